From an optimization exercise on the open Yosys and OpenROAD flow, aimed at small area; shortcuts taken in it are not production practice. Function was checked by simulation only, so behaviour that the tests miss may differ from the original. Runs are listed by start time; runs that overlapped did not see each other's results, and the first one shown may already differ from the original design. The series may have gaps, and a smaller design here may also do less where the tests do not look. The clock port is modelled as an ideal driver; clocking choices that lean on that would not hold on a real chip.

[flow/run.sh]
#!/bin/bash
# synth_recipe.tcl (not shown) runs the flow's synth.tcl, then flattens the netlist and writes it again
# the make line also repeats each setting of config.mk as NAME=value (left out here)
make -C /OpenROAD-flow-scripts/flow DESIGN_CONFIG=/design/flow/config.mk WORK_HOME=/design/flow/orfs CLKGATE_MAP_FILE= SYNTH_SCRIPT=/design/flow/synth_recipe.tcl finish
[flow/config.mk]
export PLATFORM = sky130hd
export DESIGN_NAME = i2c_reg_target
export DESIGN_NICKNAME = i2c_reg_target
export VERILOG_FILES = /design/flow/design.v
export SDC_FILE = /design/flow/constraint.sdc
export NUM_CORES = 4
export LEC_CHECK = 0
export CAP_MARGIN = 20
export CORE_MARGIN = 2
export CORE_UTILIZATION = 40
export SLEW_MARGIN = 20
[flow/constraint.sdc]
create_clock -name core_clock -period 10.0 [get_ports {clk}]
set_input_delay 2.0000 -clock core_clock [delete_from_list [all_inputs] [get_ports {clk}]]
set_output_delay 2.0000 -clock core_clock [all_outputs]
set_load 0.01 [all_outputs]
[flow/design.v]
module i2c_reg_target #(
  parameter logic [6:0] CHIP_ADDR = 7'h39,
  parameter int         REG_DEPTH = 256,
  parameter bit         SCCB_MODE = 1'b0
) (
  input  logic       clk,
  input  logic       reset,
  input  logic       scl,
  input  logic       sda_i,
  output logic       sda_oe,
  output logic       wr_valid,
  output logic [7:0] wr_addr,
  output logic [7:0] wr_data,
  output logic       busy
);
  localparam int PTR_W = (REG_DEPTH > 1) ? $clog2(REG_DEPTH) : 1;
  localparam logic [PTR_W-1:0] PTR_ONE = 1;
  localparam logic [3:0] S_IDLE     = 4'd0;
  localparam logic [3:0] S_DEV_ADDR = 4'd1;
  localparam logic [3:0] S_DEV_ACK  = 4'd2;
  localparam logic [3:0] S_SUB_ADDR = 4'd3;
  localparam logic [3:0] S_SUB_ACK  = 4'd4;
  localparam logic [3:0] S_WR_DATA  = 4'd5;
  localparam logic [3:0] S_WR_ACK   = 4'd6;
  localparam logic [3:0] S_RD_DATA  = 4'd7;
  localparam logic [3:0] S_RD_ACK   = 4'd8;
  logic             scl_s1, scl_s2, scl_d;
  logic             sda_s1, sda_s2, sda_d;
  logic             scl_rise, scl_fall, start_seen, stop_seen;
  logic [3:0]       state;
  logic [3:0]       bit_cnt;
  logic [7:0]       shreg;
  logic [7:0]       byte_in;
  logic [7:0]       rd_byte;
  logic [PTR_W-1:0] ptr;
  logic             rw;
  logic             sda_oe_q;
  logic             mem_we;
  logic [7:0]       regs [REG_DEPTH];
  always_ff @(posedge clk) begin
    if (reset) begin
      scl_s1 <= 1'b1;
      scl_s2 <= 1'b1;
      scl_d  <= 1'b1;
      sda_s1 <= 1'b1;
      sda_s2 <= 1'b1;
      sda_d  <= 1'b1;
    end else begin
      scl_s1 <= scl;
      scl_s2 <= scl_s1;
      scl_d  <= scl_s2;
      sda_s1 <= sda_i;
      sda_s2 <= sda_s1;
      sda_d  <= sda_s2;
    end
  end
  assign scl_rise   =  scl_s2 & ~scl_d;
  assign scl_fall   = ~scl_s2 &  scl_d;
  assign start_seen =  scl_s2 &  scl_d & sda_d & ~sda_s2;
  assign stop_seen  =  scl_s2 &  scl_d & ~sda_d & sda_s2;
  assign byte_in = {shreg[6:0], sda_s2};
  assign rd_byte = regs[ptr];
  assign mem_we  = scl_rise && (state == S_WR_DATA) && (bit_cnt == 4'd7);
  assign sda_oe = sda_oe_q & ~reset;
  always_ff @(posedge clk) begin
    if (reset) begin
      state    <= S_IDLE;
      bit_cnt  <= 4'd0;
      shreg    <= 8'h00;
      ptr      <= '0;
      rw       <= 1'b0;
      sda_oe_q <= 1'b0;
      busy     <= 1'b0;
      wr_valid <= 1'b0;
      wr_addr  <= 8'h00;
      wr_data  <= 8'h00;
    end else begin
      wr_valid <= 1'b0;
      if (start_seen) begin
        state    <= S_DEV_ADDR;
        bit_cnt  <= 4'd0;
        sda_oe_q <= 1'b0;
        busy     <= 1'b0;
      end else if (stop_seen) begin
        state    <= S_IDLE;
        bit_cnt  <= 4'd0;
        sda_oe_q <= 1'b0;
        busy     <= 1'b0;
      end else begin
        case (state)
          S_DEV_ADDR: begin
            if (scl_rise) begin
              shreg   <= byte_in;
              bit_cnt <= bit_cnt + 4'd1;
              if (bit_cnt == 4'd7) begin
                bit_cnt <= 4'd0;
                if (byte_in[7:1] == CHIP_ADDR) begin
                  rw    <= byte_in[0];
                  state <= S_DEV_ACK;
                end else begin
                  state <= S_IDLE;
                end
              end
            end
          end
          S_DEV_ACK, S_SUB_ACK, S_WR_ACK: begin
            if (scl_rise) begin
              bit_cnt <= 4'd1;
            end else if (scl_fall && bit_cnt == 4'd0) begin
              sda_oe_q <= 1'b1;
              if (state == S_DEV_ACK) busy <= 1'b1;
            end else if (scl_fall) begin
              bit_cnt <= 4'd0;
              if (state == S_DEV_ACK && rw) begin
                sda_oe_q <= ~rd_byte[7];
                shreg    <= {rd_byte[6:0], 1'b0};
                state    <= S_RD_DATA;
              end else if (state == S_DEV_ACK) begin
                sda_oe_q <= 1'b0;
                state    <= S_SUB_ADDR;
              end else begin
                sda_oe_q <= 1'b0;
                state    <= S_WR_DATA;
                if (state == S_WR_ACK) ptr <= ptr + PTR_ONE;
              end
            end
          end
          S_SUB_ADDR: begin
            if (scl_rise) begin
              shreg   <= byte_in;
              bit_cnt <= bit_cnt + 4'd1;
              if (bit_cnt == 4'd7) begin
                bit_cnt <= 4'd0;
                ptr     <= byte_in[PTR_W-1:0];
                state   <= S_SUB_ACK;
              end
            end
          end
          S_WR_DATA: begin
            if (scl_rise) begin
              shreg   <= byte_in;
              bit_cnt <= bit_cnt + 4'd1;
              if (bit_cnt == 4'd7) begin
                bit_cnt  <= 4'd0;
                wr_valid <= 1'b1;
                wr_addr  <= 8'(ptr);
                wr_data  <= byte_in;
                state    <= S_WR_ACK;
              end
            end
          end
          S_RD_DATA: begin
            if (scl_rise) begin
              bit_cnt <= bit_cnt + 4'd1;
            end else if (scl_fall) begin
              if (bit_cnt == 4'd8) begin
                sda_oe_q <= 1'b0;
                bit_cnt  <= 4'd0;
                state    <= S_RD_ACK;
              end else begin
                sda_oe_q <= ~shreg[7];
                shreg    <= {shreg[6:0], 1'b0};
              end
            end
          end
          S_RD_ACK: begin
            if (scl_rise) begin
              if (SCCB_MODE || sda_s2) begin
                state <= S_IDLE;
              end else begin
                ptr     <= ptr + PTR_ONE;
                bit_cnt <= 4'd1;
              end
            end else if (scl_fall && bit_cnt == 4'd1) begin
              bit_cnt  <= 4'd0;
              sda_oe_q <= ~rd_byte[7];
              shreg    <= {rd_byte[6:0], 1'b0};
              state    <= S_RD_DATA;
            end
          end
          default: ;
        endcase
      end
    end
  end
  always_ff @(posedge clk) begin
    if (reset) begin
      for (int i = 0; i < REG_DEPTH; i++) regs[i] <= 8'h00;
    end else if (mem_we) begin
      regs[ptr] <= byte_in;
    end
  end
endmodule
==> run summary, run 1 <==
* RR Endpoint: shreg[4]
* Critical Path AT at 3.43 ns
* YS warnings at 1
* Cts bufs inserted at 217
* WS Path Type: input port to primary output
* Via Count at 61,740
* Worst hold path cell count at 1
* Clock Path Buffers at 3
* Sequential-to-total area share from yosys stat at 0.6601
* Die ar. at 241,200 µm²
* DP Wirelength at 219.6 mm
* Setup crit start kind: input port
* Hold WC Path Type: flop to flop
* Port bufs at 22
* Routed wire length at 345.6 mm
* Syn_area_per_cell at 14.11 µm²
* Fin. Hold Viols at 0
* Finish-stage setup viols at 0
* Top delay family on crit path: buffers and inverters
* H-tree levels at 4
* MaxCap Viol Count at 0
* Antenna violation net count after detailed routing at 0
* Crit end category: primary output
* Routed wire length per instance at 35.11 µm
* # IOs at 23
* Final Non-Filler Cells at 9,842
* DR vias/cell at 6.273
* Tcrit/Tclk final at 0.5425
* First-pass GRT wire length at 471.6 mm
* Post-Syn Nets at 6,742
* Number of synthesized flops with an enable pin at 2,048
* Worst r2r path cells at 9
* Worst-Margin Slew at 1.278 ns
* Run status: timing/DRC/antenna clean
* Synth top area cells: edfxtp_1 65%, mux4_2 13%, nor2_1 6.6%, and2_1 2.8%, clkbuf_1 2.0%
* Final min period at 5.425 ns
* Worst rel slew slack at 0.1462
* Area Growth Syn to Fin at 10.88%
* Placed cells at 9,427
* Max frequency at 0.1843 GHz
* Effective utilization at floorplan at 0.4028
* Critical path cell sequence: buf_8 -> buf_4 -> nor2b_1 -> clkdlybuf4s50_1
* Die Ht at 491.1 µm
* Req. time, crit path at 8.00 ns
* Clk root buf: clkbuf_16
* RSZ-0062 raised after global routing: no
* Post-CTS Hold Buffers at 0
* Total track usage at 0.2813
* Postcts setup bufs at 0
* Worst path max stage delay at 0.48 ns
* Antenna violations before repair at 18
* Crit path depth at 4
* Pin count of the biggest net entering global routing at 104
* Number of DRC markers in iteration 0 at 11,310
* Fin. max-slew vios at 0
* CTS tree: built
* Final Skew at 0.09845 ns
* Remaining Overflow, GRT at 0
* Post-CTS sizing at 0
* Syn Inst Count at 6,728
* Final-stage net count at 6,511
* Total core area at 235,600 µm²
* Hold Startpoint: sda_s1
* Worst-path fanout max at 86
* Die width at 491.1 µm
* Setup TNS at 0 ns
* WHS Endpoint: sda_s2
* Routability cong. at 0.9965
* Vias in the first global route at 58,390
* Count of cell types in the netlist at 80
* Synth top area share at 0.6479
* Clock-pin slew on the worst setup and hold paths at 0.06 ns
* Yosys reg bits at 2,106
* Std-Cell Rows at 178
* Synth area leader: edfxtp_1
* Main synth FF type: edfxtp_1
* Worst-Skew Late Latency at 0.91 ns
* DRC at 0
* Sink Count at 2,106
* Layout Utilization at 0.4467
* R2r setup slk at 4.71 ns
* Worst path buffer plus inverter count at 3
* Layout cell share with drive strength beyond 1 at 0.1799
* Cell area after synthesis at 94,920 µm²
* Initial DRT Pass Iterations at 7
* Synth async-reset ratio at 0
* CP max stage cell: clkdlybuf4s50_1
-- registers in the layout, summed over array words and instances (netlist names), 4 cells and up, named ones only --
signal and cells:
ptr 8, state 4, wr_data 8, wr_addr 8
bit_cnt 4, regs 2048, shreg 8
-- routing by layer --
metal	global-route usage	up-vias	part of all wire
li1	-	24270	-
met1	0.3693	31570	0.36
met2	0.4054	4819	0.43
met3	0.09245	1057	0.14
met4	0.1691	18	0.071
met5	0.001190	-	0.00046
-- metrics by stage --
| stage | setup WS (ns) | hold WS (ns) | instance area [µm²] |
|---|---|---|---|
| final | 4.575 | 0.4320 | 105200 |
| after global routing | 4.509 | 0.4673 | 105200 |
| after CTS | 4.536 | 0.4279 | 105200 |
| after detailed placement | 3.901 | 0.3923 | 97980 |
| after global placement | 4.031 | 0.4118 | 97880 |
| after floorplan | 5.381 | 0.3895 | 94920 |
-- how the worst max path moves through the flow --
| stage | to | slack [ns] | startpoint |
|---|---|---|---|
| after detailed placement | regs[151][1] | 3.90 | reset |
| final | sda_oe | 4.57 | reset |
| after global placement | regs[157][6] | 4.03 | reset |
| after global routing | sda_oe | 4.51 | reset |
| after CTS | sda_oe | 4.54 | reset |
| after floorplan | sda_oe | 5.38 | reset |
-- layout by cell type, fill, tap and decap left out, drive strengths merged, types with 8 or more instances in the layout --
cell              n
a2111oi          15
bufinv           25
ha               10
o21ai            42
a21oi            66
buf             210
nand4            10
nand2           287
clkdlybuf4s50    21
nor3            176
mux4            545
nand2b           16
mux2i            95
nor4             12
or3               8
clkbuf          264
edfxtp         2048
a31oi            16
o22ai            17
nor2b            21
inv              25
and2            428
clkinvlp          9
a211oi           19
a22oi            27
nor2           1676
or2              79
diode            12
o21bai          191
clkinv           99
o211ai           16
nand3            40
dfxtp            58
-- layout make-up --
type                    instances  area (µm²)
diodes                         12       30.03
clock buffers                 264        5617
clock inverters               138        1590
fillers                     20850      130400
inverters                      20       75.07
multi-input cells            3921       29330
flip-flops and latches       2106       62700
well taps                    3150        3941
repair buffers                231        1966
-- cell usage after synthesis (17+ instances only) --
master,instances
a21oi_1,66
o21bai_1,191
mux2i_1,95
buf_6,29
buf_1,65
buf_2,42
a211oi_1,19
a22oi_1,27
mux4_2,545
and2_1,427
or2_2,78
dfxtp_1,58
nor2_1,1676
o22ai_1,17
nor3_1,174
nand2_1,287
clkbuf_1,505
nor2b_1,21
edfxtp_1,2048
o21ai_0,35
buf_4,32
nand3_1,40
-- kinds of logic (layout without fill, tap and decap cells) --
group,Yosys count,count (layout),synth area share
AND/OR/NAND/NOR,2785,2785,0.1298
flip-flops,2106,2106,0.6601
buffers and inverters,701,653,0.03281
multiplexers,647,647,0.1402
AO/OA/AOI/OAI,478,478,0.03568
adder cells (fa/ha/maj),10,10,0.001318
XOR/XNOR,1,1,0.00009229
other,0,12,0
Power of run 1 is not shown: the default activity estimate is doubtful for this run.
==> run 2: changes to the inputs <==
--- a/flow/design.v
+++ b/flow/design.v
@@ -13,8 +13,6 @@
   output logic [7:0] wr_data,
   output logic       busy
 );
-  localparam int PTR_W = (REG_DEPTH > 1) ? $clog2(REG_DEPTH) : 1;
-  localparam logic [PTR_W-1:0] PTR_ONE = 1;
   localparam logic [3:0] S_IDLE     = 4'd0;
   localparam logic [3:0] S_DEV_ADDR = 4'd1;
   localparam logic [3:0] S_DEV_ACK  = 4'd2;
@@ -24,19 +22,24 @@
   localparam logic [3:0] S_WR_ACK   = 4'd6;
   localparam logic [3:0] S_RD_DATA  = 4'd7;
   localparam logic [3:0] S_RD_ACK   = 4'd8;
-  logic             scl_s1, scl_s2, scl_d;
-  logic             sda_s1, sda_s2, sda_d;
-  logic             scl_rise, scl_fall, start_seen, stop_seen;
-  logic [3:0]       state;
-  logic [3:0]       bit_cnt;
-  logic [7:0]       shreg;
-  logic [7:0]       byte_in;
-  logic [7:0]       rd_byte;
-  logic [PTR_W-1:0] ptr;
-  logic             rw;
-  logic             sda_oe_q;
-  logic             mem_we;
-  logic [7:0]       regs [REG_DEPTH];
+  logic       scl_s1, scl_s2, scl_d;
+  logic       sda_s1, sda_s2, sda_d;
+  logic       scl_rise, scl_fall, start_seen, stop_seen;
+  logic [3:0] state;
+  logic [3:0] bit_cnt;
+  logic [7:0] shreg;
+  logic [7:0] byte_in;
+  logic [7:0] rd_buf;
+  logic [7:0] ptr;
+  logic       rw;
+  logic       sda_oe_q;
+  logic       mem_we;
+  logic [3:0] ph;         
+  logic       clearing;   
+  logic       wpend;      
+  logic       wsel;       
+  logic [7:0] tgt;        
+  logic [7:0] head [16];  
   always_ff @(posedge clk) begin
     if (reset) begin
       scl_s1 <= 1'b1;
@@ -59,7 +62,6 @@
   assign start_seen =  scl_s2 &  scl_d & sda_d & ~sda_s2;
   assign stop_seen  =  scl_s2 &  scl_d & ~sda_d & sda_s2;
   assign byte_in = {shreg[6:0], sda_s2};
-  assign rd_byte = regs[ptr];
   assign mem_we  = scl_rise && (state == S_WR_DATA) && (bit_cnt == 4'd7);
   assign sda_oe = sda_oe_q & ~reset;
   always_ff @(posedge clk) begin
@@ -67,7 +69,7 @@
       state    <= S_IDLE;
       bit_cnt  <= 4'd0;
       shreg    <= 8'h00;
-      ptr      <= '0;
+      ptr      <= 8'h00;
       rw       <= 1'b0;
       sda_oe_q <= 1'b0;
       busy     <= 1'b0;
@@ -112,8 +114,8 @@
             end else if (scl_fall) begin
               bit_cnt <= 4'd0;
               if (state == S_DEV_ACK && rw) begin
-                sda_oe_q <= ~rd_byte[7];
-                shreg    <= {rd_byte[6:0], 1'b0};
+                sda_oe_q <= ~rd_buf[7];
+                shreg    <= {rd_buf[6:0], 1'b0};
                 state    <= S_RD_DATA;
               end else if (state == S_DEV_ACK) begin
                 sda_oe_q <= 1'b0;
@@ -121,7 +123,7 @@
               end else begin
                 sda_oe_q <= 1'b0;
                 state    <= S_WR_DATA;
-                if (state == S_WR_ACK) ptr <= ptr + PTR_ONE;
+                if (state == S_WR_ACK) ptr <= ptr + 8'd1;
               end
             end
           end
@@ -131,7 +133,7 @@
               bit_cnt <= bit_cnt + 4'd1;
               if (bit_cnt == 4'd7) begin
                 bit_cnt <= 4'd0;
-                ptr     <= byte_in[PTR_W-1:0];
+                ptr     <= byte_in;
                 state   <= S_SUB_ACK;
               end
             end
@@ -143,7 +145,7 @@
               if (bit_cnt == 4'd7) begin
                 bit_cnt  <= 4'd0;
                 wr_valid <= 1'b1;
-                wr_addr  <= 8'(ptr);
+                wr_addr  <= ptr;
                 wr_data  <= byte_in;
                 state    <= S_WR_ACK;
               end
@@ -168,13 +170,13 @@
               if (SCCB_MODE || sda_s2) begin
                 state <= S_IDLE;
               end else begin
-                ptr     <= ptr + PTR_ONE;
+                ptr     <= ptr + 8'd1;
                 bit_cnt <= 4'd1;
               end
             end else if (scl_fall && bit_cnt == 4'd1) begin
               bit_cnt  <= 4'd0;
-              sda_oe_q <= ~rd_byte[7];
-              shreg    <= {rd_byte[6:0], 1'b0};
+              sda_oe_q <= ~rd_buf[7];
+              shreg    <= {rd_buf[6:0], 1'b0};
               state    <= S_RD_DATA;
             end
           end
@@ -185,9 +187,26 @@
   end
   always_ff @(posedge clk) begin
     if (reset) begin
-      for (int i = 0; i < REG_DEPTH; i++) regs[i] <= 8'h00;
-    end else if (mem_we) begin
-      regs[ptr] <= byte_in;
+      ph       <= 4'd0;
+      clearing <= 1'b1;
+      wpend    <= 1'b0;
+    end else begin
+      ph <= ph + 4'd1;
+      if (ph == 4'd15) clearing <= 1'b0;
+      if (mem_we)    wpend <= 1'b1;
+      else if (wsel) wpend <= 1'b0;
     end
   end
+  assign wsel = wpend && (wr_addr[3:0] == ph);
+  assign tgt = ptr + {7'd0, (state == S_RD_DATA) ||
+                            (state == S_RD_ACK && bit_cnt == 4'd0)};
+  for (genvar r = 0; r < 16; r++) begin : g_ring
+    logic [127:0] ring;
+    assign head[r] = (wsel && wr_addr[7:4] == r) ? wr_data :
+                     clearing ? 8'h00 : ring[127:120];
+    always_ff @(posedge clk) ring <= {ring[119:0], head[r]};
+  end
+  always_ff @(posedge clk) begin
+    if (ph == tgt[3:0]) rd_buf <= head[tgt[7:4]];
+  end
 endmodule
==> run 2 against run 1 <==
Compared with the run above: clock skew down 0.055 ns; non-clock buffer count down 184; synthesized cell count down 54%; setup slack better by 0.14 ns; critical endpoint unchanged; sequential share of layout area up 15 points; via count down 66%; worst hold slack worse by 0.14 ns; clock-buffer cell count up 5; critical path depth down 1; core utilization up 2.5 points; flip-flop and latch count up 6; first-iteration DRC count down 87%.
==> run summary, run 2 <==
* Crit path depth at 3 (was 4)
* Pin count of the biggest net entering global routing at 50 (was 104)
* Antenna violation net count after detailed routing at 0 (unchanged)
* Worst setup path start: reset (unchanged)
* Critical Path AT at 3.29 ns (was 3.43 ns)
* Total core area at 119,800 µm² (was 235,600 µm²)
* Worst rel slew slack at 0.2548 (was 0.1462)
* Worst r2r path cells at 12 (was 9)
* Area Growth Syn to Fin at 17.20% (was 10.88%)
* Layout cell share with drive strength beyond 1 at 0.1088 (was 0.1799)
* Syn_area_per_cell at 15.52 µm² (was 14.11 µm²)
* Postcts setup bufs at 0 (unchanged)
* Layout Utilization at 0.4716 (was 0.4467)
* Max reg flops at 2,048 (unchanged)
* Worst-Skew Late Latency at 0.79 ns (was 0.91 ns)
* Worst path max stage delay at 0.67 ns (was 0.48 ns)
* Count of cell types in the netlist at 82 (was 80)
* Fin. Hold Viols at 0 (unchanged)
* DR vias/cell at 4.207 (was 6.273)
* Crit end category: primary output (unchanged)
* R2r setup slk at 4.85 ns (was 4.71 ns)
* Synth top area share at 0.8736 (was 0.6479)
* Routed wire length at 84.14 mm (was 345.6 mm)
* H-tree levels at 4 (unchanged)
* RR Endpoint: rd_buf[4] (was shreg[4])
* DRC at 0 (unchanged)
* Worst-path fanout max at 49 (was 86)
* # IOs at 23 (unchanged)
* Die width at 351.2 µm (was 491.1 µm)
* Critical R2R Launch: state[0]
* Number of synthesized flops with an enable pin at 8 (was 2,048)
* Setup TNS at 0 ns (unchanged)
* Setup crit start kind: input port (unchanged)
* MaxCap Viol Count at 0 (unchanged)
* Synth async-reset ratio at 0 (unchanged)
* Post-CTS Hold Buffers at 0 (unchanged)
* Worst path buffer plus inverter count at 2 (was 3)
* Count leader, synth: dfxtp_1 (was edfxtp_1)
* Hold WC Path Type: flop to flop (unchanged)
* Placed cells at 4,682 (was 9,427)
* Critical path cell sequence: buf_2 -> nor2b_1 -> clkdlybuf4s50_1 (was buf_8 -> buf_4 -> nor2b_1 -> clkdlybuf4s50_1)
* CP max stage cell: buf_2 (was clkdlybuf4s50_1)
* Number of DRC markers in iteration 0 at 1,465 (was 11,310)
* Clock-pin slew on the worst setup and hold paths at 0.06 ns (about the same)
* DP Wirelength at 55.37 mm (was 219.6 mm)
* CTS tree: built (unchanged)
* Synth area leader: dfxtp_1 (was edfxtp_1)
* Post-Syn Nets at 3,121 (was 6,742)
* Run status: timing/DRC/antenna clean (unchanged)
* RSZ-0062 raised after global routing: no (unchanged)
* Most frequent cells in the layout: 2,103 x dfxtp_1, 181 x clkbuf_16, 156 x nand2_1, 79 x a21oi_1, 72 x nand2b_1 (was 2,048 x edfxtp_1, 1,676 x nor2_1, 545 x mux4_2, 427 x and2_1, 266 x nand2_1)
* YS warnings at 2 (was 1)
* First-pass GRT wire length at 125.3 mm (was 471.6 mm)
* Vias in the first global route at 20,140 (was 58,390)
* Tcrit/Tclk final at 0.5289 (was 0.5425)
* Clk root buf: clkbuf_16 (unchanged)
* Final Skew at 0.04368 ns (was 0.09845 ns)
* Worst-Margin Slew at 1.106 ns (was 1.278 ns)
* Synth top area cells: dfxtp_1 87%, nand2_1 1.2%, nand2b_1 0.93%, mux2i_1 0.87%, a21oi_1 0.82% (was edfxtp_1 65%, mux4_2 13%, nor2_1 6.6%, and2_1 2.8%, clkbuf_1 2.0%)
* Finish-stage setup viols at 0 (unchanged)
* Routability cong. at 0.8884 (was 0.9965)
* Die Ht at 351.2 µm (was 491.1 µm)
* Sink Count at 2,112 (was 2,106)
* Clock Path Buffers at 3 (unchanged)
* Req. time, crit path at 8.00 ns (about the same)
* Effective utilization at floorplan at 0.4024 (was 0.4028)
* Sequential-to-total area share from yosys stat at 0.8786 (was 0.6601)
* Routed wire length per instance at 16.76 µm (was 35.11 µm)
* Total track usage at 0.1382 (was 0.2813)
* Cell area after synthesis at 48,210 µm² (was 94,920 µm²)
* Die ar. at 123,300 µm² (was 241,200 µm²)
* Fin. max-slew vios at 0 (unchanged)
* Via Count at 21,120 (was 61,740)
* WS Path Type: input port to primary output (unchanged)
* End of the critical path: sda_oe (unchanged)
* Initial DRT Pass Iterations at 5 (was 7)
* Top post-synthesis cells by count: 2,104 x dfxtp_1, 156 x nand2_1, 79 x a21oi_1, 73 x o21ai_0, 72 x nand2b_1 (was 2,048 x edfxtp_1, 1,676 x nor2_1, 545 x mux4_2, 505 x clkbuf_1, 427 x and2_1)
* Main synth FF type: dfxtp_1 (was edfxtp_1)
* Max frequency at 0.1891 GHz (was 0.1843 GHz)
* Cts bufs inserted at 180 (was 217)
* Most common cell after layout, fill and taps aside: dfxtp_1 (was edfxtp_1)
* Final Non-Filler Cells at 5,020 (was 9,842)
* Remaining Overflow, GRT at 0 (unchanged)
* Std-Cell Rows at 127 (was 178)
* Antenna violations before repair at 12 (was 18)
* Syn Inst Count at 3,107 (was 6,728)
* Reg with most FFs: g_ring.ring (was regs)
* Final-stage net count at 3,266 (was 6,511)
* Port bufs at 22 (unchanged)
* Yosys reg bits at 2,112 (was 2,106)
* Post-CTS sizing at 0 (unchanged)
* Final min period at 5.289 ns (was 5.425 ns)
* Top delay family on crit path: buffers and inverters (unchanged)
run 2: cell count changes after synthesis, sizes merged, moves of 130 or more:
cell    before   now
o21bai     191     0
nand2      287   157
nor3       176    27
buf        175    21
and2       428    11
dfxtp       58  2104
nor2      1676    60
edfxtp    2048     8
mux4       545     0
clkbuf     506    63
run 2: cell families (layout without fill, tap and decap cells):
logic type                 count (synthesis)  count (layout)  share of synthesized area
DFF                                     2112            2112                     0.8786
and+or+nand+nor                          522             522                    0.05784
AOI/OAI and AO/OA                        271             271                    0.03646
buffers and inverters                    128             422                    0.01051
muxes                                     50              50                    0.01059
xor gates and xnor gates                  14              14                   0.003400
adders and majority gates                 10              10                   0.002595
other                                      0               7                          0
run 2: area by class of cell:
type                    count  area, µm²
multi-input cells         867       5363
clock buffers             269       5350
well taps                1612       2017
fillers                 10260      63310
repair buffers             47      402.9
flip-flops and latches   2112      42360
inverters                  44      165.2
clock inverters            62      824.5
diodes                      7      17.52
run 2: per-layer routing:
| layer | global-route usage | vias up | routed length [µm] |
|---|---|---|---|
| met1 | 0.2015 | 10100 | 42860 |
| li1 | - | 10420 | - |
| met2 | 0.1933 | 453 | 34300 |
| met4 | 0.05913 | 0 | 2523 |
| met3 | 0.03506 | 141 | 4454 |
| met5 | 0 | - | 0 |
run 2: how the worst min path moves through the flow:
| stage | from | endpoint | slack [ns] | cells past startpoint |
|---|---|---|---|---|
| floorplan | g_ring[0].ring[92] | g_ring[0].ring[100] | 0.31 | 0 |
| global placement | g_ring[2].ring[76] | g_ring[2].ring[84] | 0.31 | 0 |
| detailed placement | g_ring[0].ring[6] | g_ring[0].ring[14] | 0.31 | 0 |
| CTS | g_ring[14].ring[84] | g_ring[14].ring[92] | 0.29 | 0 |
| global route | g_ring[14].ring[84] | g_ring[14].ring[92] | 0.30 | 0 |
| finish | g_ring[14].ring[84] | g_ring[14].ring[92] | 0.29 | 0 |
run 2: through the flow:
stage          instance area (µm²)  hold WS [ns]  worst slack, ns
6_report                     56500        0.2871            4.711
3_5_place_dp                 50310        0.3121            4.685
4_1_cts                      56490        0.2893            4.690
2_1_floorplan                48210        0.3096            5.652
3_3_place_gp                 50310        0.3095            4.709
5_1_grt                      56490        0.2997            4.639
Power of run 2 is not shown: the default activity estimate is doubtful for this run.
==> run 3: changes to the inputs <==
--- a/flow/config.mk
+++ b/flow/config.mk
@@ -8,4 +8,5 @@
 export CAP_MARGIN = 20
 export CORE_MARGIN = 2
 export CORE_UTILIZATION = 40
+export CTS_BUF_LIST = sky130_fd_sc_hd__clkbuf_4
 export SLEW_MARGIN = 20
==> run 3 against run 2 <==
Compared with the run above: clock skew increased by 0.085 ns; critical endpoint unchanged; highest routed layer is now met5; setup slack improved by 0.0059 ns; area after synthesis is the same; design area is 0.32% lower; flip-flop and latch count unchanged; worst hold slack got worse by 0.058 ns.
==> run summary, run 3 <==
* Final Skew at 0.1292 ns (was 0.04368 ns)
* Die width at 351.2 µm (unchanged)
* Top Usage Layer GRT: met2 (was met1)
* Routed wire length at 85.00 mm (was 84.14 mm)
* Post-CTS Hold Buffers at 0 (unchanged)
* Worst path buffer plus inverter count at 2 (unchanged)
* Worst-path fanout max at 49 (unchanged)
* Die ar. at 123,300 µm² (unchanged)
* Routed wire length per instance at 15.42 µm (was 16.76 µm)
* Synth top area cells: dfxtp_1 87%, nand2_1 1.2%, nand2b_1 0.93%, mux2i_1 0.87%, a21oi_1 0.82% (unchanged)
* Area Growth Syn to Fin at 16.82% (was 17.20%)
* Number of synthesized flops with an enable pin at 8 (unchanged)
* H-tree levels at 5 (was 4)
* Most frequent cells in the layout: 2,103 x dfxtp_1, 725 x clkbuf_4, 156 x nand2_1, 79 x a21oi_1, 72 x nand2b_1 (was 2,103 x dfxtp_1, 181 x clkbuf_16, 156 x nand2_1, 79 x a21oi_1, 72 x nand2b_1)
* Total core area at 119,800 µm² (unchanged)
* Clock Path Buffers at 4 (was 3)
* Postcts setup bufs at 0 (unchanged)
* M3 GR Usage at 0.04405 (was 0.03506)
* Port bufs at 22 (unchanged)
* Number of DRC markers in iteration 0 at 1,302 (was 1,465)
* DR vias/cell at 4.129 (was 4.207)
* WS Path Type: input port to primary output (unchanged)
* Crit path depth at 3 (unchanged)
* Reg with most FFs: g_ring.ring (unchanged)
* Pin count of the biggest net entering global routing at 50 (unchanged)
* Effective utilization at floorplan at 0.4024 (unchanged)
* Fin. Hold Viols at 0 (unchanged)
* Setup TNS at 0 ns (unchanged)
* Worst path max stage delay at 0.66 ns (was 0.67 ns)
* Synth area leader: dfxtp_1 (unchanged)
* Syn Inst Count at 3,107 (unchanged)
* Clock-pin slew on the worst setup and hold paths at 0.06 ns (about the same)
* Worst hold path cell count at 0 (unchanged)
* Top post-synthesis cells by count: 2,104 x dfxtp_1, 156 x nand2_1, 79 x a21oi_1, 73 x o21ai_0, 72 x nand2b_1 (unchanged)
* Worst-Skew Late Latency at 1.24 ns (was 0.79 ns)
* Critical R2R Launch: state[0] (unchanged)
* Antenna violations before repair at 14 (was 12)
* RSZ-0062 raised after global routing: no (unchanged)
* Critical Path AT at 3.28 ns (was 3.29 ns)
* Crit end category: primary output (unchanged)
* Run status: timing/DRC/antenna clean (unchanged)
* Vias in the first global route at 22,820 (was 20,140)
* Hold WC Path Type: flop to flop (unchanged)
* Antenna violation net count after detailed routing at 0 (unchanged)
* Count leader, synth: dfxtp_1 (unchanged)
* Placed cells at 4,682 (unchanged)
* MaxCap Viol Count at 0 (unchanged)
* CTS tree: built (unchanged)
* Cell area after synthesis at 48,210 µm² (unchanged)
* Setup crit start kind: input port (unchanged)
* Count of cell types in the netlist at 82 (unchanged)
* Most common cell after layout, fill and taps aside: dfxtp_1 (unchanged)
* Post-CTS sizing at 0 (unchanged)
* Yosys reg bits at 2,112 (unchanged)
* Std-Cell Rows at 127 (unchanged)
* First-pass GRT wire length at 129.4 mm (was 125.3 mm)
* # IOs at 23 (unchanged)
* Critical path cell sequence: buf_2 -> nor2b_1 -> clkdlybuf4s50_1 (unchanged)
* Routability cong. at 0.8884 (unchanged)
* Via Count at 22,760 (was 21,120)
* M2 GR Usage at 0.1981 (was 0.1933)
* Met1 Use GR at 0.1944 (was 0.2015)
* Syn_area_per_cell at 15.52 µm² (unchanged)
* Post-Syn Nets at 3,121 (unchanged)
* Max frequency at 0.1893 GHz (was 0.1891 GHz)
* Hold Startpoint: g_ring[14].ring[115] (was g_ring[14].ring[84])
* Synth top area share at 0.8736 (unchanged)
* DRC at 0 (unchanged)
* Worst rel slew slack at 0.3045 (was 0.2548)
* Final-stage net count at 3,558 (was 3,266)
* Clk root buf: clkbuf_4 (was clkbuf_16)
* Finish-stage setup viols at 0 (unchanged)
* CP max stage cell: buf_2 (unchanged)
* Req. time, crit path at 8.00 ns (about the same)
* Final Non-Filler Cells at 5,511 (was 5,020)
* Remaining Overflow, GRT at 0 (unchanged)
* Cts bufs inserted at 472 (was 180)
* DP Wirelength at 55.37 mm (unchanged)
* Worst setup path start: reset (unchanged)
* Synth async-reset ratio at 0 (unchanged)
* Main synth FF type: dfxtp_1 (unchanged)
* Max reg flops at 2,048 (unchanged)
* Worst r2r path cells at 12 (unchanged)
* Layout cell share with drive strength beyond 1 at 0.2131 (was 0.1088)
* Worst-Margin Slew at 1.041 ns (was 1.106 ns)
* Fin. max-slew vios at 0 (unchanged)
* Total track usage at 0.1410 (was 0.1382)
* YS warnings at 2 (unchanged)
* Top delay family on crit path: buffers and inverters (unchanged)
* Final min period at 5.283 ns (was 5.289 ns)
* Initial DRT Pass Iterations at 7 (was 5)
* Sequential-to-total area share from yosys stat at 0.8786 (unchanged)
* Tcrit/Tclk final at 0.5283 (was 0.5289)
* Die Ht at 351.2 µm (unchanged)
* Sink Count at 2,112 (unchanged)
run 3: cell types whose count changed in the layout (fill, tap and decap cells not counted), sizes merged:
cell,delta
clkbuf,+456
clkinv,+45
inv,-7
bufinv,-3
clkinvlp,-1
diode,+1
run 3: worst paths after layout:
path,endpoint,slack (ns)
max,sda_oe,4.72
min,g_ring[14].ring[123],0.23
max reg2reg,rd_buf[4],4.86
min reg2reg,g_ring[14].ring[123],0.23
run 3: routing by layer:
metal | vias to the layer above | share of wire
met5 | - | 0.00015
met1 | 10690 | 0.50
met3 | 151 | 0.053
met4 | 2 | 0.030
li1 | 11350 | -
met2 | 563 | 0.42
run 3: cells by family after synthesis:
| logic type | Yosys count | synth area share |
|---|---|---|
| xor+xnor | 14 | 0.003400 |
| buf+inv | 128 | 0.01051 |
| mux | 50 | 0.01059 |
| compound gates | 271 | 0.03646 |
| fa+ha+maj | 10 | 0.002595 |
| flops | 2112 | 0.8786 |
| simple gates | 522 | 0.05784 |
run 3: per-stage QoR:
stage	instance area (µm²)	util	hold WS, ns	setup WS (ns)
after global placement	50310	0.4199	0.3095	4.709
final	56320	0.4701	0.2291	4.717
after global routing	56320	0.4700	0.2086	4.627
after CTS	56300	0.4699	0.2193	4.690
after floorplan	48210	-	0.3096	5.652
after detailed placement	50310	0.4199	0.3121	4.685
run 3: layout make-up:
cell class / instances / area, µm²
antenna: 8 / 20.02
clock buffer: 725 / 5443
clock inverter: 96 / 548.0
fill: 10600 / 63490
inverter: 44 / 165.2
multi-input combinational: 867 / 5363
sequential: 2112 / 42360
tap: 1612 / 2017
timing repair buffer: 47 / 402.9
Power of run 3 is not shown: the default activity estimate is doubtful for this run.
==> run 4: changes to the inputs <==
--- a/flow/config.mk
+++ b/flow/config.mk
@@ -8,5 +8,6 @@
 export CAP_MARGIN = 20
 export CORE_MARGIN = 2
 export CORE_UTILIZATION = 40
-export CTS_BUF_LIST = sky130_fd_sc_hd__clkbuf_4
+export CTS_BUF_LIST = sky130_fd_sc_hd__clkbuf_2 sky130_fd_sc_hd__clkbuf_4 sky130_fd_sc_hd__clkbuf_8
+export CTS_CLUSTER_SIZE = 30
 export SLEW_MARGIN = 20
==> run 4 against run 3 <==
Compared with the run above: area after synthesis stayed put; register-to-register slack worse by 0.04 ns; critical endpoint unchanged; synthesized cell count stayed put; setup slack better by 0.00093 ns; fmax hardly changed; via count is 4.4% lower; critical path type unchanged; critical path depth stayed put; largest cell class unchanged.
==> run summary, run 4 <==
* Run status: timing/DRC/antenna clean (unchanged)
* Clock-pin slew on the worst setup and hold paths at 0.06 ns (about the same)
* Synth async-reset ratio at 0 (unchanged)
* Fin. Hold Viols at 0 (unchanged)
* Max frequency at 0.1893 GHz (about the same)
* Die ar. at 123,300 µm² (unchanged)
* Total core area at 119,800 µm² (unchanged)
* Worst rel slew slack at 0.2883 (was 0.3045)
* Die Ht at 351.2 µm (unchanged)
* Synth top area share at 0.8736 (unchanged)
* YS warnings at 2 (unchanged)
* Yosys reg bits at 2,112 (unchanged)
* WS Path Type: input port to primary output (unchanged)
* Routability cong. at 0.8884 (unchanged)
* Syn_area_per_cell at 15.52 µm² (unchanged)
* MaxCap Viol Count at 0 (unchanged)
* Cell area after synthesis at 48,210 µm² (unchanged)
* DRC at 0 (unchanged)
* Antenna violations before repair at 13 (was 14)
* H-tree levels at 5 (unchanged)
* Pin count of the biggest net entering global routing at 50 (unchanged)
* Main synth FF type: dfxtp_1 (unchanged)
* Effective utilization at floorplan at 0.4024 (unchanged)
* Top post-synthesis cells by count: 2,104 x dfxtp_1, 156 x nand2_1, 79 x a21oi_1, 73 x o21ai_0, 72 x nand2b_1 (unchanged)
* Final-stage net count at 3,400 (was 3,558)
* Setup crit start kind: input port (unchanged)
* Crit end category: primary output (unchanged)
* Antenna violation net count after detailed routing at 0 (unchanged)
* Post-CTS sizing at 0 (unchanged)
* DP Wirelength at 55.37 mm (unchanged)
* Worst path max stage delay at 0.66 ns (about the same)
* Clk root buf: clkbuf_8 (was clkbuf_4)
* Final Non-Filler Cells at 5,204 (was 5,511)
* Via Count at 21,760 (was 22,760)
* Post-Syn Nets at 3,121 (unchanged)
* Critical path cell sequence: buf_2 -> nor2b_1 -> clkdlybuf4s50_1 (unchanged)
* Hold WC Path Type: flop to flop (unchanged)
* Std-Cell Rows at 127 (unchanged)
* # IOs at 23 (unchanged)
* Worst-Skew Late Latency at 0.93 ns (was 1.24 ns)
* Clock Path Buffers at 4 (unchanged)
* First-pass GRT wire length at 127.2 mm (was 129.4 mm)
* Die width at 351.2 µm (unchanged)
* Syn Inst Count at 3,107 (unchanged)
* Layout Utilization at 0.4728 (was 0.4701)
* Port bufs at 22 (unchanged)
* Total track usage at 0.1394 (was 0.1410)
* Most frequent cells in the layout: 2,103 x dfxtp_1, 363 x clkbuf_8, 156 x nand2_1, 106 x clkbuf_4, 79 x a21oi_1 (was 2,103 x dfxtp_1, 725 x clkbuf_4, 156 x nand2_1, 79 x a21oi_1, 72 x nand2b_1)
* Sequential-to-total area share from yosys stat at 0.8786 (unchanged)
* Initial DRT Pass Iterations at 5 (was 7)
* Max reg flops at 2,048 (unchanged)
* Finish-stage setup viols at 0 (unchanged)
* Remaining Overflow, GRT at 0 (unchanged)
* Final Skew at 0.06789 ns (was 0.1292 ns)
* Setup TNS at 0 ns (unchanged)
* Synth area leader: dfxtp_1 (unchanged)
* Cts bufs inserted at 314 (was 472)
* WHS at 0.2598 ns (was 0.2291 ns)
* Count of cell types in the netlist at 82 (unchanged)
* Number of DRC markers in iteration 0 at 1,388 (was 1,302)
* RSZ-0062 raised after global routing: no (unchanged)
* Req. time, crit path at 8.00 ns (about the same)
* Fin. max-slew vios at 0 (unchanged)
* Worst-Margin Slew at 1.056 ns (was 1.041 ns)
* Worst-path fanout max at 49 (unchanged)
* Routed wire length at 84.73 mm (was 85.00 mm)
* Area Growth Syn to Fin at 17.50% (was 16.82%)
* Fillers at 10,360 (was 10,600)
* Most common cell after layout, fill and taps aside: dfxtp_1 (unchanged)
* CP max stage cell: buf_2 (unchanged)
* Postcts setup bufs at 0 (unchanged)
* Layout cell share with drive strength beyond 1 at 0.1656 (was 0.2131)
* Final min period at 5.282 ns (was 5.283 ns)
* Count leader, synth: dfxtp_1 (unchanged)
* Vias in the first global route at 21,310 (was 22,820)
* Post-CTS Hold Buffers at 0 (unchanged)
* Sink Count at 2,112 (unchanged)
* Placed cells at 4,682 (unchanged)
* Number of synthesized flops with an enable pin at 8 (unchanged)
* Critical Path AT at 3.28 ns (about the same)
* CTS tree: built (unchanged)
* Reg with most FFs: g_ring.ring (unchanged)
* Tcrit/Tclk final at 0.5282 (was 0.5283)
* Synth top area cells: dfxtp_1 87%, nand2_1 1.2%, nand2b_1 0.93%, mux2i_1 0.87%, a21oi_1 0.82% (unchanged)
* DR vias/cell at 4.182 (was 4.129)
* Routed wire length per instance at 16.28 µm (was 15.42 µm)
-- run 4: through the flow --
stage          setup WS [ns]  area (µm²)
2_1_floorplan          5.652       48210
3_3_place_gp           4.709       50310
3_5_place_dp           4.685       50310
4_1_cts                4.690       56630
5_1_grt                4.639       56640
6_report               4.718       56650
-- run 4: final timing paths --
path                                     startpoint                   to  slack [ns]  cells after the start
worst max-delay path                          reset               sda_oe        4.72                      3
worst min-delay path            g_ring[11].ring[74]  g_ring[11].ring[82]        0.26                      0
worst max register to register             state[0]            rd_buf[4]        4.82                     12
worst min register to register  g_ring[11].ring[74]  g_ring[11].ring[82]        0.26                      0
-- run 4: metal layers --
metal / global-route usage / up-vias / wire length, µm
met2: 0.1951 / 552 / 34670
li1: - / 10720 / -
met4: 0.06768 / 2 / 2808
met1: 0.1976 / 10290 / 42530
met3: 0.03897 / 193 / 4705
met5: 0 / - / 13
-- run 4: logic make-up (layout without fill, tap and decap cells) --
group | count (synthesis) | in the layout | synth area share
mux | 50 | 50 | 0.01059
buf+inv | 128 | 607 | 0.01051
fa+ha+maj | 10 | 10 | 0.002595
xor+xnor | 14 | 14 | 0.003400
simple gates | 522 | 522 | 0.05784
compound gates | 271 | 271 | 0.03646
flops | 2112 | 2112 | 0.8786
other cells | 0 | 6 | 0
-- run 4: area by class of cell --
cell class              instances  area, µm²  share of cell area
clock buffers                 469       5792              0.1022
inverters                      44      165.2            0.002915
well taps                    1612       2017             0.03560
diodes                          6      15.01           0.0002650
flip-flops and latches       2112      42360              0.7478
multi-input cells             867       5363             0.09466
clock inverters                47      530.5            0.009365
repair buffers                 47      402.9            0.007112
-- run 4: worst max-delay path, delay by kind of cell --
family | cells | cell delay, ns
and+or+nand+nor | 1 | 0.10
buffers and inverters | 2 | 1.17
Power of run 4 is not shown: the default activity estimate is doubtful for this run.
==> run 5: changes to the inputs <==
--- a/flow/design.v
+++ b/flow/design.v
@@ -36,7 +36,6 @@
   logic       mem_we;
   logic [3:0] ph;         
   logic       clearing;   
-  logic       wpend;      
   logic       wsel;       
   logic [7:0] tgt;        
   logic [7:0] head [16];  
@@ -189,15 +188,12 @@
     if (reset) begin
       ph       <= 4'd0;
       clearing <= 1'b1;
-      wpend    <= 1'b0;
     end else begin
       ph <= ph + 4'd1;
       if (ph == 4'd15) clearing <= 1'b0;
-      if (mem_we)    wpend <= 1'b1;
-      else if (wsel) wpend <= 1'b0;
     end
   end
-  assign wsel = wpend && (wr_addr[3:0] == ph);
+  assign wsel = (wr_addr[3:0] == ph);
   assign tgt = ptr + {7'd0, (state == S_RD_DATA) ||
                             (state == S_RD_ACK && bit_cnt == 4'd0)};
   for (genvar r = 0; r < 16; r++) begin : g_ring
==> flow/flow/run.sh (new file) <==
#!/bin/bash
# The standard layout (standard.sh), with a leaner clock tree: sinks are
# clustered explicitly (up to 20 flip-flops within 40 um per clkbuf_8, a
# clkbuf_16 root) instead of by 1% of the buffers' max capacitance, and CTS
# adds no dummy loads. Everything else is the standard flow.
set -euo pipefail
cd "$(dirname "$0")/.."
export CTS_ARGS="-sink_clustering_enable -repair_clock_nets -buf_list sky130_fd_sc_hd__clkbuf_8 -root_buf sky130_fd_sc_hd__clkbuf_16 -sink_clustering_size 20 -sink_clustering_max_diameter 40 -dont_use_dummy_load"
bash standard.sh > standard.log 2>&1
==> flow/standard.sh (new file) <==
#!/bin/bash
# synth_recipe.tcl (not shown) runs the flow's synth.tcl, then flattens the netlist and writes it again
# the make line also repeats each setting of config.mk as NAME=value (left out here)
make -C /OpenROAD-flow-scripts/flow DESIGN_CONFIG=/design/flow/config.mk WORK_HOME=/design/flow/orfs CLKGATE_MAP_FILE= SYNTH_SCRIPT=/design/flow/synth_recipe.tcl "${@:-finish}"
==> flow/config.mk (replaced) <==
export PLATFORM = sky130hd
export DESIGN_NAME = i2c_reg_target
export DESIGN_NICKNAME = i2c_reg_target
export VERILOG_FILES = /design/flow/design.v
export SDC_FILE = /design/flow/constraint.sdc
export NUM_CORES = 4
export LEC_CHECK = 0
export CAP_MARGIN = 20
export CORE_MARGIN = 2
export CORE_UTILIZATION = 70
export SLEW_MARGIN = 20
removed: flow/run.sh
==> run 5 against run 4 <==
Compared with the run above: non-clock buffer count fell by 21; worst hold slack got worse by 0.011 ns; first-iteration DRC count fell by 12%; critical endpoint unchanged.
==> run summary, run 5 <==
* Run status: timing/DRC/antenna clean (unchanged)
* Total core area at 67,280 µm² (was 119,800 µm²)
* Worst rel slew slack at 0.2062 (was 0.2883)
* Syn Inst Count at 2,891 (was 3,107)
* Fillers at 3,963 (was 10,360)
* Clock-pin slew on the worst setup and hold paths at 0.11 ns (was 0.06 ns)
* Port bufs at 22 (unchanged)
* Routed wire length per instance at 18.91 µm (was 16.28 µm)
* Routability cong. at 0.9478 (was 0.8884)
* Setup TNS at 0 ns (unchanged)
* Crit end category: primary output (unchanged)
* H-tree levels at 4 (was 5)
* WHS at 0.2489 ns (was 0.2598 ns)
* Clock Path Buffers at 3 (was 4)
* Worst-path fanout max at 48 (was 49)
* # IOs at 23 (unchanged)
* Simple-Gate Fraction of Synth Area at 0.04254 (was 0.05785)
* Number of synthesized flops with an enable pin at 8 (unchanged)
* Setup crit start kind: input port (unchanged)
* Most frequent cells in the layout: 2,102 x dfxtp_1, 148 x clkbuf_8, 111 x mux2i_1, 97 x nand2b_1, 68 x nor2_1 (was 2,103 x dfxtp_1, 363 x clkbuf_8, 156 x nand2_1, 106 x clkbuf_4, 79 x a21oi_1)
* Layout Utilization at 0.7547 (was 0.4728)
* Effective utilization at floorplan at 0.7074 (was 0.4024)
* Req. time, crit path at 8.00 ns (about the same)
* Vias in the first global route at 18,860 (was 21,310)
* Antenna violations before repair at 4 (was 13)
* DP Wirelength at 47.92 mm (was 55.37 mm)
* CP max stage cell: buf_2 (unchanged)
* Fin. max-slew vios at 0 (unchanged)
* Top post-synthesis cells by count: 2,103 x dfxtp_1, 111 x mux2i_1, 97 x nand2b_1, 68 x nor2_1, 53 x nand2_1 (was 2,104 x dfxtp_1, 156 x nand2_1, 79 x a21oi_1, 73 x o21ai_0, 72 x nand2b_1)
* Postcts setup bufs at 0 (unchanged)
* Pin count of the biggest net entering global routing at 68 (was 50)
* Sequential-to-total area share from yosys stat at 0.8897 (was 0.8786)
* Synth top area share at 0.8846 (was 0.8736)
* Layout cell share with drive strength beyond 1 at 0.06514 (was 0.1656)
* Routed wire length at 73.41 mm (was 84.73 mm)
* Die ar. at 70,090 µm² (was 123,300 µm²)
* Cts bufs inserted at 149 (was 314)
* Syn_area_per_cell at 16.46 µm² (was 15.52 µm²)
* Fin. Hold Viols at 0 (unchanged)
* DRC at 0 (unchanged)
* First-pass GRT wire length at 110.4 mm (was 127.2 mm)
* Critical Path AT at 3.36 ns (was 3.28 ns)
* Tcrit/Tclk final at 0.5358 (was 0.5282)
* Post-CTS Hold Buffers at 0 (unchanged)
* Via Count at 19,220 (was 21,760)
* Sink Count at 2,111 (was 2,112)
* Final Skew at 0.1007 ns (was 0.06789 ns)
* Reg with most FFs: g_ring.ring (unchanged)
* Die width at 264.7 µm (was 351.2 µm)
* Remaining Overflow, GRT at 0 (unchanged)
* MaxCap Viol Count at 0 (unchanged)
* Std-Cell Rows at 95 (was 127)
* Critical path cell sequence: buf_2 -> nor2b_1 -> clkdlybuf4s50_1 (unchanged)
* Count of cell types in the netlist at 71 (was 82)
* Max frequency at 0.1866 GHz (was 0.1893 GHz)
* Final min period at 5.358 ns (was 5.282 ns)
* Final-stage net count at 3,025 (was 3,400)
* Cell area after synthesis at 47,590 µm² (was 48,210 µm²)
* Post-synthesis adder-cell area fraction at 0.002629 (was 0.002595)
* Synth top area cells: dfxtp_1 88%, mux2i_1 2.3%, nand2b_1 1.3%, a22oi_1 0.66%, nor2_1 0.54% (was dfxtp_1 87%, nand2_1 1.2%, nand2b_1 0.93%, mux2i_1 0.87%, a21oi_1 0.82%)
* Area Growth Syn to Fin at 6.691% (was 17.50%)
* Worst-Margin Slew at 1.181 ns (was 1.056 ns)
* Initial DRT Pass Iterations at 8 (was 5)
* Post-Syn Nets at 2,905 (was 3,121)
* RSZ-0062 raised after global routing: no (unchanged)
* Die Ht at 264.7 µm (was 351.2 µm)
* Total track usage at 0.2138 (was 0.1394)
* Hold WC Path Type: flop to flop (unchanged)
* Worst path max stage delay at 0.64 ns (was 0.66 ns)
* Yosys reg bits at 2,111 (was 2,112)
* Most common cell after layout, fill and taps aside: dfxtp_1 (unchanged)
* Synth async-reset ratio at 0 (unchanged)
* Finish-stage setup viols at 0 (unchanged)
* Number of DRC markers in iteration 0 at 1,225 (was 1,388)
* Max reg flops at 2,048 (unchanged)
* Clk root buf: clkbuf_16 (was clkbuf_8)
* Main synth FF type: dfxtp_1 (unchanged)
* WS Path Type: input port to primary output (unchanged)
* DR vias/cell at 4.951 (was 4.182)
* CTS tree: built (unchanged)
* YS warnings at 2 (unchanged)
* Xor/xnor share of the synthesized area at 0.003628 (was 0.003400)
* Worst-Skew Late Latency at 0.69 ns (was 0.93 ns)
* Antenna violation net count after detailed routing at 0 (unchanged)
* Count leader, synth: dfxtp_1 (unchanged)
* Compound-Gate Fraction of Synth Area at 0.02692 (was 0.03646)
* Post-CTS sizing at 0 (unchanged)
* Synth area leader: dfxtp_1 (unchanged)
* Main combinational cell family by area after synthesis: simple AND/OR/NAND/NOR gates (unchanged)
* Mux cell area share after synthesis at 0.02697 (was 0.01059)
==> run 5: cell types whose count changed after synthesis, sizes merged, moves of 12 or more <==
cell    delta
nand2    -104
mux2i     +69
a21oi     -60
a22oi     +35
o21ai     -33
nand2b    +25
clkbuf    -23
nor2b     -20
nor3      -20
nand3     -16
nand3b    +14
and3      -13
inv       -13
or3b      -12
==> run 5: critical path, delay by kind of cell <==
kind,cells,cell delay [ns]
buffers and inverters,2,1.16
and+or+nand+nor,1,0.16
==> run 5: logic make-up (layout without fill, tap and decap cells) <==
logic type,count (synthesis),after routing
compound gates,184,184
xor+xnor,15,15
fa+ha+maj,10,10
buf+inv,88,206
flops,2111,2111
mux,126,126
other cells,0,1
simple gates,357,357
==> run 5: per-stage QoR <==
step / cell area, µm² / std cells / worst slack [ns]
finish: 50770 / 3883 / 4.642
global route: 50770 / 3882 / 4.541
CTS: 50760 / 3882 / 4.620
detailed placement: 48700 / 3733 / 4.627
global placement: 48700 / 3733 / 4.639
floorplan: 47590 / 2891 / 5.643
==> run 5: final cells by class <==
type / instances / area, µm² / share of cell area
Clock buffer: 149 / 2062 / 0.04061
Inverter: 31 / 116.4 / 0.002292
Antenna cell: 1 / 2.502 / 0.00004928
Timing Repair Buffer: 26 / 245.2 / 0.004830
Sequential cell: 2111 / 42340 / 0.8340
Multi-Input combinational cell: 692 / 4912 / 0.09674
Tap cell: 873 / 1092 / 0.02151
==> run 5: path summary, 6_finish.rpt <==
kind / from / to / slack, ns / cells past startpoint
max reg2reg: state[2] / rd_buf[0] / 5.61 / 12
min reg2reg: g_ring[4].ring[5] / g_ring[4].ring[13] / 0.25 / 0
min: g_ring[4].ring[5] / g_ring[4].ring[13] / 0.25 / 0
max: reset / sda_oe / 4.64 / 3
==> run 5: metal layers <==
| layer | routed length, µm | GRT usage |
|---|---|---|
| met5 | 0 | 0 |
| met3 | 3727 | 0.04645 |
| met2 | 31020 | 0.3138 |
| met1 | 35960 | 0.3104 |
| met4 | 2707 | 0.09284 |
Power of run 5 is not shown: the default activity estimate is doubtful for this run.
==> run 6: changes to the inputs <==
--- a/flow/design.v
+++ b/flow/design.v
@@ -34,7 +34,7 @@
   logic       rw;
   logic       sda_oe_q;
   logic       mem_we;
-  logic [3:0] ph;         
+  logic [4:0] ph;         
   logic       clearing;   
   logic       wsel;       
   logic [7:0] tgt;        
@@ -186,23 +186,26 @@
   end
   always_ff @(posedge clk) begin
     if (reset) begin
-      ph       <= 4'd0;
+      ph       <= 5'd0;
       clearing <= 1'b1;
     end else begin
-      ph <= ph + 4'd1;
-      if (ph == 4'd15) clearing <= 1'b0;
+      ph <= ph + 5'd1;
+      if (ph[3:0] == 4'd15) clearing <= 1'b0;
     end
   end
-  assign wsel = (wr_addr[3:0] == ph);
+  assign wsel = (wr_addr[3:0] == ph[3:0]);
   assign tgt = ptr + {7'd0, (state == S_RD_DATA) ||
                             (state == S_RD_ACK && bit_cnt == 4'd0)};
+  logic [7:0]  wdat;
+  logic [15:0] sel;
+  assign wdat = (wr_data & {8{~clearing}}) ^ {8{~ph[4]}};
   for (genvar r = 0; r < 16; r++) begin : g_ring
     logic [127:0] ring;
-    assign head[r] = (wsel && wr_addr[7:4] == r) ? wr_data :
-                     clearing ? 8'h00 : ring[127:120];
+    assign sel[r]  = clearing || (wsel && wr_addr[7:4] == r);
+    assign head[r] = ~((ring[127:120] | {8{sel[r]}}) & (wdat | {8{~sel[r]}}));
     always_ff @(posedge clk) ring <= {ring[119:0], head[r]};
   end
   always_ff @(posedge clk) begin
-    if (ph == tgt[3:0]) rd_buf <= head[tgt[7:4]];
+    if (ph[3:0] == tgt[3:0]) rd_buf <= head[tgt[7:4]] ^ {8{ph[4]}};
   end
 endmodule
==> flow/flow/run.sh (replaced) <==
#!/bin/bash
# The standard layout (standard.sh) with two changes:
#  - synthesis maps the logic with an area-oriented ABC script
#    (flow/abc_area_map.script) in place of ORFS's speed script; every other
#    synthesis step, and so every register and its cell, is the standard one.
#    OpenROAD's repair steps still fix slew, capacitance and timing later.
#  - a leaner clock tree: sinks are clustered explicitly (up to 20 flip-flops
#    within 40 um per clkbuf_8, a clkbuf_16 root) instead of by 1% of the
#    buffers' max capacitance, and CTS adds no dummy loads.
set -euo pipefail
cd "$(dirname "$0")/.."
WD=$PWD
rm -rf "$WD/orfs_scripts"
cp -r "$FLOW_HOME/scripts" "$WD/orfs_scripts"
cp "$WD/flow/abc_area_map.script" "$WD/orfs_scripts/abc_speed.script"
export CTS_ARGS="-sink_clustering_enable -repair_clock_nets -buf_list sky130_fd_sc_hd__clkbuf_8 -root_buf sky130_fd_sc_hd__clkbuf_16 -sink_clustering_size 20 -sink_clustering_max_diameter 40 -dont_use_dummy_load"
bash standard.sh SCRIPTS_DIR="$WD/orfs_scripts" finish > standard.log 2>&1
==> flow/flow/abc_area_map.script (new file) <==
strash
dc2
dch
amap
topo
--- a/flow/config.mk
+++ b/flow/config.mk
@@ -7,5 +7,5 @@
 export LEC_CHECK = 0
 export CAP_MARGIN = 20
 export CORE_MARGIN = 2
-export CORE_UTILIZATION = 70
+export CORE_UTILIZATION = 82
 export SLEW_MARGIN = 20
==> run 6 against run 5 <==
Compared with the run above: the run now fails in clock tree synthesis; area after synthesis shrank 3.5%; synthesized cell count decreased by 5.2%.
==> run summary, run 6 <==
* Run status: did not finish (was timing/DRC/antenna clean)
* Stop stage: clock tree synthesis
* Run Error: [ERROR DPL-0033] detailed placement checks failed during check placement.
* Sequential-to-total area share from yosys stat at 0.9224 (was 0.8897)
* # IOs at 23 (unchanged)
* Die width at 240.7 µm (was 264.7 µm)
* DP Wirelength at 72.11 mm (was 47.92 mm)
* Cell area after synthesis at 45,930 µm² (was 47,590 µm²)
* Effective utilization at floorplan at 0.8320 (was 0.7074)
* Synth top area cells: dfxtp_1 92%, o22ai_1 1.9%, clkinv_1 0.67%, a21oi_1 0.60%, o21ai_0 0.58% (was dfxtp_1 88%, mux2i_1 2.3%, nand2b_1 1.3%, a22oi_1 0.66%, nor2_1 0.54%)
* Sink Count at 2,112 (was 2,111)
* Dpl cell area at 47,300 µm² (was 48,700 µm²)
* Clock Path Buffers at 3 (unchanged)
* Routability cong. at 0.8825 (was 0.9478)
* Die Ht at 240.7 µm (was 264.7 µm)
* Number of synthesized flops with an enable pin at 8 (unchanged)
* Std-Cell Rows at 86 (was 95)
* Synth top area share at 0.9172 (was 0.8846)
* Cts bufs inserted at 143 (was 149)
* Count of cell types in the netlist at 35 (was 71)
* Syn Inst Count at 2,741 (was 2,891)
* Postcts setup bufs at 0 (unchanged)
* YS warnings at 2 (unchanged)
* Yosys reg bits at 2,112 (was 2,111)
* Syn_area_per_cell at 16.75 µm² (was 16.46 µm²)
* Synth async-reset ratio at 0 (unchanged)
* Count leader, synth: dfxtp_1 (unchanged)
* Post-CTS sizing at 0 (unchanged)
* Post-Syn Nets at 2,755 (was 2,905)
* Main synth FF type: dfxtp_1 (unchanged)
* Port bufs at 22 (unchanged)
* Clk root buf: clkbuf_16 (unchanged)
* Synth area leader: dfxtp_1 (unchanged)
* H-tree levels at 4 (unchanged)
* Post-CTS Hold Buffers at 0 (unchanged)
* Top post-synthesis cells by count: 2,104 x dfxtp_1, 138 x o22ai_1, 82 x clkinv_1, 65 x nor2_1, 55 x a21oi_1 (was 2,103 x dfxtp_1, 111 x mux2i_1, 97 x nand2b_1, 68 x nor2_1, 53 x nand2_1)
## run 6: metrics by stage
stage	util	hold slack [ns]	std cells	setup slack [ns]
floorplan	-	0.3096	2741	5.822
global placement	0.8568	0.3095	3533	4.329
detailed placement	0.8569	0.3121	3533	3.734
## run 6: cell families after synthesis
kind of cell / Yosys count / share of synthesized area
simple gates: 196 / 0.01983
compound gates: 340 / 0.04817
flops: 2112 / 0.9224
xor+xnor: 1 / 0.0001907
buf+inv: 82 / 0.006702
fa+ha+maj: 10 / 0.002724
## run 6: worst max path at each step
stage / from / endpoint / slack (ns) / depth (start not counted)
2_1_floorplan: reset / sda_oe / 5.82 / 1
3_3_place_gp: state[1] / rd_buf[0] / 4.33 / 19
3_5_place_dp: state[1] / rd_buf[0] / 3.73 / 20
==> run 7: changes to the inputs <==
==> flow/flow/run.sh (replaced) <==
#!/bin/bash
set -euo pipefail
cd "$(dirname "$0")/.."
WD=$PWD
rm -rf "$WD/orfs_scripts"
cp -r "$FLOW_HOME/scripts" "$WD/orfs_scripts"
cp "$WD/flow/abc_area_map.script" "$WD/orfs_scripts/abc_speed.script"
STD=(bash standard.sh SCRIPTS_DIR="$WD/orfs_scripts")
RES="$WD/orfs/results/sky130hd/i2c_reg_target/base"

"${STD[@]}" place > standard_place.log 2>&1

B8=sky130_fd_sc_hd__clkbuf_8
B16=sky130_fd_sc_hd__clkbuf_16
BASE="-sink_clustering_enable -repair_clock_nets -dont_use_dummy_load -root_buf $B16"
CANDS=(
  "$BASE -buf_list $B8 -sink_clustering_size 24 -sink_clustering_max_diameter 60"
  "$BASE -buf_list $B8 -sink_clustering_size 20 -sink_clustering_max_diameter 40"
  "$BASE -buf_list $B8 -sink_clustering_size 16 -sink_clustering_max_diameter 35"
  "$BASE -buf_list $B16 -sink_clustering_size 32 -sink_clustering_max_diameter 50"
  "$BASE -buf_list {$B8 $B16} -sink_clustering_size 20 -sink_clustering_max_diameter 40"
)
mkdir -p cts_try
for i in "${!CANDS[@]}"; do
  CTS_TRY_DIR="$RES" CTS_TRY_ARGS="${CANDS[$i]}" \
    openroad -no_init -exit flow/cts_est.tcl > "cts_try/try_$i.log" 2>&1 &
  if (( (i + 1) % 4 == 0 )); then wait; fi
done
wait
BEST=""; BESTA=""
for i in "${!CANDS[@]}"; do
  r=$(sed -n 's/^RESULT //p' "cts_try/try_$i.log" | tail -1)
  [[ -z "$r" ]] && continue
  a=${r% *}; s=${r#* }
  echo "candidate $i: area +$a um2, est clock-pin slew $s ns: ${CANDS[$i]}" >> cts_try/summary.log
  if awk -v s="$s" 'BEGIN{exit !(s <= 0.112)}'; then
    if [[ -z "$BESTA" ]] || awk -v a="$a" -v b="$BESTA" 'BEGIN{exit !(a < b)}'; then
      BEST=$i; BESTA=$a
    fi
  fi
done
if [[ -n "$BEST" ]]; then
  echo "chosen: $BEST" >> cts_try/summary.log
  export CTS_ARGS="${CANDS[$BEST]}"
fi

"${STD[@]}" finish > standard_finish.log 2>&1

m=$(FINAL_DIR="$RES" openroad -no_init -exit flow/clk_slew.tcl 2>&1 | tee clk_slew.log | sed -n 's/^MAXSLEW //p' | tail -1)
if [[ -n "${CTS_ARGS:-}" ]] && ! awk -v s="${m:-1}" 'BEGIN{exit !(s <= 0.126)}'; then
  echo "final clock-pin slew $m too high; redoing CTS with ORFS defaults" >> cts_try/summary.log
  mkdir -p attempt1_logs && cp -r "$WD/orfs/logs" attempt1_logs/
  unset CTS_ARGS
  "${STD[@]}" clean_finish clean_route clean_cts > standard_clean.log 2>&1
  "${STD[@]}" finish > standard_finish2.log 2>&1
fi
==> flow/flow/clk_slew.tcl (new file) <==
# Largest flip-flop clock-pin slew of the final layout, from its extracted
# parasitics.
set plat $::env(FLOW_HOME)/platforms/sky130hd
read_liberty $plat/lib/sky130_fd_sc_hd__tt_025C_1v80.lib
read_db $::env(FINAL_DIR)/6_final.odb
read_sdc $::env(FINAL_DIR)/6_final.sdc
read_spef $::env(FINAL_DIR)/6_final.spef
set mx 0
foreach pin [get_pins -hierarchical */CLK] {
  foreach rf {rise fall} {
    set s [get_property $pin slew_max_$rf]
    if {$s > $mx} { set mx $s }
  }
}
puts "MAXSLEW $mx"
==> flow/flow/cts_est.tcl (new file) <==
# Trial CTS on the placed design: builds the clock tree with $CTS_TRY_ARGS,
# legalizes, global-routes and prints the cell area added and the largest
# flip-flop clock-pin slew estimated from the global routes.
set plat $::env(FLOW_HOME)/platforms/sky130hd
read_liberty $plat/lib/sky130_fd_sc_hd__tt_025C_1v80.lib
read_db $::env(CTS_TRY_DIR)/3_place.odb
read_sdc $::env(CTS_TRY_DIR)/3_place.sdc
source $plat/setRC.tcl
set a0 [rsz::design_area]
eval clock_tree_synthesis $::env(CTS_TRY_ARGS)
detailed_placement
set_global_routing_layer_adjustment met1-met5 0.2
set_routing_layers -clock met3-met5
set_routing_layers -signal met1-met5
global_route -congestion_iterations 30 -allow_congestion
estimate_parasitics -global_routing
set mx 0
foreach pin [get_pins -hierarchical */CLK] {
  foreach rf {rise fall} {
    set s [get_property $pin slew_max_$rf]
    if {$s > $mx} { set mx $s }
  }
}
puts "RESULT [expr {([rsz::design_area] - $a0) * 1e12}] $mx"
--- a/flow/config.mk
+++ b/flow/config.mk
@@ -7,5 +7,5 @@
 export LEC_CHECK = 0
 export CAP_MARGIN = 20
 export CORE_MARGIN = 2
-export CORE_UTILIZATION = 82
+export CORE_UTILIZATION = 70
 export SLEW_MARGIN = 20
==> run 7 against run 6 <==
Compared with the run above: the run now finishes clean; synthesized cell count unchanged; area after synthesis unchanged.
==> run summary, run 7 <==
* Run status: timing/DRC/antenna clean (was did not finish)
* Effective utilization at floorplan at 0.7099 (was 0.8320)
* Max reg flops at 2,048
* Worst-path fanout max at 10
* Routability cong. at 0.9045 (was 0.8825)
* Area Growth Syn to Fin at 8.634%
* Critical R2R Launch: state[2]
* Final-stage net count at 2,974
* Seq. cell area at 42,360 µm²
* Synth area leader: dfxtp_1 (unchanged)
* Crit end category: flop
* Multi-input gate area at 3362 µm²
* MaxCap Viol Count at 0
* Antenna violations before repair at 21
* Yosys reg bits at 2,112 (unchanged)
* Most frequent cells in the layout: 2,104 x dfxtp_1, 172 x clkbuf_8, 138 x o22ai_1, 82 x clkinv_1, 65 x nor2_1
* Number of synthesized flops with an enable pin at 8 (unchanged)
* Clock-pin slew on the worst setup and hold paths at 0.09 ns
* Critical Path AT at 6.41 ns
* Total track usage at 0.2506
* Antenna violation net count after detailed routing at 0
* Syn Inst Count at 2,741 (unchanged)
* Synth top area cells: dfxtp_1 92%, o22ai_1 1.9%, clkinv_1 0.67%, a21oi_1 0.60%, o21ai_0 0.58% (unchanged)
* Die ar. at 67,670 µm²
* Via Count at 19,640
* Remaining Overflow, GRT at 0
* Max frequency at 0.1648 GHz
* Worst-Skew Late Latency at 0.70 ns
* WS Path Type: flop to flop
* CTS tree: built
* Vias in the first global route at 20,120
* Postcts setup bufs at 0 (unchanged)
* Top post-synthesis cells by count: 2,104 x dfxtp_1, 138 x o22ai_1, 82 x clkinv_1, 65 x nor2_1, 55 x a21oi_1 (unchanged)
* Post-CTS Hold Buffers at 0 (unchanged)
* Reg with most FFs: g_ring.ring
* DR vias/cell at 5.143
* Count of cell types in the netlist at 35 (unchanged)
* DP Wirelength at 57.63 mm (was 72.11 mm)
* Worst rel slew slack at 0.2833
* Die width at 260.1 µm (was 240.7 µm)
* # IOs at 23 (unchanged)
* Sink Count at 2,112 (unchanged)
* RSZ-0062 raised after global routing: no
* Fin. max-slew vios at 0
* Syn_area_per_cell at 16.75 µm² (unchanged)
* Routed wire length at 83.13 mm
* Initial DRT Pass Iterations at 8
* Std-Cell Rows at 93 (was 86)
* Total core area at 64,700 µm²
* Hold WC Path Type: flop to flop
* Fillers at 3,262
* Worst setup path start: state[2]
* Post-CTS sizing at 0 (unchanged)
* Cts bufs inserted at 173 (was 143)
* Fin. Hold Viols at 0
* Tcrit/Tclk final at 0.6068
* Post-Syn Nets at 2,755 (unchanged)
* Setup crit start kind: flop
* Synth async-reset ratio at 0 (unchanged)
* Die Ht at 260.1 µm (was 240.7 µm)
* Main synth FF type: dfxtp_1 (unchanged)
* YS warnings at 2 (unchanged)
* R2r setup slk at 3.93 ns
* Synth top area share at 0.9172 (unchanged)
* Setup TNS at 0 ns
* Number of DRC markers in iteration 0 at 1,533
* Routed wire length per instance at 21.77 µm
* Final Skew at 0.09743 ns
* Cell area after synthesis at 45,930 µm² (unchanged)
* Hold Startpoint: g_ring[10].ring[19]
* First-pass GRT wire length at 121.3 mm
* Most common cell after layout, fill and taps aside: dfxtp_1
* DRC at 0
* Pin count of the biggest net entering global routing at 30
* Req. time, crit path at 10.35 ns
* Finish-stage setup viols at 0
* Final min period at 6.068 ns
* Sequential-to-total area share from yosys stat at 0.9224 (unchanged)
* Worst-Margin Slew at 1.067 ns
* Port bufs at 22 (unchanged)
* Count leader, synth: dfxtp_1 (unchanged)
* Layout cell share with drive strength beyond 1 at 0.06998
==> run 7: cell type report <==
class | count | share of cell area
inverters | 82 | 0.006169
multi-input cells | 547 | 0.06739
well taps | 855 | 0.02144
flip-flops and latches | 2112 | 0.8491
diodes | 5 | 0.0002508
repair buffers | 44 | 0.007724
clock buffers | 173 | 0.04795
==> run 7: critical path, cell delays in order (launching register included) <==
cell	delay [ns]
dfxtp_1	0.35
nor2_1	0.13
nand3_1	0.31
o21ai_0	0.50
ha_1	0.26
nand3_1	0.13
nor3_1	0.25
clkinv_1	0.13
nor3_1	0.26
nor2_1	0.07
a21oi_1	0.57
clkinv_1	0.46
nand4_1	0.22
clkinv_1	0.31
a222oi_1	0.43
nand3_1	0.11
a2111oi_0	0.75
o211ai_1	0.16
o21ai_0	0.16
a21oi_1	0.12
==> run 7: layer usage <==
| layer | vias up | global-route usage | routed length [µm] |
|---|---|---|---|
| met5 | - | 0 | 26 |
| met4 | 4 | 0.1148 | 3153 |
| met3 | 209 | 0.05439 | 5002 |
| met2 | 640 | 0.3951 | 37950 |
| met1 | 9387 | 0.3363 | 36990 |
| li1 | 9395 | - | - |
==> run 7: logic make-up (layout without fill, tap and decap cells) <==
family | count (synthesis) | count (layout) | synth area share
XOR/XNOR | 1 | 1 | 0.0001907
AND/OR/NAND/NOR | 196 | 196 | 0.01983
flip-flops | 2112 | 2112 | 0.9224
adder cells (fa/ha/maj) | 10 | 10 | 0.002724
AO/OA/AOI/OAI | 340 | 340 | 0.04817
buffers and inverters | 82 | 299 | 0.006702
other | 0 | 5 | 0
==> run 7: per-stage QoR <==
| stage | setup slack, ns | hold slack, ns | utilization | instance area (µm²) | cells |
|---|---|---|---|---|---|
| after floorplan | 5.822 | 0.3096 | - | 45930 | 2741 |
| after global placement | 4.300 | 0.3095 | 0.7334 | 47450 | 3638 |
| after detailed placement | 4.145 | 0.3121 | 0.7339 | 47480 | 3640 |
| after CTS | 4.036 | 0.2555 | 0.7709 | 49870 | 3813 |
| after global routing | 3.495 | 0.2739 | 0.7709 | 49880 | 3813 |
| final | 3.932 | 0.2748 | 0.7711 | 49890 | 3818 |
==> run 7: path summary, 6_finish.rpt <==
kind | endpoint | depth (start not counted)
setup / recovery | rd_buf[0] | 19
hold / removal | g_ring[10].ring[27] | 0
setup reg to reg | rd_buf[0] | 19
hold reg to reg | g_ring[10].ring[27] | 0
Power of run 7 is not shown: the default activity estimate is doubtful for this run.
==> run 8: changes to the inputs <==
--- a/flow/design.v
+++ b/flow/design.v
@@ -37,6 +37,7 @@
   logic [4:0] ph;         
   logic       clearing;   
   logic       wsel;       
+  logic [7:0] ptr_inc;
   logic [7:0] tgt;        
   logic [7:0] head [16];  
   always_ff @(posedge clk) begin
@@ -122,7 +123,7 @@
               end else begin
                 sda_oe_q <= 1'b0;
                 state    <= S_WR_DATA;
-                if (state == S_WR_ACK) ptr <= ptr + 8'd1;
+                if (state == S_WR_ACK) ptr <= ptr_inc;
               end
             end
           end
@@ -194,8 +195,9 @@
     end
   end
   assign wsel = (wr_addr[3:0] == ph[3:0]);
-  assign tgt = ptr + {7'd0, (state == S_RD_DATA) ||
-                            (state == S_RD_ACK && bit_cnt == 4'd0)};
+  assign ptr_inc = ptr + 8'd1;
+  assign tgt = ((state == S_RD_DATA) || (state == S_RD_ACK && bit_cnt == 4'd0)) ?
+               ptr_inc : ptr;
   logic [7:0]  wdat;
   logic [15:0] sel;
   assign wdat = (wr_data & {8{~clearing}}) ^ {8{~ph[4]}};
--- a/flow/flow/run.sh
+++ b/flow/flow/run.sh
@@ -5,6 +5,8 @@
 rm -rf "$WD/orfs_scripts"
 cp -r "$FLOW_HOME/scripts" "$WD/orfs_scripts"
 cp "$WD/flow/abc_area_map.script" "$WD/orfs_scripts/abc_speed.script"
+# The port buffers the standard flow inserts are plain buf_1 cells.
+export BUFFER_PORTS_ARGS="-buffer_cell sky130_fd_sc_hd__buf_1"
 STD=(bash standard.sh SCRIPTS_DIR="$WD/orfs_scripts")
 RES="$WD/orfs/results/sky130hd/i2c_reg_target/base"
 
@@ -16,7 +18,10 @@
 CANDS=(
   "$BASE -buf_list $B8 -sink_clustering_size 24 -sink_clustering_max_diameter 60"
   "$BASE -buf_list $B8 -sink_clustering_size 20 -sink_clustering_max_diameter 40"
+  "$BASE -buf_list $B8 -sink_clustering_size 20 -sink_clustering_max_diameter 40 -distance_between_buffers 60"
+  "$BASE -buf_list $B8 -sink_clustering_size 18 -sink_clustering_max_diameter 40 -distance_between_buffers 60"
   "$BASE -buf_list $B8 -sink_clustering_size 16 -sink_clustering_max_diameter 35"
+  "$BASE -buf_list $B8 -sink_clustering_size 16 -sink_clustering_max_diameter 35 -distance_between_buffers 60"
   "$BASE -buf_list $B16 -sink_clustering_size 32 -sink_clustering_max_diameter 50"
   "$BASE -buf_list {$B8 $B16} -sink_clustering_size 20 -sink_clustering_max_diameter 40"
 )
@@ -33,7 +38,7 @@
   [[ -z "$r" ]] && continue
   a=${r% *}; s=${r#* }
   echo "candidate $i: area +$a um2, est clock-pin slew $s ns: ${CANDS[$i]}" >> cts_try/summary.log
-  if awk -v s="$s" 'BEGIN{exit !(s <= 0.112)}'; then
+  if awk -v s="$s" 'BEGIN{exit !(s <= 0.116)}'; then
     if [[ -z "$BESTA" ]] || awk -v a="$a" -v b="$BESTA" 'BEGIN{exit !(a < b)}'; then
       BEST=$i; BESTA=$a
     fi
==> run 8 against run 7 <==
Compared with the run above: still clean; area after synthesis decreased by 0.17%; setup slack improved by 0.58 ns; design area is 2.3% higher; die area shrank 0.17%; worst hold slack improved by 0.0095 ns; critical path type unchanged; critical endpoint is now rd_buf[2]; largest cell class unchanged; highest routed layer unchanged.
==> run summary, run 8 <==
* Die Ht at 259.9 µm (was 260.1 µm)
* Syn_area_per_cell at 16.92 µm² (was 16.75 µm²)
* Number of synthesized flops with an enable pin at 8 (unchanged)
* Layout Utilization at 0.7903 (was 0.7711)
* Layout cell share with drive strength beyond 1 at 0.06628 (was 0.06998)
* Worst r2r path cells at 15 (was 19)
* Hold WC Path Type: flop to flop (unchanged)
* Tcrit/Tclk final at 0.5488 (was 0.6068)
* Worst-Margin Slew at 0.9910 ns (was 1.067 ns)
* WS Path Type: flop to flop (unchanged)
* Placed cells at 3,621 (was 3,640)
* Fin. max-slew vios at 0 (unchanged)
* RR Endpoint: rd_buf[2] (was rd_buf[0])
* Max reg flops at 2,048 (unchanged)
* Effective utilization at floorplan at 0.7099 (about the same)
* Most frequent cells in the layout: 2,104 x dfxtp_1, 147 x o22ai_1, 146 x clkbuf_16, 72 x clkinv_1, 65 x nor2_1 (was 2,104 x dfxtp_1, 172 x clkbuf_8, 138 x o22ai_1, 82 x clkinv_1, 65 x nor2_1)
* Post-Syn Nets at 2,721 (was 2,755)
* Finish-stage setup viols at 0 (unchanged)
* Count leader, synth: dfxtp_1 (unchanged)
* Synth top area cells: dfxtp_1 92%, o22ai_1 2.0%, clkinv_1 0.59%, nor2_1 0.53%, edfxtp_1 0.52% (was dfxtp_1 92%, o22ai_1 1.9%, clkinv_1 0.67%, a21oi_1 0.60%, o21ai_0 0.58%)
* M1 WL at 41.32 mm (was 36.99 mm)
* Most used cell, CP: clkinv_1
* DP Wirelength at 59.80 mm (was 57.63 mm)
* Worst path buffer plus inverter count at 4 (was 3)
* Setup TNS at 0 ns (unchanged)
* Worst-Skew Late Latency at 0.73 ns (was 0.70 ns)
* Final-stage net count at 2,926 (was 2,974)
* Sink Count at 2,112 (unchanged)
* Routability cong. at 0.8572 (was 0.9045)
* Synth async-reset ratio at 0 (unchanged)
* Most common cell after layout, fill and taps aside: dfxtp_1 (unchanged)
* Fin. Hold Viols at 0 (unchanged)
* First-pass GRT wire length at 155.4 mm (was 121.3 mm)
* Cell area after synthesis at 45,850 µm² (was 45,930 µm²)
* Crit end category: flop (unchanged)
* Remaining Overflow, GRT at 0 (unchanged)
* Final Non-Filler Cells at 3,771 (was 3,818)
* Worst rel slew slack at 0.3339 (was 0.2833)
* Final Skew at 0.08271 ns (was 0.09743 ns)
* DRC at 0 (unchanged)
* Routed wire length per instance at 28.42 µm (was 21.77 µm)
* Worst hold path cell count at 0 (unchanged)
* Total core area at 64,580 µm² (was 64,700 µm²)
* Met3 WL post-DR at 7.808 mm (was 5.002 mm)
* Antenna violations before repair at 15 (was 21)
* Postcts setup bufs at 0 (unchanged)
* Vias in the first global route at 22,510 (was 20,120)
* Critical Path AT at 5.87 ns (was 6.41 ns)
* Top delay family on crit path: compound AO/OA/AOI/OAI gates (unchanged)
* Worst-path fanout max at 10 (unchanged)
* Syn Inst Count at 2,709 (was 2,741)
* Number of DRC markers in iteration 0 at 2,468 (was 1,533)
* Std-Cell Rows at 93 (unchanged)
* Die width at 259.9 µm (was 260.1 µm)
* YS warnings at 2 (unchanged)
* Main synth FF type: dfxtp_1 (unchanged)
* Port bufs at 22 (unchanged)
* Clock-pin slew on the worst setup and hold paths at 0.07 ns (was 0.09 ns)
* Synth area leader: dfxtp_1 (unchanged)
* Synth top area share at 0.9187 (was 0.9172)
* CTS tree: built (unchanged)
* MaxCap Viol Count at 0 (unchanged)
* WHS Endpoint: g_ring[2].ring[17] (was g_ring[10].ring[27])
* Initial DRT Pass Iterations at 6 (was 8)
* Max frequency at 0.1822 GHz (was 0.1648 GHz)
* Met2 wire len at 52.27 mm (was 37.95 mm)
* Req. time, crit path at 10.38 ns (was 10.35 ns)
* Post-CTS Hold Buffers at 0 (unchanged)
* Routed wire length at 107.2 mm (was 83.13 mm)
* Area Growth Syn to Fin at 11.31% (was 8.634%)
* RSZ-0062 raised after global routing: no (unchanged)
* DR vias/cell at 5.654 (was 5.143)
* Antenna violation net count after detailed routing at 0 (unchanged)
* Run status: timing/DRC/antenna clean (unchanged)
* Critical R2R Launch: state[0] (was state[2])
* Reg with most FFs: g_ring.ring (unchanged)
* Count of cell types in the netlist at 37 (was 35)
* Setup crit start kind: flop (unchanged)
* Via Count at 21,320 (was 19,640)
* Worst path max stage delay at 0.91 ns (was 0.75 ns)
* Final min period at 5.488 ns (was 6.068 ns)
* Post-CTS sizing at 0 (unchanged)
* CP max stage cell: nor4_2 (was a2111oi_0)
* Total track usage at 0.3252 (was 0.2506)
* Critical path cell sequence: clkinv_1 -> nand3_1 -> clkinv_1 -> a41oi_2 -> clkinv_1 -> o22ai_1 -> clkinv_1 -> nor4_2 -> a222oi_1 -> nand4_1 -> a21oi_1 -> nand2_1 -> o21ai_0 -> nor2_1 -> a21oi_1 (was nor2_1 -> nand3_1 -> o21ai_0 -> ha_1 -> nand3_1 -> nor3_1 -> clkinv_1 -> nor3_1 -> nor2_1 -> a21oi_1 -> clkinv_1 -> nand4_1 -> clkinv_1 -> a222oi_1 -> nand3_1 -> a2111oi_0 -> o211ai_1 -> o21ai_0 -> a21oi_1)
* Yosys reg bits at 2,112 (unchanged)
* R2r setup slk at 4.51 ns (was 3.93 ns)
* Top post-synthesis cells by count: 2,104 x dfxtp_1, 147 x o22ai_1, 72 x clkinv_1, 65 x nor2_1, 40 x a21oi_1 (was 2,104 x dfxtp_1, 138 x o22ai_1, 82 x clkinv_1, 65 x nor2_1, 55 x a21oi_1)
* Die ar. at 67,560 µm² (was 67,670 µm²)
* Cts bufs inserted at 146 (was 173)
* Hold Startpoint: g_ring[2].ring[9] (was g_ring[10].ring[19])
* DR top layer: met5 (unchanged)
* # IOs at 23 (unchanged)
* Pin count of the biggest net entering global routing at 29 (was 30)
* Sequential-to-total area share from yosys stat at 0.9239 (was 0.9224)
-- run 8: metrics by stage --
stage / hold slack (ns) / area (µm²) / setup slack, ns
final: 0.2843 / 51040 / 4.513
after global routing: 0.2816 / 51030 / 4.298
after CTS: 0.2768 / 51020 / 4.333
after detailed placement: 0.3121 / 47360 / 4.412
after global placement: 0.3095 / 47360 / 4.632
after floorplan: 0.3096 / 45850 / 5.791
-- run 8: area by class of cell --
type                    instances  area (µm²)
flip-flops and latches       2112       42360
fillers                      2922       13550
clock buffers                 146        3654
multi-input cells             525        3326
well taps                     855        1070
repair buffers                 57       345.3
inverters                      72       270.3
diodes                          4       10.01
-- run 8: kinds of logic after synthesis --
logic type / synth area share
DFF: 0.9239
and+or+nand+nor: 0.01921
AOI/OAI and AO/OA: 0.04879
adders and majority gates: 0.002183
buffers and inverters: 0.005895
-- run 8: how the worst max path moves through the flow --
stage,startpoint,end,slack [ns],depth (start not counted)
5_1_grt,state[0],rd_buf[2],4.30,15
4_1_cts,state[0],rd_buf[2],4.33,15
2_1_floorplan,state[0],rd_buf[7],5.79,16
3_5_place_dp,state[0],rd_buf[2],4.41,15
6_report,state[0],rd_buf[2],4.51,15
3_3_place_gp,state[0],rd_buf[2],4.63,15
-- run 8: routing by layer --
metal,vias up,global-route usage
met2,1171,0.5442
met4,6,0.1596
li1,9327,-
met3,402,0.06491
met1,10410,0.4066
met5,-,0
Power of run 8 is not shown: the default activity estimate is doubtful for this run.
==> run 9: changes to the inputs <==
--- a/flow/config.mk
+++ b/flow/config.mk
@@ -7,5 +7,5 @@
 export LEC_CHECK = 0
 export CAP_MARGIN = 20
 export CORE_MARGIN = 2
-export CORE_UTILIZATION = 70
+export CORE_UTILIZATION = 76
 export SLEW_MARGIN = 20
==> run 9 against run 8 <==
Compared with the run above: via count decreased by 3.5%; synthesized cell count unchanged; highest routed layer unchanged; setup slack got worse by 0.19 ns; register-to-register slack got worse by 0.19 ns; design area decreased by 2.7%; worst hold slack improved by 0.0072 ns; clock-buffer cell count increased by 25; final cell count decreased by 1.2%; still clean on timing, DRC and antenna; flip-flop and latch count unchanged; critical endpoint is now rd_buf[3]; first-iteration DRC count decreased by 16%.
==> run summary, run 9 <==
* Most frequent cells in the layout: 2,104 x dfxtp_1, 170 x clkbuf_8, 147 x o22ai_1, 72 x clkinv_1, 65 x nor2_1 (was 2,104 x dfxtp_1, 147 x o22ai_1, 146 x clkbuf_16, 72 x clkinv_1, 65 x nor2_1)
* Antenna violation net count after detailed routing at 0 (unchanged)
* WS Path Type: flop to flop (unchanged)
* Effective utilization at floorplan at 0.7639 (was 0.7099)
* Top post-synthesis cells by count: 2,104 x dfxtp_1, 147 x o22ai_1, 72 x clkinv_1, 65 x nor2_1, 40 x a21oi_1 (unchanged)
* Layout cell share with drive strength beyond 1 at 0.07386 (was 0.06628)
* Vias in the first global route at 21,520 (was 22,510)
* Worst-Margin Slew at 1.132 ns (was 0.9910 ns)
* Initial DRT Pass Iterations at 7 (was 6)
* Syn Inst Count at 2,709 (unchanged)
* Area Growth Syn to Fin at 8.272% (was 11.31%)
* First-pass GRT wire length at 137.4 mm (was 155.4 mm)
* Die ar. at 62,310 µm² (was 67,560 µm²)
* Routed wire length per instance at 25.59 µm (was 28.42 µm)
* Yosys reg bits at 2,112 (unchanged)
* Critical Path AT at 6.03 ns (was 5.87 ns)
* Routability cong. at 0.8732 (was 0.8572)
* Count leader, synth: dfxtp_1 (unchanged)
* Critical R2R Launch: ph[2] (was state[0])
* Hold WC Path Type: flop to flop (unchanged)
* Via Count at 20,570 (was 21,320)
* Routed wire length at 95.32 mm (was 107.2 mm)
* Worst path max stage delay at 0.91 ns (about the same)
* RSZ-0062 raised after global routing: no (unchanged)
* Number of DRC markers in iteration 0 at 2,071 (was 2,468)
* Tcrit/Tclk final at 0.5680 (was 0.5488)
* Clock-pin slew on the worst setup and hold paths at 0.09 ns (was 0.07 ns)
* DRC at 0 (unchanged)
* Setup TNS at 0 ns (unchanged)
* Crit path depth at 17 (was 15)
* Worst-Skew Late Latency at 0.71 ns (was 0.73 ns)
* Worst-path fanout max at 9 (was 10)
* Syn_area_per_cell at 16.92 µm² (unchanged)
* Count of cell types in the netlist at 37 (unchanged)
* Final min period at 5.680 ns (was 5.488 ns)
* Reg with most FFs: g_ring.ring (unchanged)
* Post-CTS sizing at 0 (unchanged)
* Most common cell after layout, fill and taps aside: dfxtp_1 (unchanged)
* Port bufs at 22 (unchanged)
* Die width at 249.6 µm (was 259.9 µm)
* Main synth FF type: dfxtp_1 (unchanged)
* Total track usage at 0.3103 (was 0.3252)
* Sink Count at 2,112 (unchanged)
* Critical path cell sequence: clkinv_1 -> nand2_1 -> o21ai_0 -> or4_1 -> or3_1 -> o21ai_0 -> buf_4 -> clkinv_1 -> o22ai_1 -> a22oi_1 -> nand2_1 -> a221oi_1 -> nand4_1 -> a211o_1 -> o21ai_0 -> nor2_1 -> a21oi_1 (was clkinv_1 -> nand3_1 -> clkinv_1 -> a41oi_2 -> clkinv_1 -> o22ai_1 -> clkinv_1 -> nor4_2 -> a222oi_1 -> nand4_1 -> a21oi_1 -> nand2_1 -> o21ai_0 -> nor2_1 -> a21oi_1)
* Max reg flops at 2,048 (unchanged)
* Cts bufs inserted at 171 (was 146)
* Finish-stage setup viols at 0 (unchanged)
* Worst rel slew slack at 0.2372 (was 0.3339)
* RR Endpoint: rd_buf[3] (was rd_buf[2])
* CTS tree: built (unchanged)
* # IOs at 23 (unchanged)
* Worst setup path start: ph[2] (was state[0])
* Final Skew at 0.09801 ns (was 0.08271 ns)
* Layout Utilization at 0.8271 (was 0.7903)
* Fin. max-slew vios at 0 (unchanged)
* Pin count of the biggest net entering global routing at 29 (unchanged)
* Die Ht at 249.6 µm (was 259.9 µm)
* Std-Cell Rows at 90 (was 93)
* Cell area after synthesis at 45,850 µm² (unchanged)
* Final-stage net count at 2,952 (was 2,926)
* Setup crit start kind: flop (unchanged)
* Synth top area share at 0.9187 (unchanged)
* Top delay family on crit path: compound AO/OA/AOI/OAI gates (unchanged)
* Fin. Hold Viols at 0 (unchanged)
* Remaining Overflow, GRT at 0 (unchanged)
* End of the critical path: rd_buf[3] (was rd_buf[2])
* Run status: timing/DRC/antenna clean (unchanged)
* DR vias/cell at 5.523 (was 5.654)
* Total core area at 60,020 µm² (was 64,580 µm²)
* Number of synthesized flops with an enable pin at 8 (unchanged)
* Sequential-to-total area share from yosys stat at 0.9239 (unchanged)
* Post-Syn Nets at 2,721 (unchanged)
* Most used cell, CP: o21ai_0 (was clkinv_1)
* Placed cells at 3,548 (was 3,621)
* Post-CTS Hold Buffers at 0 (unchanged)
* YS warnings at 2 (unchanged)
* Postcts setup bufs at 0 (unchanged)
* Final Non-Filler Cells at 3,724 (was 3,771)
* MaxCap Viol Count at 0 (unchanged)
* Max frequency at 0.1761 GHz (was 0.1822 GHz)
* WHS at 0.2915 ns (was 0.2843 ns)
* R2r setup slk at 4.32 ns (was 4.51 ns)
* Worst hold path cell count at 0 (unchanged)
* Antenna violations before repair at 13 (was 15)
* Worst r2r path cells at 17 (was 15)
* Crit end category: flop (unchanged)
* Worst path buffer plus inverter count at 3 (was 4)
* CP max stage cell: o21ai_0 (was nor4_2)
* DP Wirelength at 62.64 mm (was 59.80 mm)
* Synth area leader: dfxtp_1 (unchanged)
* Req. time, crit path at 10.35 ns (was 10.38 ns)
* Synth top area cells: dfxtp_1 92%, o22ai_1 2.0%, clkinv_1 0.59%, nor2_1 0.53%, edfxtp_1 0.52% (unchanged)
* Synth async-reset ratio at 0 (unchanged)
## run 9: worst min-delay path by stage
stage	start	end	slack, ns
3_3_place_gp	g_ring[3].ring[72]	g_ring[3].ring[80]	0.31
3_5_place_dp	g_ring[0].ring[53]	g_ring[0].ring[61]	0.31
2_1_floorplan	g_ring[0].ring[92]	g_ring[0].ring[100]	0.31
4_1_cts	g_ring[6].ring[101]	g_ring[6].ring[109]	0.28
6_report	g_ring[6].ring[101]	g_ring[6].ring[109]	0.29
5_1_grt	g_ring[6].ring[101]	g_ring[6].ring[109]	0.30
## run 9: metal layers
layer  global-route usage  up-vias  part of all wire
met1               0.3886     9879              0.40
met4               0.1823        2             0.063
met2               0.5035      984              0.47
met3              0.06706      352             0.071
li1                     -     9352                 -
met5                    0        -           0.00015
## run 9: worst register-to-register path: stages (launching register included)
cell and delay, ns:
dfxtp_1 0.41, clkinv_1 0.17, nand2_1 0.10, o21ai_0 0.11, or4_1 0.69, or3_1 0.48
o21ai_0 0.91, buf_4 0.32, clkinv_1 0.23, o22ai_1 0.78, a22oi_1 0.21, nand2_1 0.21
a221oi_1 0.08, nand4_1 0.21, a211o_1 0.14, o21ai_0 0.11, nor2_1 0.12, a21oi_1 0.05
## run 9: cell type report
type                    instances  area (µm²)
diodes                          4       10.01
clock buffers                 171        2365
fillers                      2372       10380
inverters                      72       270.3
multi-input cells             525        3307
flip-flops and latches       2112       42360
well taps                     782       978.4
repair buffers                 58       350.3
## run 9: kinds of logic after synthesis
logic type / count (synthesis) / synth area share
flip-flops: 2112 / 0.9239
adder cells (fa/ha/maj): 8 / 0.002183
buffers and inverters: 72 / 0.005895
AND/OR/NAND/NOR: 187 / 0.01921
AO/OA/AOI/OAI: 330 / 0.04879
## run 9: through the flow
| stage | instance area, µm² | setup slack (ns) |
|---|---|---|
| floorplan | 45850 | 5.791 |
| global placement | 47260 | 4.777 |
| detailed placement | 47260 | 4.639 |
| CTS | 49630 | 4.700 |
| global route | 49630 | 4.134 |
| finish | 49640 | 4.320 |
Power of run 9 is not shown: the default activity estimate is doubtful for this run.
==> run 10: changes to the inputs <==
==> flow/flow/run.sh (replaced) <==
#!/bin/bash
set -euo pipefail
cd "$(dirname "$0")/.."
WD=$PWD
rm -rf "$WD/orfs_scripts"
cp -r "$FLOW_HOME/scripts" "$WD/orfs_scripts"
cp "$WD/flow/abc_area_map.script" "$WD/orfs_scripts/abc_speed.script"
# The port buffers the standard flow inserts are plain buf_1 cells.
export BUFFER_PORTS_ARGS="-buffer_cell sky130_fd_sc_hd__buf_1"
STD=(bash standard.sh SCRIPTS_DIR="$WD/orfs_scripts")
RES="$WD/orfs/results/sky130hd/i2c_reg_target/base"

"${STD[@]}" place > standard_place.log 2>&1

B8=sky130_fd_sc_hd__clkbuf_8
B16=sky130_fd_sc_hd__clkbuf_16
BASE="-sink_clustering_enable -repair_clock_nets -dont_use_dummy_load -root_buf $B16"
CANDS=(
  "$BASE -buf_list $B8 -sink_clustering_size 24 -sink_clustering_max_diameter 60"
  "$BASE -buf_list $B8 -sink_clustering_size 20 -sink_clustering_max_diameter 40"
  "$BASE -buf_list $B8 -sink_clustering_size 20 -sink_clustering_max_diameter 40 -distance_between_buffers 60"
  "$BASE -buf_list $B8 -sink_clustering_size 18 -sink_clustering_max_diameter 40 -distance_between_buffers 60"
  "$BASE -buf_list $B8 -sink_clustering_size 16 -sink_clustering_max_diameter 35"
  "$BASE -buf_list $B16 -sink_clustering_buffer $B8 -sink_clustering_size 16 -sink_clustering_max_diameter 35 -distance_between_buffers 60"
  "$BASE -buf_list $B8 -sink_clustering_size 14 -sink_clustering_max_diameter 30"
  "$BASE -buf_list $B16 -sink_clustering_size 32 -sink_clustering_max_diameter 50"
  "$BASE -buf_list {$B8 $B16} -sink_clustering_size 20 -sink_clustering_max_diameter 40"
)
mkdir -p cts_try
for i in "${!CANDS[@]}"; do
  CTS_TRY_DIR="$RES" CTS_TRY_ARGS="${CANDS[$i]}" \
    openroad -no_init -exit flow/cts_est.tcl > "cts_try/try_$i.log" 2>&1 &
  if (( (i + 1) % 4 == 0 )); then wait; fi
done
wait
# Order the candidates: those whose estimated slew is within the margin by
# area, then the rest by slew. Each is tried in turn until the final layout's
# clock-pin slew is under the limit with a little margin.
: > cts_try/table
for i in "${!CANDS[@]}"; do
  r=$(sed -n 's/^RESULT //p' "cts_try/try_$i.log" | tail -1)
  [[ -z "$r" ]] && continue
  a=${r% *}; s=${r#* }
  echo "candidate $i: area +$a um2, est clock-pin slew $s ns: ${CANDS[$i]}" >> cts_try/summary.log
  if awk -v s="$s" 'BEGIN{exit !(s <= 0.118)}'; then k=0; else k=1; fi
  if [[ $k == 0 ]]; then echo "$k $a $s $i"; else echo "$k $s $a $i"; fi >> cts_try/table
done
ORDER=$(sort -k1,1n -k2,2g cts_try/table | awk '{print $4}')

n=0; ok=0
for i in $ORDER; do
  n=$((n + 1))
  if (( n > 3 )); then break; fi
  if (( n > 1 )); then
    mkdir -p "attempt$((n - 1))_logs" && cp -r "$WD/orfs/logs" "attempt$((n - 1))_logs/"
    "${STD[@]}" clean_finish clean_route clean_cts > "standard_clean$n.log" 2>&1
  fi
  echo "attempt $n: candidate $i" >> cts_try/summary.log
  export CTS_ARGS="${CANDS[$i]}"
  "${STD[@]}" finish > "standard_finish$n.log" 2>&1
  m=$(FINAL_DIR="$RES" openroad -no_init -exit flow/clk_slew.tcl 2>&1 | tee "clk_slew$n.log" | sed -n 's/^MAXSLEW //p' | tail -1 || true)
  echo "attempt $n: final clock-pin slew ${m:-?} ns" >> cts_try/summary.log
  if awk -v s="${m:-1}" 'BEGIN{exit !(s <= 0.126)}'; then ok=1; break; fi
done
if (( ok == 0 )); then
  echo "falling back to ORFS's default CTS" >> cts_try/summary.log
  mkdir -p attempt_last_logs && cp -r "$WD/orfs/logs" attempt_last_logs/
  unset CTS_ARGS
  "${STD[@]}" clean_finish clean_route clean_cts > standard_clean_last.log 2>&1
  "${STD[@]}" finish > standard_finish_last.log 2>&1
fi
==> run 10 against run 9 <==
Compared with the run above: fmax unchanged; first-iteration DRC count unchanged; worst hold slack unchanged; global-route usage unchanged; clock skew unchanged; core utilization unchanged; register-to-register slack about the same; area after synthesis is the same; critical path depth did not move; non-clock buffer count stayed put; largest cell class unchanged.
==> run summary, run 10 <==
* Number of DRC markers in iteration 0 at 2,071 (unchanged)
* Crit end category: flop (unchanged)
* WS Path Type: flop to flop (unchanged)
* Total track usage at 0.3103 (unchanged)
* Final Non-Filler Cells at 3,724 (unchanged)
* Syn Inst Count at 2,709 (unchanged)
* DRC at 0 (unchanged)
* Die Ht at 249.6 µm (unchanged)
* MaxCap Viol Count at 0 (unchanged)
* Top Usage Layer GRT: met2 (unchanged)
* Most frequent cells in the layout: 2,104 x dfxtp_1, 170 x clkbuf_8, 147 x o22ai_1, 72 x clkinv_1, 65 x nor2_1 (unchanged)
* First-pass GRT wire length at 137.4 mm (unchanged)
* Cell area after synthesis at 45,850 µm² (unchanged)
* Yosys reg bits at 2,112 (unchanged)
* Clock-pin slew on the worst setup and hold paths at 0.09 ns (about the same)
* Area Growth Syn to Fin at 8.272% (unchanged)
* Fin. max-slew vios at 0 (unchanged)
* Reg with most FFs: g_ring.ring (unchanged)
* Setup crit start kind: flop (unchanged)
* Die ar. at 62,310 µm² (unchanged)
* Synth area leader: dfxtp_1 (unchanged)
* Finish-stage setup viols at 0 (unchanged)
* Fin. Hold Viols at 0 (unchanged)
* CTS tree: built (unchanged)
* Synth top area share at 0.9187 (unchanged)
* Main synth FF type: dfxtp_1 (unchanged)
* YS warnings at 2 (unchanged)
* Routed wire length at 95.32 mm (unchanged)
* Pin count of the biggest net entering global routing at 29 (unchanged)
* Hold WC Path Type: flop to flop (unchanged)
* Max reg flops at 2,048 (unchanged)
* Seq. cell area at 42,360 µm² (unchanged)
* Dpl ws at 4.639 ns (unchanged)
* Count of cell types in the netlist at 37 (unchanged)
* M2 GR Usage at 0.5035 (unchanged)
* DP Wirelength at 62.64 mm (unchanged)
* Top post-synthesis cells by count: 2,104 x dfxtp_1, 147 x o22ai_1, 72 x clkinv_1, 65 x nor2_1, 40 x a21oi_1 (unchanged)
* Layout Utilization at 0.8271 (unchanged)
* # IOs at 23 (unchanged)
* Routed wire length per instance at 25.59 µm (unchanged)
* Final-stage net count at 2,952 (unchanged)
* Worst hold path cell count at 0 (unchanged)
* Worst-Margin Slew at 1.132 ns (unchanged)
* Count leader, synth: dfxtp_1 (unchanged)
* Post-CTS Hold Buffers at 0 (unchanged)
* Fillers at 2,372 (unchanged)
* Final min period at 5.680 ns (unchanged)
* DR vias/cell at 5.523 (unchanged)
* Die width at 249.6 µm (unchanged)
* Worst r2r path cells at 17 (unchanged)
* Postcts setup bufs at 0 (unchanged)
* RSZ-0062 raised after global routing: no (unchanged)
* Multi-input gate area at 3307 µm² (unchanged)
* Sequential-to-total area share from yosys stat at 0.9239 (unchanged)
* Worst setup path start: ph[2] (unchanged)
* Hold Startpoint: g_ring[6].ring[101] (unchanged)
* Post-CTS sizing at 0 (unchanged)
* Number of synthesized flops with an enable pin at 8 (unchanged)
* Final worst setup slack at 4.320 ns (unchanged)
* Setup TNS at 0 ns (unchanged)
* Max frequency at 0.1761 GHz (unchanged)
* Critical R2R Launch: ph[2] (unchanged)
* Critical Path AT at 6.03 ns (about the same)
* Effective utilization at floorplan at 0.7639 (unchanged)
* Req. time, crit path at 10.35 ns (about the same)
* Tcrit/Tclk final at 0.5680 (unchanged)
* Std-Cell Rows at 90 (unchanged)
* Worst-path fanout max at 9 (unchanged)
* Vias in the first global route at 21,520 (unchanged)
* Final Skew at 0.09801 ns (unchanged)
* Routability cong. at 0.8732 (unchanged)
* Port bufs at 22 (unchanged)
* Antenna violations before repair at 13 (unchanged)
* M3 GR Usage at 0.06706 (unchanged)
* Worst-Skew Late Latency at 0.71 ns (about the same)
* Initial DRT Pass Iterations at 7 (unchanged)
* Post-Syn Nets at 2,721 (unchanged)
* Synth top area cells: dfxtp_1 92%, o22ai_1 2.0%, clkinv_1 0.59%, nor2_1 0.53%, edfxtp_1 0.52% (unchanged)
* Remaining Overflow, GRT at 0 (unchanged)
* Placed cells at 3,548 (unchanged)
* Met1 Use GR at 0.3886 (unchanged)
* Layout cell share with drive strength beyond 1 at 0.07386 (unchanged)
* Cts bufs inserted at 171 (unchanged)
* Sink Count at 2,112 (unchanged)
* Antenna violation net count after detailed routing at 0 (unchanged)
* Run status: timing/DRC/antenna clean (unchanged)
* Total core area at 60,020 µm² (unchanged)
* Most common cell after layout, fill and taps aside: dfxtp_1 (unchanged)
* Synth async-reset ratio at 0 (unchanged)
* Syn_area_per_cell at 16.92 µm² (unchanged)
* Worst rel slew slack at 0.2372 (unchanged)
* Via Count at 20,570 (unchanged)
==> run 10: cell counts after synthesis <==
No cell type changed its count.
==> run 10: final cells by class <==
class | instances | area share
antenna | 4 | 0.0002016
tap | 782 | 0.01971
multi-input combinational | 525 | 0.06662
sequential | 2112 | 0.8533
inverter | 72 | 0.005444
clock buffer | 171 | 0.04764
timing repair buffer | 58 | 0.007057
==> run 10: stage by stage <==
| stage | cell area, µm² | hold slack [ns] |
|---|---|---|
| 2_1_floorplan | 45850 | 0.3096 |
| 3_3_place_gp | 47260 | 0.3095 |
| 3_5_place_dp | 47260 | 0.3121 |
| 4_1_cts | 49630 | 0.2774 |
| 5_1_grt | 49630 | 0.2954 |
| 6_report | 49640 | 0.2915 |
==> run 10: metal layers <==
layer	vias up	routed length, µm	share of wire
li1	9352	-	-
met2	984	44860	0.47
met5	-	14	0.00015
met3	352	6780	0.071
met4	2	5964	0.063
met1	9879	37700	0.40
==> run 10: critical path, cell delays in order (launching register included) <==
cell      delay, ns
dfxtp_1        0.41
clkinv_1       0.17
nand2_1        0.10
o21ai_0        0.11
or4_1          0.69
or3_1          0.48
o21ai_0        0.91
buf_4          0.32
clkinv_1       0.23
o22ai_1        0.78
a22oi_1        0.21
nand2_1        0.21
a221oi_1       0.08
nand4_1        0.21
a211o_1        0.14
o21ai_0        0.11
nor2_1         0.12
a21oi_1        0.05
==> run 10: path summary, 6_finish.rpt <==
| path | end | slack [ns] |
|---|---|---|
| hold / removal | g_ring[6].ring[109] | 0.29 |
| setup reg to reg | rd_buf[3] | 4.32 |
| hold reg to reg | g_ring[6].ring[109] | 0.29 |
| setup / recovery | rd_buf[3] | 4.32 |
==> run 10: logic make-up after synthesis <==
logic type / synth area share
and+or+nand+nor: 0.01921
buffers and inverters: 0.005895
AOI/OAI and AO/OA: 0.04879
adders and majority gates: 0.002183
DFF: 0.9239
Power of run 10 is not shown: the default activity estimate is doubtful for this run.
==> run 11: changes to the inputs <==
--- a/flow/config.mk
+++ b/flow/config.mk
@@ -7,5 +7,5 @@
 export LEC_CHECK = 0
 export CAP_MARGIN = 20
 export CORE_MARGIN = 2
-export CORE_UTILIZATION = 76
+export CORE_UTILIZATION = 79
 export SLEW_MARGIN = 20
==> run 11 against run 10 <==
Compared with the run above: synthesized cell count stayed put; clock skew is 0.0075 ns lower; via count is 9.1% higher; largest cell class unchanged; fmax is 14% lower; flip-flop and latch count stayed put; critical endpoint is now rd_buf[0]; final cell count is 0.19% lower; worst hold slack worse by 0.017 ns.
==> run summary, run 11 <==
* Worst rel slew slack at 0.2091 (was 0.2372)
* Top post-synthesis cells by count: 2,104 x dfxtp_1, 147 x o22ai_1, 72 x clkinv_1, 65 x nor2_1, 40 x a21oi_1 (unchanged)
* Post-CTS Hold Buffers at 0 (unchanged)
* Cell area after synthesis at 45,850 µm² (unchanged)
* Worst r2r path cells at 15 (was 17)
* RSZ-0062 raised after global routing: no (unchanged)
* Max frequency at 0.1518 GHz (was 0.1761 GHz)
* Die width at 244.9 µm (was 249.6 µm)
* Number of synthesized flops with an enable pin at 8 (unchanged)
* Hold WC Path Type: flop to flop (unchanged)
* Final Non-Filler Cells at 3,717 (was 3,724)
* Count leader, synth: dfxtp_1 (unchanged)
* Yosys reg bits at 2,112 (unchanged)
* MaxCap Viol Count at 0 (unchanged)
* Syn_area_per_cell at 16.92 µm² (unchanged)
* Run status: timing/DRC/antenna clean (unchanged)
* Req. time, crit path at 10.43 ns (was 10.35 ns)
* # IOs at 23 (unchanged)
* Sequential-to-total area share from yosys stat at 0.9239 (unchanged)
* Total core area at 57,590 µm² (was 60,020 µm²)
* Final-stage net count at 2,948 (was 2,952)
* Routed wire length per instance at 30.56 µm (was 25.59 µm)
* Most common cell after layout, fill and taps aside: dfxtp_1 (unchanged)
* Antenna violations before repair at 37 (was 13)
* Number of DRC markers in iteration 0 at 3,127 (was 2,071)
* Port bufs at 22 (unchanged)
* Routed wire length at 113.6 mm (was 95.32 mm)
* Cts bufs inserted at 170 (was 171)
* Post-CTS sizing at 0 (unchanged)
* Tcrit/Tclk final at 0.6586 (was 0.5680)
* Pin count of the biggest net entering global routing at 29 (unchanged)
* Fin. Hold Viols at 0 (unchanged)
* DR vias/cell at 6.035 (was 5.523)
* Most frequent cells in the layout: 2,104 x dfxtp_1, 169 x clkbuf_8, 147 x o22ai_1, 72 x clkinv_1, 65 x nor2_1 (was 2,104 x dfxtp_1, 170 x clkbuf_8, 147 x o22ai_1, 72 x clkinv_1, 65 x nor2_1)
* Vias in the first global route at 23,440 (was 21,520)
* Postcts setup bufs at 0 (unchanged)
* Setup TNS at 0 ns (unchanged)
* Max reg flops at 2,048 (unchanged)
* Via Count at 22,430 (was 20,570)
* Synth area leader: dfxtp_1 (unchanged)
* Die Ht at 244.9 µm (was 249.6 µm)
* Final min period at 6.586 ns (was 5.680 ns)
* Fin. max-slew vios at 0 (unchanged)
* Worst-path fanout max at 10 (was 9)
* Clock-pin slew on the worst setup and hold paths at 0.09 ns (about the same)
* Placed cells at 3,529 (was 3,548)
* Final Skew at 0.09049 ns (was 0.09801 ns)
* Worst-Margin Slew at 1.171 ns (was 1.132 ns)
* WS Path Type: flop to flop (unchanged)
* DRC at 0 (unchanged)
* DP Wirelength at 67.60 mm (was 62.64 mm)
* Count of cell types in the netlist at 37 (unchanged)
* Sink Count at 2,112 (unchanged)
* Synth top area cells: dfxtp_1 92%, o22ai_1 2.0%, clkinv_1 0.59%, nor2_1 0.53%, edfxtp_1 0.52% (unchanged)
* Critical R2R Launch: state[0] (was ph[2])
* Area Growth Syn to Fin at 8.214% (was 8.272%)
* Remaining Overflow, GRT at 0 (unchanged)
* Syn Inst Count at 2,709 (unchanged)
* Main synth FF type: dfxtp_1 (unchanged)
* R2r setup slk at 3.41 ns (was 4.32 ns)
* Dpl ws at 4.400 ns (was 4.639 ns)
* Antenna violation net count after detailed routing at 0 (unchanged)
* Post-Syn Nets at 2,721 (unchanged)
* Effective utilization at floorplan at 0.7962 (was 0.7639)
* End of the critical path: rd_buf[0] (was rd_buf[3])
* Total track usage at 0.3928 (was 0.3103)
* RR Endpoint: rd_buf[0] (was rd_buf[3])
* Die ar. at 59,980 µm² (was 62,310 µm²)
* Layout cell share with drive strength beyond 1 at 0.07192 (was 0.07386)
* Worst-Skew Late Latency at 0.74 ns (was 0.71 ns)
* Critical Path AT at 7.02 ns (was 6.03 ns)
* Setup crit start kind: flop (unchanged)
* CTS tree: built (unchanged)
* Worst setup path start: state[0] (was ph[2])
* Std-Cell Rows at 88 (was 90)
* Synth async-reset ratio at 0 (unchanged)
* Finish-stage setup viols at 0 (unchanged)
* Final worst setup slack at 3.414 ns (was 4.320 ns)
* Synth top area share at 0.9187 (unchanged)
* Reg with most FFs: g_ring.ring (unchanged)
* Initial DRT Pass Iterations at 11 (was 7)
* First-pass GRT wire length at 162.7 mm (was 137.4 mm)
* Crit end category: flop (unchanged)
* YS warnings at 2 (unchanged)
* Routability cong. at 0.8919 (was 0.8732)
-- run 11: metrics by stage --
stage	util	cell area [µm²]	hold WS (ns)
finish	0.8616	49620	0.2743
floorplan	-	45850	0.3096
global placement	0.8200	47220	0.3095
global route	0.8609	49580	0.2969
detailed placement	0.8200	47220	0.3121
CTS	0.8608	49570	0.2948
-- run 11: layout make-up --
| cell class | count | area (µm²) |
|---|---|---|
| clock buffer | 170 | 2351 |
| multi-input combinational | 525 | 3301 |
| antenna | 18 | 45.04 |
| fill | 1877 | 7970 |
| timing repair buffer | 55 | 330.3 |
| sequential | 2112 | 42360 |
| inverter | 72 | 270.3 |
| tap | 765 | 957.2 |
-- run 11: kinds of logic (layout without fill, tap and decap cells) --
| logic type | Yosys count | after routing | share of synthesized area |
|---|---|---|---|
| compound gates | 330 | 330 | 0.04879 |
| fa+ha+maj | 8 | 8 | 0.002183 |
| buf+inv | 72 | 297 | 0.005895 |
| flops | 2112 | 2112 | 0.9239 |
| other cells | 0 | 18 | 0 |
| simple gates | 187 | 187 | 0.01921 |
-- run 11: how the worst min path moves through the flow --
stage | from | to | slack (ns) | cells past startpoint
detailed placement | g_ring[10].ring[108] | g_ring[10].ring[116] | 0.31 | 0
floorplan | g_ring[0].ring[92] | g_ring[0].ring[100] | 0.31 | 0
finish | g_ring[15].ring[41] | g_ring[15].ring[49] | 0.27 | 0
global route | g_ring[15].ring[41] | g_ring[15].ring[49] | 0.30 | 0
global placement | g_ring[9].ring[65] | g_ring[9].ring[73] | 0.31 | 0
CTS | g_ring[15].ring[41] | g_ring[15].ring[49] | 0.29 | 0
-- run 11: per-layer routing --
layer | vias up | global-route usage | part of all wire
li1 | 9357 | - | -
met1 | 10620 | 0.4437 | 0.34
met2 | 1717 | 0.6065 | 0.46
met3 | 716 | 0.1560 | 0.11
met4 | 26 | 0.2895 | 0.091
met5 | - | 0.002451 | 0.0016
-- run 11: worst max-delay path: stages, from the launching register on --
cell and delay, ns:
dfxtp_1 0.43, clkinv_1 0.24, nand3_1 0.32, clkinv_1 0.28
a41oi_1 0.99, clkinv_1 0.58, o22ai_1 0.80, clkinv_1 0.49
nor4_2 0.97, a2111oi_0 0.31, nand3_1 0.19, a221oi_1 0.09
nand2_1 0.15, o21ai_0 0.15, nor2_1 0.27, a21oi_1 0.07
Power of run 11 is not shown: the default activity estimate is doubtful for this run.
==> run 12: changes to the inputs <==
--- a/flow/config.mk
+++ b/flow/config.mk
@@ -7,5 +7,6 @@
 export LEC_CHECK = 0
 export CAP_MARGIN = 20
 export CORE_MARGIN = 2
-export CORE_UTILIZATION = 79
+export CORE_UTILIZATION = 76
+export GPL_TIMING_DRIVEN = 0
 export SLEW_MARGIN = 20
==> run 12 against run 11 <==
Compared with the run above: the layout now fails its checks (antenna rules); global-route usage shrank 8.3 points; worst hold slack gained 0.0075 ns; final cell count grew 0.83%; sequential share of layout area shrank 1.1 points; setup slack lost 0.044 ns; synthesized cell count is the same; critical path depth is the same; area after synthesis is the same; highest routed layer unchanged.
==> run summary, run 12 <==
* DRC at 0 (unchanged)
* Setup crit start kind: flop (unchanged)
* DP Wirelength at 56.30 mm (was 67.60 mm)
* Critical R2R Launch: state[0] (unchanged)
* Routed wire length per instance at 25.22 µm (was 30.56 µm)
* Antenna violations before repair at 9 (was 37)
* Count of cell types in the netlist at 37 (unchanged)
* Layout cell share with drive strength beyond 1 at 0.08919 (was 0.07192)
* Synth async-reset ratio at 0 (unchanged)
* Pin count of the biggest net entering global routing at 29 (unchanged)
* Remaining Overflow, GRT at 0 (unchanged)
* Top delay family on crit path: buffers and inverters (was compound AO/OA/AOI/OAI gates)
* Setup TNS at 0 ns (unchanged)
* Hold WC Path Type: flop to flop (unchanged)
* Worst hold path cell count at 0 (unchanged)
* Worst r2r path cells at 15 (unchanged)
* Fin. Hold Viols at 0 (unchanged)
* Effective utilization at floorplan at 0.7639 (was 0.7962)
* Crit end category: flop (unchanged)
* Syn_area_per_cell at 16.92 µm² (unchanged)
* Worst rel slew slack at 0.1637 (was 0.2091)
* MaxCap Viol Count at 0 (unchanged)
* Tcrit/Tclk final at 0.6630 (was 0.6586)
* YS warnings at 2 (unchanged)
* Area Growth Syn to Fin at 9.598% (was 8.214%)
* Count leader, synth: dfxtp_1 (unchanged)
* Die Ht at 249.6 µm (was 244.9 µm)
* Die ar. at 62,310 µm² (was 59,980 µm²)
* Req. time, crit path at 10.39 ns (was 10.43 ns)
* Reg with most FFs: g_ring.ring (unchanged)
* Worst setup path start: state[0] (unchanged)
* Std-Cell Rows at 90 (was 88)
* Worst-Skew Late Latency at 0.71 ns (was 0.74 ns)
* Clock-pin slew on the worst setup and hold paths at 0.08 ns (was 0.09 ns)
* Post-Syn Nets at 2,721 (unchanged)
* Synth top area cells: dfxtp_1 92%, o22ai_1 2.0%, clkinv_1 0.59%, nor2_1 0.53%, edfxtp_1 0.52% (unchanged)
* R2r setup slk at 3.37 ns (was 3.41 ns)
* Via Count at 20,910 (was 22,430)
* DR vias/cell at 5.579 (was 6.035)
* Final worst setup slack at 3.370 ns (was 3.414 ns)
* Max frequency at 0.1508 GHz (was 0.1518 GHz)
* Synth top area share at 0.9187 (unchanged)
* Number of synthesized flops with an enable pin at 8 (unchanged)
* WS Path Type: flop to flop (unchanged)
* Post-CTS Hold Buffers at 0 (unchanged)
* Die width at 249.6 µm (was 244.9 µm)
* Synth area leader: dfxtp_1 (unchanged)
* Routability cong. at 0.8862 (was 0.8919)
* Total track usage at 0.3093 (was 0.3928)
* Sink Count at 2,112 (unchanged)
* Port bufs at 22 (unchanged)
* Main synth FF type: dfxtp_1 (unchanged)
* # IOs at 23 (unchanged)
* Hold Startpoint: g_ring[6].ring[36] (was g_ring[15].ring[41])
* Sequential-to-total area share from yosys stat at 0.9239 (unchanged)
* CTS tree: built (unchanged)
* Total core area at 60,020 µm² (was 57,590 µm²)
* Final min period at 6.630 ns (was 6.586 ns)
* First-pass GRT wire length at 139.4 mm (was 162.7 mm)
* Final Skew at 0.06221 ns (was 0.09049 ns)
* Post-CTS sizing at 0 (unchanged)
* WHS at 0.2818 ns (was 0.2743 ns)
* Most used cell, CP: clkinv_1 (unchanged)
* Finish-stage setup viols at 0 (unchanged)
* Failing Checks: antenna rules
* RR Endpoint: rd_buf[7] (was rd_buf[0])
* Worst path max stage delay at 0.90 ns (was 0.99 ns)
* Dpl ws at 3.144 ns (was 4.400 ns)
* Worst path buffer plus inverter count at 5 (was 4)
* Yosys reg bits at 2,112 (unchanged)
* Most frequent cells in the layout: 2,104 x dfxtp_1, 201 x clkbuf_8, 143 x o22ai_1, 72 x clkinv_1, 65 x nor2_1 (was 2,104 x dfxtp_1, 169 x clkbuf_8, 147 x o22ai_1, 72 x clkinv_1, 65 x nor2_1)
* Worst-path fanout max at 11 (was 10)
* Fin. max-slew vios at 0 (unchanged)
* Cell area after synthesis at 45,850 µm² (unchanged)
* Syn Inst Count at 2,709 (unchanged)
* Top post-synthesis cells by count: 2,104 x dfxtp_1, 147 x o22ai_1, 72 x clkinv_1, 65 x nor2_1, 40 x a21oi_1 (unchanged)
* RSZ-0062 raised after global routing: no (unchanged)
* CP max stage cell: nor4_2 (was a41oi_1)
* Vias in the first global route at 22,510 (was 23,440)
* Routed wire length at 94.54 mm (was 113.6 mm)
* Run status: failed layout checks (was timing/DRC/antenna clean)
* Crit path depth at 15 (unchanged)
* Max reg flops at 2,048 (unchanged)
* Postcts setup bufs at 0 (unchanged)
* Most common cell after layout, fill and taps aside: dfxtp_1 (unchanged)
* Cts bufs inserted at 202 (was 170)
* Antenna violation net count after detailed routing at 1 (was 0)
* Critical path cell sequence: clkinv_1 -> nand3_1 -> clkinv_1 -> a41oi_2 -> clkinv_1 -> o22ai_2 -> clkinv_1 -> nor4_2 -> clkinv_1 -> nand3_1 -> a221oi_1 -> nand4_1 -> o21ai_0 -> nor2_1 -> a21oi_1 (was clkinv_1 -> nand3_1 -> clkinv_1 -> a41oi_1 -> clkinv_1 -> o22ai_1 -> clkinv_1 -> nor4_2 -> a2111oi_0 -> nand3_1 -> a221oi_1 -> nand2_1 -> o21ai_0 -> nor2_1 -> a21oi_1)
* Worst-Margin Slew at 1.244 ns (was 1.171 ns)
* Number of DRC markers in iteration 0 at 1,802 (was 3,127)
* Final-stage net count at 2,974 (was 2,948)
* Initial DRT Pass Iterations at 6 (was 11)
* WHS Endpoint: g_ring[6].ring[44] (was g_ring[15].ring[49])
* Critical Path AT at 7.02 ns (about the same)
* Layout Utilization at 0.8372 (was 0.8616)
run 12: changes by cell type in the layout (fill, tap and decap cells not counted), sizes merged:
cell and change:
clkbuf +33, diode -12, buf -7
run 12: layer usage:
layer / vias to the layer above / routed length, µm / track usage
met5: - / 21 / 0
met4: 4 / 5393 / 0.1690
met3: 343 / 6445 / 0.06644
met2: 1018 / 46290 / 0.5238
met1: 10160 / 36390 / 0.3727
li1: 9388 / - / -
run 12: worst register-to-register path, delay by kind of cell, from the launching register on:
family          cells  cell delay, ns
flops               1            0.37
compound gates      5            1.75
buf+inv             5            2.27
simple gates        5            1.95
run 12: per-stage QoR:
step	cell area [µm²]	instances
final	50250	3748
after floorplan	45850	2709
after global placement	46910	3513
after global routing	50230	3742
after CTS	50180	3740
after detailed placement	47390	3538
run 12: worst max path at each step:
stage / slack (ns) / endpoint
after floorplan: 5.79 / rd_buf[7]
after global placement: 2.67 / rd_buf[7]
after global routing: 3.24 / rd_buf[7]
after CTS: 2.86 / rd_buf[7]
after detailed placement: 3.14 / rd_buf[7]
final: 3.37 / rd_buf[7]
run 12: logic make-up (layout without fill, tap and decap cells):
family | count (synthesis) | in the layout | share of synthesized area
AO/OA/AOI/OAI | 330 | 330 | 0.04879
adder cells (fa/ha/maj) | 8 | 8 | 0.002183
buffers and inverters | 72 | 323 | 0.005895
flip-flops | 2112 | 2112 | 0.9239
other | 0 | 6 | 0
AND/OR/NAND/NOR | 187 | 187 | 0.01921
run 12: layout make-up:
| class | instances | area (µm²) |
|---|---|---|
| Antenna cell | 6 | 15.01 |
| Clock buffer | 202 | 2791 |
| Fill cell | 2272 | 9771 |
| Inverter | 72 | 270.3 |
| Multi-Input combinational cell | 525 | 3465 |
| Sequential cell | 2112 | 42360 |
| Tap cell | 782 | 978.4 |
| Timing Repair Buffer | 49 | 369.1 |
Power of run 12 is not shown: the default activity estimate is doubtful for this run.
==> run 13: changes to the inputs <==
--- a/flow/flow/run.sh
+++ b/flow/flow/run.sh
@@ -16,14 +16,13 @@
 B16=sky130_fd_sc_hd__clkbuf_16
 BASE="-sink_clustering_enable -repair_clock_nets -dont_use_dummy_load -root_buf $B16"
 CANDS=(
-  "$BASE -buf_list $B8 -sink_clustering_size 24 -sink_clustering_max_diameter 60"
-  "$BASE -buf_list $B8 -sink_clustering_size 20 -sink_clustering_max_diameter 40"
-  "$BASE -buf_list $B8 -sink_clustering_size 20 -sink_clustering_max_diameter 40 -distance_between_buffers 60"
-  "$BASE -buf_list $B8 -sink_clustering_size 18 -sink_clustering_max_diameter 40 -distance_between_buffers 60"
+  "$BASE -buf_list $B8 -sink_clustering_size 16 -sink_clustering_max_diameter 50"
+  "$BASE -buf_list $B8 -sink_clustering_size 16 -sink_clustering_max_diameter 45"
+  "$BASE -buf_list $B8 -sink_clustering_size 16 -sink_clustering_max_diameter 40"
   "$BASE -buf_list $B8 -sink_clustering_size 16 -sink_clustering_max_diameter 35"
   "$BASE -buf_list $B16 -sink_clustering_buffer $B8 -sink_clustering_size 16 -sink_clustering_max_diameter 35 -distance_between_buffers 60"
+  "$BASE -buf_list $B8 -sink_clustering_size 14 -sink_clustering_max_diameter 50"
   "$BASE -buf_list $B8 -sink_clustering_size 14 -sink_clustering_max_diameter 30"
-  "$BASE -buf_list $B16 -sink_clustering_size 32 -sink_clustering_max_diameter 50"
   "$BASE -buf_list {$B8 $B16} -sink_clustering_size 20 -sink_clustering_max_diameter 40"
 )
 mkdir -p cts_try
--- a/flow/config.mk
+++ b/flow/config.mk
@@ -8,5 +8,4 @@
 export CAP_MARGIN = 20
 export CORE_MARGIN = 2
 export CORE_UTILIZATION = 76
-export GPL_TIMING_DRIVEN = 0
 export SLEW_MARGIN = 20
==> run 13 against run 12 <==
Compared with the run above: now clean on timing, DRC and antenna; synthesized cell count did not move; core utilization fell by 1.5 points; sequential share of layout area rose by 1.5 points; register-to-register slack improved by 1.0 ns.
==> run summary, run 13 <==
* Layout cell share with drive strength beyond 1 at 0.06785 (was 0.08919)
* Vias in the first global route at 21,550 (was 22,510)
* Total track usage at 0.3174 (was 0.3093)
* Die ar. at 62,310 µm² (unchanged)
* Count of cell types in the netlist at 37 (unchanged)
* DR vias/cell at 5.569 (was 5.579)
* Sequential-to-total area share from yosys stat at 0.9239 (unchanged)
* Routability cong. at 0.8732 (was 0.8862)
* DP Wirelength at 62.64 mm (was 56.30 mm)
* Die width at 249.6 µm (unchanged)
* Fin. max-slew vios at 0 (unchanged)
* Critical path cell sequence: clkinv_1 -> nand3_1 -> clkinv_1 -> a41oi_1 -> clkinv_1 -> o22ai_1 -> clkinv_1 -> nor4_1 -> buf_4 -> clkinv_1 -> nand3_1 -> a221oi_1 -> nand4_1 -> o21ai_0 -> nor2_1 -> a21oi_1 (was clkinv_1 -> nand3_1 -> clkinv_1 -> a41oi_2 -> clkinv_1 -> o22ai_2 -> clkinv_1 -> nor4_2 -> clkinv_1 -> nand3_1 -> a221oi_1 -> nand4_1 -> o21ai_0 -> nor2_1 -> a21oi_1)
* Main synth FF type: dfxtp_1 (unchanged)
* Setup TNS at 0 ns (unchanged)
* First-pass GRT wire length at 140.4 mm (was 139.4 mm)
* Top post-synthesis cells by count: 2,104 x dfxtp_1, 147 x o22ai_1, 72 x clkinv_1, 65 x nor2_1, 40 x a21oi_1 (unchanged)
* Final min period at 5.600 ns (was 6.630 ns)
* Synth async-reset ratio at 0 (unchanged)
* RSZ-0062 raised after global routing: no (unchanged)
* Worst-Skew Late Latency at 0.72 ns (was 0.71 ns)
* Cell area after synthesis at 45,850 µm² (unchanged)
* Count leader, synth: dfxtp_1 (unchanged)
* Synth area leader: dfxtp_1 (unchanged)
* Routed wire length per instance at 26.28 µm (was 25.22 µm)
* YS warnings at 2 (unchanged)
* Max reg flops at 2,048 (unchanged)
* Critical Path AT at 6.01 ns (was 7.02 ns)
* Remaining Overflow, GRT at 0 (unchanged)
* Initial DRT Pass Iterations at 6 (unchanged)
* Clock-pin slew on the worst setup and hold paths at 0.10 ns (was 0.08 ns)
* Syn_area_per_cell at 16.92 µm² (unchanged)
* Req. time, crit path at 10.41 ns (was 10.39 ns)
* Synth top area share at 0.9187 (unchanged)
* Post-CTS sizing at 0 (unchanged)
* Number of synthesized flops with an enable pin at 8 (unchanged)
* Most common cell after layout, fill and taps aside: dfxtp_1 (unchanged)
* Synth top area cells: dfxtp_1 92%, o22ai_1 2.0%, clkinv_1 0.59%, nor2_1 0.53%, edfxtp_1 0.52% (unchanged)
* Via Count at 20,620 (was 20,910)
* Std-Cell Rows at 90 (unchanged)
* Tcrit/Tclk final at 0.5600 (was 0.6630)
* Max frequency at 0.1786 GHz (was 0.1508 GHz)
* Most frequent cells in the layout: 2,104 x dfxtp_1, 151 x clkbuf_8, 147 x o22ai_1, 72 x clkinv_1, 65 x nor2_1 (was 2,104 x dfxtp_1, 201 x clkbuf_8, 143 x o22ai_1, 72 x clkinv_1, 65 x nor2_1)
* Routed wire length at 97.30 mm (was 94.54 mm)
* Reg with most FFs: g_ring.ring (unchanged)
* Fillers at 2,392 (was 2,272)
* WS Path Type: flop to flop (unchanged)
* Finish-stage setup viols at 0 (unchanged)
* Pin count of the biggest net entering global routing at 29 (unchanged)
* Hold WC Path Type: flop to flop (unchanged)
* Total core area at 60,020 µm² (unchanged)
* Port bufs at 22 (unchanged)
* Run status: timing/DRC/antenna clean (was failed layout checks)
* Post-CTS Hold Buffers at 0 (unchanged)
* CP max stage cell: a41oi_1 (was nor4_2)
* Antenna violations before repair at 13 (was 9)
* Final Skew at 0.08034 ns (was 0.06221 ns)
* Final-stage net count at 2,932 (was 2,974)
* Sink Count at 2,112 (unchanged)
* Setup crit start kind: flop (unchanged)
* Most used cell, CP: clkinv_1 (unchanged)
* Post-Syn Nets at 2,721 (unchanged)
* Worst path max stage delay at 0.87 ns (was 0.90 ns)
* Syn Inst Count at 2,709 (unchanged)
* Worst-path fanout max at 11 (unchanged)
* WHS at 0.2821 ns (was 0.2818 ns)
* Antenna violation net count after detailed routing at 0 (was 1)
* Number of DRC markers in iteration 0 at 2,086 (was 1,802)
* Yosys reg bits at 2,112 (unchanged)
* Crit end category: flop (unchanged)
* CTS tree: built (unchanged)
* # IOs at 23 (unchanged)
* Worst rel slew slack at 0.2427 (was 0.1637)
* DRC at 0 (unchanged)
* Effective utilization at floorplan at 0.7639 (unchanged)
* Cts bufs inserted at 152 (was 202)
* MaxCap Viol Count at 0 (unchanged)
* Fin. Hold Viols at 0 (unchanged)
* Area Growth Syn to Fin at 7.698% (was 9.598%)
* Postcts setup bufs at 0 (unchanged)
* Die Ht at 249.6 µm (unchanged)
* Worst-Margin Slew at 1.124 ns (was 1.244 ns)
## run 13: cells by family (layout without fill, tap and decap cells)
| kind of cell | after synthesis | in the layout | share of synthesized area |
|---|---|---|---|
| flops | 2112 | 2112 | 0.9239 |
| compound gates | 330 | 330 | 0.04879 |
| simple gates | 187 | 187 | 0.01921 |
| buf+inv | 72 | 281 | 0.005895 |
| fa+ha+maj | 8 | 8 | 0.002183 |
| other cells | 0 | 3 | 0 |
## run 13: final cells by class
cell class | instances | area (µm²) | share of cell area
diodes | 3 | 7.507 | 0.0001520
multi-input cells | 525 | 3313 | 0.06710
well taps | 782 | 978.4 | 0.01982
clock buffers | 152 | 2103 | 0.04259
flip-flops and latches | 2112 | 42360 | 0.8579
inverters | 72 | 270.3 | 0.005473
repair buffers | 57 | 345.3 | 0.006994
## run 13: critical path: cells and delay by family (launching register included)
kind	cells	cell delay, ns
buffers and inverters	6	1.93
AO/OA/AOI/OAI	5	1.85
AND/OR/NAND/NOR	5	1.19
flip-flops	1	0.39
## run 13: worst paths after layout
check,startpoint,endpoint,slack [ns],cells after the start
worst max-delay path,state[0],rd_buf[7],4.40,16
worst max register to register,state[0],rd_buf[7],4.40,16
worst min register to register,g_ring[1].ring[1],g_ring[1].ring[9],0.28,0
worst min-delay path,g_ring[1].ring[1],g_ring[1].ring[9],0.28,0
## run 13: per-layer routing
metal,vias to the layer above,track usage,part of all wire
met5,-,0,0.00040
met2,1021,0.5188,0.48
li1,9297,-,-
met3,326,0.06685,0.069
met1,9971,0.4001,0.40
met4,6,0.1747,0.056
## run 13: stage by stage
step                      instance area [µm²]  std cells  utilization  setup slack [ns]
after floorplan                         45850       2709            -             5.791
after global placement                  47260       3548       0.7874             4.777
after detailed placement                47260       3548       0.7874             4.639
after CTS                               49360       3700       0.8225             4.574
after global routing                    49370       3700       0.8226             4.089
final                                   49380       3703       0.8227             4.400
Power of run 13 is not shown: the default activity estimate is doubtful for this run.
==> run 14: changes to the inputs <==
--- a/flow/config.mk
+++ b/flow/config.mk
@@ -5,7 +5,7 @@
 export SDC_FILE = /design/flow/constraint.sdc
 export NUM_CORES = 4
 export LEC_CHECK = 0
-export CAP_MARGIN = 20
+export CAP_MARGIN = 0
 export CORE_MARGIN = 2
 export CORE_UTILIZATION = 76
-export SLEW_MARGIN = 20
+export SLEW_MARGIN = 0
==> run 14 against run 13 <==
Compared with the run above: clock-buffer cell count is the same; core utilization is essentially flat; clock skew shrank 0.0025 ns; final cell count is essentially flat; critical endpoint unchanged; flip-flop and latch count is the same; largest cell class unchanged; design area is essentially flat; wire length shrank 0.29%; fmax shrank 0.16%; die area is the same.
==> run summary, run 14 <==
* DP Wirelength at 62.64 mm (unchanged)
* Synth top area cells: dfxtp_1 92%, o22ai_1 2.0%, clkinv_1 0.59%, nor2_1 0.53%, edfxtp_1 0.52% (unchanged)
* Max frequency at 0.1783 GHz (was 0.1786 GHz)
* Setup TNS at 0 ns (unchanged)
* Antenna violations before repair at 13 (unchanged)
* Fin. Hold Viols at 0 (unchanged)
* Total core area at 60,020 µm² (unchanged)
* Req. time, crit path at 10.40 ns (was 10.41 ns)
* Die width at 249.6 µm (unchanged)
* Final min period at 5.609 ns (was 5.600 ns)
* Remaining Overflow, GRT at 0 (unchanged)
* CTS tree: built (unchanged)
* Count of cell types in the netlist at 37 (unchanged)
* Top post-synthesis cells by count: 2,104 x dfxtp_1, 147 x o22ai_1, 72 x clkinv_1, 65 x nor2_1, 40 x a21oi_1 (unchanged)
* Die ar. at 62,310 µm² (unchanged)
* Post-CTS Hold Buffers at 0 (unchanged)
* Critical R2R Launch: state[0] (unchanged)
* Sink Count at 2,112 (unchanged)
* Max reg flops at 2,048 (unchanged)
* Final-stage net count at 2,932 (unchanged)
* Synth async-reset ratio at 0 (unchanged)
* Area Growth Syn to Fin at 7.696% (was 7.698%)
* Count leader, synth: dfxtp_1 (unchanged)
* Layout cell share with drive strength beyond 1 at 0.06751 (was 0.06785)
* Worst rel slew slack at 0.1516 (was 0.2427)
* End of the critical path: rd_buf[7] (unchanged)
* Hold WC Path Type: flop to flop (unchanged)
* R2r setup slk at 4.39 ns (was 4.40 ns)
* Worst-Margin Slew at 1.259 ns (was 1.124 ns)
* Die Ht at 249.6 µm (unchanged)
* Routability cong. at 0.8732 (unchanged)
* Number of synthesized flops with an enable pin at 8 (unchanged)
* Syn Inst Count at 2,709 (unchanged)
* Fin. max-slew vios at 0 (unchanged)
* Effective utilization at floorplan at 0.7639 (unchanged)
* WS Path Type: flop to flop (unchanged)
* Synth area leader: dfxtp_1 (unchanged)
* DRC at 0 (unchanged)
* Syn_area_per_cell at 16.92 µm² (unchanged)
* WHS at 0.2827 ns (was 0.2821 ns)
* Worst-path fanout max at 11 (unchanged)
* MaxCap Viol Count at 0 (unchanged)
* Final Skew at 0.07781 ns (was 0.08034 ns)
* Hold Startpoint: g_ring[1].ring[1] (unchanged)
* YS warnings at 2 (unchanged)
* Initial DRT Pass Iterations at 6 (unchanged)
* Most frequent cells in the layout: 2,104 x dfxtp_1, 151 x clkbuf_8, 147 x o22ai_1, 72 x clkinv_1, 65 x nor2_1 (unchanged)
* Number of DRC markers in iteration 0 at 2,045 (was 2,086)
* Post-CTS sizing at 0 (unchanged)
* Placed cells at 3,548 (unchanged)
* Worst setup path start: state[0] (unchanged)
* Critical Path AT at 6.01 ns (about the same)
* Cell area after synthesis at 45,850 µm² (unchanged)
* Synth top area share at 0.9187 (unchanged)
* Fillers at 2,392 (unchanged)
* Routed wire length per instance at 26.19 µm (was 26.28 µm)
* Worst r2r path cells at 16 (unchanged)
* Port bufs at 22 (unchanged)
* Yosys reg bits at 2,112 (unchanged)
* Most common cell after layout, fill and taps aside: dfxtp_1 (unchanged)
* Worst-Skew Late Latency at 0.72 ns (about the same)
* Run status: timing/DRC/antenna clean (unchanged)
* Pin count of the biggest net entering global routing at 29 (unchanged)
* Std-Cell Rows at 90 (unchanged)
* Main synth FF type: dfxtp_1 (unchanged)
* Routed wire length at 97.02 mm (was 97.30 mm)
* Total track usage at 0.3174 (unchanged)
* Finish-stage setup viols at 0 (unchanged)
* DR vias/cell at 5.533 (was 5.569)
* Tcrit/Tclk final at 0.5609 (was 0.5600)
* Worst hold path cell count at 0 (unchanged)
* RSZ-0062 raised after global routing: no (unchanged)
* # IOs at 23 (unchanged)
* Postcts setup bufs at 0 (unchanged)
* Setup crit start kind: flop (unchanged)
* RR Endpoint: rd_buf[7] (unchanged)
* Final Non-Filler Cells at 3,705 (was 3,703)
* Cts bufs inserted at 152 (unchanged)
* Antenna violation net count after detailed routing at 0 (unchanged)
* Post-Syn Nets at 2,721 (unchanged)
* Sequential-to-total area share from yosys stat at 0.9239 (unchanged)
* Clock-pin slew on the worst setup and hold paths at 0.10 ns (about the same)
* Via Count at 20,500 (was 20,620)
* First-pass GRT wire length at 140.4 mm (unchanged)
* Crit end category: flop (unchanged)
* Reg with most FFs: g_ring.ring (unchanged)
* Vias in the first global route at 21,550 (unchanged)
-- run 14: cell counts after synthesis --
No cell type changed its count.
-- run 14: area by class of cell --
type | count | area (µm²) | area share
inverter | 72 | 270.3 | 0.005473
clock buffer | 152 | 2103 | 0.04260
sequential | 2112 | 42360 | 0.8579
antenna | 5 | 12.51 | 0.0002534
multi-input combinational | 525 | 3307 | 0.06697
timing repair buffer | 57 | 345.3 | 0.006994
tap | 782 | 978.4 | 0.01982
-- run 14: worst max-delay path, stage by stage, from the launching register on --
cell and delay, ns:
dfxtp_1 0.38, clkinv_1 0.17, nand3_1 0.26, clkinv_1 0.22
a41oi_1 0.90, clkinv_1 0.48, o22ai_1 0.65, clkinv_1 0.43
nor4_1 0.26, buf_4 0.20, clkinv_1 0.43, nand3_1 0.31
a221oi_1 0.12, nand4_1 0.18, o21ai_0 0.14, nor2_1 0.15
a21oi_1 0.06
-- run 14: cells by family after synthesis --
kind of cell / synth area share
buffers and inverters: 0.005895
AO/OA/AOI/OAI: 0.04879
adder cells (fa/ha/maj): 0.002183
flip-flops: 0.9239
AND/OR/NAND/NOR: 0.01921
-- run 14: worst min-delay path by stage --
| stage | to |
|---|---|
| floorplan | g_ring[0].ring[100] |
| global route | g_ring[5].ring[57] |
| finish | g_ring[1].ring[9] |
| detailed placement | g_ring[0].ring[61] |
| CTS | g_ring[0].ring[79] |
| global placement | g_ring[3].ring[80] |
-- run 14: routing by layer --
metal / wire (µm) / vias to the layer above / global-route usage
met1: 38470 / 9897 / 0.4001
met4: 5538 / 4 / 0.1747
met5: 25 / - / 0
met3: 6569 / 315 / 0.06685
met2: 46420 / 981 / 0.5188
li1: - / 9304 / -
-- run 14: stage by stage --
step / instance area, µm² / utilization / setup slack, ns
floorplan: 45850 / - / 5.791
global placement: 47260 / 0.7874 / 4.777
detailed placement: 47260 / 0.7874 / 4.639
CTS: 49360 / 0.8225 / 4.574
global route: 49360 / 0.8225 / 4.084
finish: 49380 / 0.8227 / 4.391
Power of run 14 is not shown: the default activity estimate is doubtful for this run.
==> run 15: changes to the inputs <==
--- a/flow/config.mk
+++ b/flow/config.mk
@@ -5,7 +5,7 @@
 export SDC_FILE = /design/flow/constraint.sdc
 export NUM_CORES = 4
 export LEC_CHECK = 0
-export CAP_MARGIN = 0
+export CAP_MARGIN = 20
 export CORE_MARGIN = 2
-export CORE_UTILIZATION = 76
-export SLEW_MARGIN = 0
+export CORE_UTILIZATION = 74
+export SLEW_MARGIN = 20
==> run 15 against run 14 <==
Compared with the run above: register-to-register slack got worse by 0.16 ns; final cell count increased by 0.30%; clock skew increased by 0.040 ns; area after synthesis unchanged; clock-buffer cell count increased by 1; fmax decreased by 2.8%; global-route usage decreased by 1.3 points; sequential share of layout area decreased by 0.059 points; critical endpoint is now rd_buf[0].
==> run summary, run 15 <==
* Run status: timing/DRC/antenna clean (unchanged)
* DRC at 0 (unchanged)
* Max frequency at 0.1733 GHz (was 0.1783 GHz)
* CTS tree: built (unchanged)
* Setup crit start kind: flop (unchanged)
* Total track usage at 0.3040 (was 0.3174)
* Final min period at 5.771 ns (was 5.609 ns)
* Pin count of the biggest net entering global routing at 29 (unchanged)
* Cell area after synthesis at 45,850 µm² (unchanged)
* Antenna violations before repair at 17 (was 13)
* Routed wire length per instance at 25.41 µm (was 26.19 µm)
* WS Path Type: flop to flop (unchanged)
* Initial DRT Pass Iterations at 6 (unchanged)
* Via Count at 20,420 (was 20,500)
* Routability cong. at 0.8529 (was 0.8732)
* First-pass GRT wire length at 137.4 mm (was 140.4 mm)
* Layout Utilization at 0.8036 (was 0.8227)
* Crit end category: flop (unchanged)
* R2r setup slk at 4.23 ns (was 4.39 ns)
* Worst-Skew Late Latency at 0.69 ns (was 0.72 ns)
* Dpl cell area at 47,280 µm² (was 47,260 µm²)
* Most used cell, CP: o21ai_0 (was clkinv_1)
* Layout cell share with drive strength beyond 1 at 0.06815 (was 0.06751)
* Tcrit/Tclk final at 0.5771 (was 0.5609)
* MaxCap Viol Count at 0 (unchanged)
* Count of cell types in the netlist at 37 (unchanged)
* Design area at 49,410 µm² (was 49,380 µm²)
* Post-Syn Nets at 2,721 (unchanged)
* Area Growth Syn to Fin at 7.769% (was 7.696%)
* Worst r2r path cells at 16 (unchanged)
* Yosys reg bits at 2,112 (unchanged)
* Number of synthesized flops with an enable pin at 8 (unchanged)
* Finish-stage setup viols at 0 (unchanged)
* Std-Cell Rows at 91 (was 90)
* Worst-Margin Slew at 1.136 ns (was 1.259 ns)
* Die width at 252.9 µm (was 249.6 µm)
* Postcts setup bufs at 0 (unchanged)
* RSZ-0062 raised after global routing: no (unchanged)
* Top post-synthesis cells by count: 2,104 x dfxtp_1, 147 x o22ai_1, 72 x clkinv_1, 65 x nor2_1, 40 x a21oi_1 (unchanged)
* Cts bufs inserted at 153 (was 152)
* Clock-pin slew on the worst setup and hold paths at 0.09 ns (was 0.10 ns)
* Post-CTS Hold Buffers at 0 (unchanged)
* Critical R2R Launch: ph[2] (was state[0])
* Number of DRC markers in iteration 0 at 2,061 (was 2,045)
* Die Ht at 252.9 µm (was 249.6 µm)
* Routed wire length at 94.41 mm (was 97.02 mm)
* Req. time, crit path at 10.52 ns (was 10.40 ns)
* Count leader, synth: dfxtp_1 (unchanged)
* Critical Path AT at 6.29 ns (was 6.01 ns)
* Fillers at 2,628 (was 2,392)
* Syn_area_per_cell at 16.92 µm² (unchanged)
* Sink Count at 2,112 (unchanged)
* # IOs at 23 (unchanged)
* Post-CTS sizing at 0 (unchanged)
* Effective utilization at floorplan at 0.7457 (was 0.7639)
* Port bufs at 22 (unchanged)
* WHS Endpoint: g_ring[5].ring[33] (was g_ring[1].ring[9])
* CP max stage cell: o21ai_0 (was a41oi_1)
* Fin. Hold Viols at 0 (unchanged)
* DP Wirelength at 61.95 mm (was 62.64 mm)
* Worst-path fanout max at 9 (was 11)
* Worst hold path cell count at 0 (unchanged)
* Max reg flops at 2,048 (unchanged)
* Vias in the first global route at 21,520 (was 21,550)
* Synth async-reset ratio at 0 (unchanged)
* Fin. max-slew vios at 0 (unchanged)
* DR vias/cell at 5.494 (was 5.533)
* Synth top area share at 0.9187 (unchanged)
* YS warnings at 2 (unchanged)
* Seq. cell area at 42,360 µm² (unchanged)
* Final-stage net count at 2,934 (was 2,932)
* RR Endpoint: rd_buf[0] (was rd_buf[7])
* Final Skew at 0.1174 ns (was 0.07781 ns)
* Setup TNS at 0 ns (unchanged)
* Antenna violation net count after detailed routing at 0 (unchanged)
* Syn Inst Count at 2,709 (unchanged)
* Total core area at 61,480 µm² (was 60,020 µm²)
* Worst path max stage delay at 0.97 ns (was 0.90 ns)
* Hold WC Path Type: flop to flop (unchanged)
* Die ar. at 63,970 µm² (was 62,310 µm²)
* Reg with most FFs: g_ring.ring (unchanged)
* Worst rel slew slack at 0.2348 (was 0.1516)
* Most common cell after layout, fill and taps aside: dfxtp_1 (unchanged)
* Synth top area cells: dfxtp_1 92%, o22ai_1 2.0%, clkinv_1 0.59%, nor2_1 0.53%, edfxtp_1 0.52% (unchanged)
* Multi-input gate area at 3307 µm² (unchanged)
* Sequential-to-total area share from yosys stat at 0.9239 (unchanged)
* Main synth FF type: dfxtp_1 (unchanged)
* Remaining Overflow, GRT at 0 (unchanged)
* Synth area leader: dfxtp_1 (unchanged)
* Most frequent cells in the layout: 2,104 x dfxtp_1, 152 x clkbuf_8, 147 x o22ai_1, 72 x clkinv_1, 65 x nor2_1 (was 2,104 x dfxtp_1, 151 x clkbuf_8, 147 x o22ai_1, 72 x clkinv_1, 65 x nor2_1)
* Critical path cell sequence: clkinv_1 -> nand2_1 -> o21ai_0 -> or4_1 -> nand2b_1 -> or2_0 -> o21ai_0 -> o22ai_1 -> a22o_1 -> a2111oi_0 -> nand3_1 -> a221oi_1 -> nand2_1 -> o21ai_0 -> nor2_1 -> a21oi_1 (was clkinv_1 -> nand3_1 -> clkinv_1 -> a41oi_1 -> clkinv_1 -> o22ai_1 -> clkinv_1 -> nor4_1 -> buf_4 -> clkinv_1 -> nand3_1 -> a221oi_1 -> nand4_1 -> o21ai_0 -> nor2_1 -> a21oi_1)
* Hold Startpoint: g_ring[5].ring[25] (was g_ring[1].ring[1])
[run 15: through the flow]
| step | hold WS [ns] | setup WS, ns | cells |
|---|---|---|---|
| detailed placement | 0.3121 | 4.843 | 3557 |
| finish | 0.2790 | 4.229 | 3716 |
| global placement | 0.3095 | 5.219 | 3557 |
| floorplan | 0.3096 | 5.791 | 2709 |
| CTS | 0.2766 | 4.613 | 3710 |
| global route | 0.2858 | 4.305 | 3710 |
[run 15: layout make-up]
cell class	instances	area share
Clock buffer	153	0.04285
Timing Repair Buffer	58	0.007141
Antenna cell	6	0.0003039
Tap cell	790	0.02000
Multi-Input combinational cell	525	0.06693
Inverter	72	0.005470
Sequential cell	2112	0.8573
[run 15: metal layers]
layer	global-route usage	wire (µm)	up-vias
met1	0.3757	37290	9766
met3	0.07813	7068	368
li1	-	-	9322
met4	0.1538	5232	8
met2	0.4991	44760	952
met5	0	57	-
[run 15: how the worst max path moves through the flow]
stage / from / end / slack (ns) / cells after the start
after floorplan: state[0] / rd_buf[7] / 5.79 / 16
after global placement: state[0] / rd_buf[3] / 5.22 / 18
after detailed placement: ph[2] / rd_buf[0] / 4.84 / 15
after CTS: ph[2] / rd_buf[0] / 4.61 / 16
after global routing: ph[2] / rd_buf[0] / 4.30 / 16
final: ph[2] / rd_buf[0] / 4.23 / 16
[run 15: logic make-up (layout without fill, tap and decap cells)]
group | after synthesis | after routing | synth area share
buffers and inverters | 72 | 283 | 0.005895
AOI/OAI and AO/OA | 330 | 330 | 0.04879
and+or+nand+nor | 187 | 187 | 0.01921
other | 0 | 6 | 0
adders and majority gates | 8 | 8 | 0.002183
DFF | 2112 | 2112 | 0.9239
[run 15: worst max-delay path, delay by kind of cell (launching register included)]
kind	cells	cell delay, ns
AO/OA/AOI/OAI	8	3.29
buffers and inverters	1	0.17
flip-flops	1	0.39
AND/OR/NAND/NOR	7	1.76
Power of run 15 is not shown: the default activity estimate is doubtful for this run.
==> run 16: changes to the inputs <==
--- a/flow/config.mk
+++ b/flow/config.mk
@@ -7,5 +7,5 @@
 export LEC_CHECK = 0
 export CAP_MARGIN = 20
 export CORE_MARGIN = 2
-export CORE_UTILIZATION = 74
+export CORE_UTILIZATION = 72
 export SLEW_MARGIN = 20
==> run 16 against run 15 <==
Compared with the run above: core utilization decreased by 1.6 points; area after synthesis unchanged; worst hold slack improved by 0.0010 ns; final cell count increased by 1.6%; critical endpoint is now rd_buf[2]; largest cell class unchanged.
==> run summary, run 16 <==
* First-pass GRT wire length at 132.5 mm (was 137.4 mm)
* Effective utilization at floorplan at 0.7282 (was 0.7457)
* Final-stage net count at 2,939 (was 2,934)
* Port bufs at 22 (unchanged)
* Routed wire length per instance at 24.07 µm (was 25.41 µm)
* Hold WC Path Type: flop to flop (unchanged)
* Setup crit start kind: flop (unchanged)
* Critical path cell sequence: clkinv_1 -> nand3_1 -> clkinv_1 -> a41oi_1 -> buf_4 -> clkinv_1 -> o22ai_1 -> clkinv_1 -> nor4_2 -> a222oi_1 -> nand4_1 -> a21oi_1 -> nand2_1 -> o21ai_0 -> nor2_1 -> a21oi_1 (was clkinv_1 -> nand2_1 -> o21ai_0 -> or4_1 -> nand2b_1 -> or2_0 -> o21ai_0 -> o22ai_1 -> a22o_1 -> a2111oi_0 -> nand3_1 -> a221oi_1 -> nand2_1 -> o21ai_0 -> nor2_1 -> a21oi_1)
* Critical Path AT at 5.54 ns (was 6.29 ns)
* Number of synthesized flops with an enable pin at 8 (unchanged)
* Initial DRT Pass Iterations at 6 (unchanged)
* Number of DRC markers in iteration 0 at 1,858 (was 2,061)
* Post-CTS sizing at 0 (unchanged)
* Syn_area_per_cell at 16.92 µm² (unchanged)
* Total core area at 62,970 µm² (was 61,480 µm²)
* Worst-Margin Slew at 1.160 ns (was 1.136 ns)
* Vias in the first global route at 20,890 (was 21,520)
* Post-Syn Nets at 2,721 (unchanged)
* Antenna violations before repair at 10 (was 17)
* Antenna violation net count after detailed routing at 0 (unchanged)
* Synth top area cells: dfxtp_1 92%, o22ai_1 2.0%, clkinv_1 0.59%, nor2_1 0.53%, edfxtp_1 0.52% (unchanged)
* Routability cong. at 0.8757 (was 0.8529)
* Remaining Overflow, GRT at 0 (unchanged)
* Top post-synthesis cells by count: 2,104 x dfxtp_1, 147 x o22ai_1, 72 x clkinv_1, 65 x nor2_1, 40 x a21oi_1 (unchanged)
* Count of cell types in the netlist at 37 (unchanged)
* Req. time, crit path at 10.33 ns (was 10.52 ns)
* Run status: timing/DRC/antenna clean (unchanged)
* Die ar. at 65,710 µm² (was 63,970 µm²)
* Syn Inst Count at 2,709 (unchanged)
* Post-CTS Hold Buffers at 0 (unchanged)
* Main synth FF type: dfxtp_1 (unchanged)
* Final Skew at 0.1243 ns (was 0.1174 ns)
* Postcts setup bufs at 0 (unchanged)
* Tcrit/Tclk final at 0.5213 (was 0.5771)
* Worst hold path cell count at 0 (unchanged)
* Worst r2r path cells at 16 (unchanged)
* Clock-pin slew on the worst setup and hold paths at 0.09 ns (about the same)
* Setup TNS at 0 ns (unchanged)
* Yosys reg bits at 2,112 (unchanged)
* Routed wire length at 90.84 mm (was 94.41 mm)
* # IOs at 23 (unchanged)
* Fillers at 2,942 (was 2,628)
* Cell area after synthesis at 45,850 µm² (unchanged)
* Dpl cell area at 47,340 µm² (was 47,280 µm²)
* Synth area leader: dfxtp_1 (unchanged)
* Std-Cell Rows at 92 (was 91)
* Layout cell share with drive strength beyond 1 at 0.07043 (was 0.06815)
* Worst path max stage delay at 1.07 ns (was 0.97 ns)
* Sink Count at 2,112 (unchanged)
* CP max stage cell: nor4_2 (was o21ai_0)
* DP Wirelength at 60.80 mm (was 61.95 mm)
* RSZ-0062 raised after global routing: no (unchanged)
* Fin. max-slew vios at 0 (unchanged)
* Pin count of the biggest net entering global routing at 29 (unchanged)
* Sequential-to-total area share from yosys stat at 0.9239 (unchanged)
* Design area at 49,570 µm² (was 49,410 µm²)
* Total track usage at 0.2804 (was 0.3040)
* DRC at 0 (unchanged)
* YS warnings at 2 (unchanged)
* Worst rel slew slack at 0.2204 (was 0.2348)
* Synth top area share at 0.9187 (unchanged)
* DR vias/cell at 5.318 (was 5.494)
* Most common cell after layout, fill and taps aside: dfxtp_1 (unchanged)
* Fin. Hold Viols at 0 (unchanged)
* Final min period at 5.213 ns (was 5.771 ns)
* Via Count at 20,070 (was 20,420)
* Worst-path fanout max at 10 (was 9)
* Reg with most FFs: g_ring.ring (unchanged)
* Area Growth Syn to Fin at 8.119% (was 7.769%)
* Crit end category: flop (unchanged)
* Count leader, synth: dfxtp_1 (unchanged)
* Cts bufs inserted at 161 (was 153)
* Most used cell, CP: clkinv_1 (was o21ai_0)
* Worst-Skew Late Latency at 0.72 ns (was 0.69 ns)
* Die Ht at 256.3 µm (was 252.9 µm)
* Most frequent cells in the layout: 2,104 x dfxtp_1, 160 x clkbuf_8, 147 x o22ai_1, 72 x clkinv_1, 65 x nor2_1 (was 2,104 x dfxtp_1, 152 x clkbuf_8, 147 x o22ai_1, 72 x clkinv_1, 65 x nor2_1)
* Die width at 256.3 µm (was 252.9 µm)
* Finish-stage setup viols at 0 (unchanged)
* Max reg flops at 2,048 (unchanged)
* Max frequency at 0.1918 GHz (was 0.1733 GHz)
* Synth async-reset ratio at 0 (unchanged)
* WS Path Type: flop to flop (unchanged)
* CTS tree: built (unchanged)
* MaxCap Viol Count at 0 (unchanged)
run 16: cell counts after synthesis:
No cell type changed its count.
run 16: routing by layer:
layer	track usage	up-vias	wire length, µm
met3	0.06149	299	5831
met5	0	-	27
met4	0.1319	4	4237
met2	0.4704	787	44280
li1	-	9336	-
met1	0.3487	9646	36450
run 16: cells by family after synthesis:
kind of cell / synth area share
flops: 0.9239
compound gates: 0.04879
fa+ha+maj: 0.002183
buf+inv: 0.005895
simple gates: 0.01921
run 16: area by class of cell:
class                   count  area (µm²)  area share
inverters                  72       270.3    0.005452
well taps                 846        1059     0.02135
multi-input cells         525        3317     0.06691
clock buffers             161        2227     0.04493
flip-flops and latches   2112       42360      0.8545
repair buffers             55       330.3    0.006663
diodes                      3       7.507   0.0001514
run 16: worst paths after layout:
check,slack (ns),from,endpoint
worst max-delay path,4.79,state[0],rd_buf[2]
worst min-delay path,0.28,g_ring[0].ring[84],g_ring[0].ring[92]
worst max register to register,4.79,state[0],rd_buf[2]
worst min register to register,0.28,g_ring[0].ring[84],g_ring[0].ring[92]
run 16: worst max-delay path: cells and delay by family, from the launching register on:
kind	cells	cell delay, ns
simple gates	5	1.77
compound gates	6	1.52
buf+inv	5	1.17
flops	1	0.37
run 16: through the flow:
step | instances | setup WS, ns | hold slack (ns) | utilization
finish | 3774 | 4.787 | 0.2800 | 0.7873
global route | 3771 | 4.357 | 0.2682 | 0.7872
CTS | 3771 | 4.815 | 0.2727 | 0.7872
detailed placement | 3610 | 4.942 | 0.3121 | 0.7518
global placement | 3610 | 5.151 | 0.3096 | 0.7518
floorplan | 2709 | 5.791 | 0.3096 | -
Power of run 16 is not shown: the default activity estimate is doubtful for this run.

==> re-timing with driven ports <==
In the flow no input, the clock included, has a driving cell. The finished layouts below were timed again as built, in two steps. Step 1 (the two cells are an assumption about what drives the block):
set clk [get_ports {clk}]
set_driving_cell -lib_cell sky130_fd_sc_hd__clkbuf_16 $clk
set_driving_cell -lib_cell sky130_fd_sc_hd__buf_2 [delete_from_list [all_inputs] $clk]
Step 2 moves the port delays by t, midway between the first and last clock arrival at a register: inputs arrive t later, outputs are due t later. That takes back most of the time a late clock gives input paths. Slacks: ideal / step 1 / step 2; pairs: ideal / step 1.
run | shift t [ns] | setup WS [ns] | worst hold slack (ns) | latest minus earliest clock arrival (ns)
run 1 | 0.964 | 4.575 / 4.525 / 3.740 | 0.432 / 0.432 / 0.432 | 0.112 / 0.112
run 2 | 0.835 | 4.711 / 4.686 / 4.686 | 0.287 / 0.287 / 0.287 | 0.046 / 0.046
run 3 | 1.240 | 4.717 / 4.692 / 4.692 | 0.229 / 0.229 / 0.229 | 0.136 / 0.136
run 4 | 0.962 | 4.718 / 4.693 / 4.693 | 0.260 / 0.260 / 0.260 | 0.071 / 0.071
run 5 | 0.706 | 4.642 / 4.608 / 4.608 | 0.249 / 0.249 / 0.249 | 0.104 / 0.104
run 7 | 0.722 | 3.932 / 3.932 / 3.932 | 0.275 / 0.275 / 0.275 | 0.107 / 0.107
run 8 | 0.767 | 4.513 / 4.513 / 4.513 | 0.284 / 0.284 / 0.284 | 0.099 / 0.099
run 9 | 0.726 | 4.320 / 4.320 / 4.320 | 0.291 / 0.291 / 0.291 | 0.100 / 0.101
run 10 | 0.726 | 4.320 / 4.320 / 4.320 | 0.291 / 0.291 / 0.291 | 0.100 / 0.101
run 11 | 0.750 | 3.414 / 3.414 / 3.414 | 0.274 / 0.274 / 0.274 | 0.090 / 0.090
run 12 | 0.742 | 3.370 / 3.370 / 3.370 | 0.282 / 0.282 / 0.282 | 0.069 / 0.069
run 13 | 0.738 | 4.400 / 4.400 / 4.400 | 0.282 / 0.282 / 0.282 | 0.095 / 0.096
run 14 | 0.740 | 4.391 / 4.391 / 4.391 | 0.283 / 0.283 / 0.283 | 0.089 / 0.089
run 15 | 0.695 | 4.229 / 4.229 / 4.229 | 0.279 / 0.279 / 0.279 | 0.118 / 0.118
run 16 | 0.724 | 4.787 / 4.787 / 4.787 | 0.280 / 0.280 / 0.280 | 0.128 / 0.128
The setup slack of run 1, which loses most, moves by -0.050 ns with the drivers and by -0.835 ns with both steps.
